This design comes from an exercise in tuning for small area and a short achievable clock period on the open sky130 flow, not from production work.
Where RTL was checked, it was by simulation tests only, not by an equivalence proof against the original.
Runs are listed by start time; runs that overlapped did not see each other's results, and the first one shown may already differ from the original design.
The series may have gaps, and a smaller design here may also do less where the tests do not look.
Only the layout flow was run in run 11; the RTL was not checked for function there. The flow treats the clock pin as an ideal source, which a real chip does not have.

==> flow/run.sh <==
#!/bin/bash
# synth_recipe.tcl (not shown) runs the flow's synth.tcl, then flattens the netlist and writes it again
# the make line also repeats each setting of config.mk as NAME=value (left out here)
make -C /OpenROAD-flow-scripts/flow DESIGN_CONFIG=/design/flow/config.mk WORK_HOME=/design/flow/orfs CLKGATE_MAP_FILE= SYNTH_SCRIPT=/design/flow/synth_recipe.tcl finish
==> flow/config.mk <==
export PLATFORM = sky130hd
export DESIGN_NAME = read_data_sink
export DESIGN_NICKNAME = read_data_sink
export VERILOG_FILES = /design/flow/design.v
export SDC_FILE = /design/flow/constraint.sdc
export NUM_CORES = 4
export LEC_CHECK = 0
export CAP_MARGIN = 20
export CORE_MARGIN = 2
export CORE_UTILIZATION = 40
export SLEW_MARGIN = 20
==> flow/constraint.sdc <==
create_clock -name core_clock -period 4.5 [get_ports {clk}]
set_input_delay 0.9000 -clock core_clock [delete_from_list [all_inputs] [get_ports {clk}]]
set_output_delay 0.9000 -clock core_clock [all_outputs]
set_load 0.01 [all_outputs]
==> flow/design.v <==
module read_data_sink #(
    parameter int DATA_W     = 128,
    parameter int ID_W       = 4,
    parameter int BURST_LEN  = 100,
    parameter int NUM_BURSTS = 5,
    parameter int EXP_ID     = 0,
    parameter int FIFO_DEPTH = 16
) (
    input  logic                            clk,
    input  logic                            sys_rst_n,
    input  logic                            init_done,
    input  logic [DATA_W-1:0]               AXI_RDATA,
    input  logic [ID_W-1:0]                 AXI_RID,
    input  logic                            AXI_RLAST,
    input  logic [1:0]                      AXI_RRESP,
    input  logic                            AXI_RVALID,
    output logic                            AXI_RREADY,
    output logic [DATA_W-1:0]               m_data,
    output logic                            m_last,
    output logic                            m_valid,
    input  logic                            m_ready,
    output logic [$clog2(NUM_BURSTS+1)-1:0] burst_cnt,
    output logic [$clog2(BURST_LEN)-1:0]    beat_cnt,
    output logic                            err_last,
    output logic                            err_resp,
    output logic                            err_id,
    output logic                            rd_done
);
    localparam int BURST_W = $clog2(NUM_BURSTS+1);
    localparam int BEAT_W  = $clog2(BURST_LEN);
    localparam int PTR_W   = $clog2(FIFO_DEPTH);
    localparam int CNT_W   = PTR_W + 1;
    localparam logic [1:0] IDLE_ST  = 2'b00;
    localparam logic [1:0] RUN_ST   = 2'b01;
    localparam logic [1:0] DRAIN_ST = 2'b10;
    localparam logic [1:0] DONE_ST  = 2'b11;
    localparam logic [BEAT_W-1:0]  BEAT_LAST   = BEAT_W'(BURST_LEN - 1);
    localparam logic [BURST_W-1:0] BURST_FINAL = BURST_W'(NUM_BURSTS - 1);
    localparam logic [BURST_W-1:0] BURST_MAX   = BURST_W'(NUM_BURSTS);
    localparam logic [CNT_W-1:0]   CNT_FULL    = CNT_W'(FIFO_DEPTH);
    localparam logic [ID_W-1:0]    EXP_ID_V    = ID_W'(EXP_ID);
    localparam logic [1:0]         RESP_OKAY   = 2'b00;
    logic [1:0]         state_r;
    logic [1:0]         state_nxt_s;
    logic [PTR_W-1:0]   wr_ptr_r;
    logic [PTR_W-1:0]   rd_ptr_r;
    logic [CNT_W-1:0]   cnt_r;
    logic [DATA_W:0]    mem_r [FIFO_DEPTH];
    logic [DATA_W:0]    head_s;
    logic [BEAT_W-1:0]  beat_cnt_r;
    logic [BURST_W-1:0] burst_cnt_r;
    logic               err_last_r;
    logic               err_resp_r;
    logic               err_id_r;
    logic               rd_done_r;
    logic srst_s;
    logic full_s;
    logic empty_s;
    logic rready_s;
    logic acc_s;
    logic pop_s;
    logic last_flag_s;
    logic final_beat_s;
    assign srst_s       = !init_done;
    assign full_s       = (cnt_r == CNT_FULL);
    assign empty_s      = (cnt_r == {CNT_W{1'b0}});
    assign rready_s     = (state_r == RUN_ST) && !full_s;
    assign acc_s        = AXI_RVALID && rready_s;
    assign pop_s        = !empty_s && m_ready;
    assign last_flag_s  = (beat_cnt_r == BEAT_LAST);
    assign final_beat_s = acc_s && last_flag_s && (burst_cnt_r == BURST_FINAL);
    assign head_s       = mem_r[rd_ptr_r];
    always_comb begin
        state_nxt_s = state_r;
        if (srst_s) begin
            state_nxt_s = IDLE_ST;
        end else begin
            case (state_r)
                IDLE_ST:  state_nxt_s = RUN_ST;
                RUN_ST:   state_nxt_s = final_beat_s ? DRAIN_ST : RUN_ST;
                DRAIN_ST: state_nxt_s = empty_s ? DONE_ST : DRAIN_ST;
                DONE_ST:  state_nxt_s = DONE_ST;
                default:  state_nxt_s = IDLE_ST;
            endcase
        end
    end
    always_ff @(posedge clk or negedge sys_rst_n) begin
        if (!sys_rst_n) begin
            state_r   <= IDLE_ST;
            rd_done_r <= 1'b0;
        end else begin
            state_r   <= state_nxt_s;
            rd_done_r <= (state_nxt_s == DONE_ST);
        end
    end
    always_ff @(posedge clk or negedge sys_rst_n) begin
        if (!sys_rst_n) begin
            wr_ptr_r <= {PTR_W{1'b0}};
            rd_ptr_r <= {PTR_W{1'b0}};
            cnt_r    <= {CNT_W{1'b0}};
        end else if (srst_s) begin
            wr_ptr_r <= {PTR_W{1'b0}};
            rd_ptr_r <= {PTR_W{1'b0}};
            cnt_r    <= {CNT_W{1'b0}};
        end else begin
            if (acc_s) begin
                wr_ptr_r <= wr_ptr_r + PTR_W'(1);
            end
            if (pop_s) begin
                rd_ptr_r <= rd_ptr_r + PTR_W'(1);
            end
            case ({acc_s, pop_s})
                2'b10:   cnt_r <= cnt_r + CNT_W'(1);
                2'b01:   cnt_r <= cnt_r - CNT_W'(1);
                default: cnt_r <= cnt_r;
            endcase
        end
    end
    always_ff @(posedge clk) begin
        if (acc_s) begin
            mem_r[wr_ptr_r] <= {AXI_RDATA, last_flag_s};
        end
    end
    always_ff @(posedge clk or negedge sys_rst_n) begin
        if (!sys_rst_n) begin
            beat_cnt_r  <= {BEAT_W{1'b0}};
            burst_cnt_r <= {BURST_W{1'b0}};
        end else if (srst_s) begin
            beat_cnt_r  <= {BEAT_W{1'b0}};
            burst_cnt_r <= {BURST_W{1'b0}};
        end else if (acc_s) begin
            if (last_flag_s) begin
                beat_cnt_r <= {BEAT_W{1'b0}};
                if (burst_cnt_r < BURST_MAX) begin
                    burst_cnt_r <= burst_cnt_r + BURST_W'(1);
                end
            end else begin
                beat_cnt_r <= beat_cnt_r + BEAT_W'(1);
            end
        end
    end
    always_ff @(posedge clk or negedge sys_rst_n) begin
        if (!sys_rst_n) begin
            err_last_r <= 1'b0;
            err_resp_r <= 1'b0;
            err_id_r   <= 1'b0;
        end else if (srst_s) begin
            err_last_r <= 1'b0;
            err_resp_r <= 1'b0;
            err_id_r   <= 1'b0;
        end else if (acc_s) begin
            if (AXI_RLAST != last_flag_s) begin
                err_last_r <= 1'b1;
            end
            if (AXI_RRESP != RESP_OKAY) begin
                err_resp_r <= 1'b1;
            end
            if (AXI_RID != EXP_ID_V) begin
                err_id_r <= 1'b1;
            end
        end
    end
    assign AXI_RREADY = rready_s;
    assign m_valid    = !empty_s;
    assign m_data     = empty_s ? {DATA_W{1'b0}} : head_s[DATA_W:1];
    assign m_last     = empty_s ? 1'b0 : head_s[0];
    assign burst_cnt  = burst_cnt_r;
    assign beat_cnt   = beat_cnt_r;
    assign err_last   = err_last_r;
    assign err_resp   = err_resp_r;
    assign err_id     = err_id_r;
    assign rd_done    = rd_done_r;
endmodule
==> results of run 1 <==
==> routing by layer <==
layer	vias up	global-route usage, %	share of wire (%)
met5	-	0	0.039
met4	14	6.63	3.2
met3	294	3.11	4.3
met2	917	30.5	51
met1	19913	24.3	42
li1	15476	-	-
==> worst register-to-register path: cells and delay by family (launching register included) <==
family	cells	cell delay [ns]
compound gates	5	1.12
simple gates	2	0.74
flops	1	0.45
fa+ha+maj	1	0.23
buf+inv	1	0.17
xor+xnor	1	0.16
==> sequential cells by signal, summed over array words and instances, names as in the netlist, 2 cells and up <==
signal       cells
mem_r         2064
beat_cnt_r       7
cnt_r            5
rd_ptr_r         4
wr_ptr_r         4
burst_cnt_r      3
state_r          2
==> metrics by stage <==
step	utilization, %	cells	setup slack (ns)	cell area, um2	TNS, ns
2_1_floorplan	-	3351	0.642	79800	0
3_3_place_gp	44.3	6266	0.486	87500	0
3_5_place_dp	44.3	6266	0.473	87500	0
4_1_cts	47.9	6671	-0.00184	94800	-0.00184
5_1_grt	48.0	6686	-0.000909	95000	-0.000909
6_report	48.0	6688	0.0897	95000	0
==> final cells by class <==
class	instances	area, um2
multi-input combinational	1062	16300
antenna	11	27.5
inverter	10	37.5
timing repair buffer	480	5580
clock inverter	135	1610
tap	2640	3300
sequential	2093	62700
fill	15939	103000
clock buffer	257	5430
==> timing repair <==
action / CTS / global route
endpoints found under the setup margin: 128 / 40
endpoints found under the hold margin: 0 / 0
pin swaps: 2 / 1
resized for setup: 22 / 27
gates cloned: 0 / 1
setup buffers: 13 / 5
hold buffers: 0 / 0
==> cells in the mapped netlist (5+ instances only) <==
| master | count | area share [%] |
|---|---|---|
| ha_1 | 10 | 0.16 |
| and3_1 | 5 | 0.039 |
| a21oi_1 | 12 | 0.075 |
| mux2i_1 | 264 | 3.3 |
| mux4_2 | 516 | 15 |
| clkbuf_1 | 76 | 0.36 |
| nand2_1 | 12 | 0.056 |
| dfrtp_1 | 29 | 0.91 |
| o22ai_1 | 129 | 1.0 |
| nor3_1 | 6 | 0.038 |
| o21a_1 | 5 | 0.047 |
| buf_4 | 14 | 0.13 |
| edfxtp_1 | 2064 | 78 |
| buf_2 | 80 | 0.50 |
| buf_1 | 13 | 0.061 |
| nor2_1 | 18 | 0.085 |
| and2_1 | 13 | 0.10 |
| inv_1 | 9 | 0.042 |
| xor2_1 | 5 | 0.055 |
==> kinds of logic after synthesis <==
group | share of synthesized area, %
buffers and inverters | 1.13
AND/OR/NAND/NOR | 0.632
multiplexers | 17.9
adder cells (fa/ha/maj) | 0.157
AO/OA/AOI/OAI | 1.50
flip-flops | 78.6
XOR/XNOR | 0.0878
==> path summary, 6_finish.rpt <==
| kind | from | endpoint | slack [ns] | cells after the start |
|---|---|---|---|---|
| min in group core_clock | err_last_r | err_last_r | 0.51 | 1 |
| min | sys_rst_n | burst_cnt_r[2] | 0.44 | 2 |
| max reg2reg | cnt_r[3] | cnt_r[4] | 1.52 | 10 |
| min reg2reg | err_last_r | err_last_r | 0.51 | 1 |
| max | rd_ptr_r[0] | m_data[41] | 0.09 | 6 |
| max in group asynchronous | sys_rst_n | rd_ptr_r[1] | 3.71 | 2 |
==> results by group, run 1 <==
Status
  – Result of the run: complete, no violations

Floorplanning
  – Total Die Area: between 200000 and 250000 um2
  – Placeable core region: 198000 um2
  – Chip Height: 451 um
  – Horizontal die dimension: 451 um
  – Count of standard-cell rows: 163
  – Top-level port count: about 290
  – Effective utilization at floorplan: between 40% and 50%

Synthesis
  – Most used DFF post-synth: edfxtp_1
  – Syn nets: 3501
  – Post-Synthesis Cell Area: ~80000 um2
  – Async set-or-reset flop fraction in the synthesized netlist: under 10%
  – EDFF count, synth: a little over 2000
  – Post-synthesis sequential area ratio: roughly four fifths
  – Avg Inst Size Synth: 23.8 um2
  – Ys Warns: 1
  – Synthesized flop and latch total: approximately 2100
  – Number of distinct standard cells referenced by the synthesized netlist: a little under 60
  – Mapped Cells: about 3400

STA
  – Final period util: around 98%
  – Setup repair after global routing missed its margin: yes
  – Peak clock frequency supported by timing: between 200 and 250 MHz
  – Minimum clock period: approximately 4.4 ns
  – Worst Tran Pin Value: 0.756 ns
  – Clock Skews: 0.0467 ns
  – Final Hold Vio Count: 0
  – Max-slew headroom at the worst pin: about half
  – WHS: between 0.4 and 0.5 ns
  – Final setup violation count: 0
  – Count of pins over their slew limit: 0

Placed design
  – Input/output buffers: between 200 and 300
  – DP HPWL: between 100 and 150 mm
  – Routability-driven placement congestion ratio: ~0.73

Setup path
  – Cell at the slowest stage of the critical path: mux4_2
  – CP Class: reg2out
  – Critical path data required time: between 3 and 4 ns
  – Worst path cell trace: buf_12 > buf_12 > mux4_2 > mux2i_1 > o22ai_1 > clkdlybuf4s50_1
  – Largest fanout of any net on the critical path: 35
  – Count of buffering cells on the critical path with inverters included: 3
  – Dominant delay contributor by cell family on the critical path: multiplexers
  – Endpoint type of the worst setup path: output port
  – Worst endpoint data arrival time: around 3.5 ns
  – Most Frequent Cell on Critical Path: buf_12
  – Maximum single-stage delay on the critical path: approximately 0.54 ns
  – Crit path launch type: register

Global routing
  – Overall fraction of global-route tracks in use: between 10% and 20%
  – Antenna violations before repair: 25
  – Wire length of the first global-routing pass: between 200 and 300 mm
  – Residual overflow from global routing: 0
  – Via count of the first global-routing pass: 38723
  – Largest net degree at the start of global routing: 78

Detailed routing
  – Residual DRC: 0
  – Total wire length after detailed routing: 186 mm
  – Post-detailed-route count of antenna-violating nets: 0
  – TritonRoute pass-1 iters: 5
  – DRC marker count from the first detailed-route iteration: around 3200
  – Routed via count: 36614
  – Routed via count divided by cell count: ~5.5
  – Detailed-route wire length per cell: about 28 um

Cells and area
  – Number of nets in the finished design: around 4000
  – Ratio of cells with drive above 1 in the final layout: a little over a quarter
  – Most common cell after layout, fill and taps aside: edfxtp_1
  – Most frequent cells in the layout: edfxtp_1 (2064), mux4_2 (516), clkdlybuf4s50_1 (275)
  – Layout Area Growth over Synthesis: 19.1%

Clock tree
  – Number of clock buffers inserted by TritonCTS: 210
  – Clock insertion delay at the later pin of the skew report: 0.86 ns
  – H-tree depth: 4
  – Register clock-pin slew on the reported worst setup and hold paths: 0.06 ns
  – Count of clock tree sinks: between 2000 and 2500
  – Buffer levels on the longest clock path: 3
  – Clock tree from TritonCTS: built
  – Cell at the root of the clock tree: clkbuf_16

Min path
  – Hold WC Path Type: in2async

Job
  – Max-cap violation count: 0
Power of run 1 is not shown: the default activity estimate is doubtful for this run.
==> run 2: changes to the inputs <==
--- a/flow/design.v
+++ b/flow/design.v
@@ -29,6 +29,6 @@
     localparam int BURST_W = $clog2(NUM_BURSTS+1);
     localparam int BEAT_W  = $clog2(BURST_LEN);
-    localparam int PTR_W   = $clog2(FIFO_DEPTH);
-    localparam int CNT_W   = PTR_W + 1;
+    localparam int CNT_W   = $clog2(FIFO_DEPTH) + 1;
+    localparam int RAM_N   = FIFO_DEPTH - 1;
     localparam logic [1:0] IDLE_ST  = 2'b00;
     localparam logic [1:0] RUN_ST   = 2'b01;
@@ -41,34 +41,29 @@
     localparam logic [ID_W-1:0]    EXP_ID_V    = ID_W'(EXP_ID);
     localparam logic [1:0]         RESP_OKAY   = 2'b00;
-    logic [1:0]         state_r;
-    logic [1:0]         state_nxt_s;
-    logic [PTR_W-1:0]   wr_ptr_r;
-    logic [PTR_W-1:0]   rd_ptr_r;
-    logic [CNT_W-1:0]   cnt_r;
-    logic [DATA_W:0]    mem_r [FIFO_DEPTH];
-    logic [DATA_W:0]    head_s;
-    logic [BEAT_W-1:0]  beat_cnt_r;
-    logic [BURST_W-1:0] burst_cnt_r;
-    logic               err_last_r;
-    logic               err_resp_r;
-    logic               err_id_r;
-    logic               rd_done_r;
-    logic srst_s;
-    logic full_s;
-    logic empty_s;
-    logic rready_s;
-    logic acc_s;
-    logic pop_s;
-    logic last_flag_s;
-    logic final_beat_s;
+    logic [1:0]          state_r, state_nxt_s;
+    logic [CNT_W-1:0]    cnt_r, cnt_nxt_s;
+    logic [BEAT_W-1:0]   beat_cnt_r;
+    logic [BURST_W-1:0]  burst_cnt_r;
+    logic                err_last_r, err_resp_r, err_id_r;
+    logic                rd_done_r;
+    logic                rready_r;
+    logic                valid_r;
+    logic                last_r;
+    logic                head_in_r;       
+    logic [RAM_N-1:0]    wr_oh_r;         
+    logic [RAM_N-1:0]    rd_oh_r;         
+    logic [DATA_W-1:0]   head_r;
+    logic [DATA_W-1:0]   ram_r [RAM_N];
+    logic [DATA_W-1:0]   head_d_s;
+    logic srst_s, acc_s, pop_s, last_flag_s, final_beat_s;
+    logic ram_push_s, ram_pop_s;
+    logic eq0_s, eq1_s, c0_s, c1_s;
     assign srst_s       = !init_done;
-    assign full_s       = (cnt_r == CNT_FULL);
-    assign empty_s      = (cnt_r == {CNT_W{1'b0}});
-    assign rready_s     = (state_r == RUN_ST) && !full_s;
-    assign acc_s        = AXI_RVALID && rready_s;
-    assign pop_s        = !empty_s && m_ready;
+    assign acc_s        = AXI_RVALID && rready_r;
+    assign pop_s        = m_ready && valid_r;
     assign last_flag_s  = (beat_cnt_r == BEAT_LAST);
     assign final_beat_s = acc_s && last_flag_s && (burst_cnt_r == BURST_FINAL);
-    assign head_s       = mem_r[rd_ptr_r];
+    assign c0_s         = !valid_r;
+    assign c1_s         = (cnt_r == CNT_W'(1));
     always_comb begin
         state_nxt_s = state_r;
@@ -79,5 +74,5 @@
                 IDLE_ST:  state_nxt_s = RUN_ST;
                 RUN_ST:   state_nxt_s = final_beat_s ? DRAIN_ST : RUN_ST;
-                DRAIN_ST: state_nxt_s = empty_s ? DONE_ST : DRAIN_ST;
+                DRAIN_ST: state_nxt_s = c0_s ? DONE_ST : DRAIN_ST;
                 DONE_ST:  state_nxt_s = DONE_ST;
                 default:  state_nxt_s = IDLE_ST;
@@ -85,40 +80,70 @@
         end
     end
+    always_comb begin
+        cnt_nxt_s = cnt_r;
+        if (srst_s) begin
+            cnt_nxt_s = '0;
+        end else begin
+            case ({acc_s, pop_s})
+                2'b10:   cnt_nxt_s = cnt_r + CNT_W'(1);
+                2'b01:   cnt_nxt_s = cnt_r - CNT_W'(1);
+                default: cnt_nxt_s = cnt_r;
+            endcase
+        end
+    end
+    assign eq0_s = ({2'b00, cnt_r} == beat_cnt_r + BEAT_W'(1));
+    assign eq1_s = ({2'b00, cnt_r} == beat_cnt_r + BEAT_W'(2));
     always_ff @(posedge clk or negedge sys_rst_n) begin
         if (!sys_rst_n) begin
             state_r   <= IDLE_ST;
             rd_done_r <= 1'b0;
+            cnt_r     <= '0;
+            rready_r  <= 1'b0;
+            valid_r   <= 1'b0;
+            head_in_r <= 1'b1;
+            last_r    <= 1'b0;
         end else begin
             state_r   <= state_nxt_s;
             rd_done_r <= (state_nxt_s == DONE_ST);
+            cnt_r     <= cnt_nxt_s;
+            rready_r  <= (state_nxt_s == RUN_ST) && (cnt_nxt_s != CNT_FULL);
+            valid_r   <= (cnt_nxt_s != '0);
+            head_in_r <= (cnt_nxt_s <= CNT_W'(1));
+            if (pop_s)
+                last_r <= eq1_s || (acc_s && last_flag_s && c1_s);
+            else
+                last_r <= eq0_s || (acc_s && last_flag_s && c0_s);
         end
     end
+    assign ram_push_s = acc_s && !(c0_s || (c1_s && pop_s));
+    assign ram_pop_s  = pop_s && !head_in_r;
     always_ff @(posedge clk or negedge sys_rst_n) begin
         if (!sys_rst_n) begin
-            wr_ptr_r <= {PTR_W{1'b0}};
-            rd_ptr_r <= {PTR_W{1'b0}};
-            cnt_r    <= {CNT_W{1'b0}};
+            wr_oh_r <= RAM_N'(1);
+            rd_oh_r <= RAM_N'(1);
         end else if (srst_s) begin
-            wr_ptr_r <= {PTR_W{1'b0}};
-            rd_ptr_r <= {PTR_W{1'b0}};
-            cnt_r    <= {CNT_W{1'b0}};
+            wr_oh_r <= RAM_N'(1);
+            rd_oh_r <= RAM_N'(1);
         end else begin
-            if (acc_s) begin
-                wr_ptr_r <= wr_ptr_r + PTR_W'(1);
-            end
-            if (pop_s) begin
-                rd_ptr_r <= rd_ptr_r + PTR_W'(1);
-            end
-            case ({acc_s, pop_s})
-                2'b10:   cnt_r <= cnt_r + CNT_W'(1);
-                2'b01:   cnt_r <= cnt_r - CNT_W'(1);
-                default: cnt_r <= cnt_r;
-            endcase
+            if (ram_push_s)
+                wr_oh_r <= {wr_oh_r[RAM_N-2:0], wr_oh_r[RAM_N-1]};
+            if (ram_pop_s)
+                rd_oh_r <= {rd_oh_r[RAM_N-2:0], rd_oh_r[RAM_N-1]};
         end
     end
+    for (genvar k = 0; k < RAM_N; k++) begin : g_ram
+        always_ff @(posedge clk) begin
+            if (wr_oh_r[k] && !cnt_r[CNT_W-1])
+                ram_r[k] <= AXI_RDATA;
+        end
+    end
+    always_comb begin
+        head_d_s = head_in_r ? AXI_RDATA : '0;
+        for (int k = 0; k < RAM_N; k++)
+            head_d_s = head_d_s | (ram_r[k] & {DATA_W{rd_oh_r[k] && !head_in_r}});
+    end
     always_ff @(posedge clk) begin
-        if (acc_s) begin
-            mem_r[wr_ptr_r] <= {AXI_RDATA, last_flag_s};
-        end
+        if (m_ready || c0_s)
+            head_r <= head_d_s;
     end
     always_ff @(posedge clk or negedge sys_rst_n) begin
@@ -161,8 +186,8 @@
         end
     end
-    assign AXI_RREADY = rready_s;
-    assign m_valid    = !empty_s;
-    assign m_data     = empty_s ? {DATA_W{1'b0}} : head_s[DATA_W:1];
-    assign m_last     = empty_s ? 1'b0 : head_s[0];
+    assign AXI_RREADY = rready_r;
+    assign m_valid    = valid_r;
+    assign m_data     = head_r;
+    assign m_last     = last_r;
     assign burst_cnt  = burst_cnt_r;
     assign beat_cnt   = beat_cnt_r;
==> run 2 against run 1 <==
Net effect: register-to-register slack improved by 0.20 ns; critical endpoint is now beat_cnt[3]; setup slack improved by 1.4 ns; fmax rose by 47%; critical path type unchanged; still clean on timing, DRC and antenna; critical path depth fell by 5.
==> results by group, run 2 <==
Setup path
  – Critical path data required time: 3.60 ns (about the same)
  – Total stage count of the critical path: 1 (-5)
  – Worst path cell trace: clkdlybuf4s50_1
  – CP Class: reg2out
  – Largest fanout of any net on the critical path: 11 (-69%)
  – Endpoint type of the worst setup path: output port
  – Dominant delay contributor by cell family on the critical path: buffers and inverters
  – Worst r2r path cells: 4 (-6)
  – Maximum single-stage delay on the critical path: 0.70 ns (+0.16 ns)
  – Cell at the slowest stage of the critical path: clkdlybuf4s50_1
  – Crit path launch type: register
  – Count of buffering cells on the critical path with inverters included: 1 (-2)
  – Worst endpoint data arrival time: 2.09 ns (-1.42 ns)

Placed design
  – Total placed cells including tap cells: 6787 (+8.3%)
  – Routability-driven placement congestion ratio: 0.759 (+4.7%)
  – DP HPWL: 111 mm (+5.2%)
  – Worst setup slack after placement: 0.956 ns (+0.483 ns)
  – Placed cell areas: 82200 um2 (-6.1%)
  – Input/output buffers: 284 (unchanged)

Clock tree
  – Clock insertion delay at the later pin of the skew report: 0.86 ns (about the same)
  – Count of hold-fix buffers inserted at cts: 0 (unchanged)
  – Cell at the root of the clock tree: clkbuf_16
  – H-tree depth: 4 (unchanged)
  – Register clock-pin slew on the reported worst setup and hold paths: 0.06 ns (about the same)
  – Buffer levels on the longest clock path: 3 (unchanged)
  – Post-CTS resize count: 0 (-100%)
  – Postcts setup bufs: 0 (-13)
  – Clock tree from TritonCTS: built
  – Count of clock tree sinks: 2103 (+0.48%)
  – Number of clock buffers inserted by TritonCTS: 200 (-4.8%)

STA
  – Max-slew headroom at the worst pin: 34.7% (-15 points)
  – Setup repair after global routing missed its margin: no
  – Final period util: 66.5% (-31 points)
  – Clock Skews: 0.0363 ns (-0.0104 ns)
  – WHS: 0.113 ns (-0.326 ns)
  – Final setup violation count: 0 (unchanged)
  – Worst-case setup margin in the final layout: 1.51 ns (+1.42 ns)
  – Final Hold Vio Count: 0 (unchanged)
  – Minimum clock period: 2.99 ns (-1.42 ns)
  – Count of pins over their slew limit: 0 (unchanged)
  – Worst Tran Pin Value: 0.979 ns (+0.222 ns)
  – Peak clock frequency supported by timing: 334 MHz (+47%)

Floorplanning
  – Effective utilization at floorplan: 40.3% (about the same)
  – Top-level port count: 285 (unchanged)
  – Count of standard-cell rows: 159 (-2.5%)
  – Placeable core region: 188000 um2 (-5.1%)
  – Horizontal die dimension: 439 um (-2.6%)
  – Chip Height: 439 um (-2.6%)
  – Total Die Area: 193000 um2 (-5.1%)

Cells and area
  – Most frequent cells in the layout: edfxtp_1 (2048), a22oi_1 (884), clkdlybuf4s50_1 (283)
  – Largest regs: ram_r: 1920 flops, head_r: 128 flops
  – Reg area: 62900 um2 (+0.36%)
  – Area used by multi-input combinational logic: 11900 um2 (-27%)
  – Register with the most flip-flops: ram_r
  – Flip-flop count of the largest register, all copies and words added: 1920 (-7.0%)
  – Fillers: 15690 (-1.6%)
  – Number of non-filler instances in the completed layout: 7179 (+7.3%)
  – Final Instance Area: 88700 um2 (-6.7%)
  – Most common cell after layout, fill and taps aside: edfxtp_1
  – Number of nets in the finished design: 4644 (+16%)
  – Ratio of cells with drive above 1 in the final layout: 8.95% (-18 points)
  – Layout Area Growth over Synthesis: 17.2%

Detailed routing
  – TritonRoute pass-1 iters: 6 (+1)
  – Routed via count: 43486 (+19%)
  – Routed via count divided by cell count: 6.06 (+11%)
  – Detailed-route wire length per cell: 31.7 um (+14%)
  – Total wire length after detailed routing: 228 mm (+22%)
  – Post-detailed-route count of antenna-violating nets: 0 (unchanged)
  – DRC marker count from the first detailed-route iteration: 5189 (+64%)
  – Residual DRC: 0 (unchanged)

Global routing
  – Largest net degree at the start of global routing: 102 (+31%)
  – Wire length of the first global-routing pass: 319 mm (+17%)
  – Overall fraction of global-route tracks in use: 23.2% (+4.9 points)
  – Residual overflow from global routing: 0 (unchanged)
  – Via count of the first global-routing pass: 42219 (+9.0%)
  – Antenna violations before repair: 44 (+76%)

Synthesis
  – Number of distinct standard cells referenced by the synthesized netlist: 55 (-5.2%)
  – Most used DFF post-synth: edfxtp_1
  – Synthesized flop and latch total: 2103 (+0.48%)
  – Top-count cell post-synth: edfxtp_1
  – Top cell type by total area after synthesis: edfxtp_1
  – EDFF count, synth: 2048 (-0.78%)
  – Area share of the largest cell type after synthesis: 81.3% (+3.6 points)
  – Post-Synthesis Cell Area: 75700 um2 (-5.1%)
  – Cells taking the most area after synthesis: edfxtp_1 (81%), a22oi_1 (8.8%), dfrtp_1 (1.7%)
  – Cell types with the highest counts after synthesis: edfxtp_1 (2048), a22oi_1 (884), clkbuf_1 (208)
  – Async set-or-reset flop fraction in the synthesized netlist: 2.62% (+1.2 points)
  – Mapped Cells: 4172 (+25%)
  – Avg Inst Size Synth: 18.1 um2 (-24%)
  – Ys Warns: 2 (+1)
  – Syn nets: 4321 (+23%)
  – Post-synthesis sequential area ratio: 83.1% (+4.5 points)

Job
  – Max-cap violation count: 0 (unchanged)

Status
  – Result of the run: complete, no violations

Min path
  – Hold WC Path Type: in2async
run 2: cell count changes after synthesis, moves of 30 or more:
| cell | change |
|---|---|
| a21oi_1 | +139 |
| a22oi_1 | +883 |
| buf_1 | +30 |
| buf_2 | -75 |
| clkbuf_1 | +132 |
| mux2i_1 | -247 |
| mux4_2 | -516 |
| nand2_1 | +157 |
| nand3_1 | +110 |
| nand4_1 | +127 |
| nor2_1 | +36 |
| o22ai_1 | -30 |
run 2: final cells by class:
| cell class | count | share of cell area (%) |
|---|---|---|
| diodes | 15 | 0.0423 |
| clock buffers | 242 | 5.86 |
| clock inverters | 134 | 1.41 |
| inverters | 16 | 0.0762 |
| multi-input cells | 1791 | 13.4 |
| flip-flops and latches | 2103 | 71.0 |
| well taps | 2495 | 3.52 |
| repair buffers | 383 | 4.71 |
run 2: cells by family after synthesis:
| family | count (synthesis) | share of synthesized area (%) |
|---|---|---|
| multiplexers | 18 | 0.240 |
| AO/OA/AOI/OAI | 1224 | 11.5 |
| AND/OR/NAND/NOR | 525 | 3.44 |
| buffers and inverters | 278 | 1.44 |
| adder cells (fa/ha/maj) | 9 | 0.149 |
| XOR/XNOR | 15 | 0.174 |
| flip-flops | 2103 | 83.1 |
run 2: routing by layer:
layer / up-vias / track usage (%) / wire (um)
met5: - / 0 / 150
met4: 24 / 7.66 / 6240
met3: 360 / 3.72 / 18900
met2: 2193 / 38.6 / 113000
met1: 22897 / 31.1 / 89400
li1: 18012 / - / -
run 2: final timing paths:
| check | slack, ns | endpoint | startpoint |
|---|---|---|---|
| max reg2reg | 1.72 | head_r[30] | rd_oh_r[7] |
| min | 0.11 | rd_oh_r[1] | sys_rst_n |
| max | 1.51 | beat_cnt[3] | beat_cnt_r[3] |
| min in group core_clock | 0.51 | err_resp_r | err_resp_r |
| min reg2reg | 0.51 | err_resp_r | err_resp_r |
| max in group asynchronous | 3.50 | rd_oh_r[4] | sys_rst_n |
run 2: through the flow:
step           utilization [%]   TNS, ns
6_report                  47.2         0
5_1_grt                   47.2         0
4_1_cts                   47.2         0
3_5_place_dp              43.8         0
3_3_place_gp              43.8         0
2_1_floorplan                -  -1489.95
Power of run 2 is not shown: the default activity estimate is doubtful for this run.
==> run 3: changes to the inputs <==
--- a/flow/config.mk
+++ b/flow/config.mk
@@ -9,3 +9,4 @@
 export CORE_MARGIN = 2
 export CORE_UTILIZATION = 40
+export SETUP_SLACK_MARGIN = 1.8
 export SLEW_MARGIN = 20
==> run 3 against run 2 <==
Net effect: area after synthesis unchanged; clock skew increased by 0.026 ns; setup slack improved by 0.35 ns; sequential share of layout area decreased by 0.53 points; critical path depth unchanged; synthesized cell count unchanged.
==> results by group, run 3 <==
Detailed routing
  – Routed via count divided by cell count: 6.04 (-0.31%)
  – TritonRoute pass-1 iters: 6 (unchanged)
  – Routed via count: 43672 (+0.43%)
  – Length of routed wiring on met1: 88.6 mm (-0.88%)
  – Residual DRC: 0 (unchanged)
  – DRC marker count from the first detailed-route iteration: 5060 (-2.5%)
  – Detailed-routed wire length on met2: 116 mm (+2.6%)
  – Top routing layer in use: met5
  – Post-detailed-route count of antenna-violating nets: 0 (unchanged)
  – Detailed-route wire length per cell: 31.7 um (about the same)
  – Wire length on met3: 19.1 mm (+0.91%)
  – Total wire length after detailed routing: 229 mm (+0.72%)

Setup path
  – Largest fanout of any net on the critical path: 1 (-10)
  – Worst r2r path cells: 4 (unchanged)
  – Dominant delay contributor by cell family on the critical path: flip-flops
  – Start point of the critical path: head_r[5]
  – Worst endpoint data arrival time: 1.75 ns (-0.34 ns)
  – Total stage count of the critical path: 1 (unchanged)
  – Worst r2r src: rd_oh_r[2]
  – Count of buffering cells on the critical path with inverters included: 1 (unchanged)
  – Worst path cell trace: dlygate4sd2_1
  – Critical path data required time: 3.60 ns (about the same)
  – Capture point of the worst path: m_data[5]
  – Worst reg-to-reg setup slack: 1.86 ns (+0.14 ns)
  – Cell at the slowest stage of the critical path: edfxtp_1
  – CP Class: reg2out
  – Worst reg2reg endpoint: head_r[116]
  – Endpoint type of the worst setup path: output port
  – Maximum single-stage delay on the critical path: 0.54 ns (-0.16 ns)
  – Crit path launch type: register

Floorplanning
  – Chip Height: 439 um (unchanged)
  – Placeable core region: 188000 um2 (unchanged)
  – Count of standard-cell rows: 159 (unchanged)
  – Horizontal die dimension: 439 um (unchanged)
  – Effective utilization at floorplan: 40.3% (unchanged)
  – Top-level port count: 285 (unchanged)
  – Total Die Area: 193000 um2 (unchanged)

STA
  – Peak clock frequency supported by timing: 378 MHz (+13%)
  – Final period util: 58.8% (-7.7 points)
  – Count of pins over their slew limit: 0 (unchanged)
  – Final Hold Vio Count: 0 (unchanged)
  – Final setup violation count: 0 (unchanged)
  – WHS: 0.209 ns (+0.0959 ns)
  – Minimum clock period: 2.65 ns (-0.346 ns)
  – Max-slew headroom at the worst pin: 28.7% (-6.1 points)
  – Clock Skews: 0.0625 ns (+0.0262 ns)
  – Setup TNS: 0 ns (unchanged)
  – Worst Tran Pin Value: 1.07 ns (+0.0914 ns)
  – Setup repair after global routing missed its margin: no

Job
  – Max-cap violation count: 0 (unchanged)

Synthesis
  – Area share of the largest cell type after synthesis: 81.3% (unchanged)
  – Post-Synthesis Cell Area: 75700 um2 (unchanged)
  – Async set-or-reset flop fraction in the synthesized netlist: 2.62% (unchanged)
  – Cells taking the most area after synthesis: edfxtp_1 (81%), a22oi_1 (8.8%), dfrtp_1 (1.7%)
  – Cell types with the highest counts after synthesis: edfxtp_1 (2048), a22oi_1 (884), clkbuf_1 (208)
  – Most used DFF post-synth: edfxtp_1
  – Post-synthesis sequential area ratio: 83.1% (unchanged)
  – Syn nets: 4321 (unchanged)
  – Number of distinct standard cells referenced by the synthesized netlist: 55 (unchanged)
  – Mapped Cells: 4172 (unchanged)
  – Avg Inst Size Synth: 18.1 um2 (unchanged)
  – EDFF count, synth: 2048 (unchanged)
  – Top-count cell post-synth: edfxtp_1
  – Ys Warns: 2 (unchanged)
  – Top cell type by total area after synthesis: edfxtp_1
  – Synthesized flop and latch total: 2103 (unchanged)

Global routing
  – Residual overflow from global routing: 0 (unchanged)
  – Via count of the first global-routing pass: 42905 (+1.6%)
  – Antenna violations before repair: 46 (+4.5%)
  – Wire length of the first global-routing pass: 322 mm (+0.96%)
  – Overall fraction of global-route tracks in use: 23.4% (+0.21 points)
  – Largest net degree at the start of global routing: 106 (+3.9%)

Clock tree
  – Cell at the root of the clock tree: clkbuf_16
  – Clock insertion delay at the later pin of the skew report: 0.87 ns (about the same)
  – Count of clock tree sinks: 2103 (unchanged)
  – Buffer levels on the longest clock path: 3 (unchanged)
  – Number of clock buffers inserted by TritonCTS: 205 (+2.5%)
  – H-tree depth: 4 (unchanged)
  – Register clock-pin slew on the reported worst setup and hold paths: 0.06 ns (about the same)
  – Count of hold-fix buffers inserted at cts: 0 (unchanged)
  – Clock tree from TritonCTS: built

Cells and area
  – Largest regs: ram_r: 1920 flops, head_r: 128 flops
  – Register with the most flip-flops: ram_r
  – Ratio of cells with drive above 1 in the final layout: 10.7% (+1.8 points)
  – Most common cell after layout, fill and taps aside: edfxtp_1
  – Layout Area Growth over Synthesis: 18.1%
  – Flip-flop count of the largest register, all copies and words added: 1920 (unchanged)
  – Most frequent cells in the layout: edfxtp_1 (2048), a22oi_1 (884), clkbuf_16 (207)
  – Core utilization of the finished layout: 47.6% (+0.37 points)
  – Number of nets in the finished design: 4696 (+1.1%)

Status
  – Result of the run: complete, no violations

Min path
  – Hold WC Path Type: in2async

Placed design
  – Input/output buffers: 284 (unchanged)
  – DP HPWL: 116 mm (+4.6%)
  – Routability-driven placement congestion ratio: 0.770 (+1.4%)
## run 3: cell families (layout without fill, tap and decap cells)
kind of cell | Yosys count | after routing | synth area share [%]
adder cells (fa/ha/maj) | 9 | 9 | 0.149
AO/OA/AOI/OAI | 1224 | 1224 | 11.5
XOR/XNOR | 15 | 15 | 0.174
flip-flops | 2103 | 2103 | 83.1
other | 0 | 13 | 0
AND/OR/NAND/NOR | 525 | 525 | 3.44
multiplexers | 18 | 18 | 0.240
buffers and inverters | 278 | 830 | 1.44
## run 3: cell type report
cell class                      count  area [um2]
Fill cell                       15768       98400
Sequential cell                  2103       62900
Multi-Input combinational cell   1791       11900
Clock buffer                      254        5410
Timing Repair Buffer              430        4490
Tap cell                         2495        3120
Clock inverter                    130        1400
Inverter                           16        65.1
Antenna cell                       13        32.5
## run 3: repair_timing
action	CTS	global route
setup buffers	4	7
pin swaps	0	0
gates resized for setup	129	8
setup endpoints to repair	158	6
gates cloned	0	0
## run 3: through the flow
step | cell area [um2] | std cells | worst slack [ns]
after floorplan | 75800 | 4172 | 1.44
after CTS | 89300 | 7211 | 1.70
after global placement | 82400 | 6819 | 0.993
after detailed placement | 82500 | 6823 | 0.958
after global routing | 89400 | 7230 | 1.80
final | 89400 | 7232 | 1.85
## run 3: how the worst min path moves through the flow
| stage | from | end | cells past startpoint |
|---|---|---|---|
| 2_1_floorplan | state_r[1] | state_r[1] | 2 |
| 3_3_place_gp | err_resp_r | err_resp_r | 2 |
| 3_5_place_dp | err_last_r | err_last_r | 2 |
| 4_1_cts | sys_rst_n | last_r | 1 |
| 5_1_grt | sys_rst_n | last_r | 1 |
| 6_report | sys_rst_n | last_r | 1 |
## run 3: routing by layer
| metal | vias up | track usage [%] |
|---|---|---|
| met5 | - | 0 |
| met4 | 22 | 6.69 |
| met3 | 349 | 4.01 |
| met2 | 2288 | 40.0 |
| met1 | 22919 | 30.6 |
| li1 | 18094 | - |
Power of run 3 is not shown: the default activity estimate is doubtful for this run.
==> run 4: changes to the inputs <==
--- a/flow/config.mk
+++ b/flow/config.mk
@@ -9,4 +9,4 @@
 export CORE_MARGIN = 2
 export CORE_UTILIZATION = 40
-export SETUP_SLACK_MARGIN = 1.8
+export SETUP_SLACK_MARGIN = 2.4
 export SLEW_MARGIN = 20
==> run 4 against run 3 <==
Net effect: still clean; clock-buffer cell count unchanged; critical path depth unchanged; utilization increased by 0.88 points; clock skew decreased by 0.00081 ns; critical path type unchanged.
==> results by group, run 4 <==
Setup path
  – Critical path data required time: 3.60 ns (about the same)
  – Worst path cell trace: buf_2
  – Cell at the slowest stage of the critical path: edfxtp_1
  – Maximum single-stage delay on the critical path: 0.56 ns (+0.02 ns)
  – Crit path launch type: register
  – Dominant delay contributor by cell family on the critical path: flip-flops
  – Endpoint type of the worst setup path: output port
  – Worst endpoint data arrival time: 1.65 ns (-0.10 ns)
  – Worst r2r src: rready_r
  – Largest fanout of any net on the critical path: 1 (unchanged)
  – Count of buffering cells on the critical path with inverters included: 1 (unchanged)
  – CP Class: reg2out
  – Start point of the critical path: head_r[122]

Synthesis
  – Async set-or-reset flop fraction in the synthesized netlist: 2.62% (unchanged)
  – Ys Warns: 2 (unchanged)
  – Avg Inst Size Synth: 18.1 um2 (unchanged)
  – Most used DFF post-synth: edfxtp_1
  – Number of distinct standard cells referenced by the synthesized netlist: 55 (unchanged)
  – Cells taking the most area after synthesis: edfxtp_1 (81%), a22oi_1 (8.8%), dfrtp_1 (1.7%)
  – Cell types with the highest counts after synthesis: edfxtp_1 (2048), a22oi_1 (884), clkbuf_1 (208)
  – Area share of the largest cell type after synthesis: 81.3% (unchanged)
  – Top-count cell post-synth: edfxtp_1
  – Synthesized flop and latch total: 2103 (unchanged)
  – Top cell type by total area after synthesis: edfxtp_1
  – EDFF count, synth: 2048 (unchanged)
  – Syn nets: 4321 (unchanged)
  – Post-Synthesis Cell Area: 75700 um2 (unchanged)
  – Post-synthesis sequential area ratio: 83.1% (unchanged)
  – Mapped Cells: 4172 (unchanged)

Detailed routing
  – Routed via count: 44824 (+2.6%)
  – Detailed-routed wire length on met2: 119 mm (+2.8%)
  – Post-detailed-route count of antenna-violating nets: 0 (unchanged)
  – Top routing layer in use: met5
  – Detailed-route wire length per cell: 33.2 um (+4.6%)
  – Wire length on met3: 24.6 mm (+29%)
  – DRC marker count from the first detailed-route iteration: 5917 (+17%)
  – Length of routed wiring on met1: 91.6 mm (+3.4%)
  – TritonRoute pass-1 iters: 6 (unchanged)
  – Total wire length after detailed routing: 244 mm (+6.5%)
  – Routed via count divided by cell count: 6.09 (+0.83%)
  – Residual DRC: 0 (unchanged)

Global routing
  – Via count of the first global-routing pass: 43574 (+1.6%)
  – Antenna violations before repair: 45 (-2.2%)
  – Largest net degree at the start of global routing: 75 (-29%)
  – Overall fraction of global-route tracks in use: 24.7% (+1.3 points)
  – Wire length of the first global-routing pass: 336 mm (+4.3%)
  – Residual overflow from global routing: 0 (unchanged)

Clock tree
  – H-tree depth: 4 (unchanged)
  – Number of clock buffers inserted by TritonCTS: 205 (unchanged)
  – Clock insertion delay at the later pin of the skew report: 0.87 ns (about the same)
  – Cell at the root of the clock tree: clkbuf_16
  – Buffer levels on the longest clock path: 3 (unchanged)
  – Register clock-pin slew on the reported worst setup and hold paths: 0.06 ns (about the same)
  – Count of hold-fix buffers inserted at cts: 0 (unchanged)
  – Clock tree from TritonCTS: built
  – Count of clock tree sinks: 2103 (unchanged)

Cells and area
  – Most frequent cells in the layout: edfxtp_1 (2048), a22oi_1 (884), clkbuf_16 (211)
  – Area used by multi-input combinational logic: 12100 um2 (+1.3%)
  – Number of nets in the finished design: 4823 (+2.7%)
  – Register with the most flip-flops: ram_r
  – Fillers: 15631 (-0.87%)
  – Flip-flop count of the largest register, all copies and words added: 1920 (unchanged)
  – Reg area: 63000 um2 (about the same)
  – Largest regs: ram_r: 1920 flops, head_r: 128 flops
  – Ratio of cells with drive above 1 in the final layout: 16.4% (+5.7 points)
  – Most common cell after layout, fill and taps aside: edfxtp_1
  – Layout Area Growth over Synthesis: 20.3%

STA
  – Setup repair after global routing missed its margin: yes
  – Final period util: 56.7% (-2.1 points)
  – Peak clock frequency supported by timing: 392 MHz (+3.7%)
  – Max-slew headroom at the worst pin: 27.9% (-0.79 points)
  – Worst Tran Pin Value: 1.08 ns (+0.00703 ns)
  – Final setup violation count: 0 (unchanged)
  – Final Hold Vio Count: 0 (unchanged)
  – Setup TNS: 0 ns (unchanged)
  – Minimum clock period: 2.55 ns (-0.0946 ns)
  – Count of pins over their slew limit: 0 (unchanged)
  – Clock Skews: 0.0617 ns (-0.000815 ns)

Floorplanning
  – Horizontal die dimension: 439 um (unchanged)
  – Placeable core region: 188000 um2 (unchanged)
  – Top-level port count: 285 (unchanged)
  – Effective utilization at floorplan: 40.3% (unchanged)
  – Count of standard-cell rows: 159 (unchanged)
  – Total Die Area: 193000 um2 (unchanged)
  – Chip Height: 439 um (unchanged)

Placed design
  – DP HPWL: 116 mm (unchanged)
  – Input/output buffers: 284 (unchanged)
  – Routability-driven placement congestion ratio: 0.770 (unchanged)

Job
  – Max-cap violation count: 0 (unchanged)

Status
  – Result of the run: complete, no violations

Min path
  – Hold WC Path Type: in2async
==> run 4: cell counts after synthesis <==
No cell type changed its count.
==> run 4: cells by family after synthesis <==
group / share of synthesized area [%]
and+or+nand+nor: 3.44
DFF: 83.1
xor gates and xnor gates: 0.174
AOI/OAI and AO/OA: 11.5
adders and majority gates: 0.149
muxes: 0.240
buffers and inverters: 1.44
==> run 4: path summary, 6_finish.rpt <==
kind	endpoint	slack, ns	cells after the start
worst min register to register	head_r[79]	0.49	2
worst max register to register	valid_r	2.19	9
max in group asynchronous	rd_oh_r[5]	3.42	2
worst min-delay path	err_resp_r	0.21	1
min in group core_clock	head_r[79]	0.49	2
worst max-delay path	m_data[122]	1.95	1
==> run 4: final cells by class <==
class                      count  share of cell area, %
clock inverter               130                   1.54
timing repair buffer         556                   6.55
multi-input combinational   1792                   13.3
inverter                      16                 0.0852
antenna                       16                 0.0440
clock buffer                 254                   5.94
sequential                  2103                   69.2
tap                         2495                   3.43
==> run 4: routing by layer <==
| layer | global-route usage [%] | vias up |
|---|---|---|
| met4 | 9.03 | 22 |
| met3 | 4.82 | 412 |
| met2 | 40.9 | 2619 |
| met1 | 32.4 | 23399 |
| li1 | - | 18372 |
| met5 | 0 | - |
==> run 4: timing repair <==
| action | CTS | global route |
|---|---|---|
| endpoints found under the setup margin | 1547 | 303 |
| resized for setup | 674 | 40 |
| setup buffers | 111 | 16 |
| pin swaps | 6 | 7 |
| cloned | 8 | 4 |
==> run 4: through the flow <==
| stage | utilization [%] | instances | area (um2) | worst slack, ns | hold WS, ns |
|---|---|---|---|---|---|
| 2_1_floorplan | - | 4172 | 75800 | 1.44 | 0.478 |
| 3_3_place_gp | 43.9 | 6819 | 82400 | 0.993 | 0.488 |
| 3_5_place_dp | 43.9 | 6823 | 82500 | 0.958 | 0.494 |
| 4_1_cts | 48.2 | 7326 | 90600 | 1.82 | 0.175 |
| 5_1_grt | 48.5 | 7361 | 91000 | 1.94 | 0.258 |
| 6_report | 48.5 | 7362 | 91000 | 1.95 | 0.214 |
Power of run 4 is not shown: the default activity estimate is doubtful for this run.
==> run 5: changes to the inputs <==
--- a/flow/design.v
+++ b/flow/design.v
@@ -66,4 +66,21 @@
     assign c0_s         = !valid_r;
     assign c1_s         = (cnt_r == CNT_W'(1));
+    logic st_idle_s, st_run_s, st_drain_s, st_done_s;
+    logic fb_arm_s;       
+    logic full_s, c15_s, c2_s;
+    logic up_s, dn_s;
+    logic [CNT_W-1:0] cnt_inc_s, cnt_dec_s;
+    assign st_idle_s  = (state_r == IDLE_ST);
+    assign st_run_s   = (state_r == RUN_ST);
+    assign st_drain_s = (state_r == DRAIN_ST);
+    assign st_done_s  = (state_r == DONE_ST);
+    assign fb_arm_s   = last_flag_s && (burst_cnt_r == BURST_FINAL);
+    assign full_s     = cnt_r[CNT_W-1];
+    assign c15_s      = (cnt_r == CNT_W'(FIFO_DEPTH - 1));
+    assign c2_s       = (cnt_r == CNT_W'(2));
+    assign up_s       = acc_s && !pop_s;
+    assign dn_s       = pop_s && !acc_s;
+    assign cnt_inc_s  = cnt_r + CNT_W'(1);
+    assign cnt_dec_s  = cnt_r - CNT_W'(1);
     always_comb begin
         state_nxt_s = state_r;
@@ -81,17 +98,20 @@
     end
     always_comb begin
-        cnt_nxt_s = cnt_r;
-        if (srst_s) begin
+        if (srst_s)
             cnt_nxt_s = '0;
-        end else begin
-            case ({acc_s, pop_s})
-                2'b10:   cnt_nxt_s = cnt_r + CNT_W'(1);
-                2'b01:   cnt_nxt_s = cnt_r - CNT_W'(1);
-                default: cnt_nxt_s = cnt_r;
-            endcase
-        end
+        else if (up_s)
+            cnt_nxt_s = cnt_inc_s;
+        else if (dn_s)
+            cnt_nxt_s = cnt_dec_s;
+        else
+            cnt_nxt_s = cnt_r;
     end
     assign eq0_s = ({2'b00, cnt_r} == beat_cnt_r + BEAT_W'(1));
     assign eq1_s = ({2'b00, cnt_r} == beat_cnt_r + BEAT_W'(2));
+    logic run_nxt_s, full_nxt_s, valid_nxt_s, head_in_nxt_s;
+    assign run_nxt_s     = st_idle_s || (st_run_s && !(acc_s && fb_arm_s));
+    assign full_nxt_s    = (full_s && !pop_s) || (c15_s && up_s);
+    assign valid_nxt_s   = acc_s || (valid_r && !(pop_s && c1_s));
+    assign head_in_nxt_s = c0_s || (c1_s && !up_s) || (c2_s && dn_s);
     always_ff @(posedge clk or negedge sys_rst_n) begin
         if (!sys_rst_n) begin
@@ -105,9 +125,9 @@
         end else begin
             state_r   <= state_nxt_s;
-            rd_done_r <= (state_nxt_s == DONE_ST);
             cnt_r     <= cnt_nxt_s;
-            rready_r  <= (state_nxt_s == RUN_ST) && (cnt_nxt_s != CNT_FULL);
-            valid_r   <= (cnt_nxt_s != '0);
-            head_in_r <= (cnt_nxt_s <= CNT_W'(1));
+            rd_done_r <= !srst_s && (st_done_s || (st_drain_s && c0_s));
+            rready_r  <= !srst_s && run_nxt_s && !full_nxt_s;
+            valid_r   <= !srst_s && valid_nxt_s;
+            head_in_r <= srst_s || head_in_nxt_s;
             if (pop_s)
                 last_r <= eq1_s || (acc_s && last_flag_s && c1_s);
@@ -138,12 +158,16 @@
         end
     end
+    logic              hold_s, ld_in_s;
+    logic [RAM_N-1:0]  ld_ram_s;
+    assign hold_s   = valid_r && !m_ready;
+    assign ld_in_s  = head_in_r && !hold_s;
+    assign ld_ram_s = rd_oh_r & {RAM_N{!head_in_r && m_ready}};
     always_comb begin
-        head_d_s = head_in_r ? AXI_RDATA : '0;
+        head_d_s = (head_r & {DATA_W{hold_s}}) | (AXI_RDATA & {DATA_W{ld_in_s}});
         for (int k = 0; k < RAM_N; k++)
-            head_d_s = head_d_s | (ram_r[k] & {DATA_W{rd_oh_r[k] && !head_in_r}});
+            head_d_s = head_d_s | (ram_r[k] & {DATA_W{ld_ram_s[k]}});
     end
     always_ff @(posedge clk) begin
-        if (m_ready || c0_s)
-            head_r <= head_d_s;
+        head_r <= head_d_s;
     end
     always_ff @(posedge clk or negedge sys_rst_n) begin
==> run 5 against run 4 <==
Net effect: still clean on timing, DRC and antenna; sequential share of layout area decreased by 2.5 points; register-to-register slack improved by 0.14 ns; critical path depth grew 1; wire length rose by 2.7%; die area grew 0.81%; area after synthesis up 0.82%; cell count up 1.3%; fmax up 2.5%; final area up 2.1%; global-route usage is 0.084 points higher; clock skew decreased by 0.0070 ns.
==> results by group, run 5 <==
Status
  – Result of the run: complete, no violations

Cells and area
  – Area used by multi-input combinational logic: 13900 um2 (+15%)
  – Largest regs: ram_r: 1920 flops, head_r: 128 flops
  – Flip-flop count of the largest register, all copies and words added: 1920 (unchanged)
  – Layout Area Growth over Synthesis: 21.8%
  – Most frequent cells in the layout: edfxtp_1 (1920), a22oi_1 (427), clkbuf_16 (224)
  – Number of nets in the finished design: 4910 (+1.8%)
  – Number of non-filler instances in the completed layout: 7460 (+1.3%)
  – Register with the most flip-flops: ram_r
  – Final Instance Area: 92900 um2 (+2.1%)
  – Ratio of cells with drive above 1 in the final layout: 19.6% (+3.2 points)
  – Reg area: 61900 um2 (-1.6%)
  – Fillers: 15581 (-0.32%)
  – Most common cell after layout, fill and taps aside: edfxtp_1

Global routing
  – Residual overflow from global routing: 0 (unchanged)
  – Via count of the first global-routing pass: 44841 (+2.9%)
  – Antenna violations before repair: 38 (-16%)
  – Wire length of the first global-routing pass: 342 mm (+1.8%)
  – Largest net degree at the start of global routing: 105 (+40%)
  – Overall fraction of global-route tracks in use: 24.8% (+0.084 points)

Floorplanning
  – Placeable core region: 190000 um2 (+1.1%)
  – Top-level port count: 285 (unchanged)
  – Effective utilization at floorplan: 40.2% (-0.095 points)
  – Horizontal die dimension: 441 um (+0.41%)
  – Chip Height: 441 um (+0.41%)
  – Count of standard-cell rows: 160 (+0.63%)
  – Total Die Area: 194000 um2 (+0.81%)

Setup path
  – Worst reg2reg endpoint: head_r[95]
  – Worst endpoint data arrival time: 1.59 ns (-0.06 ns)
  – Worst r2r src: valid_r
  – CP Class: reg2out
  – Endpoint type of the worst setup path: output port
  – Largest fanout of any net on the critical path: 2 (+1)
  – Crit path launch type: register
  – Worst reg-to-reg setup slack: 2.33 ns (+0.14 ns)
  – Worst r2r path cells: 7 (-2)
  – Critical path data required time: 3.60 ns (about the same)

Synthesis
  – Top cell type by total area after synthesis: edfxtp_1
  – Top-count cell post-synth: edfxtp_1
  – Avg Inst Size Synth: 17.7 um2 (-2.2%)
  – Async set-or-reset flop fraction in the synthesized netlist: 2.62% (unchanged)
  – Cell types with the highest counts after synthesis: edfxtp_1 (1920), a22oi_1 (431), clkbuf_1 (228)
  – Syn nets: 4448 (+2.9%)
  – Area share of the largest cell type after synthesis: 75.6% (-5.7 points)
  – Ys Warns: 2 (unchanged)
  – Post-synthesis sequential area ratio: 80.7% (-2.4 points)
  – Mapped Cells: 4299 (+3.0%)
  – Cells taking the most area after synthesis: edfxtp_1 (76%), a22oi_1 (4.2%), dfxtp_1 (3.4%)
  – Synthesized flop and latch total: 2103 (unchanged)
  – Most used DFF post-synth: edfxtp_1
  – EDFF count, synth: 1920 (-6.3%)
  – Post-Synthesis Cell Area: 76300 um2 (+0.82%)
  – Number of distinct standard cells referenced by the synthesized netlist: 50 (-9.1%)

Detailed routing
  – Post-detailed-route count of antenna-violating nets: 0 (unchanged)
  – Routed via count: 46723 (+4.2%)
  – Routed via count divided by cell count: 6.26 (+2.9%)
  – Residual DRC: 0 (unchanged)
  – Detailed-route wire length per cell: 33.6 um (+1.3%)
  – DRC marker count from the first detailed-route iteration: 6871 (+16%)
  – TritonRoute pass-1 iters: 9 (+3)
  – Total wire length after detailed routing: 251 mm (+2.7%)

Clock tree
  – Cell at the root of the clock tree: clkbuf_16
  – Clock tree from TritonCTS: built
  – Register clock-pin slew on the reported worst setup and hold paths: 0.07 ns (about the same)
  – Count of clock tree sinks: 2103 (unchanged)
  – Clock insertion delay at the later pin of the skew report: 0.85 ns (-0.02 ns)
  – Number of clock buffers inserted by TritonCTS: 211 (+2.9%)
  – H-tree depth: 4 (unchanged)
  – Buffer levels on the longest clock path: 3 (unchanged)

STA
  – Peak clock frequency supported by timing: 401 MHz (+2.5%)
  – Max-slew headroom at the worst pin: 41.0% (+13 points)
  – Setup repair after global routing missed its margin: yes
  – Final Hold Vio Count: 0 (unchanged)
  – Count of pins over their slew limit: 0 (unchanged)
  – Worst Tran Pin Value: 0.886 ns (-0.192 ns)
  – Minimum clock period: 2.49 ns (-0.0615 ns)
  – Clock Skews: 0.0547 ns (-0.00696 ns)
  – Setup TNS: 0 ns (unchanged)
  – Final setup violation count: 0 (unchanged)
  – Worst-case setup margin in the final layout: 2.01 ns (+0.0615 ns)
  – Final period util: 55.4% (-1.4 points)

Placed design
  – Input/output buffers: 284 (unchanged)
  – DP HPWL: 113 mm (-2.7%)
  – Worst setup slack after placement: 1.52 ns (+0.563 ns)
  – Total placed cells including tap cells: 6886 (+0.92%)
  – Placed cell areas: 82600 um2 (about the same)
  – Routability-driven placement congestion ratio: 0.756 (-1.8%)

Min path
  – Hold WC Path Type: in2async

Job
  – Max-cap violation count: 0 (unchanged)
run 5: changes by cell type after synthesis, sizes merged, moves of 83 or more:
cell | before | now
a221o | 1 | 84
edfxtp | 2048 | 1920
a221oi | 7 | 192
a21oi | 151 | 52
o22ai | 99 | 2
a22o | 5 | 205
dfxtp | 0 | 128
a222oi | 2 | 134
a22oi | 884 | 431
run 5: worst max path at each step:
stage               startpoint          end  slack (ns)  depth (start not counted)
floorplan             cnt_r[4]  ram_r[1][0]        1.44                          3
global placement       m_ready   head_r[46]        1.50                          7
detailed placement     m_ready   head_r[14]        1.52                          7
CTS                    valid_r      m_valid        1.95                          2
global route           valid_r      m_valid        1.95                          2
finish                 valid_r      m_valid        2.01                          2
run 5: layout make-up:
class	count	area share, %
clock inverters	102	1.04
inverters	10	0.0417
clock buffers	288	6.31
well taps	2511	3.38
diodes	11	0.0296
repair buffers	560	7.59
flip-flops and latches	2103	66.6
multi-input cells	1875	15.0
run 5: worst max-delay path: stages (launching register included):
cell	delay (ns)
dfrtp_4	0.50
buf_12	0.13
buf_6	0.11
run 5: cell families (layout without fill, tap and decap cells):
group | after synthesis | after routing | synth area share [%]
DFF | 2103 | 2103 | 80.7
buffers and inverters | 325 | 960 | 1.72
other | 0 | 11 | 0
muxes | 2 | 2 | 0.0279
xor gates and xnor gates | 16 | 16 | 0.184
and+or+nand+nor | 637 | 641 | 4.17
AOI/OAI and AO/OA | 1207 | 1207 | 13.0
adders and majority gates | 9 | 9 | 0.148
run 5: metrics by stage:
| step | utilization [%] | hold WS [ns] |
|---|---|---|
| finish | 49.0 | 0.137 |
| global placement | 43.5 | 0.426 |
| floorplan | - | 0.418 |
| global route | 49.0 | 0.167 |
| CTS | 48.5 | 0.0984 |
| detailed placement | 43.5 | 0.439 |
run 5: what timing repair did:
| action | CTS | global route |
|---|---|---|
| pin swaps | 4 | 24 |
| hold buffers | 0 | 0 |
| setup buffers | 118 | 26 |
| endpoints found under the setup margin | 1088 | 324 |
| resized for setup | 986 | 66 |
| cloned | 17 | 12 |
run 5: routing by layer:
layer	vias up	routed length (um)	part of all wire (%)	global-route usage [%]
li1	19125	-	-	-
met1	24342	96400	38	33.3
met2	2779	122000	49	41.1
met3	469	24400	9.7	3.84
met4	8	8110	3.2	8.27
met5	-	53	0.021	0
Power of run 5 is not shown: the default activity estimate is doubtful for this run.
==> run 6: changes to the inputs <==
--- a/flow/config.mk
+++ b/flow/config.mk
@@ -8,5 +8,5 @@
 export CAP_MARGIN = 20
 export CORE_MARGIN = 2
-export CORE_UTILIZATION = 40
-export SETUP_SLACK_MARGIN = 2.4
+export CORE_UTILIZATION = 60
+export SETUP_SLACK_MARGIN = 2.6
 export SLEW_MARGIN = 20
==> run 6 against run 5 <==
Net effect: sequential share of layout area shrank 2.2 points; non-clock buffer count grew 184; highest routed layer unchanged; final area rose by 3.5%; global-route usage increased by 14 points; critical endpoint unchanged; area after synthesis unchanged; synthesized cell count unchanged.
==> results by group, run 6 <==
Detailed routing
  – Post-detailed-route count of antenna-violating nets: 0 (unchanged)
  – DRC marker count from the first detailed-route iteration: 9413 (+37%)
  – TritonRoute pass-1 iters: 9 (unchanged)
  – Routed via count: 49904 (+6.8%)
  – Detailed-route wire length per cell: 39.8 um (+19%)
  – Total wire length after detailed routing: 270 mm (+7.8%)
  – Residual DRC: 0 (unchanged)
  – Routed via count divided by cell count: 7.35 (+17%)

Setup path
  – Cell at the slowest stage of the critical path: dfrtp_2
  – Worst r2r path cells: 6 (-1)
  – Worst reg-to-reg setup slack: 2.38 ns (+0.05 ns)
  – Endpoint type of the worst setup path: output port
  – Largest fanout of any net on the critical path: 2 (unchanged)
  – Worst path cell trace: buf_6 > buf_6
  – Crit path launch type: register
  – Maximum single-stage delay on the critical path: 0.41 ns (-0.09 ns)
  – Most Frequent Cell on Critical Path: buf_6
  – Worst endpoint data arrival time: 1.47 ns (-0.12 ns)
  – Worst r2r src: head_in_r
  – Critical path data required time: 3.60 ns (about the same)
  – Worst reg2reg endpoint: head_r[92]
  – CP Class: reg2out

Cells and area
  – Most common cell after layout, fill and taps aside: edfxtp_1
  – Layout Area Growth over Synthesis: 26.1%
  – Register with the most flip-flops: ram_r
  – Final Instance Area: 96200 um2 (+3.5%)
  – Area used by multi-input combinational logic: 15300 um2 (+10%)
  – Most frequent cells in the layout: edfxtp_1 (1920), a22oi_1 (362), clkbuf_16 (247)
  – Ratio of cells with drive above 1 in the final layout: 26.2% (+6.5 points)
  – Number of nets in the finished design: 5093 (+3.7%)
  – Fillers: 7097 (-54%)
  – Reg area: 62000 um2 (about the same)
  – Core utilization of the finished layout: 76.4% (+27 points)
  – Largest regs: ram_r: 1920 flops, head_r: 128 flops
  – Flip-flop count of the largest register, all copies and words added: 1920 (unchanged)

Synthesis
  – Async set-or-reset flop fraction in the synthesized netlist: 2.62% (unchanged)
  – Top-count cell post-synth: edfxtp_1
  – Number of distinct standard cells referenced by the synthesized netlist: 50 (unchanged)
  – Post-synthesis sequential area ratio: 80.7% (unchanged)
  – Synthesized flop and latch total: 2103 (unchanged)
  – Area share of the largest cell type after synthesis: 75.6% (unchanged)
  – Post-Synthesis Cell Area: 76300 um2 (unchanged)
  – Cell types with the highest counts after synthesis: edfxtp_1 (1920), a22oi_1 (431), clkbuf_1 (228)
  – Ys Warns: 2 (unchanged)
  – Most used DFF post-synth: edfxtp_1
  – Top cell type by total area after synthesis: edfxtp_1
  – Syn nets: 4448 (unchanged)
  – Cells taking the most area after synthesis: edfxtp_1 (76%), a22oi_1 (4.2%), dfxtp_1 (3.4%)
  – Avg Inst Size Synth: 17.7 um2 (unchanged)
  – Mapped Cells: 4299 (unchanged)
  – EDFF count, synth: 1920 (unchanged)

Placed design
  – Input/output buffers: 284 (unchanged)
  – Placed cell areas: 81300 um2 (-1.6%)
  – DP HPWL: 106 mm (-6.2%)
  – Routability-driven placement congestion ratio: 0.766 (+1.2%)

Floorplanning
  – Horizontal die dimension: 361 um (-18%)
  – Effective utilization at floorplan: 60.6% (+20 points)
  – Count of standard-cell rows: 130 (-19%)
  – Chip Height: 361 um (-18%)
  – Placeable core region: 126000 um2 (-34%)
  – Total Die Area: 130000 um2 (-33%)
  – Top-level port count: 285 (unchanged)

STA
  – Clock Skews: 0.0178 ns (-0.0370 ns)
  – Final Hold Vio Count: 0 (unchanged)
  – Setup TNS: 0 ns (unchanged)
  – Final setup violation count: 0 (unchanged)
  – Setup repair after global routing missed its margin: yes
  – WHS: 0.101 ns (-0.0362 ns)
  – Minimum clock period: 2.37 ns (-0.116 ns)
  – Count of pins over their slew limit: 0 (unchanged)
  – Max-slew headroom at the worst pin: 32.6% (-8.4 points)
  – Peak clock frequency supported by timing: 421 MHz (+4.9%)
  – Final period util: 52.8% (-2.6 points)
  – Worst Tran Pin Value: 1.01 ns (+0.126 ns)

Job
  – Max-cap violation count: 0 (unchanged)

Global routing
  – Overall fraction of global-route tracks in use: 38.7% (+14 points)
  – Antenna violations before repair: 23 (-39%)
  – Wire length of the first global-routing pass: 352 mm (+3.0%)
  – Residual overflow from global routing: 0 (unchanged)
  – Largest net degree at the start of global routing: 87 (-17%)
  – Via count of the first global-routing pass: 46275 (+3.2%)

Min path
  – Hold WC Path Type: in2async

Clock tree
  – Number of clock buffers inserted by TritonCTS: 202 (-4.3%)
  – Cell at the root of the clock tree: clkbuf_16
  – H-tree depth: 4 (unchanged)
  – Clock insertion delay at the later pin of the skew report: 0.83 ns (-0.02 ns)
  – Register clock-pin slew on the reported worst setup and hold paths: 0.06 ns (about the same)
  – Count of clock tree sinks: 2103 (unchanged)
  – Clock tree from TritonCTS: built
  – Buffer levels on the longest clock path: 3 (unchanged)
  – Count of hold-fix buffers inserted at cts: 0 (unchanged)

Status
  – Result of the run: complete, no violations
## run 6: changes by cell type in the layout (fill, tap and decap cells not counted), sizes merged, moves of 2 or more
| cell | before | now |
|---|---|---|
| buf | 398 | 553 |
| clkbuf | 302 | 334 |
| and2 | 13 | 20 |
| clkinv | 75 | 70 |
| clkinvlp | 6 | 2 |
| diode | 11 | 15 |
| bufinv | 12 | 9 |
| inv | 19 | 16 |
| bufbuf | 11 | 13 |
## run 6: layout make-up
| cell class | instances | share of cell area, % |
|---|---|---|
| Sequential cell | 2103 | 64.4 |
| Multi-Input combinational cell | 1883 | 15.9 |
| Timing Repair Buffer | 744 | 10.9 |
| Clock buffer | 294 | 5.87 |
| Tap cell | 1650 | 2.15 |
| Clock inverter | 87 | 0.684 |
| Inverter | 10 | 0.0520 |
| Antenna cell | 15 | 0.0390 |
## run 6: logic make-up (layout without fill, tap and decap cells)
kind of cell | after synthesis | after routing | share of synthesized area, %
DFF | 2103 | 2103 | 80.7
AOI/OAI and AO/OA | 1207 | 1207 | 13.0
and+or+nand+nor | 637 | 649 | 4.17
buffers and inverters | 325 | 1135 | 1.72
xor gates and xnor gates | 16 | 16 | 0.184
adders and majority gates | 9 | 9 | 0.148
muxes | 2 | 2 | 0.0279
other | 0 | 15 | 0
## run 6: per-layer routing
layer / up-vias / wire (um) / track usage [%] / share of wire (%)
li1: 19563 / - / - / -
met1: 25410 / 94700 / 53.1 / 35
met2: 4191 / 124000 / 60.7 / 46
met3: 720 / 37500 / 8.55 / 14
met4: 20 / 13900 / 16.3 / 5.1
met5: - / 133 / 0 / 0.049
## run 6: worst max path at each step
stage	start	endpoint	slack (ns)	cells after the start
global route	valid_r	m_valid	2.11	2
CTS	beat_cnt_r[3]	beat_cnt[3]	2.07	1
floorplan	cnt_r[4]	ram_r[1][0]	1.44	3
global placement	init_done	beat_cnt_r[3]	1.49	6
detailed placement	init_done	beat_cnt_r[3]	1.47	6
finish	valid_r	m_valid	2.13	2
## run 6: repair_timing
action | 4_1_cts | 5_1_grt
cloned | 48 | 49
setup endpoints to repair | 2100 | 707
setup buffers | 176 | 87
pin swaps | 61 | 247
hold endpoints to repair | 0 | 0
resized for setup | 1198 | 360
## run 6: through the flow
| stage | setup WS [ns] | cells |
|---|---|---|
| after floorplan | 1.44 | 4299 |
| after global placement | 1.49 | 6030 |
| after detailed placement | 1.47 | 6030 |
| after CTS | 2.07 | 6635 |
| after global routing | 2.11 | 6780 |
| final | 2.13 | 6786 |
## run 6: worst max-delay path, delay by kind of cell (launching register included)
kind                   cells  cell delay, ns
buffers and inverters      2            0.24
DFF                        1            0.41
Power of run 6 is not shown: the default activity estimate is doubtful for this run.
==> run 7: changes to the inputs <==
--- a/flow/design.v
+++ b/flow/design.v
@@ -158,16 +158,12 @@
         end
     end
-    logic              hold_s, ld_in_s;
-    logic [RAM_N-1:0]  ld_ram_s;
-    assign hold_s   = valid_r && !m_ready;
-    assign ld_in_s  = head_in_r && !hold_s;
-    assign ld_ram_s = rd_oh_r & {RAM_N{!head_in_r && m_ready}};
     always_comb begin
-        head_d_s = (head_r & {DATA_W{hold_s}}) | (AXI_RDATA & {DATA_W{ld_in_s}});
+        head_d_s = head_in_r ? AXI_RDATA : '0;
         for (int k = 0; k < RAM_N; k++)
-            head_d_s = head_d_s | (ram_r[k] & {DATA_W{ld_ram_s[k]}});
+            head_d_s = head_d_s | (ram_r[k] & {DATA_W{rd_oh_r[k] && !head_in_r}});
     end
     always_ff @(posedge clk) begin
-        head_r <= head_d_s;
+        if (m_ready || c0_s)
+            head_r <= head_d_s;
     end
     always_ff @(posedge clk or negedge sys_rst_n) begin
--- a/flow/config.mk
+++ b/flow/config.mk
@@ -8,5 +8,7 @@
 export CAP_MARGIN = 20
 export CORE_MARGIN = 2
-export CORE_UTILIZATION = 60
-export SETUP_SLACK_MARGIN = 2.6
+export CORE_UTILIZATION = 40
+export CTS_CLUSTER_DIAMETER = 80
+export CTS_CLUSTER_SIZE = 30
+export SETUP_SLACK_MARGIN = 2.1
 export SLEW_MARGIN = 20
==> run 7 against run 6 <==
Net effect: register-to-register slack worse by 0.26 ns; area after synthesis decreased by 0.64%; global-route usage is 16 points lower; worst hold slack improved by 0.058 ns; non-clock buffer count is 304 lower; critical path depth down 1; critical path type unchanged; critical endpoint is now m_data[119].
==> results by group, run 7 <==
Status
  – Result of the run: complete, no violations

Clock tree
  – Count of hold-fix buffers inserted at cts: 0 (unchanged)
  – Clock tree from TritonCTS: built
  – Clock insertion delay at the later pin of the skew report: 0.79 ns (-0.04 ns)
  – Cell at the root of the clock tree: clkbuf_16
  – Count of clock tree sinks: 2103 (unchanged)
  – Buffer levels on the longest clock path: 3 (unchanged)
  – Register clock-pin slew on the reported worst setup and hold paths: 0.10 ns (+0.04 ns)
  – H-tree depth: 3 (-1)
  – Number of clock buffers inserted by TritonCTS: 100 (-50%)

Cells and area
  – Most common cell after layout, fill and taps aside: edfxtp_1
  – Largest regs: ram_r: 1920 flops, head_r: 128 flops
  – Layout Area Growth over Synthesis: 13.7%
  – Register with the most flip-flops: ram_r
  – Flip-flop count of the largest register, all copies and words added: 1920 (unchanged)
  – Ratio of cells with drive above 1 in the final layout: 10.5% (-16 points)
  – Most frequent cells in the layout: edfxtp_1 (2048), a22oi_1 (885), nand2_1 (170)
  – Number of nets in the finished design: 4607 (-9.5%)
  – Fillers: 15947 (+120%)
  – Final Instance Area: 86200 um2 (-10%)

Floorplanning
  – Horizontal die dimension: 439 um (+22%)
  – Total Die Area: 193000 um2 (+48%)
  – Count of standard-cell rows: 159 (+22%)
  – Chip Height: 439 um (+22%)
  – Top-level port count: 285 (unchanged)
  – Effective utilization at floorplan: 40.3% (-20 points)
  – Placeable core region: 188000 um2 (+49%)

STA
  – Minimum clock period: 2.48 ns (+0.101 ns)
  – Final setup violation count: 0 (unchanged)
  – Setup TNS: 0 ns (unchanged)
  – Clock Skews: 0.0471 ns (+0.0293 ns)
  – Max-slew headroom at the worst pin: 28.8% (-3.7 points)
  – Count of pins over their slew limit: 0 (unchanged)
  – Final period util: 55.0% (+2.2 points)
  – WHS: 0.159 ns (+0.0582 ns)
  – Final Hold Vio Count: 0 (unchanged)
  – Peak clock frequency supported by timing: 404 MHz (-4.1%)
  – Worst Tran Pin Value: 1.06 ns (+0.0510 ns)
  – Setup repair after global routing missed its margin: yes

Synthesis
  – Avg Inst Size Synth: 18.1 um2 (+2.2%)
  – Most used DFF post-synth: edfxtp_1
  – Top cell type by total area after synthesis: edfxtp_1
  – Cell types with the highest counts after synthesis: edfxtp_1 (2048), a22oi_1 (885), clkbuf_1 (199)
  – Syn nets: 4328 (-2.7%)
  – Post-Synthesis Cell Area: 75800 um2 (-0.64%)
  – Ys Warns: 2 (unchanged)
  – Number of distinct standard cells referenced by the synthesized netlist: 50 (unchanged)
  – Mapped Cells: 4179 (-2.8%)
  – EDFF count, synth: 2048 (+6.7%)
  – Async set-or-reset flop fraction in the synthesized netlist: 2.62% (unchanged)
  – Synthesized flop and latch total: 2103 (unchanged)
  – Top-count cell post-synth: edfxtp_1
  – Post-synthesis sequential area ratio: 82.9% (+2.2 points)
  – Cells taking the most area after synthesis: edfxtp_1 (81%), a22oi_1 (8.8%), dfrtp_1 (1.7%)
  – Area share of the largest cell type after synthesis: 81.1% (+5.6 points)

Detailed routing
  – Routed via count divided by cell count: 6.07 (-17%)
  – Routed via count: 42738 (-14%)
  – Total wire length after detailed routing: 224 mm (-17%)
  – Post-detailed-route count of antenna-violating nets: 0 (unchanged)
  – DRC marker count from the first detailed-route iteration: 5268 (-44%)
  – Detailed-route wire length per cell: 31.8 um (-20%)
  – Residual DRC: 0 (unchanged)
  – TritonRoute pass-1 iters: 5 (-4)

Setup path
  – Largest fanout of any net on the critical path: 1 (-1)
  – Worst endpoint data arrival time: 1.58 ns (+0.11 ns)
  – Worst path cell trace: buf_6
  – Crit path launch type: register
  – Count of buffering cells on the critical path with inverters included: 1 (-1)
  – Critical path data required time: 3.60 ns (about the same)
  – Maximum single-stage delay on the critical path: 0.58 ns (+0.17 ns)
  – Cell at the slowest stage of the critical path: edfxtp_1
  – Dominant delay contributor by cell family on the critical path: flip-flops
  – CP Class: reg2out
  – Endpoint type of the worst setup path: output port

Placed design
  – Input/output buffers: 284 (unchanged)
  – Routability-driven placement congestion ratio: 0.746 (-2.5%)
  – DP HPWL: 107 mm (+0.81%)
  – Placed cell areas: 82200 um2 (+1.2%)

Global routing
  – Overall fraction of global-route tracks in use: 22.5% (-16 points)
  – Largest net degree at the start of global routing: 104 (+20%)
  – Residual overflow from global routing: 0 (unchanged)
  – Via count of the first global-routing pass: 41671 (-9.9%)
  – Wire length of the first global-routing pass: 310 mm (-12%)
  – Antenna violations before repair: 38 (+65%)

Min path
  – Hold WC Path Type: in2async

Job
  – Max-cap violation count: 0 (unchanged)
-- run 7: changes by cell type after synthesis, moves of 84 or more --
cell and delta:
edfxtp_1 +128, a221o_1 -84, a222oi_1 -128, dfxtp_1 -128, a221oi_1 -188, a22o_1 -201
and3_1 -84, a22oi_1 +454, a21oi_1 +84
-- run 7: worst paths after layout --
path                              from          end  slack, ns  cells past startpoint
setup / recovery           head_r[119]  m_data[119]       2.02                      1
max in group asynchronous    sys_rst_n   rd_oh_r[0]       3.56                      2
setup reg to reg           rd_oh_r[14]   head_r[40]       2.12                      5
min in group core_clock       err_id_r     err_id_r       0.50                      1
hold reg to reg               err_id_r     err_id_r       0.50                      1
hold / removal               sys_rst_n   err_resp_r       0.16                      1
-- run 7: routing by layer --
layer / part of all wire, % / track usage (%) / vias to the layer above
met4: 2.6 / 5.91 / 34
met1: 40 / 30.2 / 22659
met2: 49 / 38.0 / 1895
met5: 0.087 / 0 / -
li1: - / - / 17825
met3: 8.1 / 3.87 / 325
-- run 7: cell families after synthesis --
| kind of cell | Yosys count | synth area share (%) |
|---|---|---|
| fa+ha+maj | 9 | 0.149 |
| xor+xnor | 16 | 0.185 |
| flops | 2103 | 82.9 |
| mux | 3 | 0.0396 |
| buf+inv | 282 | 1.51 |
| compound gates | 1258 | 11.9 |
| simple gates | 508 | 3.29 |
-- run 7: area by class of cell --
| class | instances | area (um2) | area share (%) |
|---|---|---|---|
| Antenna cell | 9 | 22.5 | 0.0261 |
| Clock buffer | 107 | 2600 | 3.02 |
| Clock inverter | 74 | 931 | 1.08 |
| Inverter | 17 | 68.8 | 0.0799 |
| Multi-Input combinational cell | 1796 | 12000 | 13.9 |
| Sequential cell | 2103 | 63000 | 73.1 |
| Tap cell | 2495 | 3120 | 3.62 |
| Timing Repair Buffer | 440 | 4460 | 5.17 |
-- run 7: repair_timing --
action	CTS	global route
pin swaps	0	1
endpoints found under the setup margin	974	84
setup buffers	43	6
cloned	1	1
gates resized for setup	391	7
-- run 7: stage by stage --
stage | worst slack (ns) | utilization [%] | std cells
final | 2.02 | 45.8 | 7041
after detailed placement | 1.29 | 43.7 | 6800
after global routing | 2.02 | 45.8 | 7036
after floorplan | 1.44 | - | 4179
after CTS | 1.85 | 45.8 | 7025
after global placement | 1.36 | 43.7 | 6798
Power of run 7 is not shown: the default activity estimate is doubtful for this run.
==> run 8: changes to the inputs <==
--- a/flow/config.mk
+++ b/flow/config.mk
@@ -11,4 +11,4 @@
 export CTS_CLUSTER_DIAMETER = 80
 export CTS_CLUSTER_SIZE = 30
-export SETUP_SLACK_MARGIN = 2.1
+export SETUP_SLACK_MARGIN = 2.3
 export SLEW_MARGIN = 20
==> run 8 against run 7 <==
Net effect: clock-buffer cell count stayed put; critical path depth stayed put; via count rose by 1.5%; utilization up 0.23 points; cell count grew 0.70%; first-iteration DRC count fell by 0.17%; sequential cell count unchanged; die area unchanged; still clean on timing, DRC and antenna; area after synthesis did not move; fmax is 1.1% higher; global-route usage up 0.64 points; critical endpoint unchanged; worst hold slack got worse by 0.0051 ns.
==> results by group, run 8 <==
Synthesis
  – EDFF count, synth: 2048 (unchanged)
  – Fraction of synthesized cell area in xor and xnor cells: 0.185% (unchanged)
  – Post-Synthesis Cell Area: 75800 um2 (unchanged)
  – Cells taking the most area after synthesis: edfxtp_1 (81%), a22oi_1 (8.8%), dfrtp_1 (1.7%)
  – Top-count cell post-synth: edfxtp_1
  – Area share of the largest cell type after synthesis: 81.1% (unchanged)
  – Share of cell area taken by muxes after synthesis: 0.0396% (unchanged)
  – Complex-gate fraction of the synthesized area: 11.9% (unchanged)
  – Most used DFF post-synth: edfxtp_1
  – Basic-gate share of the synthesized area counting and, or, nand and nor cells: 3.29% (unchanged)
  – Post-synthesis sequential area ratio: 82.9% (unchanged)
  – Async set-or-reset flop fraction in the synthesized netlist: 2.62% (unchanged)
  – Avg Inst Size Synth: 18.1 um2 (unchanged)
  – Synthesized flop and latch total: 2103 (unchanged)
  – Top cell type by total area after synthesis: edfxtp_1
  – Dominant combinational cell family by area after synthesis: compound AO/OA/AOI/OAI gates
  – Ys Warns: 2 (unchanged)
  – Cell types with the highest counts after synthesis: edfxtp_1 (2048), a22oi_1 (885), clkbuf_1 (199)
  – Number of distinct standard cells referenced by the synthesized netlist: 50 (unchanged)
  – Mapped Cells: 4179 (unchanged)
  – Adder-cell share of the synthesized area: 0.149% (unchanged)
  – Syn nets: 4328 (unchanged)

Floorplanning
  – Placeable core region: 188000 um2 (unchanged)
  – Top-level port count: 285 (unchanged)
  – Chip Height: 439 um (unchanged)
  – Effective utilization at floorplan: 40.3% (unchanged)
  – Count of standard-cell rows: 159 (unchanged)
  – Total Die Area: 193000 um2 (unchanged)
  – Horizontal die dimension: 439 um (unchanged)

Detailed routing
  – Total wire length after detailed routing: 229 mm (+2.2%)
  – Routed via count divided by cell count: 6.12 (+0.83%)
  – Post-detailed-route count of antenna-violating nets: 0 (unchanged)
  – Routed via count: 43393 (+1.5%)
  – Residual DRC: 0 (unchanged)
  – Detailed-route wire length per cell: 32.3 um (+1.5%)
  – DRC marker count from the first detailed-route iteration: 5259 (-0.17%)
  – TritonRoute pass-1 iters: 6 (+1)

STA
  – Final setup violation count: 0 (unchanged)
  – Max-slew headroom at the worst pin: 31.7% (+2.9 points)
  – Worst Tran Pin Value: 1.02 ns (-0.0385 ns)
  – Count of pins over their slew limit: 0 (unchanged)
  – Setup repair after global routing missed its margin: yes
  – WHS: 0.154 ns (-0.00514 ns)
  – Worst-case setup margin in the final layout: 2.05 ns (+0.0258 ns)
  – Minimum clock period: 2.45 ns (-0.0258 ns)
  – Peak clock frequency supported by timing: 408 MHz (+1.1%)
  – Final period util: 54.4% (-0.57 points)
  – Setup TNS: 0 ns (unchanged)
  – Clock Skews: 0.0467 ns (-0.000394 ns)
  – Final Hold Vio Count: 0 (unchanged)

Setup path
  – Start point of the critical path: head_r[119]
  – Dominant delay contributor by cell family on the critical path: flip-flops
  – Worst endpoint data arrival time: 1.55 ns (-0.03 ns)
  – Maximum single-stage delay on the critical path: 0.56 ns (-0.02 ns)
  – Endpoint type of the worst setup path: output port
  – Worst r2r src: head_in_r
  – Largest fanout of any net on the critical path: 1 (unchanged)
  – Worst path cell trace: buf_6
  – Cell at the slowest stage of the critical path: edfxtp_1
  – CP Class: reg2out
  – Crit path launch type: register
  – Count of buffering cells on the critical path with inverters included: 1 (unchanged)
  – Critical path data required time: 3.60 ns (about the same)

Clock tree
  – Count of hold-fix buffers inserted at cts: 0 (unchanged)
  – Count of clock tree sinks: 2103 (unchanged)
  – Clock tree from TritonCTS: built
  – Register clock-pin slew on the reported worst setup and hold paths: 0.10 ns (about the same)
  – Number of clock buffers inserted by TritonCTS: 100 (unchanged)
  – Buffer levels on the longest clock path: 3 (unchanged)
  – Cell at the root of the clock tree: clkbuf_16
  – Clock insertion delay at the later pin of the skew report: 0.79 ns (about the same)
  – H-tree depth: 3 (unchanged)

Placed design
  – Input/output buffers: 284 (unchanged)
  – DP HPWL: 107 mm (unchanged)
  – Total placed cells including tap cells: 6800 (unchanged)
  – Routability-driven placement congestion ratio: 0.746 (unchanged)
  – Worst setup slack after placement: 1.29 ns (unchanged)

Global routing
  – Wire length of the first global-routing pass: 319 mm (+2.6%)
  – Antenna violations before repair: 37 (-2.6%)
  – Via count of the first global-routing pass: 42086 (+1.0%)
  – Overall fraction of global-route tracks in use: 23.1% (+0.64 points)
  – Residual overflow from global routing: 0 (unchanged)
  – Largest net degree at the start of global routing: 91 (-13%)

Cells and area
  – Register with the most flip-flops: ram_r
  – Number of nets in the finished design: 4655 (+1.0%)
  – Largest regs: ram_r: 1920 flops, head_r: 128 flops
  – Flip-flop count of the largest register, all copies and words added: 1920 (unchanged)
  – Ratio of cells with drive above 1 in the final layout: 13.3% (+2.8 points)
  – Layout Area Growth over Synthesis: 14.2%
  – Most common cell after layout, fill and taps aside: edfxtp_1
  – Number of non-filler instances in the completed layout: 7090 (+0.70%)
  – Most frequent cells in the layout: edfxtp_1 (2048), a22oi_1 (884), nand2_1 (169)

Min path
  – Hold WC Path Type: in2async

Job
  – Max-cap violation count: 0 (unchanged)

Status
  – Result of the run: complete, no violations
==> run 8: worst reg2reg max path, cell delays in order (launching register included) <==
cell and delay [ns]:
dfstp_4 0.79, buf_4 0.28, nor2b_2 0.11, buf_4 0.27, a22oi_1 0.24, nand3_2 0.21
==> run 8: cells by family after synthesis <==
| family | count (synthesis) |
|---|---|
| compound gates | 1258 |
| xor+xnor | 16 |
| fa+ha+maj | 9 |
| buf+inv | 282 |
| flops | 2103 |
| mux | 3 |
| simple gates | 508 |
==> run 8: worst paths after layout <==
check | cells past startpoint | slack (ns) | end
max | 1 | 2.05 | m_data[119]
min | 1 | 0.15 | err_resp_r
max reg2reg | 5 | 2.31 | head_r[91]
min reg2reg | 1 | 0.50 | err_id_r
max in group asynchronous | 2 | 3.57 | rd_oh_r[8]
min in group core_clock | 1 | 0.50 | err_id_r
==> run 8: layout make-up <==
cell class / instances / area (um2)
tap: 2495 / 3120
clock inverter: 74 / 931
fill: 15916 / 101000
sequential: 2103 / 63000
antenna: 10 / 25.0
timing repair buffer: 488 / 4840
multi-input combinational: 1796 / 12100
clock buffer: 107 / 2600
inverter: 17 / 68.8
==> run 8: timing repair <==
action                                   CTS  global route
resized for setup                        640            23
pin swaps                                  1             3
endpoints found under the setup margin  1699           206
setup buffers                             79            17
gates cloned                               3             0
==> run 8: metal layers <==
layer | routed length [um] | GRT usage (%)
met5 | 182 | 0
met4 | 5570 | 6.69
met3 | 18000 | 3.40
met2 | 113000 | 38.7
met1 | 92300 | 31.5
==> run 8: metrics by stage <==
| step | utilization, % | area, um2 |
|---|---|---|
| after floorplan | - | 76000 |
| after global placement | 43.7 | 82200 |
| after detailed placement | 43.7 | 82200 |
| after CTS | 45.9 | 86300 |
| after global routing | 46.1 | 86600 |
| final | 46.1 | 86600 |
Power of run 8 is not shown: the default activity estimate is doubtful for this run.
==> run 9: changes to the inputs <==
--- a/flow/config.mk
+++ b/flow/config.mk
@@ -8,5 +8,5 @@
 export CAP_MARGIN = 20
 export CORE_MARGIN = 2
-export CORE_UTILIZATION = 40
+export CORE_UTILIZATION = 70
 export CTS_CLUSTER_DIAMETER = 80
 export CTS_CLUSTER_SIZE = 30
==> run 9 against run 8 <==
Net effect: still clean; sequential share of layout area increased by 2.3 points; utilization increased by 32 points; die area decreased by 43%; sequential cell count unchanged; area after synthesis unchanged; clock-buffer cell count decreased by 11; first-iteration DRC count increased by 47%; fmax increased by 3.6%; setup slack improved by 0.085 ns; critical path type unchanged; largest cell class unchanged.
==> results by group, run 9 <==
Status
  – Result of the run: complete, no violations

Synthesis
  – Avg Inst Size Synth: 18.1 um2 (unchanged)
  – EDFF count, synth: 2048 (unchanged)
  – Area share of the largest cell type after synthesis: 81.1% (unchanged)
  – Cells taking the most area after synthesis: edfxtp_1 (81%), a22oi_1 (8.8%), dfrtp_1 (1.7%)
  – Ys Warns: 2 (unchanged)
  – Post-Synthesis Cell Area: 75800 um2 (unchanged)
  – Top cell type by total area after synthesis: edfxtp_1
  – Top-count cell post-synth: edfxtp_1
  – Async set-or-reset flop fraction in the synthesized netlist: 2.62% (unchanged)
  – Mapped Cells: 4179 (unchanged)
  – Synthesized flop and latch total: 2103 (unchanged)
  – Syn nets: 4328 (unchanged)
  – Post-synthesis sequential area ratio: 82.9% (unchanged)
  – Most used DFF post-synth: edfxtp_1
  – Cell types with the highest counts after synthesis: edfxtp_1 (2048), a22oi_1 (885), clkbuf_1 (199)
  – Number of distinct standard cells referenced by the synthesized netlist: 50 (unchanged)

Setup path
  – Critical path data required time: 3.60 ns (about the same)
  – Worst reg-to-reg setup slack: 2.29 ns (-0.02 ns)
  – Worst path cell trace: buf_2
  – Worst endpoint data arrival time: 1.46 ns (-0.09 ns)
  – Largest fanout of any net on the critical path: 2 (+1)
  – Crit path launch type: register
  – Cell at the slowest stage of the critical path: edfxtp_1
  – Maximum single-stage delay on the critical path: 0.55 ns (about the same)
  – Count of buffering cells on the critical path with inverters included: 1 (unchanged)
  – Endpoint type of the worst setup path: output port
  – Dominant delay contributor by cell family on the critical path: flip-flops
  – CP Class: reg2out

Clock tree
  – Number of clock buffers inserted by TritonCTS: 80 (-20%)
  – H-tree depth: 3 (unchanged)
  – Count of clock tree sinks: 2103 (unchanged)
  – Clock tree from TritonCTS: built
  – Cell at the root of the clock tree: clkbuf_16
  – Buffer levels on the longest clock path: 3 (unchanged)
  – Register clock-pin slew on the reported worst setup and hold paths: 0.11 ns (about the same)
  – Clock insertion delay at the later pin of the skew report: 0.72 ns (-0.07 ns)

Detailed routing
  – Post-detailed-route count of antenna-violating nets: 0 (unchanged)
  – Total wire length after detailed routing: 214 mm (-6.8%)
  – Routed via count divided by cell count: 7.53 (+23%)
  – DRC marker count from the first detailed-route iteration: 7732 (+47%)
  – TritonRoute pass-1 iters: 8 (+2)
  – Detailed-route wire length per cell: 36.1 um (+12%)
  – Residual DRC: 0 (unchanged)
  – Routed via count: 44599 (+2.8%)

STA
  – Final Hold Vio Count: 0 (unchanged)
  – Setup TNS: 0 ns (unchanged)
  – Worst Tran Pin Value: 0.963 ns (-0.0614 ns)
  – Setup repair after global routing missed its margin: yes
  – Clock Skews: 0.0372 ns (-0.00948 ns)
  – Minimum clock period: 2.36 ns (-0.0852 ns)
  – Count of pins over their slew limit: 0 (unchanged)
  – Final period util: 52.6% (-1.9 points)
  – Max-slew headroom at the worst pin: 35.8% (+4.1 points)
  – Peak clock frequency supported by timing: 423 MHz (+3.6%)
  – Final setup violation count: 0 (unchanged)

Job
  – Max-cap violation count: 0 (unchanged)

Placed design
  – DP HPWL: 97.6 mm (-8.9%)
  – Routability-driven placement congestion ratio: 0.804 (+7.8%)
  – Input/output buffers: 284 (unchanged)

Cells and area
  – Flip-flop count of the largest register, all copies and words added: 1920 (unchanged)
  – Most frequent cells in the layout: edfxtp_1 (2048), a22oi_1 (885), nand2_1 (169)
  – Area used by multi-input combinational logic: 12100 um2 (+0.40%)
  – Largest regs: ram_r: 1920 flops, head_r: 128 flops
  – Number of nets in the finished design: 4637 (-0.39%)
  – Core utilization of the finished layout: 78.3% (+32 points)
  – Most common cell after layout, fill and taps aside: edfxtp_1
  – Reg area: 63000 um2 (about the same)
  – Ratio of cells with drive above 1 in the final layout: 11.6% (-1.7 points)
  – Layout Area Growth over Synthesis: 10.7%
  – Fillers: 5827 (-63%)
  – Register with the most flip-flops: ram_r

Floorplanning
  – Count of standard-cell rows: 120 (-25%)
  – Top-level port count: 285 (unchanged)
  – Total Die Area: 111000 um2 (-43%)
  – Placeable core region: 107000 um2 (-43%)
  – Horizontal die dimension: 333 um (-24%)
  – Chip Height: 333 um (-24%)
  – Effective utilization at floorplan: 70.7% (+30 points)

Global routing
  – Residual overflow from global routing: 0 (unchanged)
  – Antenna violations before repair: 31 (-16%)
  – Overall fraction of global-route tracks in use: 38.3% (+15 points)
  – Via count of the first global-routing pass: 41922 (-0.39%)
  – Wire length of the first global-routing pass: 300 mm (-5.9%)
  – Largest net degree at the start of global routing: 114 (+25%)

Min path
  – Hold WC Path Type: in2async
run 9: final cells by class:
| type | instances | area share [%] |
|---|---|---|
| inverter | 17 | 0.0820 |
| clock buffer | 96 | 2.55 |
| multi-input combinational | 1803 | 14.4 |
| clock inverter | 6 | 0.0745 |
| sequential | 2103 | 75.0 |
| antenna | 9 | 0.0268 |
| timing repair buffer | 483 | 5.74 |
| tap | 1403 | 2.09 |
run 9: stage by stage:
| stage | hold slack [ns] | instances | area [um2] | setup WS (ns) |
|---|---|---|---|---|
| floorplan | 0.477 | 4179 | 76000 | 1.44 |
| global placement | 0.475 | 5698 | 80800 | 1.55 |
| detailed placement | 0.483 | 5699 | 80800 | 1.54 |
| CTS | 0.143 | 5883 | 83500 | 2.15 |
| global route | 0.178 | 5918 | 83900 | 2.12 |
| finish | 0.154 | 5920 | 83900 | 2.14 |
run 9: path summary, 6_finish.rpt:
path	from	to	cells past startpoint
hold / removal	sys_rst_n	err_resp_r	1
min in group core_clock	err_last_r	err_last_r	1
setup / recovery	head_r[120]	m_data[120]	1
setup reg to reg	cnt_r[4]	ram_r[6][35]	3
max in group asynchronous	sys_rst_n	wr_oh_r[0]	2
hold reg to reg	err_last_r	err_last_r	1
run 9: worst reg2reg max path, stage by stage (launching register included):
cell and delay [ns]:
dfrtp_1 0.64, buf_4 0.34, nor2b_4 0.20, buf_16 0.49
run 9: repair_timing:
action,in CTS,in global routing
hold buffers,0,0
pin swaps,2,2
endpoints found under the hold margin,0,0
cloned,11,1
resized for setup,636,26
setup buffers,71,27
endpoints found under the setup margin,1217,445
run 9: kinds of logic (layout without fill, tap and decap cells):
family	count (synthesis)	count (layout)	share of synthesized area (%)
flops	2103	2103	82.9
simple gates	508	517	3.29
compound gates	1258	1258	11.9
buf+inv	282	602	1.51
other cells	0	9	0
mux	3	3	0.0396
xor+xnor	16	16	0.185
fa+ha+maj	9	9	0.149
run 9: per-layer routing:
metal / vias to the layer above / wire [um] / part of all wire [%] / track usage [%]
met5: - / 276 / 0.13 / 0
met4: 42 / 6680 / 3.1 / 11.1
met3: 441 / 31700 / 15 / 8.87
met1: 22579 / 74800 / 35 / 55.5
met2: 3714 / 100000 / 47 / 59.7
li1: 17823 / - / - / -
Power of run 9 is not shown: the default activity estimate is doubtful for this run.
==> run 10: changes to the inputs <==
--- a/flow/design.v
+++ b/flow/design.v
@@ -158,12 +158,16 @@
         end
     end
+    logic              hold_s, ld_in_s;
+    logic [RAM_N-1:0]  ld_ram_s;
+    assign hold_s   = valid_r && !m_ready;
+    assign ld_in_s  = head_in_r && !hold_s;
+    assign ld_ram_s = rd_oh_r & {RAM_N{!head_in_r && m_ready}};
     always_comb begin
-        head_d_s = head_in_r ? AXI_RDATA : '0;
+        head_d_s = (head_r & {DATA_W{hold_s}}) | (AXI_RDATA & {DATA_W{ld_in_s}});
         for (int k = 0; k < RAM_N; k++)
-            head_d_s = head_d_s | (ram_r[k] & {DATA_W{rd_oh_r[k] && !head_in_r}});
+            head_d_s = head_d_s | (ram_r[k] & {DATA_W{ld_ram_s[k]}});
     end
     always_ff @(posedge clk) begin
-        if (m_ready || c0_s)
-            head_r <= head_d_s;
+        head_r <= head_d_s;
     end
     always_ff @(posedge clk or negedge sys_rst_n) begin
==> flow/flow/run.sh (new file) <==
#!/bin/bash
# Standard ORFS layout (standard.sh, unchanged synthesis) with three changes:
#  - port buffers are buf_2 instead of the default delay-buffer choice,
#  - CTS without dummy loads, with sink clusters of up to 30 flops within 80 um.
# The make/ORFS output goes to flow_make.log in the work folder; ORFS keeps its
# per-step logs under orfs/logs/.
set -euo pipefail
bash standard.sh finish \
  "BUFFER_PORTS_ARGS=-buffer_cell sky130_fd_sc_hd__buf_2" \
  "CTS_ARGS=-sink_clustering_enable -repair_clock_nets -dont_use_dummy_load -sink_clustering_size 30 -sink_clustering_max_diameter 80" \
  > flow_make.log 2>&1
==> flow/standard.sh (new file) <==
#!/bin/bash
# synth_recipe.tcl (not shown) runs the flow's synth.tcl, then flattens the netlist and writes it again
# the make line also repeats each setting of config.mk as NAME=value (left out here)
make -C /OpenROAD-flow-scripts/flow DESIGN_CONFIG=/design/flow/config.mk WORK_HOME=/design/flow/orfs CLKGATE_MAP_FILE= SYNTH_SCRIPT=/design/flow/synth_recipe.tcl "${@:-finish}"
removed: flow/run.sh
==> run 10 against run 9 <==
Net effect: sequential cell count unchanged; global-route usage up 0.85 points; via count up 3.8%; sequential share of layout area down 1.1 points; setup slack better by 0.071 ns; non-clock buffer count up 10; synthesized cell count up 2.9%; utilization down 1.4 points; area after synthesis up 0.64%; first-iteration DRC count up 9.2%; critical path type unchanged.
==> results by group, run 10 <==
Placed design
  – DP HPWL: 105 mm (+7.5%)
  – Routability-driven placement congestion ratio: 0.777 (-3.3%)
  – Input/output buffers: 284 (unchanged)
  – Total placed cells including tap cells: 5797 (+1.7%)

Setup path
  – Worst endpoint data arrival time: 1.39 ns (-0.07 ns)
  – Endpoint type of the worst setup path: output port
  – Worst r2r src: rd_oh_r[8]
  – Worst reg2reg endpoint: head_r[52]
  – Largest fanout of any net on the critical path: 3 (+1)
  – Crit path launch type: register
  – Critical path data required time: 3.60 ns (about the same)
  – Worst reg-to-reg setup slack: 2.27 ns (-0.02 ns)
  – Maximum single-stage delay on the critical path: 0.45 ns (-0.10 ns)
  – Worst r2r path cells: 5 (+2)
  – Cell at the slowest stage of the critical path: dfrtp_2
  – CP Class: reg2out
  – Worst path cell trace: buf_12 > buf_6

Floorplanning
  – Chip Height: 334 um (+0.32%)
  – Placeable core region: 109000 um2 (+1.3%)
  – Effective utilization at floorplan: 70.3% (-0.43 points)
  – Horizontal die dimension: 334 um (+0.32%)
  – Count of standard-cell rows: 121 (+0.83%)
  – Total Die Area: 112000 um2 (+0.63%)
  – Top-level port count: 285 (unchanged)

Global routing
  – Antenna violations before repair: 38 (+23%)
  – Via count of the first global-routing pass: 43493 (+3.7%)
  – Wire length of the first global-routing pass: 310 mm (+3.2%)
  – Largest net degree at the start of global routing: 98 (-14%)
  – Overall fraction of global-route tracks in use: 39.1% (+0.85 points)
  – Residual overflow from global routing: 0 (unchanged)

Synthesis
  – Post-Synthesis Cell Area: 76300 um2 (+0.64%)
  – Ys Warns: 2 (unchanged)
  – Cell types with the highest counts after synthesis: edfxtp_1 (1920), a22oi_1 (431), clkbuf_1 (228)
  – Cells taking the most area after synthesis: edfxtp_1 (76%), a22oi_1 (4.2%), dfxtp_1 (3.4%)
  – Async set-or-reset flop fraction in the synthesized netlist: 2.62% (unchanged)
  – Top cell type by total area after synthesis: edfxtp_1
  – EDFF count, synth: 1920 (-6.3%)
  – Most used DFF post-synth: edfxtp_1
  – Area share of the largest cell type after synthesis: 75.6% (-5.6 points)
  – Syn nets: 4448 (+2.8%)
  – Synthesized flop and latch total: 2103 (unchanged)
  – Avg Inst Size Synth: 17.7 um2 (-2.2%)
  – Post-synthesis sequential area ratio: 80.7% (-2.2 points)
  – Top-count cell post-synth: edfxtp_1
  – Mapped Cells: 4299 (+2.9%)
  – Number of distinct standard cells referenced by the synthesized netlist: 50 (unchanged)

Cells and area
  – Register with the most flip-flops: ram_r
  – Core utilization of the finished layout: 76.9% (-1.4 points)
  – Most common cell after layout, fill and taps aside: edfxtp_1
  – Flip-flop count of the largest register, all copies and words added: 1920 (unchanged)
  – Layout Area Growth over Synthesis: 9.42%
  – Most frequent cells in the layout: edfxtp_1 (1920), a22oi_1 (431), buf_2 (278)
  – Largest regs: ram_r: 1920 flops, head_r: 128 flops
  – Number of non-filler instances in the completed layout: 5992 (+1.2%)
  – Number of nets in the finished design: 4714 (+1.7%)
  – Ratio of cells with drive above 1 in the final layout: 14.9% (+3.3 points)

Clock tree
  – Register clock-pin slew on the reported worst setup and hold paths: 0.12 ns (about the same)
  – Cell at the root of the clock tree: clkbuf_16
  – Count of clock tree sinks: 2103 (unchanged)
  – Buffer levels on the longest clock path: 3 (unchanged)
  – Clock tree from TritonCTS: built
  – Number of clock buffers inserted by TritonCTS: 80 (unchanged)
  – Clock insertion delay at the later pin of the skew report: 0.73 ns (about the same)
  – H-tree depth: 3 (unchanged)

STA
  – Max-slew headroom at the worst pin: 34.6% (-1.3 points)
  – Worst Tran Pin Value: 0.982 ns (+0.0190 ns)
  – Setup TNS: 0 ns (unchanged)
  – Setup repair after global routing missed its margin: yes
  – Peak clock frequency supported by timing: 436 MHz (+3.1%)
  – Final period util: 51.0% (-1.6 points)
  – WHS: 0.239 ns (+0.0850 ns)
  – Clock Skews: 0.0593 ns (+0.0221 ns)
  – Minimum clock period: 2.29 ns (-0.0710 ns)
  – Count of pins over their slew limit: 0 (unchanged)
  – Final setup violation count: 0 (unchanged)
  – Final Hold Vio Count: 0 (unchanged)

Detailed routing
  – Residual DRC: 0 (unchanged)
  – Routed via count divided by cell count: 7.72 (+2.5%)
  – Routed via count: 46287 (+3.8%)
  – DRC marker count from the first detailed-route iteration: 8446 (+9.2%)
  – Post-detailed-route count of antenna-violating nets: 0 (unchanged)
  – TritonRoute pass-1 iters: 9 (+1)
  – Total wire length after detailed routing: 223 mm (+4.3%)
  – Detailed-route wire length per cell: 37.2 um (+3.1%)

Job
  – Max-cap violation count: 0 (unchanged)

Status
  – Result of the run: complete, no violations

Min path
  – Hold WC Path Type: in2async
[run 10: cell count changes in the layout (fill, tap and decap cells not counted), moves of 128 or more]
cell / before / now
edfxtp_1: 2048 / 1920
a22o_1: 4 / 205
clkdlybuf4s50_1: 137 / 0
a221oi_1: 4 / 191
buf_2: 129 / 278
a222oi_1: 6 / 134
a22oi_1: 885 / 431
[run 10: metrics by stage]
stage | cell area [um2] | worst slack, ns
finish | 83500 | 2.21
floorplan | 76400 | 1.44
global placement | 79800 | 1.42
global route | 83500 | 2.18
detailed placement | 79800 | 1.37
CTS | 82800 | 2.16
[run 10: per-layer routing]
layer,up-vias,part of all wire (%),GRT usage (%),wire length (um)
met5,-,0.11,0,241
met4,38,4.0,15.1,8950
met3,507,14,8.52,30200
met2,3675,48,62.1,106000
met1,23560,35,54.2,77400
li1,18507,-,-,-
[run 10: area by class of cell]
cell class              count  area, um2
fillers                  6102      25100
flip-flops and latches   2103      61700
well taps                1414       1770
repair buffers            493       4250
multi-input cells        1877      13700
diodes                     15       37.5
clock buffers              80       2000
inverters                  10       38.8
[run 10: kinds of logic (layout without fill, tap and decap cells)]
| kind of cell | count (synthesis) | in the layout | synth area share (%) |
|---|---|---|---|
| xor gates and xnor gates | 16 | 16 | 0.184 |
| muxes | 2 | 2 | 0.0279 |
| and+or+nand+nor | 637 | 643 | 4.17 |
| DFF | 2103 | 2103 | 80.7 |
| adders and majority gates | 9 | 9 | 0.148 |
| AOI/OAI and AO/OA | 1207 | 1207 | 13.0 |
| other | 0 | 15 | 0 |
| buffers and inverters | 325 | 583 | 1.72 |
[run 10: timing repair]
item,in CTS,in global routing
cloned,6,2
hold buffers,0,0
gates resized for setup,79,33
setup buffers,60,32
setup endpoints to repair,664,403
pin swaps,2,2
[run 10: worst max path at each step]
stage	start	slack, ns	to	cells past startpoint
after floorplan	cnt_r[4]	1.44	ram_r[1][0]	3
after detailed placement	m_ready	1.37	rd_oh_r[2]	5
after global placement	m_ready	1.42	rd_oh_r[2]	5
after global routing	valid_r	2.18	m_valid	2
after CTS	valid_r	2.16	m_valid	2
final	valid_r	2.21	m_valid	2
[run 10: critical path, delay by kind of cell (launching register included)]
kind	cells	cell delay, ns
DFF	1	0.45
buffers and inverters	2	0.25
Power of run 10 is not shown: the default activity estimate is doubtful for this run.
==> run 11: changes to the inputs <==
--- a/flow/design.v
+++ b/flow/design.v
@@ -146,5 +146,9 @@
             rd_oh_r <= RAM_N'(1);
         end else begin
-            if (ram_push_s)
+            if (full_nxt_s)
+                wr_oh_r <= '0;
+            else if (full_s)
+                wr_oh_r <= rd_oh_r;
+            else if (ram_push_s)
                 wr_oh_r <= {wr_oh_r[RAM_N-2:0], wr_oh_r[RAM_N-1]};
             if (ram_pop_s)
@@ -154,18 +158,20 @@
     for (genvar k = 0; k < RAM_N; k++) begin : g_ram
         always_ff @(posedge clk) begin
-            if (wr_oh_r[k] && !cnt_r[CNT_W-1])
+            if (wr_oh_r[k])
                 ram_r[k] <= AXI_RDATA;
         end
     end
-    logic              hold_s, ld_in_s;
-    logic [RAM_N-1:0]  ld_ram_s;
+    logic              hold_s, ld_in_s, ld_ram_s;
+    logic [DATA_W-1:0] ram_rd_s;
     assign hold_s   = valid_r && !m_ready;
     assign ld_in_s  = head_in_r && !hold_s;
-    assign ld_ram_s = rd_oh_r & {RAM_N{!head_in_r && m_ready}};
+    assign ld_ram_s = !head_in_r && m_ready;
     always_comb begin
-        head_d_s = (head_r & {DATA_W{hold_s}}) | (AXI_RDATA & {DATA_W{ld_in_s}});
+        ram_rd_s = '0;
         for (int k = 0; k < RAM_N; k++)
-            head_d_s = head_d_s | (ram_r[k] & {DATA_W{ld_ram_s[k]}});
-    end
+            ram_rd_s = ram_rd_s | (ram_r[k] & {DATA_W{rd_oh_r[k]}});
+    end
+    assign head_d_s = (head_r & {DATA_W{hold_s}}) | (AXI_RDATA & {DATA_W{ld_in_s}}) |
+                      (ram_rd_s & {DATA_W{ld_ram_s}});
     always_ff @(posedge clk) begin
         head_r <= head_d_s;
--- a/flow/config.mk
+++ b/flow/config.mk
@@ -11,4 +11,4 @@
 export CTS_CLUSTER_DIAMETER = 80
 export CTS_CLUSTER_SIZE = 30
-export SETUP_SLACK_MARGIN = 2.3
+export SETUP_SLACK_MARGIN = 2.4
 export SLEW_MARGIN = 20
==> run 11 against run 10 <==
Net effect: worst hold slack better by 0.12 ns; critical path depth increased by 4; first-iteration DRC count down 3.1%; register-to-register slack better by 0.07 ns; via count decreased by 1.9%; non-clock buffer count shrank 31; synthesized cell count rose by 0.23%; utilization increased by 0.74 points; highest routed layer unchanged; largest cell class unchanged; sequential share of layout area increased by 0.68 points; cell count is 0.37% lower; sequential cell count unchanged; wire length decreased by 0.96%.
==> results by group, run 11 <==
Clock tree
  – Number of clock buffers inserted by TritonCTS: 80 (unchanged)
  – H-tree depth: 3 (unchanged)
  – Cell at the root of the clock tree: clkbuf_16
  – Count of hold-fix buffers inserted at cts: 0 (unchanged)
  – Count of clock tree sinks: 2103 (unchanged)
  – Clock insertion delay at the later pin of the skew report: 0.71 ns (-0.02 ns)
  – Clock tree from TritonCTS: built
  – Register clock-pin slew on the reported worst setup and hold paths: 0.12 ns (about the same)
  – Buffer levels on the longest clock path: 3 (unchanged)

Floorplanning
  – Chip Height: 332 um (-0.58%)
  – Top-level port count: 285 (unchanged)
  – Count of standard-cell rows: 120 (-0.83%)
  – Effective utilization at floorplan: 70.5% (+0.25 points)
  – Horizontal die dimension: 332 um (-0.58%)
  – Total Die Area: 110000 um2 (-1.2%)
  – Placeable core region: 107000 um2 (-1.5%)

Detailed routing
  – Routed via count: 45399 (-1.9%)
  – TritonRoute pass-1 iters: 7 (-2)
  – Routed via count divided by cell count: 7.60 (-1.6%)
  – Residual DRC: 0 (unchanged)
  – Post-detailed-route count of antenna-violating nets: 0 (unchanged)
  – DRC marker count from the first detailed-route iteration: 8185 (-3.1%)
  – Detailed-route wire length per cell: 37.0 um (-0.60%)
  – Total wire length after detailed routing: 221 mm (-0.96%)

Placed design
  – DP HPWL: 97.6 mm (-6.9%)
  – Total placed cells including tap cells: 5784 (-0.22%)
  – Routability-driven placement congestion ratio: 0.784 (+0.87%)
  – Input/output buffers: 284 (unchanged)
  – Worst setup slack after placement: 1.73 ns (+0.353 ns)

Setup path
  – Endpoint type of the worst setup path: register
  – Crit path launch type: register
  – Worst endpoint data arrival time: 2.76 ns (+1.37 ns)
  – Largest fanout of any net on the critical path: 49 (+46)
  – Critical path data required time: 5.10 ns (+1.50 ns)
  – CP Class: reg2reg

STA
  – Final setup violation count: 0 (unchanged)
  – Worst-case setup margin in the final layout: 2.34 ns (+0.135 ns)
  – Final Hold Vio Count: 0 (unchanged)
  – Max-slew headroom at the worst pin: 25.2% (-9.3 points)
  – Setup TNS: 0 ns (unchanged)
  – Setup repair after global routing missed its margin: yes
  – Clock Skews: 0.0465 ns (-0.0128 ns)
  – Count of pins over their slew limit: 0 (unchanged)
  – Peak clock frequency supported by timing: 463 MHz (+6.3%)
  – Minimum clock period: 2.16 ns (-0.135 ns)
  – Worst Tran Pin Value: 1.12 ns (+0.137 ns)
  – Final period util: 48.0% (-3.0 points)

Synthesis
  – Async set-or-reset flop fraction in the synthesized netlist: 2.62% (unchanged)
  – Cell types with the highest counts after synthesis: edfxtp_1 (1920), a22oi_1 (768), nand3_1 (395)
  – Area share of the largest cell type after synthesis: 76.5% (+0.90 points)
  – EDFF count, synth: 1920 (unchanged)
  – Mapped Cells: 4309 (+0.23%)
  – Number of distinct standard cells referenced by the synthesized netlist: 55 (+10%)
  – Top-count cell post-synth: edfxtp_1
  – Post-synthesis sequential area ratio: 81.7% (+0.96 points)
  – Ys Warns: 2 (unchanged)
  – Post-Synthesis Cell Area: 75400 um2 (-1.2%)
  – Syn nets: 4458 (+0.22%)
  – Cells taking the most area after synthesis: edfxtp_1 (76%), a22oi_1 (7.6%), dfxtp_1 (3.4%)
  – Synthesized flop and latch total: 2103 (unchanged)
  – Top cell type by total area after synthesis: edfxtp_1
  – Avg Inst Size Synth: 17.5 um2 (-1.4%)
  – Most used DFF post-synth: edfxtp_1

Job
  – Max-cap violation count: 0 (unchanged)

Cells and area
  – Register with the most flip-flops: ram_r
  – Number of nets in the finished design: 4704 (-0.21%)
  – Most frequent cells in the layout: edfxtp_1 (1920), a22oi_1 (768), nand3_1 (395)
  – Flip-flop count of the largest register, all copies and words added: 1920 (unchanged)
  – Number of non-filler instances in the completed layout: 5970 (-0.37%)
  – Ratio of cells with drive above 1 in the final layout: 16.2% (+1.3 points)
  – Core utilization of the finished layout: 77.7% (+0.74 points)
  – Largest regs: ram_r: 1920 flops, head_r: 128 flops
  – Most common cell after layout, fill and taps aside: edfxtp_1
  – Layout Area Growth over Synthesis: 10.1%

Global routing
  – Overall fraction of global-route tracks in use: 39.3% (+0.13 points)
  – Largest net degree at the start of global routing: 105 (+7.1%)
  – Via count of the first global-routing pass: 42646 (-1.9%)
  – Residual overflow from global routing: 0 (unchanged)
  – Antenna violations before repair: 32 (-16%)
  – Wire length of the first global-routing pass: 307 mm (-0.72%)

Min path
  – Hold WC Path Type: in2async

Status
  – Result of the run: complete, no violations
-- run 11: path summary, 6_finish.rpt --
check / from / end / slack, ns / cells past startpoint
worst max-delay path: rd_oh_r[12] / head_r[83] / 2.34 / 6
worst min-delay path: sys_rst_n / cnt_r[0] / 0.36 / 2
worst max register to register: rd_oh_r[12] / head_r[83] / 2.34 / 6
worst min register to register: head_r[31] / head_r[31] / 0.45 / 2
max in group asynchronous: sys_rst_n / rd_oh_r[5] / 3.58 / 2
min in group core_clock: head_r[31] / head_r[31] / 0.45 / 2
-- run 11: through the flow --
step	area, um2	hold WS (ns)
after floorplan	75500	0.482
after global placement	78700	0.429
after detailed placement	78700	0.435
after CTS	82400	0.336
after global routing	83000	0.401
final	83000	0.357
-- run 11: cell type report --
cell class / instances / area, um2
Inverter: 8 / 30.0
Fill cell: 5907 / 23900
Clock buffer: 80 / 2000
Timing Repair Buffer: 462 / 4680
Antenna cell: 14 / 35.0
Multi-Input combinational cell: 1900 / 12600
Sequential cell: 2103 / 61900
Tap cell: 1403 / 1760
-- run 11: per-layer routing --
metal | vias up | wire length, um | global-route usage [%]
li1 | 18126 | - | -
met1 | 22950 | 76900 | 56.2
met2 | 3817 | 104000 | 61.1
met3 | 478 | 31100 | 8.10
met4 | 28 | 8350 | 14.4
met5 | - | 160 | 0
-- run 11: logic make-up after synthesis --
logic type	after synthesis	synth area share, %
buffers and inverters	307	1.71
XOR/XNOR	18	0.209
multiplexers	31	0.488
AO/OA/AOI/OAI	1082	10.8
flip-flops	2103	81.7
adder cells (fa/ha/maj)	9	0.149
AND/OR/NAND/NOR	759	4.98
-- run 11: repair_timing --
| action | in CTS | in global routing |
|---|---|---|
| pin swaps | 2 | 1 |
| setup endpoints to repair | 429 | 200 |
| hold endpoints to repair | 0 | 0 |
| gates cloned | 2 | 0 |
| setup buffers | 55 | 34 |
| resized for setup | 295 | 25 |
-- run 11: critical path, stage by stage, from the launching register on --
cell and delay (ns):
dfrtp_4 0.69, buf_12 0.29, a22o_1 0.26, a221oi_1 0.22, nand3_1 0.15, o21ai_0 0.27
nand3_1 0.11
Power of run 11 is not shown: the default activity estimate is doubtful for this run.
==> run 12: changes to the inputs <==
--- a/flow/design.v
+++ b/flow/design.v
@@ -61,8 +61,8 @@
     assign srst_s       = !init_done;
     assign acc_s        = AXI_RVALID && rready_r;
-    assign pop_s        = m_ready && valid_r;
+    assign pop_s        = m_ready && !c0_s;
     assign last_flag_s  = (beat_cnt_r == BEAT_LAST);
     assign final_beat_s = acc_s && last_flag_s && (burst_cnt_r == BURST_FINAL);
-    assign c0_s         = !valid_r;
+    assign c0_s         = (cnt_r == '0);    
     assign c1_s         = (cnt_r == CNT_W'(1));
     logic st_idle_s, st_run_s, st_drain_s, st_done_s;
@@ -112,5 +112,5 @@
     assign run_nxt_s     = st_idle_s || (st_run_s && !(acc_s && fb_arm_s));
     assign full_nxt_s    = (full_s && !pop_s) || (c15_s && up_s);
-    assign valid_nxt_s   = acc_s || (valid_r && !(pop_s && c1_s));
+    assign valid_nxt_s   = acc_s || (!c0_s && !(pop_s && c1_s));
     assign head_in_nxt_s = c0_s || (c1_s && !up_s) || (c2_s && dn_s);
     always_ff @(posedge clk or negedge sys_rst_n) begin
@@ -164,5 +164,5 @@
     logic              hold_s, ld_in_s, ld_ram_s;
     logic [DATA_W-1:0] ram_rd_s;
-    assign hold_s   = valid_r && !m_ready;
+    assign hold_s   = !c0_s && !m_ready;
     assign ld_in_s  = head_in_r && !hold_s;
     assign ld_ram_s = !head_in_r && m_ready;
==> run 12 against run 11 <==
Net effect: still clean on timing, DRC and antenna; via count increased by 0.32%; area after synthesis down 0.16%; register-to-register slack about the same; clock-buffer cell count unchanged; synthesized cell count about the same; die area fell by 0.15%; utilization increased by 0.12 points; wire length increased by 0.22%.
==> results by group, run 12 <==
Min path
  – Hold WC Path Type: in2async

Detailed routing
  – Total wire length after detailed routing: 221 mm (+0.22%)
  – Residual DRC: 0 (unchanged)
  – Routed via count: 45543 (+0.32%)
  – Routed via count divided by cell count: 7.60 (about the same)
  – DRC marker count from the first detailed-route iteration: 8134 (-0.62%)
  – Detailed-route wire length per cell: 36.9 um (-0.15%)
  – Post-detailed-route count of antenna-violating nets: 0 (unchanged)
  – TritonRoute pass-1 iters: 6 (-1)

Clock tree
  – Clock tree from TritonCTS: built
  – H-tree depth: 3 (unchanged)
  – Clock insertion delay at the later pin of the skew report: 0.71 ns (about the same)
  – Buffer levels on the longest clock path: 3 (unchanged)
  – Cell at the root of the clock tree: clkbuf_16
  – Register clock-pin slew on the reported worst setup and hold paths: 0.11 ns (about the same)
  – Count of clock tree sinks: 2103 (unchanged)
  – Number of clock buffers inserted by TritonCTS: 80 (unchanged)

Synthesis
  – Number of distinct standard cells referenced by the synthesized netlist: 60 (+9.1%)
  – Top cell type by total area after synthesis: edfxtp_1
  – Cells taking the most area after synthesis: edfxtp_1 (77%), a22oi_1 (7.8%), dfxtp_1 (3.4%)
  – Ys Warns: 2 (unchanged)
  – Mapped Cells: 4311 (+0.046%)
  – Avg Inst Size Synth: 17.5 um2 (-0.20%)
  – Post-synthesis sequential area ratio: 81.8% (+0.13 points)
  – EDFF count, synth: 1920 (unchanged)
  – Most used DFF post-synth: edfxtp_1
  – Top-count cell post-synth: edfxtp_1
  – Area share of the largest cell type after synthesis: 76.6% (+0.12 points)
  – Async set-or-reset flop fraction in the synthesized netlist: 2.62% (unchanged)
  – Post-Synthesis Cell Area: 75300 um2 (-0.16%)
  – Cell types with the highest counts after synthesis: edfxtp_1 (1920), a22oi_1 (783), nand3_1 (387)
  – Syn nets: 4460 (+0.045%)
  – Synthesized flop and latch total: 2103 (unchanged)

Placed design
  – Placed cell areas: 78700 um2 (about the same)
  – Input/output buffers: 284 (unchanged)
  – Routability-driven placement congestion ratio: 0.790 (+0.71%)
  – DP HPWL: 101 mm (+3.5%)

Floorplanning
  – Placeable core region: 107000 um2 (unchanged)
  – Chip Height: 332 um (about the same)
  – Horizontal die dimension: 332 um (about the same)
  – Count of standard-cell rows: 120 (unchanged)
  – Top-level port count: 285 (unchanged)
  – Effective utilization at floorplan: 70.4% (-0.11 points)
  – Total Die Area: 110000 um2 (-0.15%)

Job
  – Max-cap violation count: 0 (unchanged)

Setup path
  – CP Class: reg2out
  – Worst r2r path cells: 5 (-1)
  – Largest fanout of any net on the critical path: 2 (-96%)
  – Maximum single-stage delay on the critical path: 0.44 ns (-0.25 ns)
  – Dominant delay contributor by cell family on the critical path: flip-flops
  – Worst endpoint data arrival time: 1.24 ns (-1.52 ns)
  – Cell at the slowest stage of the critical path: dfrtp_2
  – Endpoint type of the worst setup path: output port
  – Count of buffering cells on the critical path with inverters included: 1 (unchanged)
  – Worst path cell trace: buf_6
  – Crit path launch type: register
  – Total stage count of the critical path: 1 (-5)
  – Critical path data required time: 3.60 ns (-1.50 ns)

STA
  – Final period util: 47.7% (-0.31 points)
  – WHS: 0.358 ns (+0.00101 ns)
  – Peak clock frequency supported by timing: 466 MHz (+0.64%)
  – Final Hold Vio Count: 0 (unchanged)
  – Max-slew headroom at the worst pin: 23.7% (-1.6 points)
  – Worst Tran Pin Value: 1.14 ns (+0.0260 ns)
  – Setup TNS: 0 ns (unchanged)
  – Clock Skews: 0.0645 ns (+0.0180 ns)
  – Setup repair after global routing missed its margin: yes
  – Count of pins over their slew limit: 0 (unchanged)
  – Minimum clock period: 2.14 ns (-0.0137 ns)
  – Final setup violation count: 0 (unchanged)

Cells and area
  – Number of nets in the finished design: 4723 (+0.40%)
  – Register with the most flip-flops: ram_r
  – Most common cell after layout, fill and taps aside: edfxtp_1
  – Largest regs: ram_r: 1920 flops, head_r: 128 flops
  – Layout Area Growth over Synthesis: 10.4%
  – Flip-flop count of the largest register, all copies and words added: 1920 (unchanged)
  – Core utilization of the finished layout: 77.8% (+0.12 points)
  – Most frequent cells in the layout: edfxtp_1 (1920), a22oi_1 (783), nand3_1 (387)
  – Ratio of cells with drive above 1 in the final layout: 17.0% (+0.74 points)
  – Final Instance Area: 83100 um2 (+0.16%)

Global routing
  – Wire length of the first global-routing pass: 308 mm (+0.22%)
  – Overall fraction of global-route tracks in use: 39.3% (+0.040 points)
  – Antenna violations before repair: 30 (-6.3%)
  – Via count of the first global-routing pass: 43411 (+1.8%)
  – Residual overflow from global routing: 0 (unchanged)
  – Largest net degree at the start of global routing: 93 (-11%)

Status
  – Result of the run: complete, no violations
[run 12: cell types whose count changed in the layout (fill, tap and decap cells not counted), moves of 11 or more]
| cell | change |
|---|---|
| o21ai_0 | +14 |
| a21boi_0 | -15 |
| buf_2 | +17 |
| buf_12 | -11 |
| nor2_1 | -20 |
| o2bb2ai_2 | +13 |
| a22oi_1 | +15 |
| buf_6 | -11 |
| buf_4 | +28 |
| nand2_1 | -19 |
| a21oi_1 | +25 |
| mux2i_1 | -13 |
[run 12: worst register-to-register path: cells and delay by family (launching register included)]
kind / cells / cell delay, ns
buf+inv: 1 / 0.32
compound gates: 2 / 0.71
simple gates: 2 / 0.25
flops: 1 / 0.77
[run 12: layout make-up]
type	count	area [um2]
fillers	5909	23800
repair buffers	489	4720
diodes	17	42.5
clock buffers	80	2000
inverters	11	47.5
flip-flops and latches	2103	62000
repair inverters	1	5.00
well taps	1403	1760
multi-input cells	1888	12600
[run 12: final timing paths]
check                         startpoint       endpoint  slack (ns)
setup / recovery           beat_cnt_r[1]    beat_cnt[1]        2.36
hold / removal                 sys_rst_n  beat_cnt_r[1]        0.36
setup reg to reg             rd_oh_r[14]    head_r[104]        2.36
hold reg to reg              head_r[125]    head_r[125]        0.45
max in group asynchronous      sys_rst_n    rd_oh_r[14]        3.55
min in group core_clock      head_r[125]    head_r[125]        0.45
[run 12: kinds of logic after synthesis]
group | after synthesis | synth area share, %
flip-flops | 2103 | 81.8
AO/OA/AOI/OAI | 1135 | 11.3
AND/OR/NAND/NOR | 720 | 4.82
buffers and inverters | 323 | 1.68
XOR/XNOR | 16 | 0.186
adder cells (fa/ha/maj) | 11 | 0.176
multiplexers | 3 | 0.0415
[run 12: timing repair]
action,in CTS,in global routing
gates resized for setup,271,73
setup buffers,59,34
setup endpoints to repair,341,288
pin swaps,4,10
hold endpoints to repair,0,0
gates cloned,6,6
hold buffers,0,0
[run 12: metal layers]
metal	vias to the layer above	track usage, %	wire (um)
met5	-	0	158
met2	3797	63.1	105000
met1	23054	56.3	76500
li1	18224	-	-
met4	22	13.6	8590
met3	446	6.22	30700
[run 12: through the flow]
stage	setup slack (ns)	std cells
6_report	2.36	5992
4_1_cts	2.33	5935
2_1_floorplan	2.37	4311
3_5_place_dp	1.74	5790
3_3_place_gp	1.84	5790
5_1_grt	2.32	5987
Power of run 12 is not shown: the default activity estimate is doubtful for this run.
==> run 13: changes to the inputs <==
--- a/flow/config.mk
+++ b/flow/config.mk
@@ -11,4 +11,4 @@
 export CTS_CLUSTER_DIAMETER = 80
 export CTS_CLUSTER_SIZE = 30
-export SETUP_SLACK_MARGIN = 2.4
+export SETUP_SLACK_MARGIN = 2.2
 export SLEW_MARGIN = 20
==> run 13 against run 12 <==
Net effect: critical endpoint is now head_r[21]; register-to-register slack got worse by 0.17 ns; cell count decreased by 0.97%; die area unchanged; worst hold slack worse by 0.085 ns; still clean on timing, DRC and antenna; sequential cell count stayed put; synthesized cell count unchanged.
==> results by group, run 13 <==
Floorplanning
  – Count of standard-cell rows: 120 (unchanged)
  – Chip Height: 332 um (unchanged)
  – Placeable core region: 107000 um2 (unchanged)
  – Top-level port count: 285 (unchanged)
  – Total Die Area: 110000 um2 (unchanged)
  – Effective utilization at floorplan: 70.4% (unchanged)
  – Horizontal die dimension: 332 um (unchanged)

Clock tree
  – Number of clock buffers inserted by TritonCTS: 80 (unchanged)
  – Count of clock tree sinks: 2103 (unchanged)
  – Clock insertion delay at the later pin of the skew report: 0.71 ns (about the same)
  – Cell at the root of the clock tree: clkbuf_16
  – Buffer levels on the longest clock path: 3 (unchanged)
  – Register clock-pin slew on the reported worst setup and hold paths: 0.11 ns (about the same)
  – Clock tree from TritonCTS: built
  – H-tree depth: 3 (unchanged)

Setup path
  – Worst r2r path cells: 9 (+4)
  – Crit path launch type: register
  – Worst reg-to-reg setup slack: 2.18 ns (-0.17 ns)
  – Largest fanout of any net on the critical path: 38 (+36)
  – Critical path data required time: 5.06 ns (+1.46 ns)
  – Worst endpoint data arrival time: 2.88 ns (+1.64 ns)
  – CP Class: reg2reg
  – Dominant delay contributor by cell family on the critical path: buffers and inverters
  – Worst path cell trace: inv_1 > ha_2 > nor4b_4 > buf_4 > nor2_4 > buf_16 > buf_16 > nand2_2 > nand3_1
  – Most Frequent Cell on Critical Path: buf_16
  – Maximum single-stage delay on the critical path: 0.48 ns (+0.04 ns)
  – Total stage count of the critical path: 9 (+8)
  – Cell at the slowest stage of the critical path: dfrtp_2
  – Endpoint type of the worst setup path: register
  – Count of buffering cells on the critical path with inverters included: 4 (+3)

Global routing
  – Wire length of the first global-routing pass: 299 mm (-2.9%)
  – Antenna violations before repair: 27 (-10%)
  – Overall fraction of global-route tracks in use: 37.8% (-1.5 points)
  – Largest net degree at the start of global routing: 129 (+39%)
  – Residual overflow from global routing: 0 (unchanged)
  – Via count of the first global-routing pass: 42376 (-2.4%)

STA
  – Final Hold Vio Count: 0 (unchanged)
  – Final period util: 51.5% (+3.9 points)
  – Setup TNS: 0 ns (unchanged)
  – Worst Tran Pin Value: 1.13 ns (-0.0191 ns)
  – Count of pins over their slew limit: 0 (unchanged)
  – Clock Skews: 0.0566 ns (-0.00791 ns)
  – Setup repair after global routing missed its margin: yes
  – Max-slew headroom at the worst pin: 25.0% (+1.3 points)
  – Minimum clock period: 2.32 ns (+0.174 ns)
  – Peak clock frequency supported by timing: 431 MHz (-7.5%)
  – Final setup violation count: 0 (unchanged)

Detailed routing
  – Post-detailed-route count of antenna-violating nets: 0 (unchanged)
  – TritonRoute pass-1 iters: 10 (+4)
  – Routed via count: 45195 (-0.76%)
  – Total wire length after detailed routing: 215 mm (-3.0%)
  – Residual DRC: 0 (unchanged)
  – Detailed-route wire length per cell: 36.2 um (-2.1%)
  – DRC marker count from the first detailed-route iteration: 8071 (-0.77%)
  – Routed via count divided by cell count: 7.62 (+0.21%)

Synthesis
  – Post-Synthesis Cell Area: 75300 um2 (unchanged)
  – Syn nets: 4460 (unchanged)
  – Number of distinct standard cells referenced by the synthesized netlist: 60 (unchanged)
  – Avg Inst Size Synth: 17.5 um2 (unchanged)
  – Cell types with the highest counts after synthesis: edfxtp_1 (1920), a22oi_1 (783), nand3_1 (387)
  – EDFF count, synth: 1920 (unchanged)
  – Async set-or-reset flop fraction in the synthesized netlist: 2.62% (unchanged)
  – Most used DFF post-synth: edfxtp_1
  – Top-count cell post-synth: edfxtp_1
  – Synthesized flop and latch total: 2103 (unchanged)
  – Top cell type by total area after synthesis: edfxtp_1
  – Ys Warns: 2 (unchanged)
  – Area share of the largest cell type after synthesis: 76.6% (unchanged)
  – Cells taking the most area after synthesis: edfxtp_1 (77%), a22oi_1 (7.8%), dfxtp_1 (3.4%)
  – Post-synthesis sequential area ratio: 81.8% (unchanged)
  – Mapped Cells: 4311 (unchanged)

Cells and area
  – Ratio of cells with drive above 1 in the final layout: 13.0% (-3.9 points)
  – Most frequent cells in the layout: edfxtp_1 (1920), a22oi_1 (783), nand3_1 (387)
  – Most common cell after layout, fill and taps aside: edfxtp_1
  – Flip-flop count of the largest register, all copies and words added: 1920 (unchanged)
  – Layout Area Growth over Synthesis: 8.12%
  – Largest regs: ram_r: 1920 flops, head_r: 128 flops
  – Number of nets in the finished design: 4664 (-1.2%)
  – Register with the most flip-flops: ram_r

Min path
  – Hold WC Path Type: in2async

Placed design
  – DP HPWL: 103 mm (+2.4%)
  – Routability-driven placement congestion ratio: 0.785 (-0.57%)
  – Input/output buffers: 284 (unchanged)

Job
  – Max-cap violation count: 0 (unchanged)

Status
  – Result of the run: complete, no violations
## run 13: cell counts after synthesis
No cell type changed its count.
## run 13: cell families after synthesis
group	after synthesis	share of synthesized area, %
flip-flops	2103	81.8
AO/OA/AOI/OAI	1135	11.3
XOR/XNOR	16	0.186
buffers and inverters	323	1.68
multiplexers	3	0.0415
adder cells (fa/ha/maj)	11	0.176
AND/OR/NAND/NOR	720	4.82
## run 13: timing repair
action                                  in CTS  in global routing
hold buffers                                 0                  0
pin swaps                                    3                  1
setup buffers                               12                 17
endpoints found under the setup margin     160                141
gates resized for setup                     20                 22
gates cloned                                 4                  4
## run 13: path summary, 6_finish.rpt
path,from,end
worst max-delay path,cnt_r[0],head_r[21]
max in group asynchronous,sys_rst_n,wr_oh_r[0]
worst min-delay path,sys_rst_n,cnt_r[3]
worst min register to register,head_r[56],head_r[56]
min in group core_clock,head_r[56],head_r[56]
worst max register to register,cnt_r[0],head_r[21]
## run 13: cell type report
class | instances | area [um2]
Timing Repair Buffer | 430 | 3300
Sequential cell | 2103 | 61700
Clock buffer | 80 | 2000
Timing Repair inverter | 1 | 5.00
Fill cell | 6135 | 25500
Multi-Input combinational cell | 1888 | 12500
Inverter | 11 | 45.0
Tap cell | 1403 | 1760
Antenna cell | 18 | 45.0
## run 13: metal layers
layer	GRT usage [%]	wire [um]	part of all wire [%]	vias to the layer above
li1	-	-	-	18090
met3	6.07	28000	13	440
met2	60.1	103000	48	3617
met5	0	80	0.037	-
met1	54.8	76700	36	23036
met4	12.4	7200	3.4	12
## run 13: stage by stage
| step | setup WS, ns | cells | hold slack, ns | util (%) | instance area [um2] |
|---|---|---|---|---|---|
| 6_report | 2.18 | 5934 | 0.272 | 76.1 | 81400 |
| 5_1_grt | 2.16 | 5925 | 0.328 | 76.1 | 81400 |
| 4_1_cts | 2.20 | 5894 | 0.281 | 75.8 | 81000 |
| 3_5_place_dp | 1.69 | 5798 | 0.437 | 73.6 | 78700 |
| 3_3_place_gp | 1.78 | 5798 | 0.429 | 73.6 | 78700 |
| 2_1_floorplan | 2.09 | 4311 | 0.482 | - | 75300 |
Power of run 13 is not shown: the default activity estimate is doubtful for this run.
==> run 14: changes to the inputs <==
--- a/flow/config.mk
+++ b/flow/config.mk
@@ -11,4 +11,4 @@
 export CTS_CLUSTER_DIAMETER = 80
 export CTS_CLUSTER_SIZE = 30
-export SETUP_SLACK_MARGIN = 2.2
+export SETUP_SLACK_MARGIN = 2.3
 export SLEW_MARGIN = 20
==> run 14 against run 13 <==
Net effect: utilization grew 0.23 points; register-to-register slack gained 0.13 ns; synthesized cell count is the same; critical endpoint is now head_r[75].
==> results by group, run 14 <==
STA
  – Clock Skews: 0.0432 ns (-0.0134 ns)
  – Final period util: 48.7% (-2.8 points)
  – Final setup violation count: 0 (unchanged)
  – Minimum clock period: 2.19 ns (-0.126 ns)
  – Max-slew headroom at the worst pin: 21.7% (-3.3 points)
  – Worst Tran Pin Value: 1.17 ns (+0.0494 ns)
  – Setup TNS: 0 ns (unchanged)
  – Setup repair after global routing missed its margin: yes
  – Worst-case setup margin in the final layout: 2.31 ns (+0.126 ns)
  – Peak clock frequency supported by timing: 456 MHz (+5.8%)
  – Final Hold Vio Count: 0 (unchanged)
  – Count of pins over their slew limit: 0 (unchanged)

Clock tree
  – Clock tree from TritonCTS: built
  – Buffer levels on the longest clock path: 3 (unchanged)
  – H-tree depth: 3 (unchanged)
  – Count of clock tree sinks: 2103 (unchanged)
  – Clock insertion delay at the later pin of the skew report: 0.70 ns (about the same)
  – Number of clock buffers inserted by TritonCTS: 80 (unchanged)
  – Count of hold-fix buffers inserted at cts: 0 (unchanged)
  – Register clock-pin slew on the reported worst setup and hold paths: 0.12 ns (about the same)
  – Cell at the root of the clock tree: clkbuf_16

Cells and area
  – Number of nets in the finished design: 4665 (+0.021%)
  – Layout Area Growth over Synthesis: 8.44%
  – Most common cell after layout, fill and taps aside: edfxtp_1
  – Area used by multi-input combinational logic: 12600 um2 (+0.35%)
  – Largest regs: ram_r: 1920 flops, head_r: 128 flops
  – Most frequent cells in the layout: edfxtp_1 (1920), a22oi_1 (783), nand3_1 (386)
  – Reg area: 61800 um2 (about the same)
  – Flip-flop count of the largest register, all copies and words added: 1920 (unchanged)
  – Fillers: 6108 (-0.44%)
  – Ratio of cells with drive above 1 in the final layout: 13.6% (+0.57 points)
  – Register with the most flip-flops: ram_r

Setup path
  – Crit path launch type: register
  – Largest fanout of any net on the critical path: 46 (+21%)
  – Most Frequent Cell on Critical Path: nand3_1
  – Worst path cell trace: buf_12 > a22oi_1 > nand3_1 > o21ai_0 > nand3_1
  – Maximum single-stage delay on the critical path: 0.80 ns (+0.32 ns)
  – CP Class: reg2reg
  – Cell at the slowest stage of the critical path: dfrtp_4
  – Endpoint type of the worst setup path: register
  – Dominant delay contributor by cell family on the critical path: flip-flops
  – Worst r2r src: rd_oh_r[14]
  – Critical path data required time: 5.09 ns (+0.03 ns)
  – Worst reg2reg endpoint: head_r[75]
  – Worst endpoint data arrival time: 2.78 ns (-0.10 ns)
  – Worst reg-to-reg setup slack: 2.31 ns (+0.13 ns)
  – Worst r2r path cells: 5 (-4)
  – Count of buffering cells on the critical path with inverters included: 1 (-3)

Synthesis
  – Area share of the largest cell type after synthesis: 76.6% (unchanged)
  – Async set-or-reset flop fraction in the synthesized netlist: 2.62% (unchanged)
  – EDFF count, synth: 1920 (unchanged)
  – Post-Synthesis Cell Area: 75300 um2 (unchanged)
  – Syn nets: 4460 (unchanged)
  – Post-synthesis sequential area ratio: 81.8% (unchanged)
  – Ys Warns: 2 (unchanged)
  – Avg Inst Size Synth: 17.5 um2 (unchanged)
  – Mapped Cells: 4311 (unchanged)
  – Number of distinct standard cells referenced by the synthesized netlist: 60 (unchanged)
  – Top cell type by total area after synthesis: edfxtp_1
  – Cell types with the highest counts after synthesis: edfxtp_1 (1920), a22oi_1 (783), nand3_1 (387)
  – Synthesized flop and latch total: 2103 (unchanged)
  – Cells taking the most area after synthesis: edfxtp_1 (77%), a22oi_1 (7.8%), dfxtp_1 (3.4%)
  – Most used DFF post-synth: edfxtp_1
  – Top-count cell post-synth: edfxtp_1

Floorplanning
  – Effective utilization at floorplan: 70.4% (unchanged)
  – Horizontal die dimension: 332 um (unchanged)
  – Total Die Area: 110000 um2 (unchanged)
  – Chip Height: 332 um (unchanged)
  – Top-level port count: 285 (unchanged)
  – Placeable core region: 107000 um2 (unchanged)
  – Count of standard-cell rows: 120 (unchanged)

Placed design
  – Routability-driven placement congestion ratio: 0.779 (-0.78%)
  – Input/output buffers: 284 (unchanged)
  – Worst setup slack after placement: 1.70 ns (+0.0156 ns)
  – DP HPWL: 99.8 mm (-3.5%)

Detailed routing
  – Total wire length after detailed routing: 215 mm (+0.26%)
  – Residual DRC: 0 (unchanged)
  – Detailed-route wire length per cell: 36.3 um (+0.27%)
  – TritonRoute pass-1 iters: 8 (-2)
  – DRC marker count from the first detailed-route iteration: 7965 (-1.3%)
  – Routed via count: 45010 (-0.41%)
  – Routed via count divided by cell count: 7.59 (-0.39%)
  – Post-detailed-route count of antenna-violating nets: 0 (unchanged)

Global routing
  – Residual overflow from global routing: 0 (unchanged)
  – Antenna violations before repair: 29 (+7.4%)
  – GRT met3 Usage: 6.91% (+0.84 points)
  – Wire length of the first global-routing pass: 299 mm (about the same)
  – GRT Max-Usage Layer: met2
  – Via count of the first global-routing pass: 41900 (-1.1%)
  – Global Route met2 Usage: 59.3% (-0.73 points)
  – Met1 routing resource usage after global routing: 55.8% (+0.97 points)
  – Largest net degree at the start of global routing: 129 (unchanged)
  – Overall fraction of global-route tracks in use: 37.9% (+0.12 points)

Job
  – Max-cap violation count: 0 (unchanged)

Status
  – Result of the run: complete, no violations

Min path
  – Hold WC Path Type: in2async
[run 14: cells by family after synthesis]
group,after synthesis,share of synthesized area (%)
buffers and inverters,323,1.68
DFF,2103,81.8
muxes,3,0.0415
adders and majority gates,11,0.176
AOI/OAI and AO/OA,1135,11.3
xor gates and xnor gates,16,0.186
and+or+nand+nor,720,4.82
[run 14: through the flow]
step / cells / hold WS [ns] / cell area, um2 / utilization, %
after detailed placement: 5786 / 0.435 / 78600 / 73.6
final: 5933 / 0.350 / 81600 / 76.4
after CTS: 5900 / 0.344 / 81200 / 75.9
after global routing: 5926 / 0.403 / 81600 / 76.4
after global placement: 5786 / 0.430 / 78600 / 73.6
after floorplan: 4311 / 0.482 / 75400 / -
[run 14: per-layer routing]
layer / up-vias / wire, um
met2: 3754 / 101000
met1: 22712 / 76400
met5: - / 162
met3: 427 / 30800
met4: 26 / 6490
li1: 18091 / -
[run 14: timing repair]
| item | in CTS | in global routing |
|---|---|---|
| resized for setup | 53 | 28 |
| pin swaps | 3 | 3 |
| setup endpoints to repair | 245 | 146 |
| setup buffers | 28 | 14 |
| gates cloned | 6 | 3 |
[run 14: layout make-up]
class,instances,area share [%]
sequential,2103,75.6
timing repair buffer,430,4.25
inverter,11,0.0552
tap,1403,2.15
timing repair inverter,1,0.00613
multi-input combinational,1889,15.4
antenna,16,0.0490
clock buffer,80,2.45
[run 14: how the worst max path moves through the flow]
| stage | startpoint | end | slack (ns) | depth (start not counted) |
|---|---|---|---|---|
| after floorplan | wr_oh_r[4] | wr_oh_r[5] | 2.09 | 2 |
| after global placement | cnt_r[4] | wr_oh_r[0] | 1.77 | 7 |
| after detailed placement | cnt_r[4] | wr_oh_r[1] | 1.70 | 7 |
| after CTS | rd_oh_r[10] | head_r[77] | 2.30 | 5 |
| after global routing | rd_oh_r[14] | head_r[75] | 2.29 | 5 |
| final | rd_oh_r[14] | head_r[75] | 2.31 | 5 |
Power of run 14 is not shown: the default activity estimate is doubtful for this run.
==> run 15: changes to the inputs <==
--- a/flow/config.mk
+++ b/flow/config.mk
@@ -11,4 +11,4 @@
 export CTS_CLUSTER_DIAMETER = 80
 export CTS_CLUSTER_SIZE = 30
-export SETUP_SLACK_MARGIN = 2.3
+export SETUP_SLACK_MARGIN = 2.5
 export SLEW_MARGIN = 20
==> run 15 against run 14 <==
Net effect: clock-buffer cell count is the same; synthesized cell count is the same; setup slack lost 0.020 ns; largest cell class unchanged; register-to-register slack lost 0.02 ns; first-iteration DRC count grew 21%; area after synthesis is the same; still clean on timing, DRC and antenna.
==> results by group, run 15 <==
STA
  – Final setup violation count: 0 (unchanged)
  – Setup repair after global routing missed its margin: yes
  – Final Hold Vio Count: 0 (unchanged)
  – Worst Tran Pin Value: 1.20 ns (+0.0213 ns)
  – Peak clock frequency supported by timing: 452 MHz (-0.91%)
  – Max-slew headroom at the worst pin: 20.3% (-1.4 points)
  – Final period util: 49.2% (+0.45 points)
  – WHS: 0.362 ns (+0.0122 ns)
  – Minimum clock period: 2.21 ns (+0.0202 ns)
  – Count of pins over their slew limit: 0 (unchanged)
  – Clock Skews: 0.0483 ns (+0.00507 ns)
  – Setup TNS: 0 ns (unchanged)
  – Worst-case setup margin in the final layout: 2.29 ns (-0.0202 ns)

Clock tree
  – Register clock-pin slew on the reported worst setup and hold paths: 0.11 ns (about the same)
  – Count of clock tree sinks: 2103 (unchanged)
  – H-tree depth: 3 (unchanged)
  – Cell at the root of the clock tree: clkbuf_16
  – Buffer levels on the longest clock path: 3 (unchanged)
  – Count of hold-fix buffers inserted at cts: 0 (unchanged)
  – Number of clock buffers inserted by TritonCTS: 80 (unchanged)
  – Clock tree from TritonCTS: built
  – Clock insertion delay at the later pin of the skew report: 0.72 ns (+0.02 ns)

Cells and area
  – Flip-flop count of the largest register, all copies and words added: 1920 (unchanged)
  – Most common cell after layout, fill and taps aside: edfxtp_1
  – Register with the most flip-flops: ram_r
  – Number of nets in the finished design: 4853 (+4.0%)
  – Core utilization of the finished layout: 81.2% (+4.9 points)
  – Largest regs: ram_r: 1920 flops, head_r: 128 flops
  – Layout Area Growth over Synthesis: 15.4%
  – Ratio of cells with drive above 1 in the final layout: 24.8% (+11 points)
  – Most frequent cells in the layout: edfxtp_1 (1920), a22oi_1 (783), nand3_1 (231)

Setup path
  – Most Frequent Cell on Critical Path: clkbuf_16
  – CP Class: reg2reg
  – Dominant delay contributor by cell family on the critical path: buffers and inverters
  – Endpoint type of the worst setup path: register
  – Worst endpoint data arrival time: 2.84 ns (+0.06 ns)
  – Crit path launch type: register
  – Worst path cell trace: inv_2 > ha_4 > nor4b_4 > buf_4 > or2_4 > buf_12 > clkbuf_16 > clkbuf_16 > nand3_1 > nand3_2
  – Critical path data required time: 5.13 ns (+0.04 ns)
  – Count of buffering cells on the critical path with inverters included: 5 (+4)
  – Cell at the slowest stage of the critical path: dfrtp_2
  – Largest fanout of any net on the critical path: 5 (-89%)
  – Maximum single-stage delay on the critical path: 0.47 ns (-0.33 ns)

Global routing
  – Antenna violations before repair: 42 (+45%)
  – Residual overflow from global routing: 0 (unchanged)
  – Largest net degree at the start of global routing: 82 (-36%)
  – Overall fraction of global-route tracks in use: 41.5% (+3.6 points)
  – Via count of the first global-routing pass: 43907 (+4.8%)
  – Wire length of the first global-routing pass: 322 mm (+7.8%)

Synthesis
  – Number of distinct standard cells referenced by the synthesized netlist: 60 (unchanged)
  – Synthesized flop and latch total: 2103 (unchanged)
  – Top-count cell post-synth: edfxtp_1
  – Post-Synthesis Cell Area: 75300 um2 (unchanged)
  – Cells taking the most area after synthesis: edfxtp_1 (77%), a22oi_1 (7.8%), dfxtp_1 (3.4%)
  – Most used DFF post-synth: edfxtp_1
  – Cell types with the highest counts after synthesis: edfxtp_1 (1920), a22oi_1 (783), nand3_1 (387)
  – EDFF count, synth: 1920 (unchanged)
  – Avg Inst Size Synth: 17.5 um2 (unchanged)
  – Area share of the largest cell type after synthesis: 76.6% (unchanged)
  – Mapped Cells: 4311 (unchanged)
  – Async set-or-reset flop fraction in the synthesized netlist: 2.62% (unchanged)
  – Top cell type by total area after synthesis: edfxtp_1
  – Ys Warns: 2 (unchanged)
  – Post-synthesis sequential area ratio: 81.8% (unchanged)
  – Syn nets: 4460 (unchanged)

Detailed routing
  – DRC marker count from the first detailed-route iteration: 9637 (+21%)
  – Residual DRC: 0 (unchanged)
  – Total wire length after detailed routing: 242 mm (+12%)
  – TritonRoute pass-1 iters: 9 (+1)
  – Detailed-route wire length per cell: 39.4 um (+8.7%)
  – Post-detailed-route count of antenna-violating nets: 0 (unchanged)
  – Routed via count divided by cell count: 7.78 (+2.5%)
  – Routed via count: 47675 (+5.9%)

Placed design
  – Worst setup slack after placement: 1.74 ns (+0.0404 ns)
  – Input/output buffers: 284 (unchanged)
  – DP HPWL: 101 mm (+1.2%)
  – Routability-driven placement congestion ratio: 0.794 (+1.9%)

Floorplanning
  – Placeable core region: 107000 um2 (unchanged)
  – Chip Height: 332 um (unchanged)
  – Effective utilization at floorplan: 70.4% (unchanged)
  – Top-level port count: 285 (unchanged)
  – Count of standard-cell rows: 120 (unchanged)
  – Horizontal die dimension: 332 um (unchanged)
  – Total Die Area: 110000 um2 (unchanged)

Min path
  – Hold WC Path Type: in2async

Status
  – Result of the run: complete, no violations

Job
  – Max-cap violation count: 0 (unchanged)
## run 15: repair_timing
action,in CTS,in global routing
gates cloned,22,21
resized for setup,394,417
setup buffers,84,115
endpoints found under the setup margin,557,339
pin swaps,9,139
## run 15: worst reg2reg max path, delay by kind of cell, from the launching register on
family,cells,cell delay (ns)
fa+ha+maj,1,0.15
buf+inv,5,0.80
flops,1,0.47
simple gates,4,0.75
## run 15: path summary, 6_finish.rpt
path	slack (ns)	from	end	cells past startpoint
hold / removal	0.36	sys_rst_n	beat_cnt_r[0]	2
hold reg to reg	0.47	head_r[13]	head_r[13]	2
max in group asynchronous	3.54	sys_rst_n	wr_oh_r[2]	2
setup / recovery	2.29	cnt_r[1]	head_r[61]	10
setup reg to reg	2.29	cnt_r[1]	head_r[61]	10
min in group core_clock	0.47	head_r[13]	head_r[13]	2
## run 15: cells by family (layout without fill, tap and decap cells)
kind of cell | Yosys count | count (layout) | share of synthesized area, %
buf+inv | 323 | 710 | 1.68
other cells | 0 | 26 | 0
fa+ha+maj | 11 | 11 | 0.176
xor+xnor | 16 | 16 | 0.186
mux | 3 | 3 | 0.0415
compound gates | 1135 | 1135 | 11.3
simple gates | 720 | 724 | 4.82
flops | 2103 | 2103 | 81.8
## run 15: metrics by stage
stage | instances | area, um2
floorplan | 4311 | 75400
finish | 6131 | 86900
global route | 6116 | 86800
detailed placement | 5783 | 78600
CTS | 5969 | 83500
global placement | 5783 | 78600
## run 15: area by class of cell
| type | instances | area (um2) |
|---|---|---|
| timing repair inverter | 1 | 5.00 |
| clock buffer | 80 | 2000 |
| sequential | 2103 | 62100 |
| inverter | 11 | 45.0 |
| multi-input combinational | 1889 | 14100 |
| timing repair buffer | 618 | 6810 |
| antenna | 26 | 65.1 |
| tap | 1403 | 1760 |
| fill | 5372 | 20100 |
## run 15: routing by layer
metal | up-vias | wire, um | track usage, %
met5 | - | 199 | 0
met4 | 30 | 13200 | 18.4
met3 | 730 | 37700 | 9.69
met2 | 4564 | 111000 | 63.3
met1 | 23841 | 79300 | 58.6
li1 | 18510 | - | -
Power of run 15 is not shown: the default activity estimate is doubtful for this run.
==> run 16: changes to the inputs <==
==> flow/flow/run.sh (replaced) <==
#!/bin/bash
# Standard ORFS layout (standard.sh, unchanged synthesis) with three changes:
#  - port buffers are buf_2 instead of the default delay-buffer choice,
#  - CTS without dummy loads, with sink clusters of up to 30 flops within 60 um.
# The make/ORFS output goes to flow_make.log in the work folder; ORFS keeps its
# per-step logs under orfs/logs/.
set -euo pipefail
bash standard.sh finish \
  "BUFFER_PORTS_ARGS=-buffer_cell sky130_fd_sc_hd__buf_2" \
  "CTS_ARGS=-sink_clustering_enable -repair_clock_nets -dont_use_dummy_load -sink_clustering_size 30 -sink_clustering_max_diameter 60" \
  > flow_make.log 2>&1
--- a/flow/config.mk
+++ b/flow/config.mk
@@ -9,6 +9,6 @@
 export CORE_MARGIN = 2
 export CORE_UTILIZATION = 70
-export CTS_CLUSTER_DIAMETER = 80
+export CTS_CLUSTER_DIAMETER = 60
 export CTS_CLUSTER_SIZE = 30
-export SETUP_SLACK_MARGIN = 2.5
+export SETUP_SLACK_MARGIN = 2.4
 export SLEW_MARGIN = 20
==> run 16 against run 15 <==
Net effect: setup slack better by 0.031 ns; cell count decreased by 1.3%; register-to-register slack better by 0.09 ns; synthesized cell count did not move.
==> results by group, run 16 <==
Status
  – Result of the run: complete, no violations

Min path
  – Hold WC Path Type: in2async

Synthesis
  – Cell types with the highest counts after synthesis: edfxtp_1 (1920), a22oi_1 (783), nand3_1 (387)
  – Adder-cell share of the synthesized area: 0.176% (unchanged)
  – Dominant combinational cell family by area after synthesis: compound AO/OA/AOI/OAI gates
  – Synthesized flop and latch total: 2103 (unchanged)
  – Top cell type by total area after synthesis: edfxtp_1
  – Ys Warns: 2 (unchanged)
  – Top-count cell post-synth: edfxtp_1
  – Async set-or-reset flop fraction in the synthesized netlist: 2.62% (unchanged)
  – Basic-gate share of the synthesized area counting and, or, nand and nor cells: 4.82% (unchanged)
  – Post-synthesis sequential area ratio: 81.8% (unchanged)
  – Area share of the largest cell type after synthesis: 76.6% (unchanged)
  – Post-Synthesis Cell Area: 75300 um2 (unchanged)
  – Avg Inst Size Synth: 17.5 um2 (unchanged)
  – EDFF count, synth: 1920 (unchanged)
  – Mapped Cells: 4311 (unchanged)
  – Fraction of synthesized cell area in xor and xnor cells: 0.186% (unchanged)
  – Number of distinct standard cells referenced by the synthesized netlist: 60 (unchanged)
  – Cells taking the most area after synthesis: edfxtp_1 (77%), a22oi_1 (7.8%), dfxtp_1 (3.4%)
  – Syn nets: 4460 (unchanged)
  – Complex-gate fraction of the synthesized area: 11.3% (unchanged)
  – Most used DFF post-synth: edfxtp_1
  – Share of cell area taken by muxes after synthesis: 0.0415% (unchanged)

Placed design
  – Input/output buffers: 284 (unchanged)
  – Worst setup slack after placement: 1.74 ns (-0.00660 ns)
  – Routability-driven placement congestion ratio: 0.790 (-0.55%)
  – DP HPWL: 101 mm (about the same)

Clock tree
  – Buffer levels on the longest clock path: 3 (unchanged)
  – Number of clock buffers inserted by TritonCTS: 137 (+71%)
  – H-tree depth: 4 (+1)
  – Count of clock tree sinks: 2103 (unchanged)
  – Register clock-pin slew on the reported worst setup and hold paths: 0.07 ns (-0.04 ns)
  – Cell at the root of the clock tree: clkbuf_16
  – Clock insertion delay at the later pin of the skew report: 0.77 ns (+0.05 ns)
  – Clock tree from TritonCTS: built
  – Count of hold-fix buffers inserted at cts: 0 (unchanged)

STA
  – Clock Skews: 0.0535 ns (+0.00519 ns)
  – Peak clock frequency supported by timing: 458 MHz (+1.4%)
  – Final period util: 48.5% (-0.68 points)
  – Max-slew headroom at the worst pin: 22.8% (+2.5 points)
  – Setup repair after global routing missed its margin: yes
  – Worst-case setup margin in the final layout: 2.32 ns (+0.0307 ns)
  – Final setup violation count: 0 (unchanged)
  – Final Hold Vio Count: 0 (unchanged)
  – Minimum clock period: 2.18 ns (-0.0307 ns)
  – Worst Tran Pin Value: 1.16 ns (-0.0378 ns)
  – Setup TNS: 0 ns (unchanged)
  – Count of pins over their slew limit: 0 (unchanged)

Detailed routing
  – Post-detailed-route count of antenna-violating nets: 0 (unchanged)
  – TritonRoute pass-1 iters: 8 (-1)
  – Routed via count divided by cell count: 7.66 (-1.5%)
  – Detailed-route wire length per cell: 37.4 um (-4.9%)
  – Total wire length after detailed routing: 227 mm (-6.2%)
  – Routed via count: 46380 (-2.7%)
  – Residual DRC: 0 (unchanged)
  – DRC marker count from the first detailed-route iteration: 8602 (-11%)

Floorplanning
  – Chip Height: 332 um (unchanged)
  – Effective utilization at floorplan: 70.4% (unchanged)
  – Top-level port count: 285 (unchanged)
  – Placeable core region: 107000 um2 (unchanged)
  – Count of standard-cell rows: 120 (unchanged)
  – Total Die Area: 110000 um2 (unchanged)
  – Horizontal die dimension: 332 um (unchanged)

Cells and area
  – Flip-flop count of the largest register, all copies and words added: 1920 (unchanged)
  – Layout Area Growth over Synthesis: 12.9%
  – Register with the most flip-flops: ram_r
  – Most frequent cells in the layout: edfxtp_1 (1920), a22oi_1 (783), nand3_1 (386)
  – Ratio of cells with drive above 1 in the final layout: 18.2% (-6.5 points)
  – Largest regs: ram_r: 1920 flops, head_r: 128 flops
  – Number of nets in the finished design: 4788 (-1.3%)
  – Most common cell after layout, fill and taps aside: edfxtp_1

Global routing
  – Residual overflow from global routing: 0 (unchanged)
  – Antenna violations before repair: 31 (-26%)
  – Wire length of the first global-routing pass: 311 mm (-3.4%)
  – Largest net degree at the start of global routing: 93 (+13%)
  – Overall fraction of global-route tracks in use: 39.9% (-1.7 points)
  – Via count of the first global-routing pass: 44163 (+0.58%)

Setup path
  – Crit path launch type: register
  – Worst path cell trace: buf_6
  – Dominant delay contributor by cell family on the critical path: flip-flops
  – CP Class: reg2out
  – Worst r2r src: rd_oh_r[5]
  – Critical path data required time: 3.60 ns (-1.53 ns)
  – Count of buffering cells on the critical path with inverters included: 1 (-4)
  – Worst endpoint data arrival time: 1.28 ns (-1.56 ns)
  – Endpoint type of the worst setup path: output port
  – Largest fanout of any net on the critical path: 3 (-2)
  – Maximum single-stage delay on the critical path: 0.43 ns (-0.04 ns)
  – Start point of the critical path: beat_cnt_r[1]
  – Cell at the slowest stage of the critical path: dfrtp_2

Job
  – Max-cap violation count: 0 (unchanged)
## run 16: cell count changes in the layout (fill, tap and decap cells not counted), moves of 11 or more
cell / delta
nand3_2: -145
dfxtp_4: -34
nand2_4: -74
buf_16: -16
nand2_2: -16
clkbuf_16: +49
diode_2: -13
buf_6: -11
nand2_1: +90
buf_4: -70
dfxtp_2: +32
nand3_1: +155
## run 16: path summary, 6_finish.rpt
path                                   to  slack [ns]  cells past startpoint
min in group core_clock       head_r[106]        0.45                      2
max reg2reg                    head_r[45]        2.38                      5
min reg2reg                   head_r[106]        0.45                      2
min                        burst_cnt_r[2]        0.29                      2
max                           beat_cnt[1]        2.32                      1
max in group asynchronous      rd_oh_r[9]        3.58                      2
## run 16: metal layers
metal  track usage (%)  wire, um  vias to the layer above
met5                 0       140                        -
met4              15.9      9900                       24
met3              7.70     32900                      597
met2              63.2    107000                     4040
met1              55.9     76700                    23357
li1                  -         -                    18362
## run 16: logic make-up (layout without fill, tap and decap cells)
kind of cell             count (synthesis)  in the layout
AND/OR/NAND/NOR                        720            723
XOR/XNOR                                16             16
multiplexers                             3              3
AO/OA/AOI/OAI                         1135           1135
adder cells (fa/ha/maj)                 11             11
other                                    0             13
buffers and inverters                  323            646
flip-flops                            2103           2103
## run 16: stage by stage
| stage | hold WS [ns] | instance area (um2) | util [%] | instances |
|---|---|---|---|---|
| after floorplan | 0.482 | 75400 | - | 4311 |
| after global placement | 0.428 | 78700 | 73.6 | 5790 |
| after detailed placement | 0.434 | 78700 | 73.6 | 5790 |
| after CTS | 0.292 | 84200 | 78.8 | 6001 |
| after global routing | 0.365 | 85000 | 79.5 | 6049 |
| final | 0.289 | 85000 | 79.5 | 6053 |
## run 16: final cells by class
| cell class | instances | area, um2 |
|---|---|---|
| fillers | 5609 | 21900 |
| multi-input cells | 1888 | 12600 |
| flip-flops and latches | 2103 | 62000 |
| repair buffers | 497 | 5160 |
| well taps | 1403 | 1760 |
| repair inverters | 1 | 5.00 |
| diodes | 13 | 32.5 |
| clock buffers | 137 | 3430 |
| inverters | 11 | 47.5 |
## run 16: what timing repair did
action / 4_1_cts / 5_1_grt
gates cloned: 7 / 12
resized for setup: 335 / 47
pin swaps: 5 / 15
setup endpoints to repair: 363 / 308
setup buffers: 67 / 27
Power of run 16 is not shown: the default activity estimate is doubtful for this run.
==> run 17: changes to the inputs <==
==> flow/flow/run.sh (replaced) <==
#!/bin/bash
# Standard ORFS layout (standard.sh, unchanged synthesis) with three changes:
#  - port buffers are buf_2 instead of the default delay-buffer choice,
#  - CTS without dummy loads, with sink clusters of up to 30 flops within 80 um.
# The make/ORFS output goes to flow_make.log in the work folder; ORFS keeps its
# per-step logs under orfs/logs/.
set -euo pipefail
bash standard.sh finish \
  "BUFFER_PORTS_ARGS=-buffer_cell sky130_fd_sc_hd__buf_2" \
  "CTS_ARGS=-sink_clustering_enable -repair_clock_nets -dont_use_dummy_load -sink_clustering_size 30 -sink_clustering_max_diameter 80" \
  > flow_make.log 2>&1
--- a/flow/config.mk
+++ b/flow/config.mk
@@ -9,6 +9,7 @@
 export CORE_MARGIN = 2
 export CORE_UTILIZATION = 70
-export CTS_CLUSTER_DIAMETER = 60
+export CTS_CLUSTER_DIAMETER = 80
 export CTS_CLUSTER_SIZE = 30
-export SETUP_SLACK_MARGIN = 2.4
+export SETUP_SLACK_MARGIN = 2.5
 export SLEW_MARGIN = 20
+export TNS_END_PERCENT = 30
==> run 17 against run 16 <==
Net effect: still clean on timing, DRC and antenna; first-iteration DRC count rose by 1.2%; setup slack lost 0.0031 ns; fmax down 0.14%; critical path depth unchanged; worst hold slack gained 0.025 ns; final area is 1.3% lower; global-route usage down 0.35 points; cell count is 0.18% lower.
==> results by group, run 17 <==
Global routing
  – Residual overflow from global routing: 0 (unchanged)
  – Largest net degree at the start of global routing: 94 (+1.1%)
  – Wire length of the first global-routing pass: 309 mm (-0.61%)
  – Via count of the first global-routing pass: 43233 (-2.1%)
  – Overall fraction of global-route tracks in use: 39.5% (-0.35 points)
  – Antenna violations before repair: 35 (+13%)

Setup path
  – Largest fanout of any net on the critical path: 46 (+43)
  – CP Class: reg2reg
  – Cell at the slowest stage of the critical path: dfrtp_4
  – Worst endpoint data arrival time: 2.55 ns (+1.27 ns)
  – Count of buffering cells on the critical path with inverters included: 1 (unchanged)
  – Maximum single-stage delay on the critical path: 1.17 ns (+0.74 ns)
  – Critical path data required time: 4.86 ns (+1.26 ns)
  – Worst reg-to-reg setup slack: 2.32 ns (-0.06 ns)
  – Crit path launch type: register
  – Dominant delay contributor by cell family on the critical path: flip-flops
  – Worst path cell trace: buf_4
  – Endpoint type of the worst setup path: register

Clock tree
  – Count of hold-fix buffers inserted at cts: 0 (unchanged)
  – Cell at the root of the clock tree: clkbuf_16
  – Clock insertion delay at the later pin of the skew report: 0.73 ns (-0.04 ns)
  – Register clock-pin slew on the reported worst setup and hold paths: 0.11 ns (+0.04 ns)
  – Count of clock tree sinks: 2103 (unchanged)
  – Number of clock buffers inserted by TritonCTS: 81 (-41%)
  – Clock tree from TritonCTS: built
  – Buffer levels on the longest clock path: 3 (unchanged)
  – H-tree depth: 3 (-1)

Floorplanning
  – Effective utilization at floorplan: 70.4% (unchanged)
  – Horizontal die dimension: 332 um (unchanged)
  – Count of standard-cell rows: 120 (unchanged)
  – Placeable core region: 107000 um2 (unchanged)
  – Top-level port count: 285 (unchanged)
  – Chip Height: 332 um (unchanged)
  – Total Die Area: 110000 um2 (unchanged)

Synthesis
  – Avg Inst Size Synth: 17.5 um2 (unchanged)
  – Area share of the largest cell type after synthesis: 76.6% (unchanged)
  – Post-Synthesis Cell Area: 75300 um2 (unchanged)
  – Cell types with the highest counts after synthesis: edfxtp_1 (1920), a22oi_1 (783), nand3_1 (387)
  – EDFF count, synth: 1920 (unchanged)
  – Post-synthesis sequential area ratio: 81.8% (unchanged)
  – Number of distinct standard cells referenced by the synthesized netlist: 60 (unchanged)
  – Async set-or-reset flop fraction in the synthesized netlist: 2.62% (unchanged)
  – Mapped Cells: 4311 (unchanged)
  – Most used DFF post-synth: edfxtp_1
  – Top cell type by total area after synthesis: edfxtp_1
  – Synthesized flop and latch total: 2103 (unchanged)
  – Cells taking the most area after synthesis: edfxtp_1 (77%), a22oi_1 (7.8%), dfxtp_1 (3.4%)
  – Ys Warns: 2 (unchanged)
  – Top-count cell post-synth: edfxtp_1
  – Syn nets: 4460 (unchanged)

Placed design
  – Routability-driven placement congestion ratio: 0.792 (+0.32%)
  – Input/output buffers: 284 (unchanged)
  – DP HPWL: 101 mm (-0.24%)

STA
  – Final setup violation count: 0 (unchanged)
  – Minimum clock period: 2.18 ns (+0.00314 ns)
  – Final Hold Vio Count: 0 (unchanged)
  – Max-slew headroom at the worst pin: 15.5% (-7.3 points)
  – Peak clock frequency supported by timing: 458 MHz (-0.14%)
  – Clock Skews: 0.0638 ns (+0.0103 ns)
  – Count of pins over their slew limit: 0 (unchanged)
  – Final period util: 48.5% (+0.070 points)
  – Worst Tran Pin Value: 1.27 ns (+0.110 ns)
  – Setup repair after global routing missed its margin: yes
  – Setup TNS: 0 ns (unchanged)

Cells and area
  – Most common cell after layout, fill and taps aside: edfxtp_1
  – Flip-flop count of the largest register, all copies and words added: 1920 (unchanged)
  – Layout Area Growth over Synthesis: 11.4%
  – Ratio of cells with drive above 1 in the final layout: 17.9% (-0.34 points)
  – Register with the most flip-flops: ram_r
  – Largest regs: ram_r: 1920 flops, head_r: 128 flops
  – Most frequent cells in the layout: edfxtp_1 (1920), a22oi_1 (783), nand3_1 (363)
  – Number of nets in the finished design: 4771 (-0.36%)

Min path
  – Hold WC Path Type: in2async

Detailed routing
  – DRC marker count from the first detailed-route iteration: 8709 (+1.2%)
  – Routed via count: 46389 (+0.019%)
  – TritonRoute pass-1 iters: 6 (-2)
  – Detailed-route wire length per cell: 38.1 um (+1.7%)
  – Post-detailed-route count of antenna-violating nets: 0 (unchanged)
  – Residual DRC: 0 (unchanged)
  – Total wire length after detailed routing: 230 mm (+1.5%)
  – Routed via count divided by cell count: 7.68 (+0.20%)

Status
  – Result of the run: complete, no violations

Job
  – Max-cap violation count: 0 (unchanged)
==> run 17: cell counts after synthesis <==
Identical to the previous run, type by type.
==> run 17: metrics by stage <==
| step | hold slack [ns] | worst slack [ns] | utilization (%) | area (um2) | cells |
|---|---|---|---|---|---|
| 6_report | 0.314 | 2.32 | 78.5 | 83900 | 6042 |
| 3_5_place_dp | 0.435 | 1.37 | 73.5 | 78600 | 5786 |
| 4_1_cts | 0.324 | 2.33 | 76.7 | 82000 | 5948 |
| 5_1_grt | 0.366 | 2.34 | 78.5 | 83900 | 6037 |
| 3_3_place_gp | 0.429 | 1.45 | 73.5 | 78600 | 5786 |
| 2_1_floorplan | 0.482 | 2.38 | - | 75400 | 4311 |
==> run 17: cell families (layout without fill, tap and decap cells) <==
| kind of cell | count (synthesis) | count (layout) | synth area share, % |
|---|---|---|---|
| flops | 2103 | 2103 | 81.8 |
| simple gates | 720 | 723 | 4.82 |
| mux | 3 | 3 | 0.0415 |
| other cells | 0 | 19 | 0 |
| compound gates | 1135 | 1135 | 11.3 |
| buf+inv | 323 | 629 | 1.68 |
| xor+xnor | 16 | 16 | 0.186 |
| fa+ha+maj | 11 | 11 | 0.176 |
==> run 17: final timing paths <==
kind,start,to,cells after the start
hold / removal,sys_rst_n,wr_oh_r[3],1
hold reg to reg,head_r[5],head_r[5],2
min in group core_clock,head_r[5],head_r[5],2
setup / recovery,wr_oh_r[11],ram_r[11][81],1
max in group asynchronous,sys_rst_n,burst_cnt_r[2],2
setup reg to reg,wr_oh_r[11],ram_r[11][81],1
==> run 17: timing repair <==
action / CTS / global route
setup buffers: 73 / 59
endpoints found under the setup margin: 592 / 561
resized for setup: 125 / 246
gates cloned: 8 / 16
pin swaps: 7 / 39
==> run 17: routing by layer <==
metal | global-route usage (%) | wire length, um
met4 | 15.0 | 10100
met1 | 56.0 | 77800
met5 | 0 | 179
met2 | 62.5 | 108000
met3 | 7.45 | 34100
==> run 17: layout make-up <==
cell class | instances | area, um2
flip-flops and latches | 2103 | 61900
fillers | 5810 | 23000
multi-input cells | 1888 | 12800
repair buffers | 536 | 5290
clock buffers | 81 | 2030
well taps | 1403 | 1760
inverters | 11 | 47.5
diodes | 19 | 47.5
repair inverters | 1 | 5.00
Power of run 17 is not shown: the default activity estimate is doubtful for this run.
==> run 18: changes to the inputs <==
--- a/flow/config.mk
+++ b/flow/config.mk
@@ -11,5 +11,5 @@
 export CTS_CLUSTER_DIAMETER = 80
 export CTS_CLUSTER_SIZE = 30
-export SETUP_SLACK_MARGIN = 2.5
+export SETUP_SLACK_MARGIN = 2.4
 export SLEW_MARGIN = 20
 export TNS_END_PERCENT = 30
==> run 18 against run 17 <==
Net effect: still clean; clock-buffer cell count fell by 1; area after synthesis stayed put; setup slack better by 0.012 ns; cell count fell by 1.1%; first-iteration DRC count is 4.0% lower; clock skew is 0.0026 ns higher; wire length down 4.3%; sequential share of layout area increased by 1.4 points; register-to-register slack gained 0.07 ns; utilization down 1.7 points; critical path depth stayed put; critical path type is now reg2out.
==> results by group, run 18 <==
Synthesis
  – Cell types with the highest counts after synthesis: edfxtp_1 (1920), a22oi_1 (783), nand3_1 (387)
  – Top-count cell post-synth: edfxtp_1
  – Avg Inst Size Synth: 17.5 um2 (unchanged)
  – Async set-or-reset flop fraction in the synthesized netlist: 2.62% (unchanged)
  – Syn nets: 4460 (unchanged)
  – Ys Warns: 2 (unchanged)
  – EDFF count, synth: 1920 (unchanged)
  – Number of distinct standard cells referenced by the synthesized netlist: 60 (unchanged)
  – Synthesized flop and latch total: 2103 (unchanged)
  – Post-Synthesis Cell Area: 75300 um2 (unchanged)
  – Cells taking the most area after synthesis: edfxtp_1 (77%), a22oi_1 (7.8%), dfxtp_1 (3.4%)
  – Top cell type by total area after synthesis: edfxtp_1
  – Mapped Cells: 4311 (unchanged)
  – Post-synthesis sequential area ratio: 81.8% (unchanged)
  – Most used DFF post-synth: edfxtp_1
  – Area share of the largest cell type after synthesis: 76.6% (unchanged)

Floorplanning
  – Total Die Area: 110000 um2 (unchanged)
  – Effective utilization at floorplan: 70.4% (unchanged)
  – Top-level port count: 285 (unchanged)
  – Horizontal die dimension: 332 um (unchanged)
  – Count of standard-cell rows: 120 (unchanged)
  – Placeable core region: 107000 um2 (unchanged)
  – Chip Height: 332 um (unchanged)

STA
  – WHS: 0.359 ns (+0.0449 ns)
  – Count of pins over their slew limit: 0 (unchanged)
  – Peak clock frequency supported by timing: 460 MHz (+0.53%)
  – Clock Skews: 0.0664 ns (+0.00259 ns)
  – Max-slew headroom at the worst pin: 23.7% (+8.3 points)
  – Setup repair after global routing missed its margin: yes
  – Final Hold Vio Count: 0 (unchanged)
  – Minimum clock period: 2.17 ns (-0.0116 ns)
  – Final setup violation count: 0 (unchanged)
  – Worst Tran Pin Value: 1.14 ns (-0.124 ns)
  – Final period util: 48.3% (-0.26 points)
  – Setup TNS: 0 ns (unchanged)

Clock tree
  – Cell at the root of the clock tree: clkbuf_16
  – H-tree depth: 3 (unchanged)
  – Buffer levels on the longest clock path: 3 (unchanged)
  – Count of clock tree sinks: 2103 (unchanged)
  – Number of clock buffers inserted by TritonCTS: 80 (-1.2%)
  – Clock insertion delay at the later pin of the skew report: 0.71 ns (-0.02 ns)
  – Clock tree from TritonCTS: built
  – Register clock-pin slew on the reported worst setup and hold paths: 0.11 ns (about the same)

Setup path
  – Worst endpoint data arrival time: 1.27 ns (-1.28 ns)
  – Capture point of the worst path: m_data[115]
  – Start point of the critical path: head_r[115]
  – Total stage count of the critical path: 1 (unchanged)
  – Worst r2r path cells: 5 (+4)
  – CP Class: reg2out
  – Worst r2r src: rd_oh_r[13]
  – Worst path cell trace: buf_2
  – Endpoint type of the worst setup path: output port
  – Largest fanout of any net on the critical path: 2 (-96%)
  – Worst reg2reg endpoint: head_r[13]
  – Cell at the slowest stage of the critical path: dfxtp_1
  – Count of buffering cells on the critical path with inverters included: 1 (unchanged)
  – Critical path data required time: 3.60 ns (-1.26 ns)
  – Worst reg-to-reg setup slack: 2.39 ns (+0.07 ns)
  – Dominant delay contributor by cell family on the critical path: flip-flops
  – Crit path launch type: register
  – Maximum single-stage delay on the critical path: 0.36 ns (-0.81 ns)

Cells and area
  – Number of non-filler instances in the completed layout: 5976 (-1.1%)
  – Number of nets in the finished design: 4710 (-1.3%)
  – Layout Area Growth over Synthesis: 9.09%
  – Register with the most flip-flops: ram_r
  – Final Instance Area: 82100 um2 (-2.1%)
  – Largest regs: ram_r: 1920 flops, head_r: 128 flops
  – Most common cell after layout, fill and taps aside: edfxtp_1
  – Fillers: 6036 (+3.9%)
  – Most frequent cells in the layout: edfxtp_1 (1920), a22oi_1 (783), nand3_1 (387)
  – Area used by multi-input combinational logic: 12600 um2 (-1.4%)
  – Ratio of cells with drive above 1 in the final layout: 14.6% (-3.3 points)
  – Flip-flop count of the largest register, all copies and words added: 1920 (unchanged)
  – Reg area: 61800 um2 (-0.28%)

Detailed routing
  – Detailed-route wire length per cell: 36.8 um (-3.2%)
  – Routed via count divided by cell count: 7.61 (-0.91%)
  – Total wire length after detailed routing: 220 mm (-4.3%)
  – TritonRoute pass-1 iters: 8 (+2)
  – Routed via count: 45465 (-2.0%)
  – Residual DRC: 0 (unchanged)
  – Post-detailed-route count of antenna-violating nets: 0 (unchanged)
  – DRC marker count from the first detailed-route iteration: 8360 (-4.0%)

Placed design
  – Input/output buffers: 284 (unchanged)
  – Total placed cells including tap cells: 5790 (+0.069%)
  – Routability-driven placement congestion ratio: 0.790 (-0.32%)
  – Placed cell areas: 78700 um2 (+0.11%)
  – DP HPWL: 101 mm (+0.24%)

Global routing
  – Wire length of the first global-routing pass: 306 mm (-0.98%)
  – Residual overflow from global routing: 0 (unchanged)
  – Via count of the first global-routing pass: 43211 (-0.051%)
  – Antenna violations before repair: 30 (-14%)
  – Overall fraction of global-route tracks in use: 39.1% (-0.43 points)
  – Largest net degree at the start of global routing: 93 (-1.1%)

Job
  – Max-cap violation count: 0 (unchanged)

Status
  – Result of the run: complete, no violations

Min path
  – Hold WC Path Type: in2async
run 18: cell types whose count changed in the layout (fill, tap and decap cells not counted), sizes merged:
cell | before | now
buf | 526 | 473
clkbuf | 91 | 83
diode | 19 | 14
nand2b | 4 | 3
or2 | 1 | 2
run 18: worst min path at each step:
| stage | from | to | slack, ns | depth (start not counted) |
|---|---|---|---|---|
| 2_1_floorplan | head_r[0] | head_r[0] | 0.48 | 2 |
| 3_3_place_gp | head_r[110] | head_r[110] | 0.43 | 2 |
| 3_5_place_dp | head_r[47] | head_r[47] | 0.43 | 2 |
| 4_1_cts | sys_rst_n | wr_oh_r[10] | 0.34 | 2 |
| 5_1_grt | sys_rst_n | wr_oh_r[10] | 0.40 | 2 |
| 6_report | sys_rst_n | wr_oh_r[14] | 0.36 | 2 |
run 18: logic make-up after synthesis:
kind of cell               after synthesis  share of synthesized area (%)
DFF                                   2103                           81.8
muxes                                    3                         0.0415
adders and majority gates               11                          0.176
buffers and inverters                  323                           1.68
AOI/OAI and AO/OA                     1135                           11.3
xor gates and xnor gates                16                          0.186
and+or+nand+nor                        720                           4.82
run 18: repair_timing:
action	CTS	global route
gates cloned	6	6
setup buffers	51	29
resized for setup	52	38
hold buffers	0	0
pin swaps	4	3
setup endpoints to repair	341	333
run 18: final cells by class:
cell class / count / share of cell area [%]
Multi-Input combinational cell: 1888 / 15.3
Antenna cell: 14 / 0.0427
Sequential cell: 2103 / 75.2
Clock buffer: 80 / 2.44
Timing Repair Buffer: 476 / 4.77
Inverter: 11 / 0.0579
Timing Repair inverter: 1 / 0.00609
Tap cell: 1403 / 2.14
run 18: layer usage:
layer | track usage (%) | wire length, um | share of wire (%)
met1 | 55.5 | 75800 | 34
met2 | 62.6 | 105000 | 48
met3 | 6.87 | 30800 | 14
met4 | 13.8 | 8430 | 3.8
met5 | 0 | 147 | 0.067
run 18: stage by stage:
step / util, % / setup WS (ns)
global route: 76.8 / 2.28
CTS: 76.3 / 2.30
detailed placement: 73.6 / 1.74
finish: 76.8 / 2.33
global placement: 73.6 / 1.84
floorplan: - / 2.37
run 18: worst reg2reg max path, cell delays in order, from the launching register on:
cell	delay, ns
dfrtp_4	0.69
buf_12	0.32
a22oi_1	0.25
nand3_1	0.10
o21ai_0	0.48
nand3_1	0.15
Power of run 18 is not shown: the default activity estimate is doubtful for this run.
==> run 19: changes to the inputs <==
--- a/flow/config.mk
+++ b/flow/config.mk
@@ -13,3 +13,3 @@
 export SETUP_SLACK_MARGIN = 2.4
 export SLEW_MARGIN = 20
-export TNS_END_PERCENT = 30
+export TNS_END_PERCENT = 10
==> run 19 against run 18 <==
Net effect: still clean; cell count is 0.15% lower; wire length is 0.57% lower; sequential cell count stayed put; global-route usage is 0.26 points lower; critical endpoint is now ram_r[7][104].
==> results by group, run 19 <==
Setup path
  – Worst endpoint data arrival time: 2.56 ns (+1.29 ns)
  – Crit path launch type: register
  – Worst path cell trace: buf_4
  – Largest fanout of any net on the critical path: 47 (+45)
  – CP Class: reg2reg
  – Endpoint type of the worst setup path: register
  – Maximum single-stage delay on the critical path: 1.16 ns (+0.80 ns)
  – Count of buffering cells on the critical path with inverters included: 1 (unchanged)
  – Worst reg-to-reg setup slack: 2.26 ns (-0.13 ns)
  – Cell at the slowest stage of the critical path: dfrtp_4
  – Critical path data required time: 4.82 ns (+1.22 ns)
  – Worst r2r src: wr_oh_r[7]
  – Start point of the critical path: wr_oh_r[7]
  – Dominant delay contributor by cell family on the critical path: flip-flops

Floorplanning
  – Chip Height: 332 um (unchanged)
  – Horizontal die dimension: 332 um (unchanged)
  – Count of standard-cell rows: 120 (unchanged)
  – Placeable core region: 107000 um2 (unchanged)
  – Total Die Area: 110000 um2 (unchanged)
  – Effective utilization at floorplan: 70.4% (unchanged)
  – Top-level port count: 285 (unchanged)

Detailed routing
  – Detailed-route wire length per cell: 36.7 um (-0.42%)
  – Residual DRC: 0 (unchanged)
  – Routed via count: 45248 (-0.48%)
  – Top routing layer in use: met5
  – TritonRoute pass-1 iters: 9 (+1)
  – Length of routed wiring on met1: 76.3 mm (+0.72%)
  – DRC marker count from the first detailed-route iteration: 8510 (+1.8%)
  – Total wire length after detailed routing: 219 mm (-0.57%)
  – Wire length on met3: 30.0 mm (-2.4%)
  – Detailed-routed wire length on met2: 104 mm (-1.3%)
  – Routed via count divided by cell count: 7.58 (-0.33%)
  – Post-detailed-route count of antenna-violating nets: 0 (unchanged)

STA
  – Setup repair after global routing missed its margin: yes
  – Final period util: 49.7% (+1.4 points)
  – Setup TNS: 0 ns (unchanged)
  – Minimum clock period: 2.24 ns (+0.0651 ns)
  – WHS: 0.361 ns (+0.00209 ns)
  – Peak clock frequency supported by timing: 447 MHz (-2.9%)
  – Count of pins over their slew limit: 0 (unchanged)
  – Clock Skews: 0.0705 ns (+0.00411 ns)
  – Max-slew headroom at the worst pin: 25.7% (+1.9 points)
  – Worst-case setup margin in the final layout: 2.26 ns (-0.0651 ns)
  – Worst Tran Pin Value: 1.12 ns (-0.0288 ns)
  – Final setup violation count: 0 (unchanged)
  – Final Hold Vio Count: 0 (unchanged)

Synthesis
  – Avg Inst Size Synth: 17.5 um2 (unchanged)
  – Top-count cell post-synth: edfxtp_1
  – Ys Warns: 2 (unchanged)
  – Mapped Cells: 4311 (unchanged)
  – Post-Synthesis Cell Area: 75300 um2 (unchanged)
  – Basic-gate share of the synthesized area counting and, or, nand and nor cells: 4.82% (unchanged)
  – EDFF count, synth: 1920 (unchanged)
  – Syn nets: 4460 (unchanged)
  – Most used DFF post-synth: edfxtp_1
  – Area share of the largest cell type after synthesis: 76.6% (unchanged)
  – Post-synthesis sequential area ratio: 81.8% (unchanged)
  – Complex-gate fraction of the synthesized area: 11.3% (unchanged)
  – Cells taking the most area after synthesis: edfxtp_1 (77%), a22oi_1 (7.8%), dfxtp_1 (3.4%)
  – Synthesized flop and latch total: 2103 (unchanged)
  – Top cell type by total area after synthesis: edfxtp_1
  – Fraction of synthesized cell area in xor and xnor cells: 0.186% (unchanged)
  – Async set-or-reset flop fraction in the synthesized netlist: 2.62% (unchanged)
  – Adder-cell share of the synthesized area: 0.176% (unchanged)
  – Share of cell area taken by muxes after synthesis: 0.0415% (unchanged)
  – Dominant combinational cell family by area after synthesis: compound AO/OA/AOI/OAI gates
  – Number of distinct standard cells referenced by the synthesized netlist: 60 (unchanged)
  – Cell types with the highest counts after synthesis: edfxtp_1 (1920), a22oi_1 (783), nand3_1 (387)

Clock tree
  – Count of clock tree sinks: 2103 (unchanged)
  – Buffer levels on the longest clock path: 3 (unchanged)
  – Number of clock buffers inserted by TritonCTS: 80 (unchanged)
  – Count of hold-fix buffers inserted at cts: 0 (unchanged)
  – Clock tree from TritonCTS: built
  – H-tree depth: 3 (unchanged)
  – Clock insertion delay at the later pin of the skew report: 0.71 ns (about the same)
  – Register clock-pin slew on the reported worst setup and hold paths: 0.11 ns (about the same)
  – Cell at the root of the clock tree: clkbuf_16

Cells and area
  – Most frequent cells in the layout: edfxtp_1 (1920), a22oi_1 (783), nand3_1 (387)
  – Layout Area Growth over Synthesis: 8.84%
  – Largest regs: ram_r: 1920 flops, head_r: 128 flops
  – Number of nets in the finished design: 4698 (-0.25%)
  – Flip-flop count of the largest register, all copies and words added: 1920 (unchanged)
  – Ratio of cells with drive above 1 in the final layout: 14.3% (-0.36 points)
  – Register with the most flip-flops: ram_r
  – Most common cell after layout, fill and taps aside: edfxtp_1

Global routing
  – Wire length of the first global-routing pass: 305 mm (-0.51%)
  – Overall fraction of global-route tracks in use: 38.8% (-0.26 points)
  – Largest net degree at the start of global routing: 93 (unchanged)
  – Residual overflow from global routing: 0 (unchanged)
  – Via count of the first global-routing pass: 43133 (-0.18%)
  – Antenna violations before repair: 31 (+3.3%)

Min path
  – Hold WC Path Type: in2async

Status
  – Result of the run: complete, no violations

Job
  – Max-cap violation count: 0 (unchanged)

Placed design
  – DP HPWL: 101 mm (unchanged)
  – Routability-driven placement congestion ratio: 0.790 (unchanged)
  – Worst setup slack after placement: 1.74 ns (unchanged)
  – Input/output buffers: 284 (unchanged)
==> run 19: cells by family (layout without fill, tap and decap cells) <==
logic type | count (synthesis) | count (layout)
XOR/XNOR | 16 | 16
buffers and inverters | 323 | 556
other | 0 | 17
flip-flops | 2103 | 2103
AND/OR/NAND/NOR | 720 | 723
adder cells (fa/ha/maj) | 11 | 11
multiplexers | 3 | 3
AO/OA/AOI/OAI | 1135 | 1135
==> run 19: path summary, 6_finish.rpt <==
check	to	cells after the start
setup / recovery	ram_r[7][104]	1
hold / removal	wr_oh_r[11]	2
setup reg to reg	ram_r[7][104]	1
hold reg to reg	head_r[56]	2
max in group asynchronous	rd_oh_r[14]	2
min in group core_clock	head_r[56]	2
==> run 19: metrics by stage <==
step	std cells	util, %	area (um2)
floorplan	4311	-	75400
global placement	5790	73.6	78700
detailed placement	5790	73.6	78700
CTS	5924	76.2	81500
global route	5961	76.6	81900
finish	5967	76.7	81900
==> run 19: what timing repair did <==
| item | CTS | global route |
|---|---|---|
| resized for setup | 48 | 21 |
| pin swaps | 4 | 2 |
| endpoints found under the setup margin | 341 | 334 |
| cloned | 5 | 5 |
| setup buffers | 49 | 21 |
| endpoints found under the hold margin | 0 | 0 |
==> run 19: layout make-up <==
type                    instances  area [um2]
flip-flops and latches       2103       61800
fillers                      6070       25000
multi-input cells            1888       12600
repair buffers                464        3760
clock buffers                  80        2000
well taps                    1403        1760
inverters                      11        45.0
diodes                         17        42.5
repair inverters                1        5.00
==> run 19: routing by layer <==
| layer | global-route usage (%) | vias to the layer above |
|---|---|---|
| met1 | 55.3 | 22843 |
| met5 | 0 | - |
| met4 | 13.0 | 20 |
| met3 | 6.64 | 483 |
| met2 | 62.5 | 3729 |
| li1 | - | 18173 |
Power of run 19 is not shown: the default activity estimate is doubtful for this run.
==> run 20: changes to the inputs <==
--- a/flow/config.mk
+++ b/flow/config.mk
@@ -13,3 +13,3 @@
 export SETUP_SLACK_MARGIN = 2.4
 export SLEW_MARGIN = 20
-export TNS_END_PERCENT = 10
+export TNS_END_PERCENT = 50
==> run 20 against run 19 <==
Net effect: still clean on timing, DRC and antenna; area after synthesis is the same; register-to-register slack improved by 0.12 ns; final area rose by 0.65%; fmax is 3.7% higher; clock skew down 0.0052 ns; utilization rose by 0.50 points; clock-buffer cell count stayed put; cell count increased by 0.25%; highest routed layer unchanged.
==> results by group, run 20 <==
STA
  – Minimum clock period: 2.16 ns (-0.0799 ns)
  – Max-slew headroom at the worst pin: 21.9% (-3.8 points)
  – Final Hold Vio Count: 0 (unchanged)
  – Count of pins over their slew limit: 0 (unchanged)
  – Final period util: 48.0% (-1.8 points)
  – Clock Skews: 0.0653 ns (-0.00520 ns)
  – Setup repair after global routing missed its margin: yes
  – Peak clock frequency supported by timing: 463 MHz (+3.7%)
  – Setup TNS: 0 ns (unchanged)
  – Worst Tran Pin Value: 1.17 ns (+0.0568 ns)
  – Final setup violation count: 0 (unchanged)

Setup path
  – Maximum single-stage delay on the critical path: 0.40 ns (-0.76 ns)
  – Worst endpoint data arrival time: 1.26 ns (-1.30 ns)
  – Largest fanout of any net on the critical path: 2 (-96%)
  – Endpoint type of the worst setup path: output port
  – Worst reg2reg endpoint: head_r[79]
  – Cell at the slowest stage of the critical path: dfxtp_1
  – Worst r2r path cells: 9 (+8)
  – Count of buffering cells on the critical path with inverters included: 1 (unchanged)
  – Dominant delay contributor by cell family on the critical path: flip-flops
  – Start point of the critical path: head_r[101]
  – CP Class: reg2out
  – Worst reg-to-reg setup slack: 2.38 ns (+0.12 ns)
  – Worst r2r src: cnt_r[1]
  – Worst path cell trace: buf_2
  – Crit path launch type: register
  – Critical path data required time: 3.60 ns (-1.22 ns)

Floorplanning
  – Count of standard-cell rows: 120 (unchanged)
  – Placeable core region: 107000 um2 (unchanged)
  – Total Die Area: 110000 um2 (unchanged)
  – Chip Height: 332 um (unchanged)
  – Horizontal die dimension: 332 um (unchanged)
  – Effective utilization at floorplan: 70.4% (unchanged)
  – Top-level port count: 285 (unchanged)

Synthesis
  – Area share of the largest cell type after synthesis: 76.6% (unchanged)
  – Cell types with the highest counts after synthesis: edfxtp_1 (1920), a22oi_1 (783), nand3_1 (387)
  – Mapped Cells: 4311 (unchanged)
  – Avg Inst Size Synth: 17.5 um2 (unchanged)
  – Async set-or-reset flop fraction in the synthesized netlist: 2.62% (unchanged)
  – Syn nets: 4460 (unchanged)
  – Cells taking the most area after synthesis: edfxtp_1 (77%), a22oi_1 (7.8%), dfxtp_1 (3.4%)
  – Top-count cell post-synth: edfxtp_1
  – Post-Synthesis Cell Area: 75300 um2 (unchanged)
  – Post-synthesis sequential area ratio: 81.8% (unchanged)
  – EDFF count, synth: 1920 (unchanged)
  – Most used DFF post-synth: edfxtp_1
  – Number of distinct standard cells referenced by the synthesized netlist: 60 (unchanged)
  – Top cell type by total area after synthesis: edfxtp_1
  – Synthesized flop and latch total: 2103 (unchanged)
  – Ys Warns: 2 (unchanged)

Cells and area
  – Flip-flop count of the largest register, all copies and words added: 1920 (unchanged)
  – Ratio of cells with drive above 1 in the final layout: 15.0% (+0.75 points)
  – Most frequent cells in the layout: edfxtp_1 (1920), a22oi_1 (783), nand3_1 (387)
  – Most common cell after layout, fill and taps aside: edfxtp_1
  – Layout Area Growth over Synthesis: 9.54%
  – Register with the most flip-flops: ram_r
  – Largest regs: ram_r: 1920 flops, head_r: 128 flops
  – Number of nets in the finished design: 4712 (+0.30%)

Detailed routing
  – Routed via count divided by cell count: 7.62 (+0.48%)
  – Length of routed wiring on met1: 76.7 mm (+0.51%)
  – Detailed-routed wire length on met2: 105 mm (+1.5%)
  – Post-detailed-route count of antenna-violating nets: 0 (unchanged)
  – DRC marker count from the first detailed-route iteration: 8708 (+2.3%)
  – Total wire length after detailed routing: 221 mm (+0.77%)
  – Residual DRC: 0 (unchanged)
  – Detailed-route wire length per cell: 36.9 um (+0.51%)
  – Routed via count: 45581 (+0.74%)
  – TritonRoute pass-1 iters: 9 (unchanged)
  – Top routing layer in use: met5
  – Wire length on met3: 30.3 mm (+0.89%)

Global routing
  – Largest net degree at the start of global routing: 93 (unchanged)
  – Antenna violations before repair: 29 (-6.5%)
  – Wire length of the first global-routing pass: 307 mm (+0.60%)
  – Via count of the first global-routing pass: 43286 (+0.35%)
  – Residual overflow from global routing: 0 (unchanged)
  – Overall fraction of global-route tracks in use: 39.1% (+0.30 points)

Clock tree
  – Register clock-pin slew on the reported worst setup and hold paths: 0.11 ns (about the same)
  – H-tree depth: 3 (unchanged)
  – Cell at the root of the clock tree: clkbuf_16
  – Buffer levels on the longest clock path: 3 (unchanged)
  – Clock tree from TritonCTS: built
  – Count of clock tree sinks: 2103 (unchanged)
  – Number of clock buffers inserted by TritonCTS: 80 (unchanged)
  – Clock insertion delay at the later pin of the skew report: 0.71 ns (about the same)

Min path
  – Hold WC Path Type: in2async

Placed design
  – Routability-driven placement congestion ratio: 0.790 (unchanged)
  – Input/output buffers: 284 (unchanged)
  – DP HPWL: 101 mm (unchanged)

Job
  – Max-cap violation count: 0 (unchanged)

Status
  – Result of the run: complete, no violations
==> run 20: metal layers <==
metal / vias up / GRT usage (%)
met1: 23084 / 55.6
met2: 3807 / 62.6
met3: 469 / 6.77
li1: 18203 / -
met4: 18 / 13.9
met5: - / 0
==> run 20: area by class of cell <==
class                   count  area (um2)
clock buffers              80        2000
multi-input cells        1888       12600
diodes                     18        45.0
well taps                1403        1760
fillers                  5993       24400
repair buffers            478        4170
flip-flops and latches   2103       61800
repair inverters            1        5.00
inverters                  11        47.5
==> run 20: how the worst max path moves through the flow <==
stage	cells after the start	endpoint
after floorplan	7	wr_oh_r[6]
after global placement	7	wr_oh_r[0]
after detailed placement	7	wr_oh_r[2]
after CTS	1	m_data[115]
after global routing	1	m_data[87]
final	1	m_data[101]
==> run 20: repair_timing <==
| action | 4_1_cts | 5_1_grt |
|---|---|---|
| hold buffers | 0 | 0 |
| setup buffers | 51 | 32 |
| cloned | 6 | 5 |
| endpoints found under the hold margin | 0 | 0 |
| endpoints found under the setup margin | 341 | 334 |
| pin swaps | 4 | 3 |
| gates resized for setup | 90 | 87 |
==> run 20: kinds of logic after synthesis <==
| group | share of synthesized area (%) |
|---|---|
| xor+xnor | 0.186 |
| compound gates | 11.3 |
| flops | 81.8 |
| simple gates | 4.82 |
| mux | 0.0415 |
| fa+ha+maj | 0.176 |
| buf+inv | 1.68 |
==> run 20: metrics by stage <==
stage	area, um2	setup slack [ns]	utilization, %	std cells	hold slack (ns)
final	82500	2.34	77.1	5982	0.360
after global routing	82500	2.32	77.1	5976	0.400
after CTS	81700	2.30	76.4	5927	0.339
after global placement	78700	1.84	73.6	5790	0.428
after detailed placement	78700	1.74	73.6	5790	0.434
after floorplan	75400	2.37	-	4311	0.482
Power of run 20 is not shown: the default activity estimate is doubtful for this run.

==> separate check: timing with driven ports <==
No port has a modelled driver above. Below, the same layouts with a new extraction and two added sets of constraints.
Step 1: set_driving_cell puts a clkbuf_16 on clk and a buf_2 on each other input, an assumption about the parent block.
Step 2, shift: input delay + t, output delay - t, t = (earliest + latest rising clock arrival at the registers) / 2. This alone moves slack from input paths to output paths.
Three values: no drivers, after step 1, after step 2; two values: the first two.
run | t, ns | slack for setup (ns) | latest minus earliest clock arrival (ns) | worst slew at a driven data input, ns | cell pins on the clock port's net
run 1 | 0.916 | 0.090 / 0.007 / 0.639 | 0.055 / 0.055 | 0.23 | 1
run 2 | 0.924 | 1.507 / 1.424 / 0.918 | 0.043 / 0.044 | 0.18 | 1
run 3 | 0.929 | 1.853 / 1.765 / 1.073 | 0.072 / 0.071 | 0.21 | 1
run 4 | 0.932 | 1.947 / 1.861 / 1.505 | 0.076 / 0.076 | 0.21 | 1
run 5 | 0.922 | 2.009 / 1.916 / 1.537 | 0.068 / 0.068 | 0.18 | 1
run 6 | 0.904 | 2.125 / 2.040 / 1.646 | 0.023 / 0.022 | 0.18 | 1
run 7 | 0.853 | 2.024 / 1.933 / 1.280 | 0.050 / 0.051 | 0.17 | 1
run 8 | 0.854 | 2.050 / 1.958 / 1.556 | 0.048 / 0.048 | 0.18 | 1
run 9 | 0.776 | 2.135 / 2.057 / 1.530 | 0.037 / 0.037 | 0.17 | 1
run 10 | 0.782 | 2.206 / 2.124 / 1.543 | 0.060 / 0.060 | 0.17 | 1
run 11 | 0.763 | 2.341 / 2.290 / 1.734 | 0.052 / 0.052 | 0.14 | 1
run 12 | 0.757 | 2.355 / 2.276 / 1.913 | 0.066 / 0.066 | 0.18 | 1
run 13 | 0.770 | 2.182 / 2.133 / 1.675 | 0.059 / 0.059 | 0.15 | 1
run 14 | 0.766 | 2.308 / 2.244 / 1.667 | 0.048 / 0.047 | 0.15 | 1
run 15 | 0.767 | 2.288 / 2.246 / 1.761 | 0.060 / 0.060 | 0.16 | 1
run 16 | 0.814 | 2.318 / 2.239 / 1.886 | 0.065 / 0.065 | 0.16 | 1
run 17 | 0.780 | 2.315 / 2.270 / 1.785 | 0.066 / 0.066 | 0.18 | 1
run 18 | 0.758 | 2.327 / 2.243 / 1.939 | 0.066 / 0.066 | 0.16 | 1
run 19 | 0.756 | 2.262 / 2.240 / 1.905 | 0.072 / 0.071 | 0.17 | 1
run 20 | 0.762 | 2.342 / 2.258 / 1.950 | 0.065 / 0.065 | 0.16 | 1
After both steps every run listed still meets setup and hold. For run 3, which loses most, drivers alone change the setup slack by -0.088 ns; drivers and shift together by -0.780 ns.
